What follows belongs to an exercise in optimizing a design on an open flow for small area, a short achievable clock period and few clock cycles per item; a production flow would make more cautious choices. Where RTL was checked, it was by simulation tests only, not by an equivalence proof against the original. Runs are listed by start time; runs that overlapped did not see each other's results, and the first one shown may already differ from the original design. Some runs may be left out. An edit can pass the tests and still lose a function that they never use. Only the layout flow was run in runs 2 and 4; the RTL was not checked for function there. Power is estimated from default activity; no workload was simulated.

## design/flow/design.v

```verilog
package bpdt_pkg;
    localparam int TABLE_DEPTH = 64;
    localparam int IDX_W       = $clog2(TABLE_DEPTH);
    localparam int CNT_W       = $clog2(TABLE_DEPTH + 1);
    localparam int ID_W   = 16;
    localparam int TICK_W = 8;
    localparam int WAIT_W = 16;
    localparam int OCC_W  = 7;
    localparam int ENTRY_W = ID_W + TICK_W + WAIT_W;
    localparam logic [WAIT_W-1:0] WAIT_MAX = '1;
    typedef struct packed {
        logic [ID_W-1:0]   ident;
        logic [TICK_W-1:0] countdown;
        logic [WAIT_W-1:0] waited;
    } entry_t;
    typedef enum logic [1:0] {
        ST_IDLE,
        ST_SWEEP,
        ST_FINISH
    } ctrl_state_t;
    typedef struct packed {
        logic start;    
        logic sweep;    
        logic load;     
    } dp_cmd_t;
    typedef struct packed {
        logic sweep_done;
    } dp_sts_t;
    function automatic logic [WAIT_W-1:0] wait_add(input logic [WAIT_W-1:0] w,
                                                   input logic [1:0] bump);
        logic [WAIT_W:0] sum;
        sum = {1'b0, w} + {{(WAIT_W-1){1'b0}}, bump};
        wait_add = sum[WAIT_W] ? WAIT_MAX : sum[WAIT_W-1:0];
    endfunction
endpackage
module bpdt_ctrl (
    input  logic              clk,
    input  logic              rst_n,
    input  logic              in_valid,
    output logic              in_stall,
    output logic              out_valid,
    input  logic              out_stall,
    output bpdt_pkg::dp_cmd_t cmd,
    input  bpdt_pkg::dp_sts_t sts
);
    bpdt_pkg::ctrl_state_t state_reg, state_next;
    logic out_valid_reg, out_valid_next;
    always_ff @(posedge clk or negedge rst_n)
    begin
        if (!rst_n)
        begin
            state_reg     <= bpdt_pkg::ST_IDLE;
            out_valid_reg <= 1'b0;
        end
        else
        begin
            state_reg     <= state_next;
            out_valid_reg <= out_valid_next;
        end
    end
    always_comb
    begin
        state_next = state_reg;
        cmd        = '0;
        in_stall   = 1'b1;
        case (state_reg)
            bpdt_pkg::ST_IDLE:
            begin
                in_stall = 1'b0;
                if (in_valid)
                begin
                    cmd.start  = 1'b1;
                    state_next = bpdt_pkg::ST_SWEEP;
                end
            end
            bpdt_pkg::ST_SWEEP:
            begin
                cmd.sweep = 1'b1;
                if (sts.sweep_done)
                    state_next = bpdt_pkg::ST_FINISH;
            end
            bpdt_pkg::ST_FINISH:
            begin
                if (!out_valid_reg || !out_stall)
                begin
                    cmd.load   = 1'b1;
                    state_next = bpdt_pkg::ST_IDLE;
                end
            end
            default:
            begin
                state_next = bpdt_pkg::ST_IDLE;
            end
        endcase
    end
    always_comb
    begin
        if (cmd.load)
            out_valid_next = 1'b1;
        else
            out_valid_next = out_valid_reg && out_stall;
    end
    assign out_valid = out_valid_reg;
endmodule
module bpdt_datapath (
    input  logic                          clk,
    input  logic                          rst_n,
    input  bpdt_pkg::dp_cmd_t             cmd,
    output bpdt_pkg::dp_sts_t             sts,
    input  logic                          arrival_valid,
    input  logic [bpdt_pkg::ID_W-1:0]     process_id,
    input  logic [bpdt_pkg::TICK_W-1:0]   block_ticks,
    input  logic [bpdt_pkg::WAIT_W-1:0]   wait_so_far,
    output logic                          released_valid,
    output logic [bpdt_pkg::ID_W-1:0]     released_id,
    output logic [bpdt_pkg::WAIT_W-1:0]   released_wait,
    output logic [bpdt_pkg::OCC_W-1:0]    occupancy,
    output logic                          arrival_dropped
);
    logic [bpdt_pkg::ENTRY_W-1:0] mem [0:bpdt_pkg::TABLE_DEPTH-1];
    bpdt_pkg::entry_t mem_rd_reg;
    logic                          mem_we;
    logic [bpdt_pkg::IDX_W-1:0]    mem_wa;
    bpdt_pkg::entry_t              mem_wd;
    logic                          mem_re;
    logic [bpdt_pkg::CNT_W-1:0] count_reg, count_next;
    logic [bpdt_pkg::CNT_W-1:0] n_reg, n_next;
    logic [bpdt_pkg::CNT_W-1:0] rd_idx_reg, rd_idx_next;
    logic                       s_valid_reg, s_valid_next;
    logic                       s_from_arr_reg, s_from_arr_next;
    logic [bpdt_pkg::IDX_W-1:0] s_idx_reg, s_idx_next;
    logic                       found_reg, found_next;
    bpdt_pkg::entry_t arr_reg, arr_next;
    logic             bump2_reg, bump2_next;
    logic             dropped_reg, dropped_next;
    logic [bpdt_pkg::ID_W-1:0]   rel_id_reg, rel_id_next;
    logic [bpdt_pkg::WAIT_W-1:0] rel_wait_reg, rel_wait_next;
    bpdt_pkg::entry_t            s_data;
    bpdt_pkg::entry_t            s_upd;
    logic                        append;
    logic [1:0]                  bump;
    assign append = arrival_valid &&
                    (count_reg < bpdt_pkg::CNT_W'(bpdt_pkg::TABLE_DEPTH));
    assign bump   = bump2_reg ? 2'd2 : 2'd1;
    assign s_data = s_from_arr_reg ? arr_reg : mem_rd_reg;
    always_comb
    begin
        s_upd.ident     = s_data.ident;
        s_upd.countdown = (s_data.countdown != '0) ?
                          s_data.countdown - bpdt_pkg::TICK_W'(1) : '0;
        s_upd.waited    = bpdt_pkg::wait_add(s_data.waited, bump);
    end
    assign sts.sweep_done = (rd_idx_reg == n_reg) && !s_valid_reg;
    always_comb
    begin
        count_next      = count_reg;
        n_next          = n_reg;
        rd_idx_next     = rd_idx_reg;
        s_valid_next    = 1'b0;
        s_from_arr_next = 1'b0;
        s_idx_next      = s_idx_reg;
        found_next      = found_reg;
        arr_next        = arr_reg;
        bump2_next      = bump2_reg;
        dropped_next    = dropped_reg;
        rel_id_next     = rel_id_reg;
        rel_wait_next   = rel_wait_reg;
        mem_we          = 1'b0;
        mem_wa          = s_idx_reg;
        mem_wd          = s_upd;
        mem_re          = 1'b0;
        if (cmd.start)
        begin
            arr_next.ident     = process_id;
            arr_next.countdown = block_ticks;
            arr_next.waited    = wait_so_far;
            bump2_next         = arrival_valid;
            dropped_next       = arrival_valid && !append;
            n_next             = append ? count_reg + bpdt_pkg::CNT_W'(1) : count_reg;
            rd_idx_next        = '0;
            found_next         = 1'b0;
            rel_id_next        = '0;
            rel_wait_next      = '0;
        end
        else if (cmd.sweep)
        begin
            if (rd_idx_reg != n_reg)
            begin
                s_valid_next    = 1'b1;
                s_idx_next      = rd_idx_reg[bpdt_pkg::IDX_W-1:0];
                s_from_arr_next = (rd_idx_reg == count_reg);
                mem_re          = (rd_idx_reg != count_reg);
                rd_idx_next     = rd_idx_reg + bpdt_pkg::CNT_W'(1);
            end
            if (s_valid_reg)
            begin
                if (!found_reg && (s_upd.countdown == '0))
                begin
                    found_next    = 1'b1;
                    rel_id_next   = s_upd.ident;
                    rel_wait_next = s_upd.waited;
                end
                else
                begin
                    mem_we = 1'b1;
                    mem_wa = found_reg ? s_idx_reg - bpdt_pkg::IDX_W'(1) : s_idx_reg;
                end
            end
        end
        if (cmd.load)
            count_next = found_reg ? n_reg - bpdt_pkg::CNT_W'(1) : n_reg;
    end
    always_ff @(posedge clk)
    begin
        if (mem_we)
            mem[mem_wa] <= mem_wd;
        if (mem_re)
            mem_rd_reg <= mem[rd_idx_reg[bpdt_pkg::IDX_W-1:0]];
    end
    always_ff @(posedge clk or negedge rst_n)
    begin
        if (!rst_n)
        begin
            count_reg      <= '0;
            n_reg          <= '0;
            rd_idx_reg     <= '0;
            s_valid_reg    <= 1'b0;
            s_from_arr_reg <= 1'b0;
            found_reg      <= 1'b0;
        end
        else
        begin
            count_reg      <= count_next;
            n_reg          <= n_next;
            rd_idx_reg     <= rd_idx_next;
            s_valid_reg    <= s_valid_next;
            s_from_arr_reg <= s_from_arr_next;
            found_reg      <= found_next;
        end
    end
    always_ff @(posedge clk)
    begin
        s_idx_reg    <= s_idx_next;
        arr_reg      <= arr_next;
        bump2_reg    <= bump2_next;
        dropped_reg  <= dropped_next;
        rel_id_reg   <= rel_id_next;
        rel_wait_reg <= rel_wait_next;
        if (cmd.load)
        begin
            released_valid  <= found_reg;
            released_id     <= rel_id_reg;
            released_wait   <= rel_wait_reg;
            occupancy       <= bpdt_pkg::OCC_W'(count_next);
            arrival_dropped <= dropped_reg;
        end
    end
endmodule
module blocked_process_delay_table (
    input  logic                          clk,
    input  logic                          rst_n,
    input  logic                          in_valid,
    output logic                          in_stall,
    input  logic                          arrival_valid,
    input  logic [bpdt_pkg::ID_W-1:0]     process_id,
    input  logic [bpdt_pkg::TICK_W-1:0]   block_ticks,
    input  logic [bpdt_pkg::WAIT_W-1:0]   wait_so_far,
    output logic                          out_valid,
    input  logic                          out_stall,
    output logic                          released_valid,
    output logic [bpdt_pkg::ID_W-1:0]     released_id,
    output logic [bpdt_pkg::WAIT_W-1:0]   released_wait,
    output logic [bpdt_pkg::OCC_W-1:0]    occupancy,
    output logic                          arrival_dropped
);
    bpdt_pkg::dp_cmd_t cmd;
    bpdt_pkg::dp_sts_t sts;
    bpdt_ctrl u_ctrl (
        .clk       (clk),
        .rst_n     (rst_n),
        .in_valid  (in_valid),
        .in_stall  (in_stall),
        .out_valid (out_valid),
        .out_stall (out_stall),
        .cmd       (cmd),
        .sts       (sts)
    );
    bpdt_datapath u_datapath (
        .clk             (clk),
        .rst_n           (rst_n),
        .cmd             (cmd),
        .sts             (sts),
        .arrival_valid   (arrival_valid),
        .process_id      (process_id),
        .block_ticks     (block_ticks),
        .wait_so_far     (wait_so_far),
        .released_valid  (released_valid),
        .released_id     (released_id),
        .released_wait   (released_wait),
        .occupancy       (occupancy),
        .arrival_dropped (arrival_dropped)
    );
endmodule
```

## design/flow/run.sh

```bash
#!/bin/bash
# synth_recipe.tcl (not shown) runs the flow's synth.tcl, then flattens the netlist and writes it again
# the make line also repeats each setting of config.mk as NAME=value (left out here)
make -C /OpenROAD-flow-scripts/flow DESIGN_CONFIG=/design/flow/config.mk WORK_HOME=/design/flow/orfs CLKGATE_MAP_FILE= SYNTH_SCRIPT=/design/flow/synth_recipe.tcl finish
```

## design/flow/config.mk

```make
export PLATFORM = sky130hd
export DESIGN_NAME = blocked_process_delay_table
export DESIGN_NICKNAME = blocked_process_delay_table
export VERILOG_FILES = /design/flow/design.v
export SDC_FILE = /design/flow/constraint.sdc
export NUM_CORES = 4
export LEC_CHECK = 0
export CAP_MARGIN = 20
export CORE_MARGIN = 2
export CORE_UTILIZATION = 40
export SLEW_MARGIN = 20
```

## design/flow/constraint.sdc

```tcl
create_clock -name core_clock -period 6.0 [get_ports {clk}]
set_input_delay 1.2000 -clock core_clock [delete_from_list [all_inputs] [get_ports {clk}]]
set_output_delay 1.2000 -clock core_clock [all_outputs]
set_load 0.01 [all_outputs]
```

==> impl_metrics.py, run 1 <==
metrics = {
    "synth": {
        "synthFlopType": "sky130_fd_sc_hd__edfxtp_1",
        "synth_area_per_cell_um2": 24.4,
        "synth_area_um2": 105000,
        "yosys_register_bits": 2748,
        "mappedNetlistNets": 4365,
        "yosysWarnings": 2,
        "synth-async-reset-ratio_pct": 0.983,
        "area_fraction_of_the_dominant_cell_type_after_synthesis_pct": 76.9,
        "synth.yosys.seq_area_share_pct": 78.1,
        "synthTopCellsByArea": "sky130_fd_sc_hd__edfxtp_1 (77%), sky130_fd_sc_hd__mux4_2 (18%), sky130_fd_sc_hd__dfrtp_1 (0.64%)",
        "ys_types": 67,
        "synthesis.instances": 4311,
        "synth_top_cell_by_area": "sky130_fd_sc_hd__edfxtp_1",
        "synth_edf_count": 2689,
    },
    "place": {
        "dpl_cell_area_um2": 112000,
        "number_of_placed_instances_with_taps_included": 7860,
        "gp_routability_congestion": 0.828,
        "io_buffer_count": 87,
        "hpwl_um": 155000,
    },
    "global_route": {
        "grt_first_pass_wirelength_um": 366000,
        "antenna_violations_before_repair": 24,
        "number_of_global_route_vias_before_repair": 47800,
        "overflow_left_after_global_routing": 0,
        "gr-usage-all-layers_pct": 19.3,
        "pin_count_of_the_biggest_net_entering_global_routing": 118,
    },
    "worst_setup_path": {
        "cp_common_cell": "sky130_fd_sc_hd__buf_4",
        "endpoint_kind": "register",
        "worst_path_largest_cell_delay_ns": 0.71,
        "critical_path_source_type": "register",
        "crit_path_max_fanout": 40,
        "critical-path-slowest-cell": "sky130_fd_sc_hd__o211ai_4",
        "critPathTopFamily": "compound AO/OA/AOI/OAI gates",
        "worst_path_required_ns": 6.56,
        "critical_path_buf_inv_count": 3,
        "crit_path_cell_trace": "mux2i_1 -> ha_1 -> or4bb_1 -> a22oi_2 -> o311ai_4 -> or3_1 -> buf_4 -> o211ai_4 -> buf_12 -> nor2_4 -> buf_4",
        "critical_path_arrival_ns": 5.72,
        "setup.worst_path.class": "register to register",
    },
    "timing": {
        "rsz_0062_raised_after_global_routing": "false",
        "max_slew_headroom_at_the_worst_pin_pct": 25.7,
        "timing.clock.skew_ns": 0.0608,
        "finalSetupTns_ns": 0,
        "period_needed_ns": 5.16,
        "finalSetupViolCount": 0,
        "drv_slew": 0,
        "hold_viol_final": 0,
        "achievable-frequency_mhz": 194,
        "layout_worst_path_cycle_share_pct": 86.0,
        "max_slew.worst_pin.slew_ns": 1.11,
    },
    "detailed_routing": {
        "routed-via-count": 47700,
        "first_pass_iters": 5,
        "wl_per_cell_um": 30.7,
        "ant_nets": 0,
        "drc": 0,
        "route.met3.wl_um": 20700,
        "initialDrtViolationCount": 5613,
        "maxUsedRoutingLayer": "met4",
        "viasPerCell": 5.70,
        "detail_route.wirelength_um": 257000,
        "route.met2.wl_um": 122000,
        "detail_route.wirelength.met1_um": 109000,
    },
    "final_layout": {
        "layout-area-overhead-vs-synth_pct": 15.4,
        "largest_register_ff_count": 2560,
        "stdcell_count": 8368,
        "final_cell_mix": "sky130_fd_sc_hd__edfxtp_1 (2689), sky130_fd_sc_hd__mux4_2 (840), sky130_fd_sc_hd__clkbuf_16 (301)",
        "final_design_area_no_fill_um2": 121000,
        "post_route_cells_drive_above_1_share_pct": 31.7,
        "layout.cells.most_common": "sky130_fd_sc_hd__edfxtp_1",
        "finalNetCount": 4703,
    },
    "cts": {
        "cts_root_buf": "sky130_fd_sc_hd__clkbuf_16",
        "ctsLongestPathBuffers": 4,
        "clkSlewWorstSetupHoldPaths_ns": 0.06,
        "cts.sink_count": 2748,
        "cts_resized": 0,
        "cts_post_setup_buffers_inserted": 0,
        "tritoncts.num_buffers": 298,
        "tritoncts": "done",
        "cts_hold_buf": 0,
        "clock_latency_ns": 0.94,
        "htree_num_levels": 5,
    },
    "floorplan": {
        "core_area_um2": 262000,
        "rows": 188,
        "initial_core_util_pct": 40.1,
        "floorplan.io_pins": 88,
        "design.die.area_um2": 267000,
        "die_w_um": 517,
        "height_of_the_chip_um": 517,
    },
    "power_and_ir_drop": {
        "vdd_ir_drop_max_v": 0.000457,
        "leakagePower_nw": 37.1,
        "power_density_nw_per_um2": 547,
    },
    "worst_hold_path": {
        "worst_hold_path_type": "register to register",
    },
    "run": {
        "max-cap-violations": 0,
    },
    "status": {
        "status": "finished clean",
    },
}
## cells by family after synthesis
logic type	after synthesis	synth area share, %
flip-flops	2748	78.1
multiplexers	884	18.4
AND/OR/NAND/NOR	284	1.39
buffers and inverters	237	0.947
AO/OA/AOI/OAI	107	0.636
XOR/XNOR	42	0.350
adder cells (fa/ha/maj)	9	0.114
## final timing paths
| kind | from | to | slack [ns] | cells past startpoint |
|---|---|---|---|---|
| max | u_datapath.s_from_arr_reg$_DFF_PN0_ | u_datapath.mem[54][33]$_DFFE_PP_ | 0.84 | 11 |
| min | u_datapath.dropped_reg$_DFFE_PP_ | u_datapath.arrival_dropped$_DFFE_PP_ | 0.43 | 0 |
| max reg2reg | u_datapath.s_from_arr_reg$_DFF_PN0_ | u_datapath.mem[54][33]$_DFFE_PP_ | 0.84 | 11 |
| min reg2reg | u_datapath.dropped_reg$_DFFE_PP_ | u_datapath.arrival_dropped$_DFFE_PP_ | 0.43 | 0 |
| max in group asynchronous | rst_n | u_datapath.s_from_arr_reg$_DFF_PN0_ | 4.84 | 2 |
| min in group asynchronous | rst_n | u_datapath.n_reg[0]$_DFFE_PN0P_ | 0.74 | 2 |
## cell type report
class / count / area (µm²)
Fill cell: 21200 / 141000
Clock buffer: 361 / 7810
Timing Repair Buffer: 263 / 2550
Sequential cell: 2748 / 82100
Tap cell: 3515 / 4400
Multi-Input combinational cell: 1326 / 23000
Clock inverter: 139 / 1340
Inverter: 12 / 46.3
Antenna cell: 4 / 10.0
## where the power goes
part           switching (mW)  total [mW]  internal, mW  leakage (nW)
clock                    7.20        17.5          10.3          4.46
combinational            13.4        21.2          7.75          7.81
sequential              0.979        27.6          26.6          24.8
## per-layer routing
metal	GRT usage (%)	up-vias
li1	-	19400
met3	3.94	358
met5	0	-
met2	30.1	1871
met1	28.2	26100
met4	4.42	0
## cell usage after synthesis (all sizes together), types with 6 or more instances
master,instances
xnor2,17
mux2i,25
dfxtp,32
nor2b,7
nor3,81
nor2,35
edfxtp,2689
o21ai,37
buf,89
dfrtp,27
a21oi,37
nand4,11
or3,6
xor2,25
ha,8
nand3,38
nand2,68
inv,12
clkbuf,136
mux4,840
mux2,19
## through the flow
step / power, mW / hold WS, ns / util [%] / worst slack [ns]
2_1_floorplan: 40.1 / 0.400 / - / 0.0286
3_3_place_gp: 49.2 / 0.414 / 42.8 / 0.715
3_5_place_dp: 49.5 / 0.423 / 42.8 / 0.661
4_1_cts: 66.9 / 0.436 / 46.3 / 0.896
5_1_grt: 68.7 / 0.448 / 46.3 / 0.635
6_report: 66.3 / 0.432 / 46.3 / 0.839
Testbench counts, summed over its fixed seeds: cycles 438,257, items 9,600.
==> inputs of run 2 (changes only) <==
==> design/flow/design.v (replaced) <==
package bpdt_pkg;
    localparam int TABLE_DEPTH = 64;
    localparam int CNT_W       = $clog2(TABLE_DEPTH + 1);
    localparam int ID_W   = 16;
    localparam int TICK_W = 8;
    localparam int WAIT_W = 16;
    localparam int OCC_W  = 7;
    localparam int OFS_W  = WAIT_W + 1;
endpackage
module blocked_process_delay_table (
    input  logic                          clk,
    input  logic                          rst_n,
    input  logic                          in_valid,
    output logic                          in_stall,
    input  logic                          arrival_valid,
    input  logic [bpdt_pkg::ID_W-1:0]     process_id,
    input  logic [bpdt_pkg::TICK_W-1:0]   block_ticks,
    input  logic [bpdt_pkg::WAIT_W-1:0]   wait_so_far,
    output logic                          out_valid,
    input  logic                          out_stall,
    output logic                          released_valid,
    output logic [bpdt_pkg::ID_W-1:0]     released_id,
    output logic [bpdt_pkg::WAIT_W-1:0]   released_wait,
    output logic [bpdt_pkg::OCC_W-1:0]    occupancy,
    output logic                          arrival_dropped
);
    localparam int TABLE_DEPTH = bpdt_pkg::TABLE_DEPTH;
    localparam int CNT_W       = bpdt_pkg::CNT_W;
    localparam int ID_W        = bpdt_pkg::ID_W;
    localparam int TICK_W      = bpdt_pkg::TICK_W;
    localparam int WAIT_W      = bpdt_pkg::WAIT_W;
    localparam int OCC_W       = bpdt_pkg::OCC_W;
    localparam int OFS_W       = bpdt_pkg::OFS_W;
    localparam int N    = TABLE_DEPTH;
    localparam int GRP  = 8;                  
    localparam int NG   = N / GRP;
    localparam int RES_W = 1 + ID_W + WAIT_W + OCC_W + 1;
    localparam int QD   = 3;                  
    localparam int OWE  = QD + 1;             
    logic              stall_q;
    logic              a_v;
    logic              a_arr;
    logic [ID_W-1:0]   a_id;
    logic [TICK_W-1:0] a_blk;
    logic [WAIT_W-1:0] a_wso;
    assign in_stall = stall_q;
    always_ff @(posedge clk or negedge rst_n)
    begin
        if (!rst_n)
            a_v <= 1'b0;
        else
            a_v <= in_valid && !stall_q;
    end
    always_ff @(posedge clk)
    begin
        a_arr <= arrival_valid;
        a_id  <= process_id;
        a_blk <= block_ticks;
        a_wso <= wait_so_far;
    end
    logic [N-1:0]      v_q;                   
    logic [N-1:0]      f_q;                   
    logic [ID_W-1:0]   id_q [N];
    logic [OFS_W-1:0]  s_q  [N];
    logic [TICK_W-1:0] e_q  [N];
    logic [CNT_W-1:0]  cnt_q;                 
    logic [TICK_W-1:0] tk_q;                  
    logic [TICK_W-1:0] ti_q;                  
    logic [OFS_W-1:0]  g_q;                   
    logic              tick, full, acc, blk_le1, blk_le2;
    logic              rel_tab, rel_new, acc_keep;
    logic [N:0]        sor;                   
    logic [N:0]        hor;                   
    logic [N-1:0]      shift;
    logic [N-1:0]      onehot;
    logic [N-1:0]      fn;                    
    logic [OFS_W-1:0]  s_new;
    logic [TICK_W-1:0] e_new;
    logic [CNT_W-1:0]  cnt_next;
    assign tick    = a_v;
    assign full    = cnt_q[CNT_W-1];
    assign acc     = tick && a_arr && !full;
    assign blk_le1 = (a_blk[TICK_W-1:1] == '0);
    assign blk_le2 = (a_blk <= TICK_W'(2));
    assign s_new   = {1'b0, a_wso} - g_q;
    assign e_new   = a_blk + ti_q;
    function automatic logic [N:0] suffix_or(input logic [N-1:0] x);
        logic [NG-1:0] gor;
        logic [NG:0]   gsuf;
        logic [N:0]    r;
        for (int k = 0; k < NG; k++)
            gor[k] = |x[k*GRP +: GRP];
        gsuf[NG] = 1'b0;
        for (int k = NG - 1; k >= 0; k--)
            gsuf[k] = gsuf[k+1] | gor[k];
        for (int k = 0; k < NG; k++)
            for (int j = 0; j < GRP; j++)
                r[k*GRP + j] = gsuf[k+1] | (|(x[k*GRP +: GRP] >> j));
        r[N] = 1'b0;
        suffix_or = r;
    endfunction
    assign sor = suffix_or(f_q);
    assign hor = suffix_or(~v_q);
    assign rel_tab  = tick && sor[0];
    assign rel_new  = acc && blk_le1 && !sor[0];
    assign acc_keep = acc && !blk_le1;
    always_comb
    begin
        for (int i = 0; i < N; i++)
        begin
            shift[i]  = sor[0] ? (tick && sor[i]) : (acc_keep && hor[i]);
            onehot[i] = f_q[i] && !sor[i+1];
            fn[i]     = f_q[i] || (tick && v_q[i] && (e_q[i] == tk_q));
        end
    end
    assign cnt_next = cnt_q + CNT_W'(acc) - CNT_W'(rel_tab || rel_new);
    always_ff @(posedge clk or negedge rst_n)
    begin
        if (!rst_n)
        begin
            v_q   <= '0;
            f_q   <= '0;
            cnt_q <= '0;
            tk_q  <= '0;
            ti_q  <= -TICK_W'(2);
            g_q   <= '0;
        end
        else
        begin
            for (int i = 0; i < N; i++)
            begin
                if (i == 0)
                begin
                    v_q[i] <= shift[i] ? acc : v_q[i];
                    f_q[i] <= shift[i] ? (acc && blk_le2) : fn[i];
                end
                else
                begin
                    v_q[i] <= shift[i] ? v_q[i-1] : v_q[i];
                    f_q[i] <= shift[i] ? fn[i-1] : fn[i];
                end
            end
            cnt_q <= cnt_next;
            if (tick)
            begin
                tk_q <= tk_q + TICK_W'(1);
                ti_q <= ti_q + TICK_W'(1);
                g_q  <= g_q + (a_arr ? OFS_W'(2) : OFS_W'(1));
            end
        end
    end
    always_ff @(posedge clk)
    begin
        for (int i = 0; i < N; i++)
        begin
            if (shift[i])
            begin
                if (i == 0)
                begin
                    id_q[i] <= a_id;
                    s_q[i]  <= s_new;
                    e_q[i]  <= e_new;
                end
                else
                begin
                    id_q[i] <= id_q[i-1];
                    s_q[i]  <= s_q[i-1];
                    e_q[i]  <= e_q[i-1];
                end
            end
        end
    end
    logic [ID_W-1:0]  sel_id;
    logic [OFS_W-1:0] sel_s;
    always_comb
    begin
        sel_id = {ID_W{rel_new}} & a_id;
        sel_s  = {OFS_W{rel_new}} & s_new;
        for (int i = 0; i < N; i++)
        begin
            sel_id = sel_id | ({ID_W{onehot[i]}} & id_q[i]);
            sel_s  = sel_s  | ({OFS_W{onehot[i]}} & s_q[i]);
        end
    end
    logic              d_v;
    logic              d_rv;
    logic [ID_W-1:0]   d_id;
    logic [OFS_W-1:0]  d_s;
    logic [OCC_W-1:0]  d_occ;
    logic              d_drop;
    always_ff @(posedge clk or negedge rst_n)
    begin
        if (!rst_n)
            d_v <= 1'b0;
        else
            d_v <= tick;
    end
    always_ff @(posedge clk)
    begin
        d_rv   <= rel_tab || rel_new;
        d_id   <= sel_id;
        d_s    <= sel_s;
        d_occ  <= OCC_W'(cnt_next);
        d_drop <= a_arr && full;
    end
    logic [OFS_W-1:0]  w_sum;
    logic [WAIT_W-1:0] d_wait;
    logic [RES_W-1:0]  r_data;
    assign w_sum  = d_s + g_q;
    assign d_wait = w_sum[OFS_W-1] ? '1 : w_sum[WAIT_W-1:0];
    assign r_data = {d_rv, d_id, d_wait, d_occ, d_drop};
    logic             o_v;
    logic [RES_W-1:0] o_data;
    logic [RES_W-1:0] q_data [QD];
    logic [1:0]       q_rp, q_wp;
    logic [1:0]       q_cnt;
    logic [2:0]       owe_q, owe_next;
    logic             o_free, q_empty, q_pop, q_push;
    assign o_free  = !o_v || !out_stall;
    assign q_empty = (q_cnt == 2'd0);
    assign q_pop   = o_free && !q_empty;
    assign q_push  = d_v && !(o_free && q_empty);
    function automatic logic [1:0] inc3(input logic [1:0] p);
        inc3 = (p == 2'd2) ? 2'd0 : p + 2'd1;
    endfunction
    always_ff @(posedge clk or negedge rst_n)
    begin
        if (!rst_n)
        begin
            o_v     <= 1'b0;
            q_rp    <= '0;
            q_wp    <= '0;
            q_cnt   <= '0;
            owe_q   <= '0;
            stall_q <= 1'b0;
        end
        else
        begin
            if (o_free)
                o_v <= !q_empty || d_v;
            if (q_pop)
                q_rp <= inc3(q_rp);
            if (q_push)
                q_wp <= inc3(q_wp);
            q_cnt   <= q_cnt + 2'(q_push) - 2'(q_pop);
            owe_q   <= owe_next;
            stall_q <= (owe_next >= 3'(OWE));
        end
    end
    assign owe_next = owe_q + 3'(in_valid && !stall_q) - 3'(o_v && !out_stall);
    always_ff @(posedge clk)
    begin
        if (o_free)
            o_data <= q_empty ? r_data : q_data[q_rp];
        if (q_push)
            q_data[q_wp] <= r_data;
    end
    assign out_valid = o_v;
    assign {released_valid, released_id, released_wait, occupancy, arrival_dropped} = o_data;
endmodule
==> run 2 against run 1 <==
Still clean. Maximum frequency decreased by 7.1%. Via count rose by 43%. Cell count up 36%. Core utilization grew 0.11 points. Setup slack lost 0.39 ns. Clock-buffer cell count is 49 higher. Non-clock buffer count rose by 67. Critical endpoint is now d_id[11]$_DFF_P_. Largest cell class unchanged.
==> impl_metrics.py, run 2 <==
metrics = {
    "status": {
        "status": "finished clean",
    },
    "global_route": {
        "gr-usage-all-layers_pct": 22.8,
        "pin_count_of_the_biggest_net_entering_global_routing": 97,
        "antenna_violations_before_repair": 10,
        "number_of_global_route_vias_before_repair": 66500,
        "grt_first_pass_wirelength_um": 491000,
        "overflow_left_after_global_routing": 0,
    },
    "final_layout": {
        "layout-area-overhead-vs-synth_pct": 15.2,
        "layout.cells.most_common": "sky130_fd_sc_hd__edfxtp_1",
        "final_design_area_no_fill_um2": 134000,
        "num-fill-cells": 24500,
        "utilization_pct": 46.4,
        "finalNetCount": 7322,
        "seqCellArea_um2": 89900,
        "final_cell_mix": "sky130_fd_sc_hd__edfxtp_1 (2788), sky130_fd_sc_hd__a22oi_1 (451), sky130_fd_sc_hd__nand2_1 (407)",
        "post_route_cells_drive_above_1_share_pct": 12.2,
        "multiInputGateArea_um2": 25000,
        "largest_register_ff_count": 1088,
        "top_register": "s_q",
    },
    "synth": {
        "post-synth-top-count-cell": "sky130_fd_sc_hd__edfxtp_1",
        "synth_top_cell_by_area": "sky130_fd_sc_hd__edfxtp_1",
        "ys_types": 90,
        "synthTopCellsByArea": "sky130_fd_sc_hd__edfxtp_1 (72%), sky130_fd_sc_hd__dfrtp_1 (3.9%), sky130_fd_sc_hd__a22oi_1 (2.9%)",
        "synth_area_per_cell_um2": 16.8,
        "synthesis.instances": 6922,
        "synth_edf_count": 2788,
        "post_synth_most_frequent_cells": "sky130_fd_sc_hd__edfxtp_1 (2788), sky130_fd_sc_hd__a22oi_1 (451), sky130_fd_sc_hd__nand2_1 (414), sky130_fd_sc_hd__xnor2_1 (372), sky130_fd_sc_hd__clkbuf_1 (236)",
        "synth_area_um2": 116000,
        "yosys_register_bits": 3051,
        "area_fraction_of_the_dominant_cell_type_after_synthesis_pct": 72.0,
        "synth.yosys.seq_area_share_pct": 77.3,
        "mappedNetlistNets": 7027,
        "synthFlopType": "sky130_fd_sc_hd__edfxtp_1",
        "synth-async-reset-ratio_pct": 5.90,
        "yosysWarnings": 4,
    },
    "cts": {
        "clock_latency_ns": 0.89,
        "htree_num_levels": 5,
        "cts_hold_buf": 0,
        "cts_root_buf": "sky130_fd_sc_hd__clkbuf_16",
        "cts.sink_count": 3051,
        "tritoncts": "done",
        "tritoncts.num_buffers": 323,
        "ctsLongestPathBuffers": 4,
        "cts_post_setup_buffers_inserted": 0,
        "cts_resized": 0,
        "clkSlewWorstSetupHoldPaths_ns": 0.06,
    },
    "timing": {
        "finalSetupTns_ns": 0,
        "achievable-frequency_mhz": 180,
        "period_needed_ns": 5.55,
        "layout_worst_path_cycle_share_pct": 92.6,
        "finalSetupViolCount": 0,
        "max_slew.worst_pin.slew_ns": 1.20,
        "drv_slew": 0,
        "hold_viol_final": 0,
        "timing.clock.skew_ns": 0.0707,
        "rsz_0062_raised_after_global_routing": "false",
        "final.hold.worst_slack_ns": 0.289,
        "max_slew_headroom_at_the_worst_pin_pct": 19.3,
    },
    "power_and_ir_drop": {
        "total_power_mw": 61.6,
        "power_density_nw_per_um2": 460,
        "vdd_ir_drop_max_v": 0.000347,
        "leakagePower_nw": 44.3,
    },
    "floorplan": {
        "height_of_the_chip_um": 543,
        "core_area_um2": 289000,
        "design.die.area_um2": 295000,
        "die_w_um": 543,
        "floorplan.io_pins": 88,
        "rows": 197,
        "initial_core_util_pct": 40.3,
    },
    "run": {
        "max-cap-violations": 0,
    },
    "detailed_routing": {
        "initialDrtViolationCount": 10900,
        "viasPerCell": 6.01,
        "wl_per_cell_um": 30.4,
        "first_pass_iters": 10,
        "detail_route.wirelength.met1_um": 137000,
        "ant_nets": 0,
        "drc": 0,
        "routed-via-count": 68300,
        "route.met3.wl_um": 41000,
        "maxUsedRoutingLayer": "met5",
        "route.met2.wl_um": 157000,
        "detail_route.wirelength_um": 345000,
    },
    "place": {
        "hpwl_um": 234000,
        "dpl_cell_area_um2": 124000,
        "gp_routability_congestion": 0.936,
        "io_buffer_count": 87,
    },
    "worst_setup_path": {
        "setup.worst_path.class": "register to register",
        "critical_path_arrival_ns": 6.27,
        "worst_path_required_ns": 6.71,
        "endpoint_kind": "register",
        "crit_path_max_fanout": 71,
        "critical_path_source_type": "register",
    },
    "worst_hold_path": {
        "worst_hold_path_type": "primary input to async pin",
    },
}
[run 2: per-layer routing]
| metal | vias to the layer above | global-route usage [%] |
|---|---|---|
| met3 | 593 | 5.87 |
| li1 | 28400 | - |
| met5 | - | 0 |
| met2 | 4401 | 35.6 |
| met4 | 4 | 5.83 |
| met1 | 34900 | 31.8 |
[run 2: where the power goes]
| group | leakage (nW) | switching, mW | internal, mW |
|---|---|---|---|
| clock network | 5.02 | 8.29 | 11.2 |
| registers | 28.6 | 3.01 | 29.1 |
| logic | 10.7 | 6.82 | 3.17 |
[run 2: worst paths after layout]
check / from / end / slack (ns) / cells past startpoint
setup reg to reg: f_q[63]$_DFF_PN0_ / d_id[11]$_DFF_P_ / 0.45 / 11
setup / recovery: f_q[63]$_DFF_PN0_ / d_id[11]$_DFF_P_ / 0.45 / 11
max in group asynchronous: rst_n / tk_q[5]$_DFFE_PN0P_ / 4.43 / 2
hold / removal: rst_n / o_v$_DFFE_PN0P_ / 0.29 / 1
min in group core_clock: s_q[4][9]$_DFFE_PP_ / s_q[5][9]$_DFFE_PP_ / 0.41 / 0
hold reg to reg: s_q[4][9]$_DFFE_PP_ / s_q[5][9]$_DFFE_PP_ / 0.41 / 0
[run 2: area by class of cell]
type	count	share of cell area [%]
flip-flops and latches	3051	67.1
multi-input cells	3408	18.7
clock buffers	410	6.54
well taps	3880	3.62
repair buffers	330	2.66
clock inverters	167	1.05
inverters	103	0.290
diodes	5	0.00934
[run 2: logic make-up (layout without fill, tap and decap cells)]
logic type	after synthesis	in the layout	synth area share (%)
flops	3051	3051	77.3
compound gates	1352	1352	8.98
simple gates	1245	1245	5.52
xor+xnor	584	584	4.40
buf+inv	463	1010	1.62
mux	167	167	1.51
fa+ha+maj	60	60	0.684
other cells	0	5	0
[run 2: through the flow]
step,worst slack (ns),instances
floorplan,0.0246,6922
global placement,0.632,10800
detailed placement,0.698,10800
CTS,0.648,11300
global route,0.372,11400
finish,0.447,11400
[run 2: worst max-delay path: stages (launching register included)]
cell	delay (ns)
sky130_fd_sc_hd__dfrtp_2	0.38
sky130_fd_sc_hd__buf_4	0.60
sky130_fd_sc_hd__or4_1	0.62
sky130_fd_sc_hd__or3_1	0.72
sky130_fd_sc_hd__nor4b_4	0.23
sky130_fd_sc_hd__buf_4	0.31
sky130_fd_sc_hd__a22o_1	0.23
sky130_fd_sc_hd__nor4_1	0.64
sky130_fd_sc_hd__nand3_1	0.12
sky130_fd_sc_hd__or3_1	0.42
sky130_fd_sc_hd__nor4_1	1.00
sky130_fd_sc_hd__nand2_1	0.10
==> inputs of run 3 (changes only) <==
--- a/design/flow/design.v
+++ b/design/flow/design.v
@@ -124,3 +124,3 @@
             tk_q  <= '0;
-            ti_q  <= -TICK_W'(2);
+            ti_q  <= {{(TICK_W-1){1'b1}}, 1'b0};
             g_q   <= '0;
==> run 3 against run 2 <==
Total power is essentially flat. Synthesized cell count stayed put. Cell area rose by 0.11%. Clock-buffer cell count is 6 lower. Hold slack worse by 0.084 ns. Routed wire length fell by 1.8%. Critical endpoint is now id_q[62][5]$_DFFE_PP_. Clock power barely moved. Non-clock buffer count rose by 29. Global-route usage fell by 0.37 points. Highest routed layer unchanged. Sequential power hardly changed. Sequential share of layout area fell by 0.071 points.
==> impl_metrics.py, run 3 <==
metrics = {
    "worst_setup_path": {
        "crit_path_max_fanout": 41,
        "cp_common_cell": "sky130_fd_sc_hd__buf_4",
        "critical-path-slowest-cell": "sky130_fd_sc_hd__or4_2",
        "critPathTopFamily": "simple AND/OR/NAND/NOR gates",
        "worst_path_required_ns": 6.55,
        "setup.worst_path.class": "register to register",
        "endpoint_kind": "register",
        "critical_path_arrival_ns": 5.88,
        "critical_path_buf_inv_count": 4,
        "worst_path_largest_cell_delay_ns": 0.91,
        "critical_path_source_type": "register",
        "crit_path_cell_trace": "nor4_2 -> and4_1 -> nand4_1 -> or4_1 -> buf_4 -> or4_2 -> buf_12 -> a21oi_1 -> nor2_1 -> inv_1 -> buf_4",
    },
    "place": {
        "gp_routability_congestion": 0.953,
        "hpwl_um": 238000,
        "io_buffer_count": 87,
    },
    "cts": {
        "cts_hold_buf": 0,
        "tritoncts": "done",
        "tritoncts.num_buffers": 329,
        "ctsLongestPathBuffers": 4,
        "cts.sink_count": 3051,
        "htree_num_levels": 5,
        "cts_resized": 0,
        "cts_post_setup_buffers_inserted": 0,
        "clkSlewWorstSetupHoldPaths_ns": 0.06,
        "cts_root_buf": "sky130_fd_sc_hd__clkbuf_16",
        "clock_latency_ns": 0.96,
    },
    "power_and_ir_drop": {
        "leakagePower_nw": 44.4,
        "total_power_mw": 61.6,
        "power_density_nw_per_um2": 459,
        "vdd_ir_drop_max_v": 0.000356,
    },
    "synth": {
        "mappedNetlistNets": 7027,
        "synthTopCellsByArea": "sky130_fd_sc_hd__edfxtp_1 (72%), sky130_fd_sc_hd__dfrtp_1 (3.7%), sky130_fd_sc_hd__a22oi_1 (2.9%)",
        "synth_top_cell_by_area": "sky130_fd_sc_hd__edfxtp_1",
        "post-synth-top-count-cell": "sky130_fd_sc_hd__edfxtp_1",
        "synth-async-reset-ratio_pct": 5.90,
        "synthesis.instances": 6922,
        "area_fraction_of_the_dominant_cell_type_after_synthesis_pct": 72.0,
        "post_synth_most_frequent_cells": "sky130_fd_sc_hd__edfxtp_1 (2788), sky130_fd_sc_hd__a22oi_1 (451), sky130_fd_sc_hd__nand2_1 (414), sky130_fd_sc_hd__xnor2_1 (372), sky130_fd_sc_hd__clkbuf_1 (236)",
        "synth_edf_count": 2788,
        "yosysWarnings": 4,
        "synth_area_um2": 116000,
        "yosys_register_bits": 3051,
        "synth_area_per_cell_um2": 16.8,
        "synth.yosys.seq_area_share_pct": 77.3,
        "ys_types": 90,
        "synthFlopType": "sky130_fd_sc_hd__edfxtp_1",
    },
    "global_route": {
        "grt_first_pass_wirelength_um": 482000,
        "antenna_violations_before_repair": 12,
        "number_of_global_route_vias_before_repair": 66200,
        "pin_count_of_the_biggest_net_entering_global_routing": 107,
        "overflow_left_after_global_routing": 0,
        "gr-usage-all-layers_pct": 22.5,
    },
    "worst_hold_path": {
        "worst_hold_path_type": "primary input to async pin",
    },
    "timing": {
        "rsz_0062_raised_after_global_routing": "false",
        "timing.clock.skew_ns": 0.0839,
        "achievable-frequency_mhz": 187,
        "finalSetupViolCount": 0,
        "drv_slew": 0,
        "hold_viol_final": 0,
        "finalSetupTns_ns": 0,
        "max_slew_headroom_at_the_worst_pin_pct": 20.9,
        "period_needed_ns": 5.34,
        "max_slew.worst_pin.slew_ns": 1.18,
        "layout_worst_path_cycle_share_pct": 89.0,
    },
    "detailed_routing": {
        "initialDrtViolationCount": 10500,
        "detail_route.wirelength_um": 338000,
        "wl_per_cell_um": 29.8,
        "drc": 0,
        "routed-via-count": 67800,
        "viasPerCell": 5.97,
        "first_pass_iters": 10,
        "ant_nets": 0,
    },
    "final_layout": {
        "layout-area-overhead-vs-synth_pct": 15.3,
        "post_route_cells_drive_above_1_share_pct": 12.5,
        "top_register": "s_q",
        "largest_register_ff_count": 1088,
        "finalNetCount": 7357,
        "final_cell_mix": "sky130_fd_sc_hd__edfxtp_1 (2788), sky130_fd_sc_hd__a22oi_1 (451), sky130_fd_sc_hd__nand2_1 (407)",
        "utilization_pct": 46.5,
        "layout.cells.most_common": "sky130_fd_sc_hd__edfxtp_1",
        "num-fill-cells": 24500,
    },
    "floorplan": {
        "core_area_um2": 289000,
        "design.die.area_um2": 295000,
        "die_w_um": 543,
        "rows": 197,
        "height_of_the_chip_um": 543,
        "initial_core_util_pct": 40.3,
        "floorplan.io_pins": 88,
    },
    "status": {
        "status": "finished clean",
    },
    "run": {
        "max-cap-violations": 0,
    },
}
-- run 3: layout make-up --
class	instances	area, µm²	share of cell area [%]
antenna	2	5.00	0.00373
clock buffer	404	8710	6.50
clock inverter	163	1450	1.08
inverter	103	388	0.289
multi-input combinational	3408	25000	18.7
sequential	3051	89900	67.1
tap	3880	4850	3.62
timing repair buffer	359	3730	2.78
-- run 3: path summary, 6_finish.rpt --
kind	cells past startpoint	slack (ns)	to	start
setup / recovery	11	0.66	id_q[62][5]$_DFFE_PP_	f_q[61]$_DFF_PN0_
hold / removal	1	0.20	a_v$_DFF_PN0_	rst_n
setup reg to reg	11	0.66	id_q[62][5]$_DFFE_PP_	f_q[61]$_DFF_PN0_
hold reg to reg	0	0.42	id_q[57][9]$_DFFE_PP_	id_q[56][9]$_DFFE_PP_
max in group asynchronous	2	4.57	tk_q[6]$_DFFE_PN0P_	rst_n
min in group core_clock	0	0.42	id_q[57][9]$_DFFE_PP_	id_q[56][9]$_DFFE_PP_
-- run 3: per-layer routing --
layer	vias to the layer above	part of all wire, %	GRT usage (%)
met4	4	2.8	6.17
li1	28400	-	-
met5	-	0.0086	0
met1	34600	40	30.9
met2	4228	45	34.3
met3	603	13	7.02
-- run 3: logic make-up (layout without fill, tap and decap cells) --
family	after synthesis	after routing	synth area share (%)
compound gates	1352	1352	8.98
flops	3051	3051	77.3
buf+inv	463	1029	1.62
xor+xnor	584	584	4.40
simple gates	1245	1245	5.52
fa+ha+maj	60	60	0.684
other cells	0	2	0
mux	167	167	1.51
-- run 3: stage by stage --
step | setup WS [ns] | cells | hold slack, ns | cell area, µm²
2_1_floorplan | 0.0246 | 6922 | 0.352 | 116000
3_3_place_gp | 0.826 | 10800 | 0.428 | 124000
3_5_place_dp | 0.823 | 10800 | 0.431 | 124000
4_1_cts | 0.806 | 11400 | 0.192 | 134000
5_1_grt | 0.497 | 11400 | 0.209 | 134000
6_report | 0.661 | 11400 | 0.205 | 134000
-- run 3: power by group --
group / internal, mW / switching (mW)
sequential: 29.1 / 2.98
combinational: 3.19 / 6.73
clock: 11.3 / 8.19
total: 43.7 / 17.9
Testbench counts for the RTL of run 3, summed over its fixed seeds: cycles 9,624, items 9,600.
==> inputs of run 4 (changes only) <==
--- a/design/flow/design.v
+++ b/design/flow/design.v
@@ -74,3 +74,2 @@
     logic [N-1:0]      shift;
-    logic [N-1:0]      onehot;
     logic [N-1:0]      fn;                    
@@ -111,3 +110,2 @@
             shift[i]  = sor[0] ? (tick && sor[i]) : (acc_keep && hor[i]);
-            onehot[i] = f_q[i] && !sor[i+1];
             fn[i]     = f_q[i] || (tick && v_q[i] && (e_q[i] == tk_q));
@@ -115,3 +113,6 @@
     end
-    assign cnt_next = cnt_q + CNT_W'(acc) - CNT_W'(rel_tab || rel_new);
+    logic [CNT_W-1:0] cnt_acc, cnt_acc_rel;
+    assign cnt_acc     = acc ? cnt_q + CNT_W'(1) : cnt_q;
+    assign cnt_acc_rel = acc ? cnt_q : cnt_q - CNT_W'(1);
+    assign cnt_next    = (rel_tab || rel_new) ? cnt_acc_rel : cnt_acc;
     always_ff @(posedge clk or negedge rst_n)
@@ -172,2 +173,6 @@
     end
+    logic [ID_W-1:0]  g_id [NG];
+    logic [OFS_W-1:0] g_s  [NG];
+    logic [NG-1:0]    g_any;
+    logic [NG:0]      g_suf;
     logic [ID_W-1:0]  sel_id;
@@ -176,8 +181,28 @@
     begin
+        for (int k = 0; k < NG; k++)
+        begin
+            logic [GRP-1:0] fg;
+            logic [GRP:0]   lsuf;
+            fg       = f_q[k*GRP +: GRP];
+            lsuf[GRP] = 1'b0;
+            for (int j = GRP - 1; j >= 0; j--)
+                lsuf[j] = lsuf[j+1] | fg[j];
+            g_any[k] = lsuf[0];
+            g_id[k]  = '0;
+            g_s[k]   = '0;
+            for (int j = 0; j < GRP; j++)
+            begin
+                g_id[k] = g_id[k] | ({ID_W{fg[j] && !lsuf[j+1]}}  & id_q[k*GRP + j]);
+                g_s[k]  = g_s[k]  | ({OFS_W{fg[j] && !lsuf[j+1]}} & s_q[k*GRP + j]);
+            end
+        end
+        g_suf[NG] = 1'b0;
+        for (int k = NG - 1; k >= 0; k--)
+            g_suf[k] = g_suf[k+1] | g_any[k];
         sel_id = {ID_W{rel_new}} & a_id;
         sel_s  = {OFS_W{rel_new}} & s_new;
-        for (int i = 0; i < N; i++)
-        begin
-            sel_id = sel_id | ({ID_W{onehot[i]}} & id_q[i]);
-            sel_s  = sel_s  | ({OFS_W{onehot[i]}} & s_q[i]);
+        for (int k = 0; k < NG; k++)
+        begin
+            sel_id = sel_id | ({ID_W{g_any[k] && !g_suf[k+1]}}  & g_id[k]);
+            sel_s  = sel_s  | ({OFS_W{g_any[k] && !g_suf[k+1]}} & g_s[k]);
         end
--- a/design/flow/config.mk
+++ b/design/flow/config.mk
@@ -9,3 +9,5 @@
 export CORE_MARGIN = 2
-export CORE_UTILIZATION = 40
+export CORE_UTILIZATION = 55
+export SETUP_SLACK_MARGIN = 2.5
 export SLEW_MARGIN = 20
+export TNS_END_PERCENT = 10
==> run 4 against run 3 <==
Clock power about the same. Synthesized cell count increased by 4.3%. Core utilization increased by 19 points. Total power increased by 16%. Critical path depth unchanged. Largest cell class unchanged.
==> impl_metrics.py, run 4 <==
metrics = {
    "status": {
        "status": "finished clean",
    },
    "timing": {
        "fin_ws_ns": 2.19,
        "timing.clock.skew_ns": 0.0603,
        "max_slew_headroom_at_the_worst_pin_pct": 32.7,
        "max_slew.worst_pin.slew_ns": 1.00,
        "layout_worst_path_cycle_share_pct": 63.5,
        "rsz_0062_raised_after_global_routing": "true",
        "drv_slew": 0,
        "finalSetupTns_ns": 0,
        "achievable-frequency_mhz": 262,
        "final.hold.worst_slack_ns": 0.188,
        "period_needed_ns": 3.81,
        "hold_viol_final": 0,
        "finalSetupViolCount": 0,
    },
    "final_layout": {
        "stdcell_count": 10800,
        "layout-area-overhead-vs-synth_pct": 17.6,
        "largest_register_ff_count": 1088,
        "post_route_cells_drive_above_1_share_pct": 15.7,
        "finalNetCount": 7796,
        "utilization_pct": 65.0,
        "final_cell_mix": "sky130_fd_sc_hd__edfxtp_1 (2788), sky130_fd_sc_hd__nand2_1 (520), sky130_fd_sc_hd__a22oi_1 (407)",
        "final_design_area_no_fill_um2": 138000,
        "top_register": "s_q",
        "layout.cells.most_common": "sky130_fd_sc_hd__edfxtp_1",
    },
    "cts": {
        "htree_num_levels": 5,
        "cts_root_buf": "sky130_fd_sc_hd__clkbuf_16",
        "tritoncts": "done",
        "tritoncts.num_buffers": 327,
        "ctsLongestPathBuffers": 4,
        "clock_latency_ns": 0.97,
        "clkSlewWorstSetupHoldPaths_ns": 0.06,
        "cts.sink_count": 3051,
    },
    "synth": {
        "synth_top_cell_by_area": "sky130_fd_sc_hd__edfxtp_1",
        "post-synth-top-count-cell": "sky130_fd_sc_hd__edfxtp_1",
        "synth-async-reset-ratio_pct": 5.90,
        "post_synth_most_frequent_cells": "sky130_fd_sc_hd__edfxtp_1 (2788), sky130_fd_sc_hd__nand2_1 (538), sky130_fd_sc_hd__a22oi_1 (407), sky130_fd_sc_hd__xnor2_1 (371), sky130_fd_sc_hd__clkbuf_1 (346)",
        "synthFlopType": "sky130_fd_sc_hd__edfxtp_1",
        "mappedNetlistNets": 7319,
        "synth_area_per_cell_um2": 16.2,
        "synth.yosys.seq_area_share_pct": 76.7,
        "yosysWarnings": 6,
        "synthesis.instances": 7220,
        "area_fraction_of_the_dominant_cell_type_after_synthesis_pct": 71.4,
        "synth_area_um2": 117000,
        "ys_types": 86,
        "synth_edf_count": 2788,
        "yosys_register_bits": 3051,
        "synthTopCellsByArea": "sky130_fd_sc_hd__edfxtp_1 (71%), sky130_fd_sc_hd__dfrtp_1 (3.7%), sky130_fd_sc_hd__xnor2_1 (2.8%)",
    },
    "power_and_ir_drop": {
        "total_power_mw": 71.2,
        "leakagePower_nw": 45.5,
        "vdd_ir_drop_max_v": 0.000362,
        "power_density_nw_per_um2": 516,
    },
    "worst_setup_path": {
        "r2r-start": "f_q[54]$_DFF_PN0_",
        "crit_path_end": "d_s[10]$_DFF_P_",
        "critical_path_source_type": "register",
        "worst_path_required_ns": 6.82,
        "critical_path_arrival_ns": 4.63,
        "setup.worst_path.class": "register to register",
        "setup.worst_path.start": "f_q[54]$_DFF_PN0_",
        "worst-r2r-setup-slack_ns": 2.19,
        "reg2regPathDepth": 11,
        "endpoint_kind": "register",
        "reg_to_reg_end": "d_s[10]$_DFF_P_",
        "crit_path_max_fanout": 13,
    },
    "detailed_routing": {
        "wl_per_cell_um": 32.1,
        "viasPerCell": 6.48,
        "routed-via-count": 69800,
        "initialDrtViolationCount": 9213,
        "first_pass_iters": 8,
        "ant_nets": 0,
        "drc": 0,
        "detail_route.wirelength_um": 346000,
    },
    "global_route": {
        "gr-usage-all-layers_pct": 30.5,
        "pin_count_of_the_biggest_net_entering_global_routing": 135,
        "number_of_global_route_vias_before_repair": 67300,
        "antenna_violations_before_repair": 13,
        "overflow_left_after_global_routing": 0,
        "grt_first_pass_wirelength_um": 480000,
    },
    "place": {
        "io_buffer_count": 87,
        "dpl_cell_area_um2": 122000,
        "gp_routability_congestion": 0.891,
        "place_ws_ns": 1.18,
        "hpwl_um": 217000,
        "number_of_placed_instances_with_taps_included": 9924,
    },
    "run": {
        "max-cap-violations": 0,
    },
    "floorplan": {
        "rows": 169,
        "initial_core_util_pct": 55.3,
        "height_of_the_chip_um": 466,
        "core_area_um2": 212000,
        "floorplan.io_pins": 88,
        "die_w_um": 466,
        "design.die.area_um2": 217000,
    },
    "worst_hold_path": {
        "worst_hold_path_type": "primary input to async pin",
    },
}
## run 4: changes by cell type in the layout (fill, tap and decap cells not counted), sizes merged, moves of 69 or more
cell	delta
a221oi	+152
a222oi	-100
a22o	-84
a31oi	+88
buf	+142
clkbuf	+82
nand2	+126
nand3	-69
nand4	-93
o21ai	+114
## run 4: worst min-delay path by stage
stage / start / cells after the start / slack, ns / endpoint
after global placement: s_q[44][9]$_DFFE_PP_ / 0 / 0.43 / s_q[45][9]$_DFFE_PP_
after CTS: rst_n / 1 / 0.16 / ti_q[0]$_DFFE_PN0P_
final: rst_n / 1 / 0.19 / ti_q[0]$_DFFE_PN0P_
after global routing: rst_n / 1 / 0.18 / ti_q[0]$_DFFE_PN0P_
after floorplan: a_id[10]$_DFF_P_ / 0 / 0.41 / id_q[0][10]$_DFFE_PP_
after detailed placement: id_q[44][6]$_DFFE_PP_ / 0 / 0.43 / id_q[45][6]$_DFFE_PP_
## run 4: final cells by class
type	instances	area, µm²
clock inverter	125	1030
timing repair inverter	13	149
fill	14800	74200
antenna	12	30.0
inverter	76	418
timing repair buffer	543	6790
tap	2821	3530
multi-input combinational	3685	27100
sequential	3051	90000
clock buffer	448	8950
## run 4: kinds of logic (layout without fill, tap and decap cells)
logic type	Yosys count	after routing	synth area share [%]
adders and majority gates	54	54	0.608
other	0	12	0
DFF	3051	3051	76.7
and+or+nand+nor	1247	1251	5.10
AOI/OAI and AO/OA	1620	1624	10.1
buffers and inverters	492	1205	1.61
xor gates and xnor gates	582	582	4.35
muxes	174	174	1.56
## run 4: what timing repair did
action | in CTS | in global routing
gates resized for setup | 262 | 217
hold buffers | 0 | 0
pin swaps | 26 | 27
setup buffers | 87 | 93
setup endpoints to repair | 2801 | 2747
gates cloned | 34 | 51
## run 4: where the power goes
part	switching [mW]	total, mW	internal (mW)	leakage [nW]
sequential	3.83	34.5	30.7	28.9
clock	8.04	19.2	11.1	4.89
combinational	11.1	17.5	6.42	11.8
total	22.9	71.2	48.3	45.5
## run 4: critical path: stages (launching register included)
cell and delay (ns):
sky130_fd_sc_hd__dfrtp_2 0.40, sky130_fd_sc_hd__or4_4 0.59, sky130_fd_sc_hd__or4_4 0.48, sky130_fd_sc_hd__buf_12 0.15, sky130_fd_sc_hd__o21ai_4 0.15, sky130_fd_sc_hd__buf_12 0.17
sky130_fd_sc_hd__buf_4 0.26, sky130_fd_sc_hd__a31o_2 0.17, sky130_fd_sc_hd__nand4_1 0.48, sky130_fd_sc_hd__nor4_1 0.46, sky130_fd_sc_hd__buf_4 0.27, sky130_fd_sc_hd__nand3_1 0.09
## run 4: layer usage
metal / track usage (%) / wire length (µm) / vias to the layer above
met2: 47.8 / 164000 / 3763
met5: 0 / 97 / -
met4: 14.8 / 17900 / 12
met1: 41.1 / 133000 / 35600
li1: - / - / 29700
met3: 5.97 / 31000 / 674
==> inputs of run 5 (changes only) <==
--- a/design/flow/design.v
+++ b/design/flow/design.v
@@ -33,8 +33,8 @@
     localparam int OFS_W       = bpdt_pkg::OFS_W;
-    localparam int N    = TABLE_DEPTH;
-    localparam int GRP  = 8;                  
-    localparam int NG   = N / GRP;
+    localparam int N     = TABLE_DEPTH;
+    localparam int GRP   = 8;                 
+    localparam int NG    = N / GRP;
     localparam int RES_W = 1 + ID_W + WAIT_W + OCC_W + 1;
-    localparam int QD   = 3;                  
-    localparam int OWE  = QD + 1;             
+    localparam int QD    = 4;                 
+    localparam int OWE   = QD + 1;            
     logic              stall_q;
@@ -62,2 +62,3 @@
     logic [N-1:0]      f_q;                   
+    logic [N-1:0]      r_q;                   
     logic [ID_W-1:0]   id_q [N];
@@ -70,3 +71,3 @@
     logic              tick, full, acc, blk_le1, blk_le2;
-    logic              rel_tab, rel_new, acc_keep;
+    logic              rel_tab, rel_new;
     logic [N:0]        sor;                   
@@ -74,3 +75,4 @@
     logic [N-1:0]      shift;
-    logic [N-1:0]      fn;                    
+    logic [N-1:0]      rel;                   
+    logic [N-1:0]      vn, fn;                
     logic [OFS_W-1:0]  s_new;
@@ -93,3 +95,3 @@
         for (int k = NG - 1; k >= 0; k--)
-            gsuf[k] = gsuf[k+1] | gor[k];
+            gsuf[k] = |(gor >> k);
         for (int k = 0; k < NG; k++)
@@ -102,5 +104,4 @@
     assign hor = suffix_or(~v_q);
-    assign rel_tab  = tick && sor[0];
-    assign rel_new  = acc && blk_le1 && !sor[0];
-    assign acc_keep = acc && !blk_le1;
+    assign rel_tab = tick && sor[0];
+    assign rel_new = acc && blk_le1 && !sor[0];
     always_comb
@@ -109,4 +110,6 @@
         begin
-            shift[i]  = sor[0] ? (tick && sor[i]) : (acc_keep && hor[i]);
-            fn[i]     = f_q[i] || (tick && v_q[i] && (e_q[i] == tk_q));
+            shift[i] = acc && hor[i];
+            rel[i]   = tick && f_q[i] && !sor[i+1];
+            vn[i]    = v_q[i] && !rel[i];
+            fn[i]    = (f_q[i] || (tick && v_q[i] && (e_q[i] == tk_q))) && !rel[i];
         end
@@ -134,4 +137,4 @@
                 begin
-                    v_q[i] <= shift[i] ? acc : v_q[i];
-                    f_q[i] <= shift[i] ? (acc && blk_le2) : fn[i];
+                    v_q[i] <= shift[i] ? !rel_new : vn[i];
+                    f_q[i] <= shift[i] ? (blk_le2 && !rel_new) : fn[i];
                 end
@@ -139,3 +142,3 @@
                 begin
-                    v_q[i] <= shift[i] ? v_q[i-1] : v_q[i];
+                    v_q[i] <= shift[i] ? vn[i-1] : vn[i];
                     f_q[i] <= shift[i] ? fn[i-1] : fn[i];
@@ -156,2 +159,6 @@
         begin
+            if (i == 0)
+                r_q[i] <= shift[i] ? rel_new : rel[i];
+            else
+                r_q[i] <= shift[i] ? rel[i-1] : rel[i];
             if (shift[i])
@@ -173,36 +180,29 @@
     end
-    logic [ID_W-1:0]  g_id [NG];
-    logic [OFS_W-1:0] g_s  [NG];
-    logic [NG-1:0]    g_any;
-    logic [NG:0]      g_suf;
-    logic [ID_W-1:0]  sel_id;
-    logic [OFS_W-1:0] sel_s;
+    logic              b_v;
+    logic              b_rv;
+    logic [OCC_W-1:0]  b_occ;
+    logic              b_drop;
+    logic [ID_W-1:0]   sel_id;
+    logic [OFS_W-1:0]  sel_s;
+    always_ff @(posedge clk or negedge rst_n)
+    begin
+        if (!rst_n)
+            b_v <= 1'b0;
+        else
+            b_v <= tick;
+    end
+    always_ff @(posedge clk)
+    begin
+        b_rv   <= rel_tab || rel_new;
+        b_occ  <= OCC_W'(cnt_next);
+        b_drop <= a_arr && full;
+    end
     always_comb
     begin
-        for (int k = 0; k < NG; k++)
-        begin
-            logic [GRP-1:0] fg;
-            logic [GRP:0]   lsuf;
-            fg       = f_q[k*GRP +: GRP];
-            lsuf[GRP] = 1'b0;
-            for (int j = GRP - 1; j >= 0; j--)
-                lsuf[j] = lsuf[j+1] | fg[j];
-            g_any[k] = lsuf[0];
-            g_id[k]  = '0;
-            g_s[k]   = '0;
-            for (int j = 0; j < GRP; j++)
-            begin
-                g_id[k] = g_id[k] | ({ID_W{fg[j] && !lsuf[j+1]}}  & id_q[k*GRP + j]);
-                g_s[k]  = g_s[k]  | ({OFS_W{fg[j] && !lsuf[j+1]}} & s_q[k*GRP + j]);
-            end
-        end
-        g_suf[NG] = 1'b0;
-        for (int k = NG - 1; k >= 0; k--)
-            g_suf[k] = g_suf[k+1] | g_any[k];
-        sel_id = {ID_W{rel_new}} & a_id;
-        sel_s  = {OFS_W{rel_new}} & s_new;
-        for (int k = 0; k < NG; k++)
-        begin
-            sel_id = sel_id | ({ID_W{g_any[k] && !g_suf[k+1]}}  & g_id[k]);
-            sel_s  = sel_s  | ({OFS_W{g_any[k] && !g_suf[k+1]}} & g_s[k]);
+        sel_id = '0;
+        sel_s  = '0;
+        for (int i = 0; i < N; i++)
+        begin
+            sel_id = sel_id | ({ID_W{r_q[i]}}  & id_q[i]);
+            sel_s  = sel_s  | ({OFS_W{r_q[i]}} & s_q[i]);
         end
@@ -215,2 +215,3 @@
     logic              d_drop;
+    logic [OFS_W-1:0]  g_d;                   
     always_ff @(posedge clk or negedge rst_n)
@@ -220,11 +221,12 @@
         else
-            d_v <= tick;
-    end
-    always_ff @(posedge clk)
-    begin
-        d_rv   <= rel_tab || rel_new;
+            d_v <= b_v;
+    end
+    always_ff @(posedge clk)
+    begin
+        d_rv   <= b_rv;
         d_id   <= sel_id;
         d_s    <= sel_s;
-        d_occ  <= OCC_W'(cnt_next);
-        d_drop <= a_arr && full;
+        d_occ  <= b_occ;
+        d_drop <= b_drop;
+        g_d    <= g_q;
     end
@@ -233,3 +235,3 @@
     logic [RES_W-1:0]  r_data;
-    assign w_sum  = d_s + g_q;
+    assign w_sum  = d_s + g_d;
     assign d_wait = w_sum[OFS_W-1] ? '1 : w_sum[WAIT_W-1:0];
@@ -240,3 +242,3 @@
     logic [1:0]       q_rp, q_wp;
-    logic [1:0]       q_cnt;
+    logic [2:0]       q_cnt;
     logic [2:0]       owe_q, owe_next;
@@ -244,8 +246,5 @@
     assign o_free  = !o_v || !out_stall;
-    assign q_empty = (q_cnt == 2'd0);
+    assign q_empty = (q_cnt == 3'd0);
     assign q_pop   = o_free && !q_empty;
     assign q_push  = d_v && !(o_free && q_empty);
-    function automatic logic [1:0] inc3(input logic [1:0] p);
-        inc3 = (p == 2'd2) ? 2'd0 : p + 2'd1;
-    endfunction
     always_ff @(posedge clk or negedge rst_n)
@@ -266,6 +265,6 @@
             if (q_pop)
-                q_rp <= inc3(q_rp);
+                q_rp <= q_rp + 2'd1;
             if (q_push)
-                q_wp <= inc3(q_wp);
-            q_cnt   <= q_cnt + 2'(q_push) - 2'(q_pop);
+                q_wp <= q_wp + 2'd1;
+            q_cnt   <= q_cnt + 3'(q_push) - 3'(q_pop);
             owe_q   <= owe_next;
@@ -279,3 +278,3 @@
             o_data <= q_empty ? r_data : q_data[q_rp];
-        if (q_push)
+        if (d_v)
             q_data[q_wp] <= r_data;
--- a/design/flow/config.mk
+++ b/design/flow/config.mk
@@ -10,4 +10,4 @@
 export CORE_UTILIZATION = 55
-export SETUP_SLACK_MARGIN = 2.5
+export SETUP_SLACK_MARGIN = 3.3
 export SLEW_MARGIN = 20
-export TNS_END_PERCENT = 10
+export TNS_END_PERCENT = 5
==> run 5 against run 4 <==
Setup slack improved by 0.48 ns. Clock power grew 7%. First-iteration DRC count is 74% higher. Sequential share of layout area up 1.9 points. Largest cell class unchanged. Largest power group unchanged. Non-clock buffer count shrank 80. Still clean on timing, DRC and antenna.
==> impl_metrics.py, run 5 <==
metrics = {
    "status": {
        "status": "finished clean",
    },
    "synth": {
        "synth_edf_count": 2829,
        "synth_area_um2": 120000,
        "synthTopCellsByArea": "sky130_fd_sc_hd__edfxtp_1 (71%), sky130_fd_sc_hd__a22o_1 (3.9%), sky130_fd_sc_hd__a221oi_1 (3.9%)",
        "ys_types": 77,
        "post-synth-top-count-cell": "sky130_fd_sc_hd__edfxtp_1",
        "yosys_register_bits": 3185,
        "synth_area_per_cell_um2": 17.3,
        "mappedNetlistNets": 7014,
        "yosysWarnings": 4,
        "synthesis.instances": 6910,
        "synth-async-reset-ratio_pct": 5.75,
        "post_synth_most_frequent_cells": "sky130_fd_sc_hd__edfxtp_1 (2829), sky130_fd_sc_hd__a22o_1 (537), sky130_fd_sc_hd__a221oi_1 (529), sky130_fd_sc_hd__xnor2_1 (379), sky130_fd_sc_hd__clkbuf_1 (297)",
        "area_fraction_of_the_dominant_cell_type_after_synthesis_pct": 71.1,
        "synth.yosys.seq_area_share_pct": 77.8,
        "synthFlopType": "sky130_fd_sc_hd__edfxtp_1",
        "synth_top_cell_by_area": "sky130_fd_sc_hd__edfxtp_1",
    },
    "final_layout": {
        "largest_register_ff_count": 1088,
        "finalNetCount": 7457,
        "post_route_cells_drive_above_1_share_pct": 15.7,
        "final_cell_mix": "sky130_fd_sc_hd__edfxtp_1 (2829), sky130_fd_sc_hd__a22o_1 (537), sky130_fd_sc_hd__a221oi_1 (529)",
        "top_register": "s_q",
        "num-fill-cells": 15200,
        "utilization_pct": 64.1,
        "layout-area-overhead-vs-synth_pct": 16.1,
        "layout.cells.most_common": "sky130_fd_sc_hd__edfxtp_1",
    },
    "worst_setup_path": {
        "reg_to_reg_end": "d_id[11]$_DFF_P_",
        "worst-r2r-setup-slack_ns": 2.67,
        "endpoint_kind": "register",
        "critPathTopFamily": "flip-flops",
        "setup.worst_path.start": "r_q[33]$_DFF_P_",
        "crit_path_cell_trace": "buf_4 -> a221oi_1 -> nand4_1 -> or4_1",
        "setup.worst_path.class": "register to register",
        "crit_path_max_fanout": 22,
        "reg2regPathDepth": 4,
        "worst_path_largest_cell_delay_ns": 1.13,
        "critical_path_source_type": "register",
        "cp.depth": 4,
        "r2r-start": "r_q[33]$_DFF_P_",
        "critical-path-slowest-cell": "sky130_fd_sc_hd__dfxtp_2",
        "critical_path_arrival_ns": 4.10,
        "crit_path_end": "d_id[11]$_DFF_P_",
        "critical_path_buf_inv_count": 1,
        "worst_path_required_ns": 6.77,
    },
    "power_and_ir_drop": {
        "leakagePower_nw": 46.3,
        "clockPowerShare_pct": 32.6,
        "netSwitchingPower_mw": 19.1,
        "power_density_nw_per_um2": 454,
        "p_comb_share_pct": 17.2,
        "power.internal_mw": 44.0,
        "power.switching_fraction_pct": 30.3,
        "part_of_the_power_in_registers_pct": 50.2,
        "vdd_ir_drop_max_v": 0.000577,
    },
    "timing": {
        "max_slew.worst_pin.slew_ns": 1.40,
        "drv_slew": 0,
        "finalSetupViolCount": 0,
        "layout_worst_path_cycle_share_pct": 55.6,
        "period_needed_ns": 3.33,
        "max_slew_headroom_at_the_worst_pin_pct": 6.94,
        "finalSetupTns_ns": 0,
        "hold_viol_final": 0,
        "achievable-frequency_mhz": 300,
        "timing.clock.skew_ns": 0.0859,
        "rsz_0062_raised_after_global_routing": "true",
    },
    "floorplan": {
        "die_w_um": 470,
        "core_area_um2": 217000,
        "rows": 171,
        "floorplan.io_pins": 88,
        "design.die.area_um2": 221000,
        "height_of_the_chip_um": 470,
        "initial_core_util_pct": 55.2,
    },
    "cts": {
        "clkSlewWorstSetupHoldPaths_ns": 0.06,
        "tritoncts.num_buffers": 331,
        "cts_root_buf": "sky130_fd_sc_hd__clkbuf_16",
        "ctsLongestPathBuffers": 4,
        "cts_hold_buf": 0,
        "tritoncts": "done",
        "cts.sink_count": 3185,
        "clock_latency_ns": 0.99,
        "htree_num_levels": 5,
    },
    "detailed_routing": {
        "drc": 0,
        "initialDrtViolationCount": 16000,
        "wl_per_cell_um": 45.8,
        "ant_nets": 0,
        "first_pass_iters": 9,
        "routed-via-count": 79900,
        "detail_route.wirelength_um": 483000,
        "viasPerCell": 7.58,
    },
    "global_route": {
        "grt_first_pass_wirelength_um": 634000,
        "gr-usage-all-layers_pct": 42.4,
        "pin_count_of_the_biggest_net_entering_global_routing": 106,
        "number_of_global_route_vias_before_repair": 74600,
        "antenna_violations_before_repair": 36,
        "overflow_left_after_global_routing": 0,
    },
    "run": {
        "max-cap-violations": 0,
    },
    "worst_hold_path": {
        "worst_hold_path_type": "primary input to async pin",
    },
    "place": {
        "gp_routability_congestion": 0.937,
        "hpwl_um": 268000,
        "io_buffer_count": 87,
    },
}
==> run 5: power groups by stage <==
stage          clock [mW]  combinational, mW  sequential [mW]
2_1_floorplan           0               5.58             30.2
3_3_place_gp            0               9.25             31.9
3_5_place_dp            0               9.35             31.9
4_1_cts              20.5               9.83             31.5
5_1_grt              21.4               11.0             31.8
6_report             20.6               10.8             31.6
==> run 5: metrics by stage <==
step	hold WS, ns	cell area (µm²)	std cells	power [mW]	worst slack [ns]
finish	0.211	139000	10500	63.0	2.67
global route	0.262	139000	10500	64.2	2.83
detailed placement	0.312	125000	9687	41.3	1.46
global placement	0.311	125000	9686	41.1	1.49
CTS	0.236	137000	10400	61.9	2.88
floorplan	0.310	120000	6910	35.8	2.73
==> run 5: cell type report <==
cell class	count	area, µm²	share of cell area (%)
inverters	103	559	0.403
repair inverters	5	40.0	0.0288
flip-flops and latches	3185	93200	67.1
clock inverters	172	1630	1.18
diodes	85	213	0.153
well taps	2854	3570	2.57
repair buffers	463	4790	3.45
clock buffers	412	8890	6.41
multi-input cells	3264	25900	18.7
==> run 5: cell families after synthesis <==
| group | after synthesis | share of synthesized area (%) |
|---|---|---|
| buffers and inverters | 465 | 1.48 |
| XOR/XNOR | 587 | 4.30 |
| AND/OR/NAND/NOR | 1088 | 4.78 |
| adder cells (fa/ha/maj) | 59 | 0.655 |
| AO/OA/AOI/OAI | 1398 | 9.46 |
| flip-flops | 3185 | 77.8 |
| multiplexers | 128 | 1.53 |
==> run 5: worst register-to-register path: cells and delay by family (launching register included) <==
family,cells,cell delay [ns]
flops,1,1.13
compound gates,1,0.24
simple gates,2,0.89
buf+inv,1,0.86
==> run 5: worst min path at each step <==
stage | from | endpoint | slack (ns) | cells past startpoint
2_1_floorplan | b_drop$_DFF_P_ | d_drop$_DFF_P_ | 0.31 | 0
3_3_place_gp | b_occ[3]$_DFF_P_ | d_occ[3]$_DFF_P_ | 0.31 | 0
3_5_place_dp | b_occ[3]$_DFF_P_ | d_occ[3]$_DFF_P_ | 0.31 | 0
4_1_cts | rst_n | g_q[10]$_DFFE_PN0P_ | 0.24 | 1
5_1_grt | rst_n | g_q[10]$_DFFE_PN0P_ | 0.26 | 1
6_report | rst_n | g_q[10]$_DFFE_PN0P_ | 0.21 | 1
==> run 5: timing repair <==
item | in CTS | in global routing
pin swaps | 35 | 37
endpoints found under the hold margin | 0 | 0
cloned | 13 | 11
setup buffers | 82 | 81
resized for setup | 154 | 122
setup endpoints to repair | 2931 | 2420
==> run 5: metal layers <==
layer,wire (µm),vias up,part of all wire (%),GRT usage (%)
li1,-,29000,-,-
met4,41200,28,8.5,27.2
met5,437,-,0.090,0.238
met1,162000,39800,34,55.5
met3,85500,2330,18,18.8
met2,194000,8811,40,57.6
Testbench counts for the RTL of run 5, summed over its fixed seeds: cycles 9,632, items 9,600.
==> inputs of run 6 (changes only) <==
--- a/design/flow/config.mk
+++ b/design/flow/config.mk
@@ -10,2 +10,5 @@
 export CORE_UTILIZATION = 55
+export CTS_BUF_LIST = sky130_fd_sc_hd__clkbuf_16
+export CTS_CLUSTER_DIAMETER = 100
+export CTS_CLUSTER_SIZE = 25
 export SETUP_SLACK_MARGIN = 3.3
==> run 6 against run 5 <==
Still clean on timing, DRC and antenna. Sequential share of layout area rose by 3.3 points. Sequential power hardly changed. Core utilization shrank 3.0 points. Sequential cell count stayed put. Synthesized cell count is the same. Setup slack got worse by 0.050 ns. Cell count down 3.8%. Combinational power about the same. Non-clock buffer count down 26. Clock power fell by 44%. Hold slack better by 0.083 ns. Critical path type unchanged. Largest cell class unchanged. Largest power group unchanged.
==> impl_metrics.py, run 6 <==
metrics = {
    "detailed_routing": {
        "detail_route.wirelength_um": 474000,
        "ant_nets": 0,
        "initialDrtViolationCount": 16400,
        "maxUsedRoutingLayer": "met5",
        "wl_per_cell_um": 46.7,
        "route.met2.wl_um": 191000,
        "viasPerCell": 7.74,
        "first_pass_iters": 9,
        "drc": 0,
        "routed-via-count": 78500,
        "detail_route.wirelength.met1_um": 160000,
        "route.met3.wl_um": 82600,
    },
    "worst_setup_path": {
        "r2r-start": "r_q[61]$_DFF_P_",
        "cp.depth": 5,
        "critPathTopFamily": "flip-flops",
        "critical_path_buf_inv_count": 1,
        "worst-r2r-setup-slack_ns": 2.62,
        "critical_path_arrival_ns": 4.06,
        "crit_path_max_fanout": 22,
        "endpoint_kind": "register",
        "reg_to_reg_end": "d_id[0]$_DFF_P_",
        "setup.worst_path.start": "r_q[61]$_DFF_P_",
        "setup.worst_path.class": "register to register",
        "critical-path-slowest-cell": "sky130_fd_sc_hd__dfxtp_2",
        "worst_path_required_ns": 6.68,
        "crit_path_cell_trace": "buf_4 -> a22o_1 -> a221oi_1 -> nand4_1 -> or4_1",
        "worst_path_largest_cell_delay_ns": 1.05,
        "critical_path_source_type": "register",
        "reg2regPathDepth": 5,
    },
    "final_layout": {
        "top_register": "s_q",
        "final_cell_mix": "sky130_fd_sc_hd__edfxtp_1 (2829), sky130_fd_sc_hd__a22o_1 (537), sky130_fd_sc_hd__a221oi_1 (529)",
        "final_design_area_no_fill_um2": 132000,
        "finalNetCount": 7246,
        "largest_register_ff_count": 1088,
        "num-fill-cells": 15900,
        "post_route_cells_drive_above_1_share_pct": 12.3,
        "layout.cells.most_common": "sky130_fd_sc_hd__edfxtp_1",
        "layout-area-overhead-vs-synth_pct": 10.6,
    },
    "synth": {
        "synth_edf_count": 2829,
        "area_fraction_of_the_dominant_cell_type_after_synthesis_pct": 71.1,
        "synth.yosys.seq_area_share_pct": 77.8,
        "synthFlopType": "sky130_fd_sc_hd__edfxtp_1",
        "mappedNetlistNets": 7014,
        "synth_area_per_cell_um2": 17.3,
        "post-synth-top-count-cell": "sky130_fd_sc_hd__edfxtp_1",
        "ys_types": 77,
        "synth-async-reset-ratio_pct": 5.75,
        "post_synth_most_frequent_cells": "sky130_fd_sc_hd__edfxtp_1 (2829), sky130_fd_sc_hd__a22o_1 (537), sky130_fd_sc_hd__a221oi_1 (529), sky130_fd_sc_hd__xnor2_1 (379), sky130_fd_sc_hd__clkbuf_1 (297)",
        "synthTopCellsByArea": "sky130_fd_sc_hd__edfxtp_1 (71%), sky130_fd_sc_hd__a22o_1 (3.9%), sky130_fd_sc_hd__a221oi_1 (3.9%)",
        "yosysWarnings": 4,
        "synth_top_cell_by_area": "sky130_fd_sc_hd__edfxtp_1",
        "yosys_register_bits": 3185,
        "synthesis.instances": 6910,
        "synth_area_um2": 120000,
    },
    "timing": {
        "finalSetupTns_ns": 0,
        "hold_viol_final": 0,
        "max_slew.worst_pin.slew_ns": 1.37,
        "timing.clock.skew_ns": 0.0452,
        "finalSetupViolCount": 0,
        "rsz_0062_raised_after_global_routing": "true",
        "drv_slew": 0,
        "period_needed_ns": 3.38,
        "max_slew_headroom_at_the_worst_pin_pct": 8.64,
        "layout_worst_path_cycle_share_pct": 56.4,
        "achievable-frequency_mhz": 295,
    },
    "power_and_ir_drop": {
        "vdd_ir_drop_max_v": 0.000644,
        "leakagePower_nw": 43.3,
        "power_density_nw_per_um2": 408,
    },
    "place": {
        "io_buffer_count": 87,
        "gp_routability_congestion": 0.937,
        "hpwl_um": 268000,
        "dpl_cell_area_um2": 125000,
    },
    "status": {
        "status": "finished clean",
    },
    "floorplan": {
        "rows": 171,
        "floorplan.io_pins": 88,
        "height_of_the_chip_um": 470,
        "initial_core_util_pct": 55.2,
        "die_w_um": 470,
        "design.die.area_um2": 221000,
        "core_area_um2": 217000,
    },
    "cts": {
        "htree_num_levels": 4,
        "ctsLongestPathBuffers": 3,
        "cts_root_buf": "sky130_fd_sc_hd__clkbuf_16",
        "cts.sink_count": 3185,
        "tritoncts.num_buffers": 146,
        "clock_latency_ns": 0.89,
        "clkSlewWorstSetupHoldPaths_ns": 0.10,
        "tritoncts": "done",
    },
    "run": {
        "max-cap-violations": 0,
    },
    "global_route": {
        "gr-usage-all-layers_pct": 41.9,
        "grt_first_pass_wirelength_um": 625000,
        "antenna_violations_before_repair": 32,
        "pin_count_of_the_biggest_net_entering_global_routing": 106,
        "number_of_global_route_vias_before_repair": 72700,
        "overflow_left_after_global_routing": 0,
    },
    "worst_hold_path": {
        "worst_hold_path_type": "primary input to async pin",
    },
}
## run 6: changes by cell type in the layout (fill, tap and decap cells not counted), moves of 12 or more
cell                        before  now
sky130_fd_sc_hd__buf_4         265  244
sky130_fd_sc_hd__bufinv_16      33    1
sky130_fd_sc_hd__clkbuf_1       55    0
sky130_fd_sc_hd__clkbuf_16     343  154
sky130_fd_sc_hd__clkbuf_8       23    2
sky130_fd_sc_hd__clkinv_1       68    2
sky130_fd_sc_hd__clkinv_2       61    9
sky130_fd_sc_hd__diode_2        85   59
sky130_fd_sc_hd__inv_1          78  153
sky130_fd_sc_hd__nand2_1       267  255
sky130_fd_sc_hd__nand2_4         2   15
## run 6: layout make-up
class / count / area, µm² / area share, %
well taps: 2854 / 3570 / 2.70
diodes: 59 / 148 / 0.112
inverters: 103 / 543 / 0.411
clock buffers: 150 / 3750 / 2.84
repair inverters: 6 / 52.6 / 0.0397
repair buffers: 437 / 4520 / 3.41
flip-flops and latches: 3185 / 93200 / 70.4
clock inverters: 86 / 385 / 0.291
multi-input cells: 3263 / 26100 / 19.8
## run 6: logic make-up (layout without fill, tap and decap cells)
family / after synthesis / in the layout / synth area share [%]
buffers and inverters: 465 / 782 / 1.48
other: 0 / 59 / 0
flip-flops: 3185 / 3185 / 77.8
XOR/XNOR: 587 / 587 / 4.30
adder cells (fa/ha/maj): 59 / 59 / 0.655
multiplexers: 128 / 128 / 1.53
AO/OA/AOI/OAI: 1398 / 1398 / 9.46
AND/OR/NAND/NOR: 1088 / 1091 / 4.78
## run 6: worst max-delay path by stage
stage                             endpoint  slack, ns
CTS                 q_data[2][8]$_DFFE_PP_       2.89
global placement     id_q[48][6]$_DFFE_PP_       1.49
detailed placement   id_q[48][6]$_DFFE_PP_       1.46
floorplan                  r_q[18]$_DFF_P_       2.73
global route          o_data[13]$_DFFE_PP_       2.82
finish                     d_id[0]$_DFF_P_       2.62
## run 6: per-stage QoR
step	hold WS, ns	power, mW	setup slack (ns)	cells	util [%]
global placement	0.311	41.1	1.49	9686	57.8
CTS	0.320	52.8	2.89	10000	60.4
global route	0.344	55.0	2.82	10100	61.0
detailed placement	0.312	41.3	1.46	9687	57.8
floorplan	0.310	35.8	2.73	6910	-
finish	0.294	54.0	2.62	10100	61.1
## run 6: power by group
part / internal, mW / total [mW] / switching, mW
sequential: 28.5 / 31.6 / 3.08
combinational: 3.52 / 10.7 / 7.23
clock: 4.59 / 11.6 / 6.99
## run 6: per-layer routing
| metal | vias to the layer above | track usage [%] |
|---|---|---|
| li1 | 28300 | - |
| met2 | 8594 | 58.0 |
| met1 | 39400 | 55.4 |
| met4 | 36 | 24.9 |
| met5 | - | 0 |
| met3 | 2203 | 17.5 |
## run 6: what timing repair did
item,in CTS,in global routing
setup endpoints to repair,2933,2332
hold buffers,0,0
setup buffers,91,51
gates cloned,14,5
gates resized for setup,158,163
pin swaps,35,36
==> inputs of run 7 (changes only) <==
--- a/design/flow/design.v
+++ b/design/flow/design.v
@@ -34,7 +34,5 @@
     localparam int N     = TABLE_DEPTH;
-    localparam int GRP   = 8;                 
+    localparam int GRP   = 4;                 
     localparam int NG    = N / GRP;
     localparam int RES_W = 1 + ID_W + WAIT_W + OCC_W + 1;
-    localparam int QD    = 4;                 
-    localparam int OWE   = QD + 1;            
     logic              stall_q;
@@ -46,16 +44,7 @@
     assign in_stall = stall_q;
-    always_ff @(posedge clk or negedge rst_n)
-    begin
-        if (!rst_n)
-            a_v <= 1'b0;
-        else
-            a_v <= in_valid && !stall_q;
-    end
-    always_ff @(posedge clk)
-    begin
-        a_arr <= arrival_valid;
-        a_id  <= process_id;
-        a_blk <= block_ticks;
-        a_wso <= wait_so_far;
-    end
+    assign a_v      = in_valid && !stall_q;        
+    assign a_arr    = arrival_valid;
+    assign a_id     = process_id;
+    assign a_blk    = block_ticks;
+    assign a_wso    = wait_so_far;
     logic [N-1:0]      v_q;                   
@@ -87,8 +76,5 @@
     assign e_new   = a_blk + ti_q;
-    function automatic logic [N:0] suffix_or(input logic [N-1:0] x);
-        logic [NG-1:0] gor;
+    function automatic logic [N:0] suffix_or(input logic [N-1:0] x, input logic [NG-1:0] gor);
         logic [NG:0]   gsuf;
         logic [N:0]    r;
-        for (int k = 0; k < NG; k++)
-            gor[k] = |x[k*GRP +: GRP];
         gsuf[NG] = 1'b0;
@@ -102,4 +88,6 @@
     endfunction
-    assign sor = suffix_or(f_q);
-    assign hor = suffix_or(~v_q);
+    logic [NG-1:0]     fg_q, hg_q;
+    logic [N-1:0]      f_next, v_next;
+    assign sor = suffix_or(f_q, fg_q);
+    assign hor = suffix_or(~v_q, hg_q);
     assign rel_tab = tick && sor[0];
@@ -116,2 +104,18 @@
     end
+    always_comb
+    begin
+        for (int i = 0; i < N; i++)
+        begin
+            if (i == 0)
+            begin
+                v_next[i] = shift[i] ? !rel_new : vn[i];
+                f_next[i] = shift[i] ? (blk_le2 && !rel_new) : fn[i];
+            end
+            else
+            begin
+                v_next[i] = shift[i] ? vn[i-1] : vn[i];
+                f_next[i] = shift[i] ? fn[i-1] : fn[i];
+            end
+        end
+    end
     logic [CNT_W-1:0] cnt_acc, cnt_acc_rel;
@@ -126,2 +130,4 @@
             f_q   <= '0;
+            fg_q  <= '0;
+            hg_q  <= '1;
             cnt_q <= '0;
@@ -135,12 +141,9 @@
             begin
-                if (i == 0)
-                begin
-                    v_q[i] <= shift[i] ? !rel_new : vn[i];
-                    f_q[i] <= shift[i] ? (blk_le2 && !rel_new) : fn[i];
-                end
-                else
-                begin
-                    v_q[i] <= shift[i] ? vn[i-1] : vn[i];
-                    f_q[i] <= shift[i] ? fn[i-1] : fn[i];
-                end
+                v_q[i] <= v_next[i];
+                f_q[i] <= f_next[i];
+            end
+            for (int k = 0; k < NG; k++)
+            begin
+                fg_q[k] <= |f_next[k*GRP +: GRP];
+                hg_q[k] <= !(&v_next[k*GRP +: GRP]);
             end
@@ -159,6 +162,9 @@
         begin
-            if (i == 0)
-                r_q[i] <= shift[i] ? rel_new : rel[i];
-            else
-                r_q[i] <= shift[i] ? rel[i-1] : rel[i];
+            if (tick)
+            begin
+                if (i == 0)
+                    r_q[i] <= shift[i] ? rel_new : rel[i];
+                else
+                    r_q[i] <= shift[i] ? rel[i-1] : rel[i];
+            end
             if (shift[i])
@@ -184,4 +190,6 @@
     logic              b_drop;
-    logic [ID_W-1:0]   sel_id;
-    logic [OFS_W-1:0]  sel_s;
+    logic [ID_W-1:0]   sel_id [2];
+    logic [OFS_W-1:0]  sel_s  [2];
+    logic              r_move, d_move;
+    logic              b_v_next, d_v_next, o_v_next, q_v_next;
     always_ff @(posedge clk or negedge rst_n)
@@ -191,9 +199,12 @@
         else
-            b_v <= tick;
-    end
-    always_ff @(posedge clk)
-    begin
-        b_rv   <= rel_tab || rel_new;
-        b_occ  <= OCC_W'(cnt_next);
-        b_drop <= a_arr && full;
+            b_v <= b_v_next;
+    end
+    always_ff @(posedge clk)
+    begin
+        if (tick)
+        begin
+            b_rv   <= rel_tab || rel_new;
+            b_occ  <= OCC_W'(cnt_next);
+            b_drop <= a_arr && full;
+        end
     end
@@ -201,8 +212,11 @@
     begin
-        sel_id = '0;
-        sel_s  = '0;
-        for (int i = 0; i < N; i++)
-        begin
-            sel_id = sel_id | ({ID_W{r_q[i]}}  & id_q[i]);
-            sel_s  = sel_s  | ({OFS_W{r_q[i]}} & s_q[i]);
+        for (int h = 0; h < 2; h++)
+        begin
+            sel_id[h] = '0;
+            sel_s[h]  = '0;
+            for (int i = h * N / 2; i < (h + 1) * N / 2; i++)
+            begin
+                sel_id[h] = sel_id[h] | ({ID_W{r_q[i]}}  & id_q[i]);
+                sel_s[h]  = sel_s[h]  | ({OFS_W{r_q[i]}} & s_q[i]);
+            end
         end
@@ -211,4 +225,4 @@
     logic              d_rv;
-    logic [ID_W-1:0]   d_id;
-    logic [OFS_W-1:0]  d_s;
+    logic [ID_W-1:0]   d_id [2];
+    logic [OFS_W-1:0]  d_s  [2];
     logic [OCC_W-1:0]  d_occ;
@@ -221,12 +235,17 @@
         else
-            d_v <= b_v;
-    end
-    always_ff @(posedge clk)
-    begin
-        d_rv   <= b_rv;
-        d_id   <= sel_id;
-        d_s    <= sel_s;
-        d_occ  <= b_occ;
-        d_drop <= b_drop;
-        g_d    <= g_q;
+            d_v <= d_v_next;
+    end
+    always_ff @(posedge clk)
+    begin
+        if (r_move)
+        begin
+            d_rv    <= b_rv;
+            d_id[0] <= sel_id[0];
+            d_id[1] <= sel_id[1];
+            d_s[0]  <= sel_s[0];
+            d_s[1]  <= sel_s[1];
+            d_occ   <= b_occ;
+            d_drop  <= b_drop;
+            g_d     <= g_q;
+        end
     end
@@ -235,16 +254,17 @@
     logic [RES_W-1:0]  r_data;
-    assign w_sum  = d_s + g_d;
+    assign w_sum  = (d_s[0] | d_s[1]) + g_d;
     assign d_wait = w_sum[OFS_W-1] ? '1 : w_sum[WAIT_W-1:0];
-    assign r_data = {d_rv, d_id, d_wait, d_occ, d_drop};
-    logic             o_v;
-    logic [RES_W-1:0] o_data;
-    logic [RES_W-1:0] q_data [QD];
-    logic [1:0]       q_rp, q_wp;
-    logic [2:0]       q_cnt;
-    logic [2:0]       owe_q, owe_next;
-    logic             o_free, q_empty, q_pop, q_push;
-    assign o_free  = !o_v || !out_stall;
-    assign q_empty = (q_cnt == 3'd0);
-    assign q_pop   = o_free && !q_empty;
-    assign q_push  = d_v && !(o_free && q_empty);
+    assign r_data = {d_rv, d_id[0] | d_id[1], d_wait, d_occ, d_drop};
+    logic             o_v, q_v;
+    logic [RES_W-1:0] o_data, q_data;
+    logic             o_take, go_q;
+    logic [2:0]       held_next;
+    assign o_take = o_v && !out_stall;
+    assign d_move = d_v && !(o_v && q_v && !o_take);
+    assign r_move = b_v && (!d_v || d_move);
+    assign b_v_next  = tick || (b_v && !r_move);
+    assign d_v_next  = r_move || (d_v && !d_move);
+    assign o_v_next  = (!o_v || o_take) ? (q_v || d_move) : 1'b1;
+    assign q_v_next  = (!o_v || o_take) ? (q_v && d_move) : (q_v || d_move);
+    assign held_next = 3'(b_v_next) + 3'(d_v_next) + 3'(o_v_next) + 3'(q_v_next);
     always_ff @(posedge clk or negedge rst_n)
@@ -254,6 +274,3 @@
             o_v     <= 1'b0;
-            q_rp    <= '0;
-            q_wp    <= '0;
-            q_cnt   <= '0;
-            owe_q   <= '0;
+            q_v     <= 1'b0;
             stall_q <= 1'b0;
@@ -262,20 +279,13 @@
         begin
-            if (o_free)
-                o_v <= !q_empty || d_v;
-            if (q_pop)
-                q_rp <= q_rp + 2'd1;
-            if (q_push)
-                q_wp <= q_wp + 2'd1;
-            q_cnt   <= q_cnt + 3'(q_push) - 3'(q_pop);
-            owe_q   <= owe_next;
-            stall_q <= (owe_next >= 3'(OWE));
-        end
-    end
-    assign owe_next = owe_q + 3'(in_valid && !stall_q) - 3'(o_v && !out_stall);
-    always_ff @(posedge clk)
-    begin
-        if (o_free)
-            o_data <= q_empty ? r_data : q_data[q_rp];
-        if (d_v)
-            q_data[q_wp] <= r_data;
+            o_v     <= o_v_next;
+            q_v     <= q_v_next;
+            stall_q <= (held_next >= 3'd4);
+        end
+    end
+    always_ff @(posedge clk)
+    begin
+        if (!o_v || o_take)
+            o_data <= q_v ? q_data : r_data;
+        if (d_move && (q_v || (o_v && !o_take)))
+            q_data <= r_data;
     end
==> design/flow/flow/run.sh (new file) <==
#!/bin/bash
# Own layout flow: the standard layout (standard.sh) with two changes:
#  - synthesis maps the logic with flow/abc.script (see flow/synth.tcl);
#  - the port buffers that ORFS inserts are buf_4 cells.
# Everything else, including the flow settings in config.mk, is standard.sh's.
# The whole make output goes to make.log here; ORFS keeps each step's log
# under orfs/logs.
set -euo pipefail
W=$(pwd)
sed -e "s#SYNTH_SCRIPT=[^ ]*#SYNTH_SCRIPT=$W/flow/synth.tcl#" standard.sh > own_standard.sh
grep -q "SYNTH_SCRIPT=$W/flow/synth.tcl" own_standard.sh
export OWN_ABC_SCRIPT=$W/flow/abc.script
export BUFFER_PORTS_ARGS="-buffer_cell sky130_fd_sc_hd__buf_4"
bash own_standard.sh > make.log 2>&1
test -s out/final.def
==> design/flow/flow/abc.script (new file) <==
strash
&get -n
&st
&dch -f
&nf {D}
&put
buffer -c
upsize {D}
dnsize {D}
==> design/flow/flow/synth.tcl (new file) <==
# The standard synthesis (synth_recipe.tcl), with one change: the ABC
# technology-mapping script is flow/abc.script instead of ORFS's. Flip-flops
# are mapped before ABC runs, so registers, their names and cell types are
# those of the standard synthesis.
proc synth {args} { yosys synth -nofsm -noshare {*}$args }
proc abc {args} {
  set i [lsearch -exact $args -script]
  if {$i >= 0} { lset args [expr {$i + 1}] $::env(OWN_ABC_SCRIPT) }
  yosys abc {*}$args
}
source $::env(SCRIPTS_DIR)/synth.tcl
# left out here: clear keep_hierarchy, flatten, clean up, hide names made inside functions, write 1_2_yosys.v
==> design/flow/standard.sh (new file) <==
#!/bin/bash
# synth_recipe.tcl (not shown) runs the flow's synth.tcl, then flattens the netlist and writes it again
# the make line also repeats each setting of config.mk as NAME=value (left out here)
make -C /OpenROAD-flow-scripts/flow DESIGN_CONFIG=/design/flow/config.mk WORK_HOME=/design/flow/orfs CLKGATE_MAP_FILE= SYNTH_SCRIPT=/design/flow/synth_recipe.tcl "${@:-finish}"
removed: design/flow/run.sh
==> run 7 against run 6 <==
Die area is 3.1% lower. Sequential power is 4% higher. Sequential cell count is 111 lower.
==> impl_metrics.py, run 7 <==
metrics = {
    "status": {
        "status": "finished clean",
    },
    "final_layout": {
        "finalNetCount": 7037,
        "post_route_cells_drive_above_1_share_pct": 12.0,
        "layout-area-overhead-vs-synth_pct": 9.74,
        "top_register": "s_q",
        "utilization_pct": 60.7,
        "final_design_area_no_fill_um2": 127000,
        "layout.cells.most_common": "sky130_fd_sc_hd__edfxtp_1",
        "largest_register_ff_count": 1088,
        "final_cell_mix": "sky130_fd_sc_hd__edfxtp_1 (2871), sky130_fd_sc_hd__nand2_1 (425), sky130_fd_sc_hd__a222oi_1 (337)",
    },
    "power_and_ir_drop": {
        "power.internal_mw": 38.7,
        "power_density_nw_per_um2": 447,
        "part_of_the_power_in_registers_pct": 57.9,
        "netSwitchingPower_mw": 18.0,
        "vdd_ir_drop_max_v": 0.000345,
        "clockPowerShare_pct": 19.1,
        "p_comb_share_pct": 23.0,
        "leakagePower_nw": 41.5,
        "power.switching_fraction_pct": 31.7,
        "total_power_mw": 56.8,
    },
    "synth": {
        "mappedNetlistNets": 6852,
        "ys_types": 66,
        "synthesis.instances": 6757,
        "yosysWarnings": 8,
        "post_synth_most_frequent_cells": "sky130_fd_sc_hd__edfxtp_1 (2871), sky130_fd_sc_hd__nand2_1 (430), sky130_fd_sc_hd__a222oi_1 (337), sky130_fd_sc_hd__a22oi_1 (329), sky130_fd_sc_hd__xor2_1 (318)",
        "synth_top_cell_by_area": "sky130_fd_sc_hd__edfxtp_1",
        "synth_area_per_cell_um2": 17.1,
        "synth.yosys.seq_area_share_pct": 78.8,
        "synthTopCellsByArea": "sky130_fd_sc_hd__edfxtp_1 (74%), sky130_fd_sc_hd__dfrtp_1 (3.9%), sky130_fd_sc_hd__a222oi_1 (2.9%)",
        "area_fraction_of_the_dominant_cell_type_after_synthesis_pct": 74.4,
        "yosys_register_bits": 3074,
        "synth_area_um2": 116000,
        "synth_edf_count": 2871,
        "synth-async-reset-ratio_pct": 6.60,
        "synthFlopType": "sky130_fd_sc_hd__edfxtp_1",
        "post-synth-top-count-cell": "sky130_fd_sc_hd__edfxtp_1",
    },
    "timing": {
        "final.hold.worst_slack_ns": 0.289,
        "drv_slew": 0,
        "layout_worst_path_cycle_share_pct": 51.7,
        "rsz_0062_raised_after_global_routing": "true",
        "max_slew_headroom_at_the_worst_pin_pct": 19.7,
        "timing.clock.skew_ns": 0.0306,
        "period_needed_ns": 3.10,
        "finalSetupViolCount": 0,
        "achievable-frequency_mhz": 322,
        "finalSetupTns_ns": 0,
        "hold_viol_final": 0,
        "max_slew.worst_pin.slew_ns": 1.20,
    },
    "place": {
        "io_buffer_count": 87,
        "dpl_cell_area_um2": 121000,
        "hpwl_um": 184000,
        "gp_routability_congestion": 0.847,
    },
    "run": {
        "max-cap-violations": 0,
    },
    "floorplan": {
        "die_w_um": 463,
        "floorplan.io_pins": 88,
        "design.die.area_um2": 214000,
        "core_area_um2": 210000,
        "initial_core_util_pct": 55.3,
        "rows": 168,
        "height_of_the_chip_um": 463,
    },
    "worst_setup_path": {
        "endpoint_kind": "register",
        "crit_path_max_fanout": 33,
        "critical_path_source_type": "register",
        "reg_to_reg_end": "d_id[0][8]$_DFFE_PP_",
        "reg2regPathDepth": 5,
        "worst_path_required_ns": 6.42,
        "r2r-start": "r_q[0]$_DFFE_PP_",
        "worst-r2r-setup-slack_ns": 2.90,
        "critical_path_arrival_ns": 3.52,
        "setup.worst_path.class": "register to register",
    },
    "detailed_routing": {
        "initialDrtViolationCount": 8616,
        "first_pass_iters": 10,
        "drc": 0,
        "ant_nets": 0,
        "viasPerCell": 6.38,
        "detail_route.wirelength_um": 280000,
        "wl_per_cell_um": 28.5,
        "routed-via-count": 62600,
    },
    "global_route": {
        "number_of_global_route_vias_before_repair": 61300,
        "antenna_violations_before_repair": 12,
        "gr-usage-all-layers_pct": 25.5,
        "overflow_left_after_global_routing": 0,
        "grt_first_pass_wirelength_um": 410000,
        "pin_count_of_the_biggest_net_entering_global_routing": 93,
    },
    "cts": {
        "clkSlewWorstSetupHoldPaths_ns": 0.10,
        "cts_hold_buf": 0,
        "cts_root_buf": "sky130_fd_sc_hd__clkbuf_16",
        "tritoncts.num_buffers": 141,
        "tritoncts": "done",
        "clock_latency_ns": 0.84,
        "ctsLongestPathBuffers": 3,
        "cts.sink_count": 3074,
        "htree_num_levels": 4,
    },
    "worst_hold_path": {
        "worst_hold_path_type": "primary input to async pin",
    },
}
==> run 7: final cells by class <==
class                           count  area [µm²]
Antenna cell                        5        12.5
Timing Repair inverter              9        70.1
Sequential cell                  3074       91400
Timing Repair Buffer              367        3540
Clock buffer                      148        3700
Tap cell                         2805        3510
Fill cell                       15600       82500
Inverter                           91         397
Multi-Input combinational cell   3258       24200
Clock inverter                     67         314
==> run 7: logic make-up (layout without fill, tap and decap cells) <==
family / after synthesis / in the layout / synth area share (%)
flip-flops: 3074 / 3074 / 78.8
AO/OA/AOI/OAI: 1133 / 1133 / 7.64
adder cells (fa/ha/maj): 50 / 50 / 0.572
multiplexers: 129 / 129 / 1.19
buffers and inverters: 426 / 682 / 1.40
XOR/XNOR: 584 / 584 / 4.42
AND/OR/NAND/NOR: 1361 / 1362 / 5.95
other: 0 / 5 / 0
==> run 7: per-stage QoR <==
stage / setup slack [ns] / std cells
floorplan: 1.90 / 6757
global placement: 1.58 / 9477
detailed placement: 1.53 / 9477
CTS: 2.87 / 9772
global route: 2.87 / 9821
finish: 2.90 / 9824
==> run 7: worst max-delay path: stages, from the launching register on <==
cell	delay, ns
sky130_fd_sc_hd__edfxtp_1	0.38
sky130_fd_sc_hd__buf_4	0.26
sky130_fd_sc_hd__a222oi_1	0.41
sky130_fd_sc_hd__nand4_1	0.15
sky130_fd_sc_hd__a221oi_1	0.91
sky130_fd_sc_hd__nand4_1	0.56
==> run 7: what timing repair did <==
item | CTS | global route
pin swaps | 25 | 41
endpoints found under the setup margin | 2926 | 1232
setup buffers | 64 | 36
cloned | 16 | 8
resized for setup | 105 | 136
==> run 7: how the worst max path moves through the flow <==
stage / startpoint / end / slack [ns] / cells past startpoint
floorplan: in_valid / fg_q[10]$_DFF_PN0_ / 1.90 / 9
global placement: in_valid / fg_q[7]$_DFF_PN0_ / 1.58 / 7
detailed placement: in_valid / b_occ[4]$_DFFE_PP_ / 1.53 / 7
CTS: fg_q[12]$_DFF_PN0_ / fg_q[2]$_DFF_PN0_ / 2.87 / 7
global route: fg_q[12]$_DFF_PN0_ / fg_q[2]$_DFF_PN0_ / 2.87 / 8
finish: r_q[0]$_DFFE_PP_ / d_id[0][8]$_DFFE_PP_ / 2.90 / 5
==> run 7: power by group through the flow <==
stage | Combinational, mW | Clock, mW | Sequential [mW]
5_1_grt | 14.1 | 11.8 | 33.3
3_3_place_gp | 11.5 | 0 | 33.2
3_5_place_dp | 11.7 | 0 | 33.4
4_1_cts | 12.7 | 11.2 | 32.8
6_report | 13.0 | 10.9 | 32.9
2_1_floorplan | 8.09 | 0 | 31.9
==> run 7: layer usage <==
metal	GRT usage [%]	up-vias	wire [µm]
met4	5.79	4	7760
met3	3.13	339	18000
li1	-	27500	-
met2	42.1	2416	136000
met5	0	-	21
met1	36.7	32400	119000
Testbench counts for the RTL of run 7, summed over its fixed seeds: cycles 9,624, items 9,600.
==> inputs of run 8 (changes only) <==
==> design/flow/design.v: back to that of run 5 <==
==> design/flow/flow/abc.script (replaced) <==
strash
&get -n
&st
&dch
&nf {D}
&put
buffer -c
upsize {D}
dnsize {D}
==> run 8 against run 7 <==
Global-route usage up 3.8 points. Routed wire length is 16% higher. Non-clock buffer count is 9 lower. Cell area rose by 1.8%. Combinational power fell by 17%. Synthesized area increased by 2.3%. Sequential cell count grew 111. Core utilization is 0.30 points lower. Via count up 6.0%. Clock power increased by 6%.
==> impl_metrics.py, run 8 <==
metrics = {
    "floorplan": {
        "design.die.area_um2": 219000,
        "height_of_the_chip_um": 468,
        "core_area_um2": 214000,
        "rows": 170,
        "die_w_um": 468,
        "floorplan.io_pins": 88,
        "initial_core_util_pct": 55.2,
    },
    "final_layout": {
        "final_cell_mix": "sky130_fd_sc_hd__edfxtp_1 (2829), sky130_fd_sc_hd__nand2_1 (445), sky130_fd_sc_hd__a222oi_1 (402)",
        "layout-area-overhead-vs-synth_pct": 9.23,
        "layout.cells.most_common": "sky130_fd_sc_hd__edfxtp_1",
        "top_register": "s_q",
        "stdcell_count": 9946,
        "finalNetCount": 7102,
        "utilization_pct": 60.3,
        "largest_register_ff_count": 1088,
        "final_design_area_no_fill_um2": 129000,
        "post_route_cells_drive_above_1_share_pct": 11.5,
    },
    "synth": {
        "synth.yosys.seq_area_share_pct": 78.5,
        "synth_area_um2": 118000,
        "synth_area_per_cell_um2": 17.3,
        "post_synth_most_frequent_cells": "sky130_fd_sc_hd__edfxtp_1 (2829), sky130_fd_sc_hd__nand2_1 (449), sky130_fd_sc_hd__a222oi_1 (402), sky130_fd_sc_hd__xnor2_1 (362), sky130_fd_sc_hd__a22oi_1 (308)",
        "area_fraction_of_the_dominant_cell_type_after_synthesis_pct": 71.7,
        "synth_edf_count": 2829,
        "post-synth-top-count-cell": "sky130_fd_sc_hd__edfxtp_1",
        "synthesis.instances": 6849,
        "synthTopCellsByArea": "sky130_fd_sc_hd__edfxtp_1 (72%), sky130_fd_sc_hd__dfrtp_1 (3.7%), sky130_fd_sc_hd__a222oi_1 (3.4%)",
        "synthFlopType": "sky130_fd_sc_hd__edfxtp_1",
        "yosysWarnings": 4,
        "synth-async-reset-ratio_pct": 5.75,
        "yosys_register_bits": 3185,
        "ys_types": 70,
        "synth_top_cell_by_area": "sky130_fd_sc_hd__edfxtp_1",
        "mappedNetlistNets": 6953,
    },
    "timing": {
        "period_needed_ns": 3.20,
        "achievable-frequency_mhz": 313,
        "drv_slew": 0,
        "max_slew.worst_pin.slew_ns": 1.29,
        "hold_viol_final": 0,
        "layout_worst_path_cycle_share_pct": 53.3,
        "final.hold.worst_slack_ns": 0.333,
        "finalSetupTns_ns": 0,
        "max_slew_headroom_at_the_worst_pin_pct": 13.3,
        "finalSetupViolCount": 0,
        "rsz_0062_raised_after_global_routing": "true",
        "fin_ws_ns": 2.80,
        "timing.clock.skew_ns": 0.0400,
    },
    "detailed_routing": {
        "routed-via-count": 66400,
        "ant_nets": 0,
        "initialDrtViolationCount": 10900,
        "wl_per_cell_um": 32.8,
        "viasPerCell": 6.68,
        "drc": 0,
        "first_pass_iters": 9,
        "detail_route.wirelength_um": 326000,
    },
    "worst_setup_path": {
        "crit_path_cell_trace": "buf_4 -> a22o_1 -> a221oi_1 -> nand4_1 -> nor4_1 -> nand2_1",
        "worst_path_required_ns": 6.58,
        "worst-r2r-setup-slack_ns": 2.80,
        "setup.worst_path.class": "register to register",
        "critical_path_source_type": "register",
        "critical-path-slowest-cell": "sky130_fd_sc_hd__nor4_1",
        "crit_path_max_fanout": 33,
        "critical_path_arrival_ns": 3.77,
        "endpoint_kind": "register",
        "reg2regPathDepth": 6,
        "worst_path_largest_cell_delay_ns": 0.85,
    },
    "worst_hold_path": {
        "worst_hold_path.num_cells": 0,
        "worst_hold_path_type": "register to register",
    },
    "cts": {
        "clkSlewWorstSetupHoldPaths_ns": 0.10,
        "clock_latency_ns": 0.86,
        "cts.sink_count": 3185,
        "tritoncts.num_buffers": 146,
        "htree_num_levels": 4,
        "cts_root_buf": "sky130_fd_sc_hd__clkbuf_16",
        "ctsLongestPathBuffers": 3,
        "tritoncts": "done",
    },
    "place": {
        "io_buffer_count": 87,
        "number_of_placed_instances_with_taps_included": 9577,
        "hpwl_um": 210000,
        "place_ws_ns": 1.44,
        "dpl_cell_area_um2": 123000,
        "gp_routability_congestion": 0.888,
    },
    "global_route": {
        "antenna_violations_before_repair": 17,
        "pin_count_of_the_biggest_net_entering_global_routing": 96,
        "grt_first_pass_wirelength_um": 465000,
        "gr-usage-all-layers_pct": 29.3,
        "overflow_left_after_global_routing": 0,
        "number_of_global_route_vias_before_repair": 63600,
    },
    "power_and_ir_drop": {
        "power_density_nw_per_um2": 425,
        "vdd_ir_drop_max_v": 0.000329,
        "leakagePower_nw": 43.0,
        "total_power_mw": 54.9,
    },
    "status": {
        "status": "finished clean",
    },
    "run": {
        "max-cap-violations": 0,
    },
}
## run 8: cell count changes in the layout (fill, tap and decap cells not counted), moves of 41 or more
cell | previous run | this run
sky130_fd_sc_hd__a21oi_1 | 167 | 100
sky130_fd_sc_hd__o21ai_0 | 46 | 115
sky130_fd_sc_hd__mux4_2 | 0 | 41
sky130_fd_sc_hd__nor2_1 | 190 | 76
sky130_fd_sc_hd__xnor2_1 | 264 | 360
sky130_fd_sc_hd__dfxtp_1 | 0 | 160
sky130_fd_sc_hd__a222oi_1 | 337 | 402
sky130_fd_sc_hd__xor2_1 | 316 | 233
sky130_fd_sc_hd__nor3_1 | 21 | 66
sky130_fd_sc_hd__edfxtp_1 | 2871 | 2829
sky130_fd_sc_hd__mux2i_1 | 62 | 108
## run 8: what timing repair did
item                       in CTS  in global routing
cloned                         15                  6
setup endpoints to repair    2942               2262
hold buffers                    0                  0
setup buffers                  63                 27
resized for setup             138                 79
pin swaps                      33                 21
## run 8: kinds of logic (layout without fill, tap and decap cells)
logic type                 after synthesis  count (layout)  synth area share [%]
DFF                                   3185            3185                  78.5
and+or+nand+nor                       1237            1241                  5.34
AOI/OAI and AO/OA                     1132            1135                  7.61
xor gates and xnor gates               595             595                  4.40
buffers and inverters                  459             706                  1.47
muxes                                  182             182                  2.01
adders and majority gates               59              59                 0.661
other                                    0               5                     0
## run 8: per-layer routing
layer,part of all wire [%],global-route usage [%]
met2,46,45.0
met4,3.5,9.72
met1,40,42.9
met5,0.0098,0
met3,9.9,5.25
## run 8: worst paths after layout
kind | startpoint | to
max in group asynchronous | rst_n | tk_q[5]$_DFFE_PN0P_
max | r_q[41]$_DFF_P_ | d_id[0]$_DFF_P_
min in group asynchronous | rst_n | q_rp[0]$_DFFE_PN0P_
min | b_drop$_DFF_P_ | d_drop$_DFF_P_
min reg2reg | b_drop$_DFF_P_ | d_drop$_DFF_P_
max reg2reg | r_q[41]$_DFF_P_ | d_id[0]$_DFF_P_
## run 8: power by group
part / switching, mW / total (mW) / internal (mW)
Combinational: 7.12 / 10.8 / 3.70
Clock: 6.83 / 11.5 / 4.63
Sequential: 2.88 / 32.7 / 29.8
Total: 16.8 / 54.9 / 38.1
## run 8: critical path, delay by kind of cell (launching register included)
kind,cells,cell delay (ns)
and+or+nand+nor,3,1.74
AOI/OAI and AO/OA,2,0.55
buffers and inverters,1,0.29
DFF,1,0.31
## run 8: area by class of cell
class,instances,area [µm²]
Sequential cell,3185,93100
Fill cell,15900,85000
Multi-Input combinational cell,3212,24700
Clock buffer,150,3750
Tap cell,2838,3550
Timing Repair Buffer,358,3340
Clock inverter,103,505
Inverter,91,443
Timing Repair inverter,4,31.3
Antenna cell,5,12.5
Testbench counts for the RTL of run 8, summed over its fixed seeds: cycles 9,632, items 9,600.
==> inputs of run 9 (changes only) <==
--- a/design/flow/design.v
+++ b/design/flow/design.v
@@ -37,4 +37,2 @@
     localparam int RES_W = 1 + ID_W + WAIT_W + OCC_W + 1;
-    localparam int QD    = 4;                 
-    localparam int OWE   = QD + 1;            
     logic              stall_q;
@@ -46,16 +44,7 @@
     assign in_stall = stall_q;
-    always_ff @(posedge clk or negedge rst_n)
-    begin
-        if (!rst_n)
-            a_v <= 1'b0;
-        else
-            a_v <= in_valid && !stall_q;
-    end
-    always_ff @(posedge clk)
-    begin
-        a_arr <= arrival_valid;
-        a_id  <= process_id;
-        a_blk <= block_ticks;
-        a_wso <= wait_so_far;
-    end
+    assign a_v      = in_valid && !stall_q;        
+    assign a_arr    = arrival_valid;
+    assign a_id     = process_id;
+    assign a_blk    = block_ticks;
+    assign a_wso    = wait_so_far;
     logic [N-1:0]      v_q;                   
@@ -102,2 +91,3 @@
     endfunction
+    logic [N-1:0]      f_next, v_next;
     assign sor = suffix_or(f_q);
@@ -114,2 +104,18 @@
             fn[i]    = (f_q[i] || (tick && v_q[i] && (e_q[i] == tk_q))) && !rel[i];
+        end
+    end
+    always_comb
+    begin
+        for (int i = 0; i < N; i++)
+        begin
+            if (i == 0)
+            begin
+                v_next[i] = shift[i] ? !rel_new : vn[i];
+                f_next[i] = shift[i] ? (blk_le2 && !rel_new) : fn[i];
+            end
+            else
+            begin
+                v_next[i] = shift[i] ? vn[i-1] : vn[i];
+                f_next[i] = shift[i] ? fn[i-1] : fn[i];
+            end
         end
@@ -135,12 +141,4 @@
             begin
-                if (i == 0)
-                begin
-                    v_q[i] <= shift[i] ? !rel_new : vn[i];
-                    f_q[i] <= shift[i] ? (blk_le2 && !rel_new) : fn[i];
-                end
-                else
-                begin
-                    v_q[i] <= shift[i] ? vn[i-1] : vn[i];
-                    f_q[i] <= shift[i] ? fn[i-1] : fn[i];
-                end
+                v_q[i] <= v_next[i];
+                f_q[i] <= f_next[i];
             end
@@ -159,6 +157,9 @@
         begin
-            if (i == 0)
-                r_q[i] <= shift[i] ? rel_new : rel[i];
-            else
-                r_q[i] <= shift[i] ? rel[i-1] : rel[i];
+            if (tick)
+            begin
+                if (i == 0)
+                    r_q[i] <= shift[i] ? rel_new : rel[i];
+                else
+                    r_q[i] <= shift[i] ? rel[i-1] : rel[i];
+            end
             if (shift[i])
@@ -184,4 +185,6 @@
     logic              b_drop;
-    logic [ID_W-1:0]   sel_id;
-    logic [OFS_W-1:0]  sel_s;
+    logic [ID_W-1:0]   sel_id [2];
+    logic [OFS_W-1:0]  sel_s  [2];
+    logic              r_move, d_move;
+    logic              b_v_next, d_v_next, o_v_next, q_v_next;
     always_ff @(posedge clk or negedge rst_n)
@@ -191,9 +194,12 @@
         else
-            b_v <= tick;
-    end
-    always_ff @(posedge clk)
-    begin
-        b_rv   <= rel_tab || rel_new;
-        b_occ  <= OCC_W'(cnt_next);
-        b_drop <= a_arr && full;
+            b_v <= b_v_next;
+    end
+    always_ff @(posedge clk)
+    begin
+        if (tick)
+        begin
+            b_rv   <= rel_tab || rel_new;
+            b_occ  <= OCC_W'(cnt_next);
+            b_drop <= a_arr && full;
+        end
     end
@@ -201,8 +207,11 @@
     begin
-        sel_id = '0;
-        sel_s  = '0;
-        for (int i = 0; i < N; i++)
-        begin
-            sel_id = sel_id | ({ID_W{r_q[i]}}  & id_q[i]);
-            sel_s  = sel_s  | ({OFS_W{r_q[i]}} & s_q[i]);
+        for (int h = 0; h < 2; h++)
+        begin
+            sel_id[h] = '0;
+            sel_s[h]  = '0;
+            for (int i = h * N / 2; i < (h + 1) * N / 2; i++)
+            begin
+                sel_id[h] = sel_id[h] | ({ID_W{r_q[i]}}  & id_q[i]);
+                sel_s[h]  = sel_s[h]  | ({OFS_W{r_q[i]}} & s_q[i]);
+            end
         end
@@ -211,4 +220,4 @@
     logic              d_rv;
-    logic [ID_W-1:0]   d_id;
-    logic [OFS_W-1:0]  d_s;
+    logic [ID_W-1:0]   d_id [2];
+    logic [OFS_W-1:0]  d_s  [2];
     logic [OCC_W-1:0]  d_occ;
@@ -221,12 +230,17 @@
         else
-            d_v <= b_v;
-    end
-    always_ff @(posedge clk)
-    begin
-        d_rv   <= b_rv;
-        d_id   <= sel_id;
-        d_s    <= sel_s;
-        d_occ  <= b_occ;
-        d_drop <= b_drop;
-        g_d    <= g_q;
+            d_v <= d_v_next;
+    end
+    always_ff @(posedge clk)
+    begin
+        if (r_move)
+        begin
+            d_rv    <= b_rv;
+            d_id[0] <= sel_id[0];
+            d_id[1] <= sel_id[1];
+            d_s[0]  <= sel_s[0];
+            d_s[1]  <= sel_s[1];
+            d_occ   <= b_occ;
+            d_drop  <= b_drop;
+            g_d     <= g_q;
+        end
     end
@@ -235,16 +249,17 @@
     logic [RES_W-1:0]  r_data;
-    assign w_sum  = d_s + g_d;
+    assign w_sum  = (d_s[0] | d_s[1]) + g_d;
     assign d_wait = w_sum[OFS_W-1] ? '1 : w_sum[WAIT_W-1:0];
-    assign r_data = {d_rv, d_id, d_wait, d_occ, d_drop};
-    logic             o_v;
-    logic [RES_W-1:0] o_data;
-    logic [RES_W-1:0] q_data [QD];
-    logic [1:0]       q_rp, q_wp;
-    logic [2:0]       q_cnt;
-    logic [2:0]       owe_q, owe_next;
-    logic             o_free, q_empty, q_pop, q_push;
-    assign o_free  = !o_v || !out_stall;
-    assign q_empty = (q_cnt == 3'd0);
-    assign q_pop   = o_free && !q_empty;
-    assign q_push  = d_v && !(o_free && q_empty);
+    assign r_data = {d_rv, d_id[0] | d_id[1], d_wait, d_occ, d_drop};
+    logic             o_v, q_v;
+    logic [RES_W-1:0] o_data, q_data;
+    logic             o_take, go_q;
+    logic [2:0]       held_next;
+    assign o_take = o_v && !out_stall;
+    assign d_move = d_v && !(o_v && q_v && !o_take);
+    assign r_move = b_v && (!d_v || d_move);
+    assign b_v_next  = tick || (b_v && !r_move);
+    assign d_v_next  = r_move || (d_v && !d_move);
+    assign o_v_next  = (!o_v || o_take) ? (q_v || d_move) : 1'b1;
+    assign q_v_next  = (!o_v || o_take) ? (q_v && d_move) : (q_v || d_move);
+    assign held_next = 3'(b_v_next) + 3'(d_v_next) + 3'(o_v_next) + 3'(q_v_next);
     always_ff @(posedge clk or negedge rst_n)
@@ -254,6 +269,3 @@
             o_v     <= 1'b0;
-            q_rp    <= '0;
-            q_wp    <= '0;
-            q_cnt   <= '0;
-            owe_q   <= '0;
+            q_v     <= 1'b0;
             stall_q <= 1'b0;
@@ -262,20 +274,13 @@
         begin
-            if (o_free)
-                o_v <= !q_empty || d_v;
-            if (q_pop)
-                q_rp <= q_rp + 2'd1;
-            if (q_push)
-                q_wp <= q_wp + 2'd1;
-            q_cnt   <= q_cnt + 3'(q_push) - 3'(q_pop);
-            owe_q   <= owe_next;
-            stall_q <= (owe_next >= 3'(OWE));
-        end
-    end
-    assign owe_next = owe_q + 3'(in_valid && !stall_q) - 3'(o_v && !out_stall);
-    always_ff @(posedge clk)
-    begin
-        if (o_free)
-            o_data <= q_empty ? r_data : q_data[q_rp];
-        if (d_v)
-            q_data[q_wp] <= r_data;
+            o_v     <= o_v_next;
+            q_v     <= q_v_next;
+            stall_q <= (held_next >= 3'd4);
+        end
+    end
+    always_ff @(posedge clk)
+    begin
+        if (!o_v || o_take)
+            o_data <= q_v ? q_data : r_data;
+        if (d_move && (q_v || (o_v && !o_take)))
+            q_data <= r_data;
     end
==> design/flow/flow/abc.script (replaced) <==
strash
&get -n
&st
&dch -f
&nf {D}
&put
buffer -c
upsize {D}
dnsize {D}
==> run 9 against run 8 <==
Total power shrank 1.1%. Clock skew fell by 0.0060 ns. Critical path depth grew 1. Synthesized cell count decreased by 2.8%. Clock-buffer cell count down 6. Cell area fell by 2.2%. Sequential cell count fell by 141. Register-to-register slack gained 0.04 ns. Maximum frequency grew 1.2%. Via count shrank 3.4%. Non-clock buffer count grew 71. Critical path type unchanged.
==> impl_metrics.py, run 9 <==
metrics = {
    "cts": {
        "ctsLongestPathBuffers": 3,
        "cts_root_buf": "sky130_fd_sc_hd__clkbuf_16",
        "tritoncts.num_buffers": 140,
        "cts.sink_count": 3044,
        "clkSlewWorstSetupHoldPaths_ns": 0.10,
        "cts_hold_buf": 0,
        "tritoncts": "done",
        "clock_latency_ns": 0.84,
        "htree_num_levels": 4,
    },
    "floorplan": {
        "initial_core_util_pct": 55.4,
        "height_of_the_chip_um": 461,
        "core_area_um2": 207000,
        "design.die.area_um2": 213000,
        "floorplan.io_pins": 88,
        "die_w_um": 461,
        "rows": 167,
    },
    "worst_hold_path": {
        "worst_hold_path_type": "primary input to async pin",
    },
    "synth": {
        "synthTopCellsByArea": "sky130_fd_sc_hd__edfxtp_1 (75%), sky130_fd_sc_hd__a222oi_1 (4.0%), sky130_fd_sc_hd__dfrtp_1 (3.6%)",
        "synth-async-reset-ratio_pct": 5.68,
        "synth_edf_count": 2871,
        "synth_area_per_cell_um2": 17.3,
        "synth_comb_area_leader": "compound AO/OA/AOI/OAI gates",
        "synthAdderAreaFrac_pct": 0.577,
        "synth.yosys.seq_area_share_pct": 78.8,
        "area_fraction_of_the_dominant_cell_type_after_synthesis_pct": 75.1,
        "ys_types": 69,
        "synth_top_cell_by_area": "sky130_fd_sc_hd__edfxtp_1",
        "post-synth-top-count-cell": "sky130_fd_sc_hd__edfxtp_1",
        "synth.mux.area_fraction_pct": 1.49,
        "synth-compound-area-share_pct": 7.54,
        "mappedNetlistNets": 6749,
        "yosys_register_bits": 3044,
        "synthFlopType": "sky130_fd_sc_hd__edfxtp_1",
        "yosysWarnings": 8,
        "post_synth_most_frequent_cells": "sky130_fd_sc_hd__edfxtp_1 (2871), sky130_fd_sc_hd__nand2_1 (465), sky130_fd_sc_hd__a222oi_1 (464), sky130_fd_sc_hd__xnor2_1 (345), sky130_fd_sc_hd__clkbuf_1 (270)",
        "synth_simple_gate_area_share_pct": 5.76,
        "synth_area_um2": 115000,
        "synthesis.instances": 6654,
        "synth_xor_area_share_pct": 4.47,
    },
    "timing": {
        "finalSetupTns_ns": 0,
        "max_slew_headroom_at_the_worst_pin_pct": 28.6,
        "timing.clock.skew_ns": 0.0340,
        "finalSetupViolCount": 0,
        "layout_worst_path_cycle_share_pct": 52.7,
        "hold_viol_final": 0,
        "rsz_0062_raised_after_global_routing": "true",
        "max_slew.worst_pin.slew_ns": 1.07,
        "period_needed_ns": 3.16,
        "achievable-frequency_mhz": 317,
        "drv_slew": 0,
    },
    "final_layout": {
        "final_design_area_no_fill_um2": 126000,
        "layout-area-overhead-vs-synth_pct": 10.1,
        "top_register": "s_q",
        "post_route_cells_drive_above_1_share_pct": 13.5,
        "layout.cells.most_common": "sky130_fd_sc_hd__edfxtp_1",
        "finalNetCount": 7035,
        "final_cell_mix": "sky130_fd_sc_hd__edfxtp_1 (2871), sky130_fd_sc_hd__a222oi_1 (464), sky130_fd_sc_hd__nand2_1 (449)",
        "largest_register_ff_count": 1088,
    },
    "place": {
        "gp_routability_congestion": 0.887,
        "hpwl_um": 200000,
        "io_buffer_count": 87,
        "dpl_cell_area_um2": 120000,
    },
    "detailed_routing": {
        "wl_per_cell_um": 31.7,
        "detail_route.wirelength.met1_um": 125000,
        "route.met2.wl_um": 145000,
        "drc": 0,
        "initialDrtViolationCount": 10400,
        "routed-via-count": 64200,
        "detail_route.wirelength_um": 310000,
        "viasPerCell": 6.56,
        "maxUsedRoutingLayer": "met5",
        "ant_nets": 0,
        "route.met3.wl_um": 28100,
        "first_pass_iters": 13,
    },
    "run": {
        "max-cap-violations": 0,
    },
    "worst_setup_path": {
        "worst-r2r-setup-slack_ns": 2.84,
        "crit_path_max_fanout": 23,
        "reg_to_reg_end": "d_s[1][9]$_DFFE_PP_",
        "endpoint_kind": "register",
        "critical_path_source_type": "register",
        "worst_path_required_ns": 6.44,
        "r2r-start": "r_q[34]$_DFFE_PP_",
        "reg2regPathDepth": 7,
        "setup.worst_path.start": "r_q[34]$_DFFE_PP_",
        "critical_path_arrival_ns": 3.60,
        "setup.worst_path.class": "register to register",
    },
    "power_and_ir_drop": {
        "vdd_ir_drop_max_v": 0.000344,
        "power_density_nw_per_um2": 429,
        "leakagePower_nw": 41.1,
    },
    "status": {
        "status": "finished clean",
    },
    "global_route": {
        "overflow_left_after_global_routing": 0,
        "grt_first_pass_wirelength_um": 441000,
        "number_of_global_route_vias_before_repair": 61400,
        "gr-usage-all-layers_pct": 28.7,
        "pin_count_of_the_biggest_net_entering_global_routing": 90,
        "antenna_violations_before_repair": 8,
    },
}
## run 9: changes by cell type in the layout (fill, tap and decap cells not counted), sizes merged, moves of 39 or more
cell / before / now
a222oi: 402 / 464
a22oi: 308 / 220
buf: 347 / 422
clkinvlp: 10 / 54
dfxtp: 173 / 0
edfxtp: 2829 / 2871
inv: 171 / 91
mux4: 41 / 0
nand4: 300 / 261
nor2: 91 / 199
nor3: 77 / 25
## run 9: per-layer routing
layer	track usage (%)	vias up
li1	-	27300
met1	41.1	33000
met2	44.6	3469
met3	5.07	352
met4	10.2	4
met5	0	-
## run 9: stage by stage
stage	util [%]	cells	power [mW]	setup WS (ns)	hold WS [ns]
final	61.0	9780	54.3	2.84	0.403
after global routing	61.0	9777	56.4	2.86	0.398
after CTS	60.4	9695	54.0	2.92	0.380
after detailed placement	57.7	9357	42.5	1.12	0.406
after global placement	57.6	9356	42.3	1.21	0.402
after floorplan	-	6654	37.7	1.83	0.400
## run 9: report_power, final
| group | internal, mW | switching [mW] |
|---|---|---|
| registers | 28.7 | 3.15 |
| clock network | 4.45 | 6.42 |
| logic | 4.11 | 7.50 |
| total | 37.2 | 17.1 |
## run 9: worst max-delay path by stage
stage / depth (start not counted) / slack [ns] / to
floorplan: 9 / 1.83 / e_q[17][0]$_DFFE_PP_
global route: 10 / 2.86 / b_occ[4]$_DFFE_PP_
finish: 7 / 2.84 / d_s[1][9]$_DFFE_PP_
CTS: 1 / 2.92 / released_wait[14]
global placement: 8 / 1.21 / id_q[43][6]$_DFFE_PP_
detailed placement: 8 / 1.12 / id_q[43][7]$_DFFE_PP_
## run 9: what timing repair did
action,CTS,global route
endpoints found under the setup margin,2951,2817
resized for setup,123,143
setup buffers,115,66
gates cloned,34,13
pin swaps,31,39
## run 9: critical path, stage by stage, from the launching register on
cell and delay, ns:
sky130_fd_sc_hd__edfxtp_1 0.52, sky130_fd_sc_hd__buf_4 0.29, sky130_fd_sc_hd__a222oi_1 0.35, sky130_fd_sc_hd__nand2_1 0.14
sky130_fd_sc_hd__a21oi_1 0.15, sky130_fd_sc_hd__nand2_1 0.20, sky130_fd_sc_hd__nor2_1 0.65, sky130_fd_sc_hd__nand2_1 0.45
## run 9: kinds of logic (layout without fill, tap and decap cells)
group / Yosys count / count (layout)
AOI/OAI and AO/OA: 1075 / 1079
muxes: 163 / 163
buffers and inverters: 406 / 733
other: 0 / 5
and+or+nand+nor: 1330 / 1332
DFF: 3044 / 3044
adders and majority gates: 50 / 50
xor gates and xnor gates: 586 / 586
## run 9: layout make-up
cell class              instances  area, µm²
flip-flops and latches       3044      90600
fillers                     15300      80800
multi-input cells            3210      23900
repair buffers                429       3810
clock buffers                 144       3600
well taps                    2788       3490
inverters                      82        452
clock inverters                45        334
repair inverters               33        268
diodes                          5       12.5
Testbench counts for the RTL of run 9, summed over its fixed seeds: cycles 9,624, items 9,600.
==> inputs of run 10 (changes only) <==
==> design/flow/design.v: back to that of run 5 <==
--- a/design/flow/config.mk
+++ b/design/flow/config.mk
@@ -9,3 +9,3 @@
 export CORE_MARGIN = 2
-export CORE_UTILIZATION = 55
+export CORE_UTILIZATION = 60
 export CTS_BUF_LIST = sky130_fd_sc_hd__clkbuf_16
@@ -15,2 +15,2 @@
 export SLEW_MARGIN = 20
-export TNS_END_PERCENT = 5
+export TNS_END_PERCENT = 20
==> run 10 against run 9 <==
Still clean on timing, DRC and antenna. Clock power rose by 4%. Sequential share of layout area decreased by 0.16 points. Total power increased by 5.0%. Critical path type unchanged.
==> impl_metrics.py, run 10 <==
metrics = {
    "status": {
        "status": "finished clean",
    },
    "detailed_routing": {
        "ant_nets": 0,
        "routed-via-count": 65000,
        "wl_per_cell_um": 30.7,
        "first_pass_iters": 11,
        "viasPerCell": 6.64,
        "initialDrtViolationCount": 11400,
        "detail_route.wirelength_um": 300000,
        "drc": 0,
    },
    "timing": {
        "finalSetupTns_ns": 0,
        "period_needed_ns": 3.01,
        "achievable-frequency_mhz": 332,
        "hold_viol_final": 0,
        "final.hold.worst_slack_ns": 0.268,
        "max_slew_headroom_at_the_worst_pin_pct": 21.2,
        "layout_worst_path_cycle_share_pct": 50.1,
        "timing.clock.skew_ns": 0.0313,
        "finalSetupViolCount": 0,
        "max_slew.worst_pin.slew_ns": 1.18,
        "rsz_0062_raised_after_global_routing": "true",
        "drv_slew": 0,
    },
    "power_and_ir_drop": {
        "power_density_nw_per_um2": 438,
        "total_power_mw": 57.0,
        "vdd_ir_drop_max_v": 0.000361,
        "leakagePower_nw": 43.4,
    },
    "global_route": {
        "antenna_violations_before_repair": 24,
        "number_of_global_route_vias_before_repair": 61800,
        "grt_first_pass_wirelength_um": 430000,
        "gr-usage-all-layers_pct": 29.4,
        "overflow_left_after_global_routing": 0,
        "pin_count_of_the_biggest_net_entering_global_routing": 95,
    },
    "cts": {
        "cts_hold_buf": 0,
        "clkSlewWorstSetupHoldPaths_ns": 0.10,
        "cts.sink_count": 3185,
        "ctsLongestPathBuffers": 3,
        "htree_num_levels": 4,
        "tritoncts.num_buffers": 145,
        "clock_latency_ns": 0.86,
        "cts_root_buf": "sky130_fd_sc_hd__clkbuf_16",
        "tritoncts": "done",
    },
    "place": {
        "number_of_placed_instances_with_taps_included": 9313,
        "io_buffer_count": 87,
        "hpwl_um": 193000,
        "gp_routability_congestion": 0.844,
    },
    "floorplan": {
        "design.die.area_um2": 201000,
        "floorplan.io_pins": 88,
        "initial_core_util_pct": 60.2,
        "core_area_um2": 197000,
        "die_w_um": 448,
        "height_of_the_chip_um": 448,
        "rows": 163,
    },
    "synth": {
        "synth_top_cell_by_area": "sky130_fd_sc_hd__edfxtp_1",
        "synth_area_per_cell_um2": 17.3,
        "ys_types": 69,
        "post-synth-top-count-cell": "sky130_fd_sc_hd__edfxtp_1",
        "synthTopCellsByArea": "sky130_fd_sc_hd__edfxtp_1 (72%), sky130_fd_sc_hd__dfrtp_1 (3.7%), sky130_fd_sc_hd__a222oi_1 (3.4%)",
        "synth_area_um2": 118000,
        "mappedNetlistNets": 6925,
        "yosysWarnings": 4,
        "synthFlopType": "sky130_fd_sc_hd__edfxtp_1",
        "synth-async-reset-ratio_pct": 5.75,
        "post_synth_most_frequent_cells": "sky130_fd_sc_hd__edfxtp_1 (2829), sky130_fd_sc_hd__nand2_1 (439), sky130_fd_sc_hd__a222oi_1 (402), sky130_fd_sc_hd__xnor2_1 (346), sky130_fd_sc_hd__clkbuf_1 (309)",
        "area_fraction_of_the_dominant_cell_type_after_synthesis_pct": 71.8,
        "synth.yosys.seq_area_share_pct": 78.6,
        "yosys_register_bits": 3185,
        "synth_edf_count": 2829,
        "synthesis.instances": 6821,
    },
    "run": {
        "max-cap-violations": 0,
    },
    "worst_setup_path": {
        "r2r-start": "v_q[14]$_DFF_PN0_",
        "crit_path_max_fanout": 6,
        "setup.worst_path.class": "register to register",
        "critical_path_source_type": "register",
        "reg_to_reg_end": "id_q[0][3]$_DFFE_PP_",
        "worst_path_required_ns": 6.62,
        "crit_path_end": "id_q[0][3]$_DFFE_PP_",
        "setup.worst_path.start": "v_q[14]$_DFF_PN0_",
        "worst-r2r-setup-slack_ns": 2.99,
        "reg2regPathDepth": 9,
        "endpoint_kind": "register",
        "critical_path_arrival_ns": 3.63,
    },
    "final_layout": {
        "utilization_pct": 66.2,
        "largest_register_ff_count": 1088,
        "finalNetCount": 7138,
        "post_route_cells_drive_above_1_share_pct": 13.0,
        "final_cell_mix": "sky130_fd_sc_hd__edfxtp_1 (2829), sky130_fd_sc_hd__nand2_1 (429), sky130_fd_sc_hd__a222oi_1 (402)",
        "top_register": "s_q",
        "num-fill-cells": 13500,
        "stdcell_count": 9791,
        "layout-area-overhead-vs-synth_pct": 10.0,
        "layout.cells.most_common": "sky130_fd_sc_hd__edfxtp_1",
    },
    "worst_hold_path": {
        "worst_hold_path_type": "primary input to async pin",
    },
}
run 10: cell types whose count changed in the layout (fill, tap and decap cells not counted), sizes merged, moves of 42 or more:
| cell | previous run | this run |
|---|---|---|
| a222oi | 464 | 402 |
| nor2 | 199 | 104 |
| dfxtp | 0 | 173 |
| edfxtp | 2871 | 2829 |
| nor3 | 25 | 72 |
| inv | 91 | 183 |
| a22oi | 220 | 308 |
run 10: cells by family after synthesis:
kind of cell / synth area share [%]
mux: 2.06
flops: 78.6
buf+inv: 1.45
xor+xnor: 4.38
compound gates: 7.58
fa+ha+maj: 0.662
simple gates: 5.26
run 10: routing by layer:
metal | track usage (%) | wire (µm) | part of all wire, % | up-vias
met3 | 5.47 | 27500 | 9.2 | 311
met1 | 43.3 | 124000 | 41 | 33400
met2 | 46.1 | 142000 | 47 | 3383
li1 | - | - | - | 27900
met5 | 0 | 58 | 0.019 | -
met4 | 7.04 | 7220 | 2.4 | 8
run 10: worst min path at each step:
stage / start / end / slack (ns)
6_report: rst_n / o_v$_DFFE_PN0P_ / 0.27
3_5_place_dp: g_q[15]$_DFFE_PN0P_ / g_d[15]$_DFF_P_ / 0.38
3_3_place_gp: g_q[15]$_DFFE_PN0P_ / g_d[15]$_DFF_P_ / 0.38
4_1_cts: rst_n / o_v$_DFFE_PN0P_ / 0.25
2_1_floorplan: b_drop$_DFF_P_ / d_drop$_DFF_P_ / 0.31
5_1_grt: rst_n / o_v$_DFFE_PN0P_ / 0.27
run 10: final cells by class:
cell class | instances | area (µm²) | area share (%)
Sequential cell | 3185 | 93100 | 71.5
Multi-Input combinational cell | 3193 | 25000 | 19.2
Timing Repair Buffer | 406 | 3900 | 3.00
Clock buffer | 150 | 3750 | 2.88
Tap cell | 2640 | 3300 | 2.54
Clock inverter | 108 | 532 | 0.408
Inverter | 86 | 482 | 0.370
Timing Repair inverter | 17 | 153 | 0.117
Antenna cell | 6 | 15.0 | 0.0115
run 10: metrics by stage:
| step | worst slack, ns | area [µm²] |
|---|---|---|
| finish | 2.99 | 130000 |
| CTS | 3.03 | 129000 |
| detailed placement | 1.57 | 122000 |
| global route | 3.00 | 130000 |
| global placement | 1.69 | 122000 |
| floorplan | 2.27 | 119000 |
run 10: what timing repair did:
action / 4_1_cts / 5_1_grt
gates resized for setup: 180 / 182
setup buffers: 105 / 71
pin swaps: 37 / 58
setup endpoints to repair: 2713 / 2350
cloned: 32 / 5
run 10: critical path: stages (launching register included):
cell and delay, ns:
sky130_fd_sc_hd__dfrtp_1 0.46, sky130_fd_sc_hd__nand4_1 0.22, sky130_fd_sc_hd__nor4_4 0.48, sky130_fd_sc_hd__and4_4 0.40, sky130_fd_sc_hd__a31oi_4 0.11, sky130_fd_sc_hd__or3_4 0.35
sky130_fd_sc_hd__o21bai_4 0.27, sky130_fd_sc_hd__buf_6 0.20, sky130_fd_sc_hd__buf_12 0.12, sky130_fd_sc_hd__buf_16 0.14
run 10: where the power goes:
| group | internal [mW] | switching, mW | total (mW) |
|---|---|---|---|
| sequential | 30.6 | 3.31 | 34.0 |
| clock | 4.66 | 6.67 | 11.3 |
| combinational | 4.20 | 7.53 | 11.7 |
| total | 39.5 | 17.5 | 57.0 |
Testbench counts for the RTL of run 10, summed over its fixed seeds: cycles 9,632, items 9,600.
==> inputs of run 11 (changes only) <==
--- a/design/flow/design.v
+++ b/design/flow/design.v
@@ -37,3 +37,3 @@
     localparam int RES_W = 1 + ID_W + WAIT_W + OCC_W + 1;
-    localparam int QD    = 4;                 
+    localparam int QD    = 3;                 
     localparam int OWE   = QD + 1;            
@@ -46,16 +46,7 @@
     assign in_stall = stall_q;
-    always_ff @(posedge clk or negedge rst_n)
-    begin
-        if (!rst_n)
-            a_v <= 1'b0;
-        else
-            a_v <= in_valid && !stall_q;
-    end
-    always_ff @(posedge clk)
-    begin
-        a_arr <= arrival_valid;
-        a_id  <= process_id;
-        a_blk <= block_ticks;
-        a_wso <= wait_so_far;
-    end
+    assign a_v      = in_valid && !stall_q;
+    assign a_arr    = arrival_valid;
+    assign a_id     = process_id;
+    assign a_blk    = block_ticks;
+    assign a_wso    = wait_so_far;
     logic [N-1:0]      v_q;                   
@@ -245,2 +236,5 @@
     logic             o_free, q_empty, q_pop, q_push;
+    function automatic logic [1:0] inc3(input logic [1:0] p);
+        inc3 = (p == 2'd2) ? 2'd0 : p + 2'd1;
+    endfunction
     assign o_free  = !o_v || !out_stall;
@@ -265,5 +259,5 @@
             if (q_pop)
-                q_rp <= q_rp + 2'd1;
+                q_rp <= inc3(q_rp);
             if (q_push)
-                q_wp <= q_wp + 2'd1;
+                q_wp <= inc3(q_wp);
             q_cnt   <= q_cnt + 3'(q_push) - 3'(q_pop);
--- a/design/flow/config.mk
+++ b/design/flow/config.mk
@@ -9,3 +9,3 @@
 export CORE_MARGIN = 2
-export CORE_UTILIZATION = 60
+export CORE_UTILIZATION = 55
 export CTS_BUF_LIST = sky130_fd_sc_hd__clkbuf_16
@@ -15,2 +15,2 @@
 export SLEW_MARGIN = 20
-export TNS_END_PERCENT = 20
+export TNS_END_PERCENT = 5
==> run 11 against run 10 <==
Largest cell class unchanged. Combinational power is essentially flat. Clock-buffer cell count decreased by 1. Hold slack better by 0.013 ns.
==> impl_metrics.py, run 11 <==
metrics = {
    "final_layout": {
        "num-fill-cells": 15600,
        "top_register": "s_q",
        "largest_register_ff_count": 1088,
        "post_route_cells_drive_above_1_share_pct": 10.7,
        "final_cell_mix": "sky130_fd_sc_hd__edfxtp_1 (2788), sky130_fd_sc_hd__a222oi_1 (408), sky130_fd_sc_hd__xnor2_1 (393)",
        "final_design_area_no_fill_um2": 126000,
        "layout-area-overhead-vs-synth_pct": 9.01,
        "finalNetCount": 6990,
        "layout.cells.most_common": "sky130_fd_sc_hd__edfxtp_1",
    },
    "power_and_ir_drop": {
        "vdd_ir_drop_max_v": 0.000335,
        "power.switching_fraction_pct": 31.9,
        "power_density_nw_per_um2": 443,
        "clockPowerShare_pct": 20.2,
        "total_power_mw": 55.9,
        "part_of_the_power_in_registers_pct": 58.7,
        "leakagePower_nw": 41.2,
        "p_comb_share_pct": 21.1,
        "power.internal_mw": 38.0,
        "netSwitchingPower_mw": 17.8,
    },
    "synth": {
        "synthesis.instances": 6768,
        "post_synth_most_frequent_cells": "sky130_fd_sc_hd__edfxtp_1 (2788), sky130_fd_sc_hd__a222oi_1 (408), sky130_fd_sc_hd__xnor2_1 (394), sky130_fd_sc_hd__nand2_1 (363), sky130_fd_sc_hd__a22oi_1 (343)",
        "mappedNetlistNets": 6868,
        "yosys_register_bits": 3101,
        "synth_area_per_cell_um2": 17.1,
        "synth_comb_area_leader": "compound AO/OA/AOI/OAI gates",
        "post-synth-top-count-cell": "sky130_fd_sc_hd__edfxtp_1",
        "synth_xor_area_share_pct": 4.45,
        "synth_top_cell_by_area": "sky130_fd_sc_hd__edfxtp_1",
        "synth_edf_count": 2788,
        "synthFlopType": "sky130_fd_sc_hd__edfxtp_1",
        "synth-async-reset-ratio_pct": 5.84,
        "synth_area_um2": 116000,
        "synth-compound-area-share_pct": 8.27,
        "synth.yosys.seq_area_share_pct": 78.6,
        "synth.mux.area_fraction_pct": 1.04,
        "yosysWarnings": 4,
        "area_fraction_of_the_dominant_cell_type_after_synthesis_pct": 72.4,
        "synth_simple_gate_area_share_pct": 5.53,
        "ys_types": 70,
        "synthAdderAreaFrac_pct": 0.634,
        "synthTopCellsByArea": "sky130_fd_sc_hd__edfxtp_1 (72%), sky130_fd_sc_hd__dfrtp_1 (3.8%), sky130_fd_sc_hd__a222oi_1 (3.5%)",
    },
    "global_route": {
        "number_of_global_route_vias_before_repair": 62100,
        "antenna_violations_before_repair": 18,
        "grt_first_pass_wirelength_um": 455000,
        "pin_count_of_the_biggest_net_entering_global_routing": 93,
        "overflow_left_after_global_routing": 0,
        "gr-usage-all-layers_pct": 29.3,
    },
    "detailed_routing": {
        "first_pass_iters": 11,
        "routed-via-count": 64800,
        "viasPerCell": 6.62,
        "initialDrtViolationCount": 10900,
        "drc": 0,
        "detail_route.wirelength_um": 320000,
        "ant_nets": 0,
        "wl_per_cell_um": 32.7,
    },
    "cts": {
        "tritoncts": "done",
        "htree_num_levels": 4,
        "cts_root_buf": "sky130_fd_sc_hd__clkbuf_16",
        "clkSlewWorstSetupHoldPaths_ns": 0.10,
        "clock_latency_ns": 0.84,
        "ctsLongestPathBuffers": 3,
        "tritoncts.num_buffers": 144,
        "cts.sink_count": 3101,
        "cts_hold_buf": 0,
    },
    "place": {
        "gp_routability_congestion": 0.878,
        "dpl_cell_area_um2": 120000,
        "hpwl_um": 211000,
        "place_ws_ns": 1.24,
        "io_buffer_count": 87,
    },
    "timing": {
        "layout_worst_path_cycle_share_pct": 52.7,
        "fin_ws_ns": 2.84,
        "max_slew.worst_pin.slew_ns": 1.19,
        "achievable-frequency_mhz": 316,
        "rsz_0062_raised_after_global_routing": "true",
        "finalSetupViolCount": 0,
        "finalSetupTns_ns": 0,
        "period_needed_ns": 3.16,
        "timing.clock.skew_ns": 0.0354,
        "max_slew_headroom_at_the_worst_pin_pct": 20.9,
        "drv_slew": 0,
        "hold_viol_final": 0,
    },
    "worst_setup_path": {
        "worst-r2r-setup-slack_ns": 2.87,
        "reg_to_reg_end": "d_s[16]$_DFF_P_",
        "crit_path_max_fanout": 11,
        "worst_path_required_ns": 6.58,
        "setup.worst_path.class": "primary input to register",
        "reg2regPathDepth": 5,
        "endpoint_kind": "register",
        "critical_path_source_type": "primary input",
        "r2r-start": "r_q[51]$_DFF_P_",
        "critical_path_arrival_ns": 3.74,
    },
    "floorplan": {
        "core_area_um2": 209000,
        "design.die.area_um2": 214000,
        "rows": 168,
        "initial_core_util_pct": 55.3,
        "die_w_um": 463,
        "height_of_the_chip_um": 463,
        "floorplan.io_pins": 88,
    },
    "run": {
        "max-cap-violations": 0,
    },
    "status": {
        "status": "finished clean",
    },
    "worst_hold_path": {
        "worst_hold_path_type": "primary input to async pin",
    },
}
-- run 11: cell count changes after synthesis, sizes merged, moves of 30 or more --
cell    delta
edfxtp    -41
a21oi     +70
xor2      -52
nand4     +41
nand2     -75
mux4      -41
nor3      -30
dfxtp     -41
a22oi     +35
xnor2     +48
-- run 11: area by class of cell --
cell class,count,area [µm²],area share [%]
Timing Repair inverter,3,22.5,0.0179
Timing Repair Buffer,342,3140,2.49
Clock buffer,149,3730,2.96
Antenna cell,10,25.0,0.0198
Multi-Input combinational cell,3215,23900,18.9
Inverter,83,394,0.312
Clock inverter,79,454,0.360
Tap cell,2805,3510,2.78
Sequential cell,3101,91000,72.1
-- run 11: routing by layer --
metal	track usage, %	share of wire, %
met5	0	0.018
met4	9.58	3.6
met3	6.83	10
met2	44.6	46
met1	42.0	40
-- run 11: how the worst max path moves through the flow --
stage / start / endpoint / slack [ns] / cells past startpoint
2_1_floorplan: in_valid / e_q[0][0]$_DFFE_PP_ / 1.30 / 11
3_3_place_gp: in_valid / id_q[17][0]$_DFFE_PP_ / 1.29 / 8
3_5_place_dp: in_valid / id_q[17][0]$_DFFE_PP_ / 1.24 / 8
4_1_cts: r_q[48]$_DFF_P_ / d_s[16]$_DFF_P_ / 2.76 / 5
5_1_grt: v_q[42]$_DFF_PN0_ / e_q[0][3]$_DFFE_PP_ / 2.81 / 14
6_report: in_valid / s_q[0][15]$_DFFE_PP_ / 2.84 / 11
-- run 11: per-stage QoR --
stage | std cells | utilization, % | hold WS [ns]
finish | 9787 | 60.2 | 0.280
global route | 9778 | 60.2 | 0.278
CTS | 9749 | 60.0 | 0.260
detailed placement | 9430 | 57.4 | 0.328
global placement | 9427 | 57.3 | 0.313
floorplan | 6768 | - | 0.310
-- run 11: cell families (layout without fill, tap and decap cells) --
logic type | after synthesis | after routing
AO/OA/AOI/OAI | 1225 | 1226
XOR/XNOR | 588 | 588
adder cells (fa/ha/maj) | 55 | 55
buffers and inverters | 460 | 656
flip-flops | 3101 | 3101
multiplexers | 117 | 118
other | 0 | 10
AND/OR/NAND/NOR | 1222 | 1228
-- run 11: worst max-delay path, cell delays in order --
cell	delay, ns
sky130_fd_sc_hd__buf_4	0.20
sky130_fd_sc_hd__nand2b_4	0.15
sky130_fd_sc_hd__or3_4	0.47
sky130_fd_sc_hd__buf_12	0.18
sky130_fd_sc_hd__nor2_2	0.62
sky130_fd_sc_hd__or3_4	0.28
sky130_fd_sc_hd__nor2_4	0.04
sky130_fd_sc_hd__clkinvlp_4	0.11
sky130_fd_sc_hd__buf_12	0.18
sky130_fd_sc_hd__buf_6	0.14
sky130_fd_sc_hd__buf_16	0.11
-- run 11: power by group through the flow --
stage / clock network [mW] / logic (mW) / registers [mW]
floorplan: 0 / 6.78 / 31.7
global placement: 0 / 10.6 / 33.1
detailed placement: 0 / 10.8 / 33.2
CTS: 11.4 / 11.5 / 32.8
global route: 12.1 / 12.5 / 33.2
finish: 11.3 / 11.8 / 32.8
-- run 11: repair_timing --
action	4_1_cts	5_1_grt
cloned	17	7
endpoints found under the setup margin	2893	2183
setup buffers	74	21
pin swaps	30	19
hold endpoints to repair	0	0
gates resized for setup	111	50
Testbench counts for the RTL of run 11, summed over its fixed seeds: cycles 9,624, items 9,600.
==> inputs of run 12 (changes only) <==
--- a/design/flow/design.v
+++ b/design/flow/design.v
@@ -37,3 +37,3 @@
     localparam int RES_W = 1 + ID_W + WAIT_W + OCC_W + 1;
-    localparam int QD    = 3;                 
+    localparam int QD    = 4;                 
     localparam int OWE   = QD + 1;            
@@ -46,7 +46,16 @@
     assign in_stall = stall_q;
-    assign a_v      = in_valid && !stall_q;
-    assign a_arr    = arrival_valid;
-    assign a_id     = process_id;
-    assign a_blk    = block_ticks;
-    assign a_wso    = wait_so_far;
+    always_ff @(posedge clk or negedge rst_n)
+    begin
+        if (!rst_n)
+            a_v <= 1'b0;
+        else
+            a_v <= in_valid && !stall_q;
+    end
+    always_ff @(posedge clk)
+    begin
+        a_arr <= arrival_valid;
+        a_id  <= process_id;
+        a_blk <= block_ticks;
+        a_wso <= wait_so_far;
+    end
     logic [N-1:0]      v_q;                   
@@ -78,8 +87,5 @@
     assign e_new   = a_blk + ti_q;
-    function automatic logic [N:0] suffix_or(input logic [N-1:0] x);
-        logic [NG-1:0] gor;
+    function automatic logic [N:0] suffix_or(input logic [N-1:0] x, input logic [NG-1:0] gor);
         logic [NG:0]   gsuf;
         logic [N:0]    r;
-        for (int k = 0; k < NG; k++)
-            gor[k] = |x[k*GRP +: GRP];
         gsuf[NG] = 1'b0;
@@ -93,4 +99,9 @@
     endfunction
-    assign sor = suffix_or(f_q);
-    assign hor = suffix_or(~v_q);
+    logic [NG-1:0]     fgc, hg_q;
+    logic [N-1:0]      v_next;
+    always_comb
+        for (int k = 0; k < NG; k++)
+            fgc[k] = |f_q[k*GRP +: GRP];
+    assign sor = suffix_or(f_q, fgc);
+    assign hor = suffix_or(~v_q, hg_q);
     assign rel_tab = tick && sor[0];
@@ -107,2 +118,5 @@
     end
+    always_comb
+        for (int i = 0; i < N; i++)
+            v_next[i] = shift[i] ? ((i == 0) ? !rel_new : vn[i-1]) : vn[i];
     logic [CNT_W-1:0] cnt_acc, cnt_acc_rel;
@@ -117,2 +131,3 @@
             f_q   <= '0;
+            hg_q  <= '1;
             cnt_q <= '0;
@@ -126,13 +141,10 @@
             begin
+                v_q[i] <= v_next[i];
                 if (i == 0)
-                begin
-                    v_q[i] <= shift[i] ? !rel_new : vn[i];
                     f_q[i] <= shift[i] ? (blk_le2 && !rel_new) : fn[i];
-                end
                 else
-                begin
-                    v_q[i] <= shift[i] ? vn[i-1] : vn[i];
                     f_q[i] <= shift[i] ? fn[i-1] : fn[i];
-                end
-            end
+            end
+            for (int k = 0; k < NG; k++)
+                hg_q[k] <= !(&v_next[k*GRP +: GRP]);
             cnt_q <= cnt_next;
@@ -175,4 +187,4 @@
     logic              b_drop;
-    logic [ID_W-1:0]   sel_id;
-    logic [OFS_W-1:0]  sel_s;
+    logic [ID_W-1:0]   sel_id [2];
+    logic [OFS_W-1:0]  sel_s  [2];
     always_ff @(posedge clk or negedge rst_n)
@@ -192,8 +204,11 @@
     begin
-        sel_id = '0;
-        sel_s  = '0;
-        for (int i = 0; i < N; i++)
-        begin
-            sel_id = sel_id | ({ID_W{r_q[i]}}  & id_q[i]);
-            sel_s  = sel_s  | ({OFS_W{r_q[i]}} & s_q[i]);
+        for (int h = 0; h < 2; h++)
+        begin
+            sel_id[h] = '0;
+            sel_s[h]  = '0;
+            for (int i = h * N / 2; i < (h + 1) * N / 2; i++)
+            begin
+                sel_id[h] = sel_id[h] | ({ID_W{r_q[i]}}  & id_q[i]);
+                sel_s[h]  = sel_s[h]  | ({OFS_W{r_q[i]}} & s_q[i]);
+            end
         end
@@ -202,4 +217,4 @@
     logic              d_rv;
-    logic [ID_W-1:0]   d_id;
-    logic [OFS_W-1:0]  d_s;
+    logic [ID_W-1:0]   d_id [2];
+    logic [OFS_W-1:0]  d_s  [2];
     logic [OCC_W-1:0]  d_occ;
@@ -217,4 +232,6 @@
         d_rv   <= b_rv;
-        d_id   <= sel_id;
-        d_s    <= sel_s;
+        d_id[0] <= sel_id[0];
+        d_id[1] <= sel_id[1];
+        d_s[0]  <= sel_s[0];
+        d_s[1]  <= sel_s[1];
         d_occ  <= b_occ;
@@ -226,5 +243,5 @@
     logic [RES_W-1:0]  r_data;
-    assign w_sum  = d_s + g_d;
+    assign w_sum  = (d_s[0] | d_s[1]) + g_d;
     assign d_wait = w_sum[OFS_W-1] ? '1 : w_sum[WAIT_W-1:0];
-    assign r_data = {d_rv, d_id, d_wait, d_occ, d_drop};
+    assign r_data = {d_rv, d_id[0] | d_id[1], d_wait, d_occ, d_drop};
     logic             o_v;
@@ -236,5 +253,2 @@
     logic             o_free, q_empty, q_pop, q_push;
-    function automatic logic [1:0] inc3(input logic [1:0] p);
-        inc3 = (p == 2'd2) ? 2'd0 : p + 2'd1;
-    endfunction
     assign o_free  = !o_v || !out_stall;
@@ -259,5 +273,5 @@
             if (q_pop)
-                q_rp <= inc3(q_rp);
+                q_rp <= q_rp + 2'd1;
             if (q_push)
-                q_wp <= inc3(q_wp);
+                q_wp <= q_wp + 2'd1;
             q_cnt   <= q_cnt + 3'(q_push) - 3'(q_pop);
==> run 12 against run 11 <==
Register-to-register slack better by 0.25 ns. Global-route usage is 5.0 points lower. Total power is 3.2% higher. Via count is 1.3% lower. Synthesized area is 3.2% higher. Hold slack worse by 0.016 ns. Clock power hardly changed. Cell count is 1.8% higher. Critical path type is now register to register.
==> impl_metrics.py, run 12 <==
metrics = {
    "status": {
        "status": "finished clean",
    },
    "timing": {
        "hold_viol_final": 0,
        "rsz_0062_raised_after_global_routing": "true",
        "max_slew.worst_pin.slew_ns": 1.08,
        "finalSetupViolCount": 0,
        "finalSetupTns_ns": 0,
        "final.hold.worst_slack_ns": 0.265,
        "drv_slew": 0,
        "period_needed_ns": 2.88,
        "layout_worst_path_cycle_share_pct": 48.0,
        "timing.clock.skew_ns": 0.0368,
        "max_slew_headroom_at_the_worst_pin_pct": 28.2,
        "achievable-frequency_mhz": 348,
    },
    "detailed_routing": {
        "detail_route.wirelength_um": 276000,
        "first_pass_iters": 13,
        "wl_per_cell_um": 27.7,
        "routed-via-count": 64000,
        "drc": 0,
        "initialDrtViolationCount": 9880,
        "viasPerCell": 6.42,
        "ant_nets": 0,
    },
    "cts": {
        "clock_latency_ns": 0.85,
        "cts.sink_count": 3225,
        "clkSlewWorstSetupHoldPaths_ns": 0.10,
        "cts_root_buf": "sky130_fd_sc_hd__clkbuf_16",
        "htree_num_levels": 4,
        "tritoncts.num_buffers": 148,
        "tritoncts": "done",
        "ctsLongestPathBuffers": 3,
    },
    "synth": {
        "yosysWarnings": 8,
        "synth_simple_gate_area_share_pct": 5.27,
        "synth_area_um2": 119000,
        "synthFlopType": "sky130_fd_sc_hd__edfxtp_1",
        "synth_xor_area_share_pct": 4.37,
        "synth-async-reset-ratio_pct": 5.89,
        "synth_area_per_cell_um2": 17.5,
        "synth_comb_area_leader": "compound AO/OA/AOI/OAI gates",
        "post-synth-top-count-cell": "sky130_fd_sc_hd__edfxtp_1",
        "synthesis.instances": 6840,
        "area_fraction_of_the_dominant_cell_type_after_synthesis_pct": 71.1,
        "synth.mux.area_fraction_pct": 1.83,
        "ys_types": 76,
        "synth_edf_count": 2829,
        "yosys_register_bits": 3225,
        "mappedNetlistNets": 6944,
        "post_synth_most_frequent_cells": "sky130_fd_sc_hd__edfxtp_1 (2829), sky130_fd_sc_hd__a222oi_1 (484), sky130_fd_sc_hd__nand2_1 (311), sky130_fd_sc_hd__xor2_1 (303), sky130_fd_sc_hd__clkbuf_1 (295)",
        "synthTopCellsByArea": "sky130_fd_sc_hd__edfxtp_1 (71%), sky130_fd_sc_hd__a222oi_1 (4.1%), sky130_fd_sc_hd__dfrtp_1 (3.7%)",
        "synthAdderAreaFrac_pct": 0.656,
        "synth_top_cell_by_area": "sky130_fd_sc_hd__edfxtp_1",
        "synth.yosys.seq_area_share_pct": 78.6,
        "synth-compound-area-share_pct": 7.97,
    },
    "worst_setup_path": {
        "critical_path_source_type": "register",
        "crit_path_cell_trace": "or4_4 -> buf_8 -> nor3_4 -> and4_4 -> and4_2 -> and3_1 -> nor2_4 -> buf_8",
        "worst_path_required_ns": 6.53,
        "critical-path-slowest-cell": "sky130_fd_sc_hd__or4_4",
        "reg2regPathDepth": 8,
        "cp_common_cell": "sky130_fd_sc_hd__buf_8",
        "critical_path_arrival_ns": 3.41,
        "worst_path_largest_cell_delay_ns": 0.55,
        "endpoint_kind": "register",
        "crit_path_max_fanout": 44,
        "setup.worst_path.class": "register to register",
    },
    "floorplan": {
        "die_w_um": 470,
        "design.die.area_um2": 221000,
        "height_of_the_chip_um": 470,
        "rows": 171,
        "initial_core_util_pct": 55.2,
        "core_area_um2": 217000,
        "floorplan.io_pins": 88,
    },
    "final_layout": {
        "final_cell_mix": "sky130_fd_sc_hd__edfxtp_1 (2829), sky130_fd_sc_hd__a222oi_1 (484), sky130_fd_sc_hd__nand2_1 (303)",
        "layout-area-overhead-vs-synth_pct": 9.37,
        "post_route_cells_drive_above_1_share_pct": 12.3,
        "top_register": "s_q",
        "num-fill-cells": 16100,
        "finalNetCount": 7090,
        "largest_register_ff_count": 1088,
        "layout.cells.most_common": "sky130_fd_sc_hd__edfxtp_1",
    },
    "global_route": {
        "gr-usage-all-layers_pct": 24.2,
        "overflow_left_after_global_routing": 0,
        "grt_first_pass_wirelength_um": 408000,
        "pin_count_of_the_biggest_net_entering_global_routing": 93,
        "number_of_global_route_vias_before_repair": 62200,
        "antenna_violations_before_repair": 20,
    },
    "worst_hold_path": {
        "worst_hold_path_type": "primary input to async pin",
    },
    "place": {
        "io_buffer_count": 87,
        "gp_routability_congestion": 0.809,
        "hpwl_um": 180000,
    },
    "run": {
        "max-cap-violations": 0,
    },
    "power_and_ir_drop": {
        "netSwitchingPower_mw": 18.0,
        "leakagePower_nw": 42.9,
        "power.internal_mw": 39.6,
        "vdd_ir_drop_max_v": 0.000331,
        "power_density_nw_per_um2": 441,
        "p_comb_share_pct": 22.7,
        "part_of_the_power_in_registers_pct": 57.4,
        "power.switching_fraction_pct": 31.3,
        "clockPowerShare_pct": 19.9,
    },
}
-- run 12: worst paths after layout --
check,slack [ns],startpoint,end
max in group asynchronous,4.50,rst_n,tk_q[6]$_DFFE_PN0P_
min reg2reg,0.34,b_rv$_DFF_P_,d_rv$_DFF_P_
max reg2reg,3.12,hg_q[6]$_DFF_PN1_,s_q[0][14]$_DFFE_PP_
min,0.26,rst_n,owe_q[0]$_DFF_PN0_
max,3.12,hg_q[6]$_DFF_PN1_,s_q[0][14]$_DFFE_PP_
min in group core_clock,0.34,b_rv$_DFF_P_,d_rv$_DFF_P_
-- run 12: worst max-delay path, delay by kind of cell, from the launching register on --
family	cells	cell delay, ns
and+or+nand+nor	6	1.70
DFF	1	0.41
buffers and inverters	2	0.39
-- run 12: metrics by stage --
stage	instances	setup slack (ns)	power, mW	area [µm²]	utilization, %
floorplan	6840	2.83	40.2	120000	-
global placement	9580	1.75	45.2	124000	57.3
detailed placement	9582	1.73	45.5	124000	57.3
CTS	9902	3.11	57.3	129000	59.7
global route	9964	3.08	60.3	131000	60.3
finish	9968	3.12	57.6	131000	60.3
-- run 12: logic make-up (layout without fill, tap and decap cells) --
kind of cell / count (synthesis) / in the layout
AOI/OAI and AO/OA: 1177 / 1181
xor gates and xnor gates: 596 / 596
adders and majority gates: 59 / 59
buffers and inverters: 419 / 682
DFF: 3225 / 3225
muxes: 162 / 162
other: 0 / 5
and+or+nand+nor: 1202 / 1204
-- run 12: final cells by class --
cell class              instances  area [µm²]  area share [%]
flip-flops and latches       3225       93900            71.9
multi-input cells            3202       25400            19.4
clock buffers                 151        3780            2.89
well taps                    2854        3570            2.73
repair buffers                333        3110            2.38
clock inverters               122         582           0.445
inverters                      70         300           0.230
repair inverters                6        45.0          0.0345
diodes                          5        12.5         0.00958
-- run 12: power groups by stage --
stage / Combinational [mW] / Sequential, mW / Clock (mW)
5_1_grt: 14.2 / 33.5 / 12.6
2_1_floorplan: 7.84 / 32.3 / 0
3_5_place_dp: 11.9 / 33.6 / 0
4_1_cts: 12.4 / 33.1 / 11.8
6_report: 13.1 / 33.1 / 11.5
3_3_place_gp: 11.8 / 33.4 / 0
-- run 12: timing repair --
item                                    in CTS  in global routing
endpoints found under the setup margin    2171                894
gates cloned                                13                  3
setup buffers                               34                 57
resized for setup                          111                176
pin swaps                                   20                 37
hold buffers                                 0                  0
-- run 12: metal layers --
layer | vias up | routed length, µm | GRT usage, %
li1 | 28000 | - | -
met1 | 32900 | 117000 | 35.6
met2 | 2791 | 134000 | 39.7
met3 | 260 | 20700 | 3.08
met4 | 4 | 4380 | 4.23
met5 | - | 24 | 0
Testbench counts for the RTL of run 12, summed over its fixed seeds: cycles 9,632, items 9,600.

## re-timing with driven ports
The flow's constraints put no driver on any port. The routed layouts listed below were extracted and timed again, unchanged, in two steps.
Step 1 assumes that a clkbuf_16 drives the clock port and a buf_2 every other input.
Step 2 times the ports against the registers' clock, not the clock port: input delays grow and output delays shrink by t, the midpoint of the rising clock arrivals with the driver on.
Three values: no drivers, after step 1, after step 2; two values: the first two.
| run | t, ns | slack for setup (ns) | worst data-port slew with drivers (ns) |
|---|---|---|---|
| run 1 | 0.978 | 0.839 / 0.839 / 0.609 | 0.07 |
| run 2 | 0.953 | 0.447 / 0.447 / 0.447 | 0.10 |
| run 3 | 1.024 | 0.661 / 0.661 / 0.661 | 0.10 |
| run 4 | 1.029 | 2.189 / 2.189 / 2.003 | 0.06 |
| run 5 | 1.046 | 2.666 / 2.666 / 2.264 | 0.06 |
| run 6 | 0.952 | 2.616 / 2.616 / 2.292 | 0.07 |
| run 7 | 0.919 | 2.896 / 2.896 / 2.164 | 0.11 |
| run 8 | 0.932 | 2.803 / 2.803 / 2.497 | 0.08 |
| run 9 | 0.913 | 2.841 / 2.841 / 2.068 | 0.09 |
| run 10 | 0.944 | 2.992 / 2.992 / 2.804 | 0.08 |
| run 11 | 0.917 | 2.838 / 2.870 / 1.987 | 0.05 |
| run 12 | 0.918 | 3.123 / 3.123 / 2.599 | 0.22 |
After both steps setup and hold are still met in every run listed. The setup slack of run 11, which loses most, moves by +0.032 ns with the drivers and by -0.851 ns with both steps.
